From an optimization exercise on the open Yosys and OpenROAD flow, aimed at small area and a short achievable clock period; shortcuts taken in it are not production practice.
Where RTL was checked, it was by simulation tests only, not by an equivalence proof against the original.
Runs are listed by start time; runs that overlapped did not see each other's results, and the first one shown may already differ from the original design.
Not every run is shown, and edits may drop behaviour that the tests do not exercise.
Function not checked in runs 1 to 3, 12, 13 and 24: the RTL went through the layout flow alone.
No activity file was given, so power comes from the tool's default toggle rates.

==> design/flow/design.v <==
package cmp_pkg;
    localparam int OPERAND_WIDTH = 512;
    localparam int GROUP_WIDTH = 64;
    localparam int NUM_GROUPS = OPERAND_WIDTH / GROUP_WIDTH;
    localparam int LEAF_WIDTH = 1;
    localparam int PIPE_LATENCY = 4;
    typedef struct packed {
        logic [OPERAND_WIDTH-1:0] a;
        logic [OPERAND_WIDTH-1:0] b;
    } operand_pair_t;
    typedef struct packed {
        logic gt;
        logic eq;
        logic lt;
    } cmp_flags_t;
    typedef union packed {
        logic [2:0] code;
        cmp_flags_t flags;
    } cmp_result_u;
endpackage
`timescale 1ns/1ps
module operand_capture (
    input  cmp_pkg::operand_pair_t                operands,
    output logic [cmp_pkg::NUM_GROUPS-1:0]        gt_c,
    output logic [cmp_pkg::NUM_GROUPS-1:0]        ge_c
);
    localparam int GW = cmp_pkg::GROUP_WIDTH;
    for (genvar g = 0; g < cmp_pkg::NUM_GROUPS; g++) begin : g_grp
        group_select #(.W(GW), .LW(cmp_pkg::LEAF_WIDTH)) i_grp (
            .a    (operands.a[g*GW +: GW]),
            .b    (operands.b[g*GW +: GW]),
            .gt_o (gt_c[g]),
            .ge_o (ge_c[g])
        );
    end
endmodule
`timescale 1ns/1ps
module cmp_leaf #(
    parameter int W = 1
) (
    input  logic [W-1:0] a,
    input  logic [W-1:0] b,
    output logic         gt_n,
    output logic         ge_n
);
    assign gt_n = ~(a > b);
    assign ge_n = ~(a >= b);
endmodule
module cmp_node #(
    parameter bit INV_IN = 1'b0
) (
    input  logic gt_h,
    input  logic ge_h,
    input  logic gt_l,
    input  logic ge_l,
    output logic gt_o,
    output logic ge_o
);
    if (INV_IN) begin : g_inv
        assign gt_o = ~(gt_h & (ge_h | gt_l));
        assign ge_o = ~(gt_h & (ge_h | ge_l));
    end else begin : g_true
        assign gt_o = ~(gt_h | (ge_h & gt_l));
        assign ge_o = ~(gt_h | (ge_h & ge_l));
    end
endmodule
module gp_tree #(
    parameter int N      = 2,
    parameter bit INV_IN = 1'b0
) (
    input  logic [N-1:0] gt_in,
    input  logic [N-1:0] ge_in,
    output logic         gt_out,
    output logic         ge_out
);
    if (N == 2) begin : g_pair
        cmp_node #(.INV_IN(INV_IN)) i_node (
            .gt_h (gt_in[1]),
            .ge_h (ge_in[1]),
            .gt_l (gt_in[0]),
            .ge_l (ge_in[0]),
            .gt_o (gt_out),
            .ge_o (ge_out)
        );
    end else begin : g_split
        localparam int H = N / 2;
        localparam bit INV_MID = INV_IN ^ ($clog2(H) % 2 == 1);
        logic gt_hi, ge_hi, gt_lo, ge_lo;
        gp_tree #(.N(H), .INV_IN(INV_IN)) i_hi (
            .gt_in  (gt_in[N-1:H]),
            .ge_in  (ge_in[N-1:H]),
            .gt_out (gt_hi),
            .ge_out (ge_hi)
        );
        gp_tree #(.N(H), .INV_IN(INV_IN)) i_lo (
            .gt_in  (gt_in[H-1:0]),
            .ge_in  (ge_in[H-1:0]),
            .gt_out (gt_lo),
            .ge_out (ge_lo)
        );
        cmp_node #(.INV_IN(INV_MID)) i_node (
            .gt_h (gt_hi),
            .ge_h (ge_hi),
            .gt_l (gt_lo),
            .ge_l (ge_lo),
            .gt_o (gt_out),
            .ge_o (ge_out)
        );
    end
endmodule
`timescale 1ns/1ps
module group_select #(
    parameter int W  = 8,
    parameter int LW = 1
) (
    input  logic [W-1:0] a,
    input  logic [W-1:0] b,
    output logic         gt_o,
    output logic         ge_o
);
    localparam int NL = W / LW;
    logic [NL-1:0] gt_n, ge_n;
    for (genvar i = 0; i < NL; i++) begin : g_leaf
        cmp_leaf #(.W(LW)) i_leaf (
            .a    (a[LW*i +: LW]),
            .b    (b[LW*i +: LW]),
            .gt_n (gt_n[i]),
            .ge_n (ge_n[i])
        );
    end
    gp_tree #(.N(NL), .INV_IN(1'b1)) i_tree (
        .gt_in  (gt_n),
        .ge_in  (ge_n),
        .gt_out (gt_o),
        .ge_out (ge_o)
    );
endmodule
`timescale 1ns/1ps
module result_encode (
    input  logic                 gt,
    input  logic                 ge,
    output cmp_pkg::cmp_result_u code
);
    always_comb begin
        code.flags.gt = gt;
        code.flags.eq = ge & ~gt;
        code.flags.lt = ~ge;
    end
endmodule
`timescale 1ns/1ps
module comparator_512bit (
    input  logic                   clk,
    input  logic                   reset,
    input  logic                   in_valid,
    input  cmp_pkg::operand_pair_t operands,
    output logic                   result_valid,
    output cmp_pkg::cmp_result_u   result
);
    localparam int NG = cmp_pkg::NUM_GROUPS;
    localparam bit INV1 = ($clog2(cmp_pkg::GROUP_WIDTH / cmp_pkg::LEAF_WIDTH) % 2 == 0);
    localparam bit INV2 = INV1 ^ ($clog2(NG) % 2 == 1);
    logic          v1, v2, v3;
    logic [NG-1:0] gt1_c, ge1_c;
    logic [NG-1:0] gt1, ge1;
    logic          gt2_c, ge2_c;
    logic          gt2, ge2;
    logic          gt3, ge3;
    cmp_pkg::cmp_result_u code_c;
    operand_capture i_operand_capture (
        .operands (operands),
        .gt_c     (gt1_c),
        .ge_c     (ge1_c)
    );
    always_ff @(posedge clk) begin
        if (reset) v1 <= 1'b0;
        else       v1 <= in_valid;
        gt1 <= gt1_c;
        ge1 <= ge1_c;
    end
    gp_tree #(.N(NG), .INV_IN(INV1)) i_stage2 (
        .gt_in  (gt1),
        .ge_in  (ge1),
        .gt_out (gt2_c),
        .ge_out (ge2_c)
    );
    always_ff @(posedge clk) begin
        if (reset) v2 <= 1'b0;
        else       v2 <= v1;
        gt2 <= gt2_c ^ INV2;
        ge2 <= ge2_c ^ INV2;
    end
    always_ff @(posedge clk) begin
        if (reset) v3 <= 1'b0;
        else       v3 <= v2;
        gt3 <= gt2;
        ge3 <= ge2;
    end
    result_encode i_result_encode (
        .gt   (gt3),
        .ge   (ge3),
        .code (code_c)
    );
    always_ff @(posedge clk) begin
        if (reset) begin
            result_valid <= 1'b0;
            result.code  <= 3'b000;
        end else begin
            result_valid <= v3;
            if (v3) begin
                result <= code_c;
            end
        end
    end
endmodule
==> design/flow/flow/run.sh <==
#!/bin/bash
# Standard layout, with two changes: the port buffers are the smallest buffer, and the
# combinational cells start at their smallest size before floorplanning.
set -uo pipefail
HERE=$(pwd)
export BUFFER_PORTS_ARGS="-buffer_cell sky130_fd_sc_hd__buf_1"
export PRE_FLOORPLAN_TCL="$HERE/flow/downsize.tcl"
bash standard.sh > "$HERE/standard.log" 2>&1
==> design/flow/flow/downsize.tcl <==
# Set every combinational cell from synthesis to its smallest drive strength;
# the resizer steps of the flow size up again only where timing, slew or load need it.
set db [ord::get_db]
set n 0
foreach inst [[ord::get_db_block] getInsts] {
  set name [[$inst getMaster] getName]
  if {![regexp {^(sky130_fd_sc_hd__([a-z0-9]+))_([0-9]+)$} $name -> base fn size]} { continue }
  if {[regexp {^(df|dl|sdf|edf|sed|tap|fill|decap|conb|diode)} $fn]} { continue }
  if {$size <= 1} { continue }
  set small [$db findMaster ${base}_1]
  if {$small eq "NULL" || $small eq ""} { continue }
  $inst swapMaster $small
  incr n
}
puts "downsize: $n cells set to drive strength 1"
==> design/flow/standard.sh <==
#!/bin/bash
# synth_recipe.tcl (not shown) runs the flow's synth.tcl, then flattens the netlist and writes it again
# the make line also repeats each setting of config.mk as NAME=value (left out here)
make -C /OpenROAD-flow-scripts/flow DESIGN_CONFIG=/design/flow/config.mk WORK_HOME=/design/flow/orfs CLKGATE_MAP_FILE= SYNTH_SCRIPT=/design/flow/synth_recipe.tcl "${@:-finish}"
==> design/flow/config.mk <==
export PLATFORM = sky130hd
export DESIGN_NAME = comparator_512bit
export DESIGN_NICKNAME = comparator_512bit
export VERILOG_FILES = /design/flow/design.v
export SDC_FILE = /design/flow/constraint.sdc
export NUM_CORES = 4
export LEC_CHECK = 0
export CAP_MARGIN = 20
export CORE_AREA = 4 4 296 296
export DIE_AREA = 0 0 300 300
export SETUP_SLACK_MARGIN = 1.2
export SLEW_MARGIN = 20
export SYNTH_HIERARCHICAL = 1
==> design/flow/constraint.sdc <==
create_clock -name core_clock -period 2.8 [get_ports {clk}]
set_input_delay 0.5600 -clock core_clock [delete_from_list [all_inputs] [get_ports {clk}]]
set_output_delay 0.5600 -clock core_clock [all_outputs]
set_load 0.01 [all_outputs]
==> results of run 1 <==
-- sequential cells by signal, summed over array words and instances (netlist names) --
register and flops:
v1 1, ge1 8, v3 1, gt3 1
gt2 1, ge3 1, v2 1, ge2 1
result_valid 1, gt1 8, result 3
-- routing by layer --
layer  share of wire [%]  wire length, um
met5                0.25              209
met4                 3.2             2680
met3                  10             8520
met2                  48            41000
met1                  38            32300
-- cell usage in the layout (no fill, tap or decap), types with 4 or more instances in the layout --
master,instances
buf_1,1007
o21ai_1,575
nand2b_1,507
nor2b_1,444
a21oi_1,222
a21oi_2,114
o21ai_2,95
nor2b_2,54
diode_2,34
dfxtp_1,27
nor2b_4,19
clkbuf_2,16
o21ai_4,12
buf_2,5
a21oi_4,4
-- stage by stage --
step / instance area (um^2) / total power [mW]
2_1_floorplan: 12100 / 1.78
3_3_place_gp: 17400 / 2.77
3_5_place_dp: 17400 / 2.83
4_1_cts: 17800 / 3.38
5_1_grt: 18900 / 3.96
6_report: 18900 / 3.61
-- worst max-delay path by stage --
stage	to	slack (ps)	cells past startpoint
after floorplan	ge1[0]	1310	7
after global placement	ge1[6]	650	8
after detailed placement	ge1[6]	620	8
after CTS	ge1[6]	1150	8
after global routing	gt1[4]	1100	8
final	gt1[4]	1160	8
-- timing repair --
action / in CTS / in global routing
setup endpoints to repair: 12 / 16
pin swaps: 17 / 63
cloned: 0 / 0
gates resized for setup: 76 / 288
-- worst max-delay path, cell delays in order --
cell     delay (ps)
buf_1            80
nor2b_2         170
o21ai_2         430
a21oi_2          80
o21ai_1         150
a21oi_1         100
o21ai_1         180
a21oi_2          70
-- power by group through the flow --
stage               Sequential, mW  Clock (mW)  Combinational (mW)
finish                       0.390       0.419                2.80
CTS                          0.391       0.469                2.52
global placement             0.400           0                2.37
global route                 0.391       0.469                3.10
floorplan                    0.398           0                1.39
detailed placement           0.400           0                2.43
-- final cells by class --
| class | count | share of cell area (%) |
|---|---|---|
| multi-input combinational | 2057 | 68.0 |
| timing repair buffer | 1032 | 20.7 |
| tap | 1134 | 7.50 |
| sequential | 27 | 2.86 |
| antenna | 34 | 0.450 |
| clock buffer | 3 | 0.397 |
| clock inverter | 1 | 0.0463 |
| inverter | 1 | 0.0198 |
==> flow_summary.json, run 1 <==
{
  "grt_pass1_wl_um": 113000,
  "r2r_start": "ge1[3]",
  "required_ps": 2990,
  "die_h_um": 300,
  "cts_tree": "done",
  "path_class": "in -> reg",
  "start_util_pct": 14.4,
  "seqPwrFrac_pct": 10.8,
  "comb_power_share_pct": 77.5,
  "status": "finished clean",
  "startpoint_type": "input pin",
  "final_nets": 4149,
  "grt.overflow.total": 0,
  "skew_ps": 22.0,
  "port-buffer-count": 1030,
  "path_clk_slew_ps": 90,
  "fin_ws_ps": 1160,
  "period_share_pct": 58.5,
  "period_minus_slack_ps": 1640,
  "cts_root_buf": "clkbuf_16",
  "die_area_um2": 90000,
  "peakVddDrop_mv": 0.230,
  "hold_end": "ge3",
  "clockPowerShare_pct": 11.6,
  "synth_nets": 3113,
  "cts_setup_buffers": 0,
  "min_path_type": "reg -> reg",
  "via_per_inst": 4.51,
  "gr-usage-met3_pct": 4.86,
  "r2r_cells": 3,
  "htree_levels": 1,
  "grt_pass1_vias": 17700,
  "fin_hold_ws_ps": 332,
  "path_max_fanout": 2,
  "first_iter_violations": 1283,
  "num_vias": 19300,
  "end_kind": "flip-flop",
  "place.gp.congestion": 0.988,
  "reg2reg_to": "ge2",
  "rows": 106,
  "routedWlPerCell_um": 19.7,
  "slew_headroom_pct": 57.8,
  "p_per_area_nw_per_um2": 191,
  "seq_area_um2": 541,
  "power_leakage_nw": 5.51,
  "clkSinkCount": 27,
  "met1_usage_pct": 20.1,
  "fmax_mhz": 610,
  "critical_path.startpoint": "operands[279]",
  "p_int_mw": 1.81,
  "hold_violations": 0,
  "core_um2": 84100,
  "tightestPinTransition_ps": 629,
  "swShare_pct": 49.7,
  "grt_usage_pct": 17.1,
  "antenna_left": 0,
  "cts_buffers": 3,
  "insertion_delay_ps": 310,
  "antenna_found_initial": 71,
  "dp_slack_ps": 620,
  "holdPathStages": 0,
  "drc": 0,
  "wl_um": 84700,
  "ctsHoldBuffers": 0,
  "yosysWarningCount": 8,
  "io_pins": 1031,
  "finalSetupViolations": 0,
  "clock_path_buffers": 2,
  "nFillCells": 9820,
  "maxSlewViolCount": 0,
  "layout.cells.non_filler": 4289,
  "drive_above_1_share_pct": 10.6,
  "multiInputGateArea_um2": 12900,
  "max_cap_viol_count": 0,
  "hpwl_um": 78700,
  "grt_max_degree": 18,
  "p_sw_mw": 1.79,
  "hp-start": "ge2",
  "synthCells": 2086,
  "grt_use_met2_pct": 29.8,
  "die_w_um": 300,
  "rsz0062_at_grt": "yes",
  "utilization_pct": 22.5,
  "timing.setup.tns_ps": 0,
  "r2r_slack_ps": 1500,
  "grt-busiest-layer": "met2",
  "dp_cells": 4251,
  "crit_arrival_ps": 1830,
  "dr.pass1.iters": 7
}
==> inputs of run 2 (changes only) <==
--- a/design/flow/design.v
+++ b/design/flow/design.v
@@ -2,3 +2,3 @@
     localparam int OPERAND_WIDTH = 512;
-    localparam int GROUP_WIDTH = 64;
+    localparam int GROUP_WIDTH = 32;
     localparam int NUM_GROUPS = OPERAND_WIDTH / GROUP_WIDTH;
==> flow_summary.json, run 2 <==
{
  "cts_buffers": 5,
  "num_vias": 18900,
  "start_util_pct": 14.8,
  "r2r_cells": 4,
  "final_nets": 4166,
  "cts_root_buf": "clkbuf_16",
  "die_h_um": 300,
  "final_common_cell": "buf_1",
  "path_max_fanout": 2,
  "nFillCells": 9878,
  "drc": 0,
  "tightestPinTransition_ps": 583,
  "crit_path_end": "ge1[15]",
  "layout.cells.non_filler": 4313,
  "comb_power_share_pct": 65.0,
  "required_ps": 3060,
  "swShare_pct": 45.4,
  "die_w_um": 300,
  "routedWlPerCell_um": 19.2,
  "status": "finished clean",
  "min_path_type": "reg -> reg",
  "clockPowerShare_pct": 17.7,
  "first_iter_violations": 1156,
  "antenna_found_initial": 69,
  "grt.overflow.total": 0,
  "grt_max_degree": 16,
  "crit_arrival_ps": 1850,
  "io_pins": 1031,
  "startpoint_type": "input pin",
  "holdPathStages": 0,
  "grt_usage_pct": 17.1,
  "totalPowerFinal_mw": 3.81,
  "layout_common_cells": "1030 x buf_1, 677 x o21ai_1, 513 x nor2b_1, 512 x nand2b_1, 322 x a21oi_1",
  "cts_tree": "done",
  "peakVddDrop_mv": 0.191,
  "die_area_um2": 90000,
  "htree_levels": 2,
  "finalSetupViolations": 0,
  "clock_path_buffers": 2,
  "dr.pass1.iters": 6,
  "synthCells": 2102,
  "r2r_slack_ps": 1310,
  "dp_cells": 4266,
  "p_per_area_nw_per_um2": 210,
  "wl_um": 82800,
  "skew_ps": 15.6,
  "path_clk_slew_ps": 80,
  "timing.setup.tns_ps": 0,
  "max_cap_viol_count": 0,
  "reg2reg_to": "ge2",
  "place.gp.congestion": 0.986,
  "fmax_mhz": 625,
  "maxSlewViolCount": 0,
  "period_share_pct": 57.1,
  "port-buffer-count": 1030,
  "critical_path.startpoint": "operands[510]",
  "p_int_mw": 2.08,
  "rsz0062_at_grt": "yes",
  "power_leakage_nw": 5.29,
  "r2r_start": "ge1[7]",
  "insertion_delay_ps": 330,
  "path_class": "in -> reg",
  "hold_violations": 0,
  "slew_headroom_pct": 60.8,
  "grt_pass1_wl_um": 112000,
  "utilization_pct": 21.5,
  "reg_top3": "ge1 (16), gt1 (16), result (3)",
  "period_minus_slack_ps": 1600,
  "hpwl_um": 78300,
  "antenna_left": 0,
  "grt_pass1_vias": 17800,
  "seqPwrFrac_pct": 17.3,
  "cts_setup_buffers": 0,
  "core_um2": 84100,
  "drive_above_1_share_pct": 1.15,
  "rows": 106,
  "yosysWarningCount": 8,
  "via_per_inst": 4.38,
  "clkSinkCount": 43,
  "p_sw_mw": 1.73,
  "end_kind": "flip-flop",
  "synth_nets": 3129
}
## run 2: changes by cell type in the layout (fill, tap and decap cells not counted), sizes merged
cell	before	now
dfxtp	27	43
clkinvlp	0	2
clkbuf	19	5
diode	34	39
buf	1016	1031
## run 2: critical path: stages
cell and delay (ps):
buf_1 80, nor2b_1 120, o21ai_1 480, a21oi_1 170
o21ai_1 180, a21oi_1 110, o21ai_1 140
## run 2: timing repair
item | 4_1_cts | 5_1_grt
hold buffers | 0 | 0
hold endpoints to repair | 0 | 0
pin swaps | 0 | 5
resized for setup | 5 | 25
endpoints found under the setup margin | 6 | 12
## run 2: power groups by stage
stage / clock network [mW] / registers, mW / logic (mW)
final: 0.674 / 0.659 / 2.48
after global routing: 0.747 / 0.663 / 2.79
after CTS: 0.746 / 0.662 / 2.44
after detailed placement: 0 / 0.676 / 2.42
after global placement: 0 / 0.677 / 2.36
after floorplan: 0 / 0.662 / 1.38
## run 2: worst min-delay path by stage
stage / from / slack (ps) / endpoint
after CTS: gt2 / 330 / gt3
after global placement: gt2 / 320 / gt3
after global routing: gt2 / 340 / gt3
after floorplan: ge2 / 310 / ge3
after detailed placement: gt2 / 310 / gt3
final: gt2 / 330 / gt3
## run 2: cell type report
cell class                      instances  area, um^2  share of cell area, %
Inverter                                1        3.75                 0.0207
Sequential cell                        43         861                   4.75
Antenna cell                           39        97.6                  0.539
Tap cell                             1134        1420                   7.83
Clock inverter                          3        23.8                  0.131
Multi-Input combinational cell       2057       11700                   64.7
Clock buffer                            5         125                  0.691
Timing Repair Buffer                 1031        3870                   21.4
## run 2: metal layers
metal  vias up  routed length (um)  GRT usage (%)
li1       9524                   -              -
met1      8493               31800           19.2
met2       711               40500           30.5
met3       150                7550           5.53
met4        30                2810           5.41
met5         -                 181              0
## run 2: through the flow
step	worst slack (ps)	instance area [um^2]	hold slack [ps]
after floorplan	1390	12500	310
after global placement	651	17800	317
after detailed placement	659	17800	314
after CTS	1100	17900	331
after global routing	1110	18100	336
final	1200	18100	328
==> inputs of run 3 (changes only) <==
--- a/design/flow/config.mk
+++ b/design/flow/config.mk
@@ -10,3 +10,3 @@
 export DIE_AREA = 0 0 300 300
-export SETUP_SLACK_MARGIN = 1.2
+export SETUP_SLACK_MARGIN = 1.5
 export SLEW_MARGIN = 20
==> flow_summary.json, run 3 <==
{
  "skew_ps": 17.8,
  "dp_slack_ps": 842,
  "layout_common_cells": "946 x buf_1, 492 x nand2b_1, 484 x o21ai_1, 320 x nor2b_1, 179 x a21oi_2",
  "layout.cells.non_filler": 4308,
  "grt.overflow.total": 0,
  "path_clk_slew_ps": 100,
  "grt_max_degree": 17,
  "design_area_um2": 21100,
  "cts_root_buf": "clkbuf_16",
  "fin_hold_ws_ps": 318,
  "max_stage_delay_ps": 210,
  "tightestPinTransition_ps": 342,
  "path_class": "in -> reg",
  "slew_headroom_pct": 77.2,
  "cts_tree": "done",
  "antenna_left": 0,
  "rows": 106,
  "die_area_um2": 90000,
  "clkSinkCount": 43,
  "die_h_um": 300,
  "yosysWarningCount": 8,
  "dp_cells": 4265,
  "seqPwrFrac_pct": 14.7,
  "grt_usage_pct": 18.3,
  "comb_power_share_pct": 69.2,
  "final_nets": 4169,
  "routedWlPerCell_um": 21.3,
  "p_per_area_nw_per_um2": 215,
  "period_minus_slack_ps": 1330,
  "cts_buffers": 5,
  "port-buffer-count": 1030,
  "hold_violations": 0,
  "crit_family": "compound AO/OA/AOI/OAI gates",
  "path_cells": "buf_6 -> nor2b_4 -> o21ai_4 -> a21oi_4 -> o21ai_2 -> a21oi_4 -> o21ai_1",
  "p_sw_mw": 2.16,
  "synth_nets": 3129,
  "num_vias": 19800,
  "crit_slowest_cell": "a21oi_4",
  "synthCells": 2102,
  "min_path_type": "reg -> reg",
  "dpl-instance-area_um2": 18000,
  "finalSetupViolations": 0,
  "period_share_pct": 47.5,
  "totalPowerFinal_mw": 4.55,
  "fmax_mhz": 752,
  "end_kind": "flip-flop",
  "io_pins": 1031,
  "via_per_inst": 4.60,
  "grt_pass1_vias": 18000,
  "final_common_cell": "buf_1",
  "maxSlewViolCount": 0,
  "peakVddDrop_mv": 0.234,
  "rsz0062_at_grt": "yes",
  "wl_um": 91800,
  "crit_arrival_ps": 1540,
  "max_cap_viol_count": 0,
  "drc": 0,
  "startpoint_type": "input pin",
  "hpwl_um": 83900,
  "place.gp.congestion": 0.992,
  "reg_top3": "ge1 (16), gt1 (16), result (3)",
  "die_w_um": 300,
  "insertion_delay_ps": 340,
  "timing.setup.tns_ps": 0,
  "path_buf_inv": 1,
  "htree_levels": 2,
  "swShare_pct": 47.6,
  "power_leakage_nw": 6.49,
  "utilization_pct": 25.1,
  "path_max_fanout": 2,
  "first_iter_violations": 1379,
  "core_um2": 84100,
  "nFillCells": 9576,
  "cp_common_cell": "a21oi_4",
  "start_util_pct": 14.8,
  "grt_pass1_wl_um": 119000,
  "required_ps": 3010,
  "antenna_found_initial": 66,
  "fin_ws_ps": 1470,
  "dr.pass1.iters": 5,
  "clockPowerShare_pct": 16.1,
  "p_int_mw": 2.38,
  "status": "finished clean",
  "clock_path_buffers": 2,
  "drive_above_1_share_pct": 22.7
}
[run 3: path summary, 6_finish.rpt]
check | startpoint | to | slack [ps] | cells after the start
worst min-delay path | ge2 | ge3 | 320 | 0
worst max-delay path | operands[119] | ge1[3] | 1470 | 7
worst min register to register | ge2 | ge3 | 320 | 0
worst max register to register | ge1[3] | gt2 | 1550 | 4
[run 3: area by class of cell]
| type | count | area [um^2] | area share [%] |
|---|---|---|---|
| antenna | 31 | 77.6 | 0.367 |
| multi-input combinational | 2057 | 14400 | 68.3 |
| clock inverter | 3 | 26.3 | 0.124 |
| sequential | 43 | 868 | 4.11 |
| clock buffer | 5 | 125 | 0.592 |
| timing repair buffer | 1034 | 4190 | 19.8 |
| inverter | 1 | 3.75 | 0.0178 |
| tap | 1134 | 1420 | 6.71 |
[run 3: what timing repair did]
action	4_1_cts	5_1_grt
setup endpoints to repair	33	38
cloned	0	0
setup buffers	2	2
hold buffers	0	0
pin swaps	32	135
gates resized for setup	170	615
[run 3: routing by layer]
layer	track usage [%]	up-vias	part of all wire (%)
met5	0	-	0.19
met3	5.01	193	9.0
met4	5.22	24	3.5
li1	-	9536	-
met2	32.7	877	50
met1	21.4	9183	38
[run 3: power groups by stage]
stage | clock, mW | combinational [mW] | sequential (mW)
after floorplan | 0 | 1.41 | 0.662
after global placement | 0 | 2.41 | 0.677
after detailed placement | 0 | 2.46 | 0.676
after CTS | 0.815 | 2.63 | 0.669
after global routing | 0.819 | 3.44 | 0.672
final | 0.732 | 3.15 | 0.667
==> inputs of run 4 (changes only) <==
--- a/design/flow/design.v
+++ b/design/flow/design.v
@@ -6,2 +6,10 @@
     localparam int PIPE_LATENCY = 4;
+    function automatic bit odd_log2(input int n);
+        bit r;
+        r = 1'b0;
+        for (int k = n; k > 1; k = k / 2) begin
+            r = ~r;
+        end
+        odd_log2 = r;
+    endfunction
     typedef struct packed {
@@ -86,3 +94,3 @@
         localparam int H = N / 2;
-        localparam bit INV_MID = INV_IN ^ ($clog2(H) % 2 == 1);
+        localparam bit INV_MID = INV_IN ^ cmp_pkg::odd_log2(H);
         logic gt_hi, ge_hi, gt_lo, ge_lo;
@@ -159,4 +167,4 @@
     localparam int NG = cmp_pkg::NUM_GROUPS;
-    localparam bit INV1 = ($clog2(cmp_pkg::GROUP_WIDTH / cmp_pkg::LEAF_WIDTH) % 2 == 0);
-    localparam bit INV2 = INV1 ^ ($clog2(NG) % 2 == 1);
+    localparam bit INV1 = ~cmp_pkg::odd_log2(cmp_pkg::GROUP_WIDTH / cmp_pkg::LEAF_WIDTH);
+    localparam bit INV2 = INV1 ^ cmp_pkg::odd_log2(NG);
     logic          v1, v2, v3;
--- a/design/flow/config.mk
+++ b/design/flow/config.mk
@@ -10,3 +10,3 @@
 export DIE_AREA = 0 0 300 300
-export SETUP_SLACK_MARGIN = 1.5
+export SETUP_SLACK_MARGIN = 1.2
 export SLEW_MARGIN = 20
==> flow_summary.json, run 4 <==
{
  "status": "finished clean",
  "grt_usage_pct": 17.1,
  "ctsHoldBuffers": 0,
  "crit_path_end": "ge1[15]",
  "period_minus_slack_ps": 1600,
  "grt_pass1_vias": 17800,
  "drive_above_1_share_pct": 1.15,
  "path_clk_slew_ps": 80,
  "finalSetupViolations": 0,
  "core_um2": 84100,
  "die_w_um": 300,
  "routedWlPerCell_um": 19.2,
  "grt_max_degree": 16,
  "via_per_inst": 4.38,
  "final_common_cell": "buf_1",
  "fmax_mhz": 625,
  "synth_nets": 3129,
  "grt.overflow.total": 0,
  "critical_path.startpoint": "operands[510]",
  "end_kind": "flip-flop",
  "path_cells": "buf_1 -> nor2b_1 -> o21ai_1 -> a21oi_1 -> o21ai_1 -> a21oi_1 -> o21ai_1",
  "r2r_cells": 4,
  "grt_pass1_wl_um": 112000,
  "maxSlewViolCount": 0,
  "peakVddDrop_mv": 0.191,
  "hpwl_um": 78300,
  "design_area_um2": 18100,
  "slew_headroom_pct": 60.8,
  "power_leakage_nw": 5.29,
  "antenna_left": 0,
  "crit_slowest_cell": "o21ai_1",
  "max_stage_delay_ps": 480,
  "path_class": "in -> reg",
  "start_util_pct": 14.8,
  "crit_arrival_ps": 1850,
  "dp_slack_ps": 659,
  "hold_violations": 0,
  "first_iter_violations": 1156,
  "hp-start": "gt2",
  "startpoint_type": "input pin",
  "p_per_area_nw_per_um2": 210,
  "htree_levels": 2,
  "dr.pass1.iters": 6,
  "cp_common_cell": "o21ai_1",
  "min_path_type": "reg -> reg",
  "die_h_um": 300,
  "tightestPinTransition_ps": 583,
  "die_area_um2": 90000,
  "cts_tree": "done",
  "max_cap_viol_count": 0,
  "reg2reg_to": "ge2",
  "r2r_start": "ge1[7]",
  "yosysWarningCount": 8,
  "place.gp.congestion": 0.986,
  "cts_buffers": 5,
  "final_nets": 4166,
  "clkSinkCount": 43,
  "antenna_found_initial": 69,
  "required_ps": 3060,
  "port-buffer-count": 1030,
  "skew_ps": 15.6,
  "timing.setup.tns_ps": 0,
  "drc": 0,
  "dpl-instance-area_um2": 17800,
  "num_vias": 18900,
  "path_max_fanout": 2,
  "rows": 106,
  "period_share_pct": 57.1,
  "totalPowerFinal_mw": 3.81,
  "reg_top3": "ge1 (16), gt1 (16), result (3)",
  "io_pins": 1031,
  "wl_um": 82800,
  "synthCells": 2102,
  "cts_root_buf": "clkbuf_16",
  "layout_common_cells": "1030 x buf_1, 677 x o21ai_1, 513 x nor2b_1, 512 x nand2b_1, 322 x a21oi_1",
  "rsz0062_at_grt": "yes",
  "insertion_delay_ps": 330,
  "fin_ws_ps": 1200,
  "clock_path_buffers": 2,
  "r2r_slack_ps": 1310
}
==> run 4: cell count changes in the layout (fill, tap and decap cells not counted), sizes merged <==
| cell | change |
|---|---|
| clkbuf | -50 |
| buf | +47 |
| diode | +8 |
| clkinvlp | +2 |
| clkinv | -1 |
| inv | -1 |
==> run 4: critical path, delay by kind of cell <==
kind	cells	cell delay [ps]
compound gates	5	1080
simple gates	1	120
buf+inv	1	80
==> run 4: power by group <==
part / internal [mW] / switching [mW]
clock network: 0.336 / 0.338
logic: 1.11 / 1.37
registers: 0.639 / 0.0194
total: 2.08 / 1.73
==> run 4: metal layers <==
| metal | global-route usage [%] | share of wire [%] |
|---|---|---|
| met4 | 5.41 | 3.4 |
| met5 | 0 | 0.22 |
| met2 | 30.5 | 49 |
| met1 | 19.2 | 38 |
| met3 | 5.53 | 9.1 |
==> run 4: final cells by class <==
| class | count | area [um^2] |
|---|---|---|
| antenna | 39 | 97.6 |
| clock inverter | 3 | 23.8 |
| fill | 9878 | 66000 |
| clock buffer | 5 | 125 |
| timing repair buffer | 1031 | 3870 |
| inverter | 1 | 3.75 |
| multi-input combinational | 2057 | 11700 |
| sequential | 43 | 861 |
| tap | 1134 | 1420 |
==> run 4: per-stage QoR <==
step                util [%]  std cells  hold WS [ps]
floorplan                  -       2102           310
global placement        21.1       4266           317
detailed placement      21.1       4266           314
CTS                     21.3       4274           331
global route            21.5       4293           336
finish                  21.5       4313           328
==> run 4: timing repair <==
item | 4_1_cts | 5_1_grt
pin swaps | 0 | 5
endpoints found under the setup margin | 6 | 12
setup buffers | 0 | 0
gates resized for setup | 5 | 25
==> run 4: worst min path at each step <==
stage / to / cells after the start
floorplan: ge3 / 0
global placement: gt3 / 0
detailed placement: gt3 / 0
CTS: gt3 / 0
global route: gt3 / 0
finish: gt3 / 0
==> inputs of run 5 (changes only) <==
==> design/flow/flow/run.sh (replaced) <==
#!/bin/bash
# Standard layout, with three changes: the port buffers are the smallest buffer, the
# combinational cells start at their smallest size before floorplanning, and the operand
# pins are placed in runs of positions along the die edge.
set -uo pipefail
HERE=$(pwd)
export BUFFER_PORTS_ARGS="-buffer_cell sky130_fd_sc_hd__buf_1"
export PRE_FLOORPLAN_TCL="$HERE/flow/downsize.tcl"
export PRE_IO_PLACEMENT_TCL="$HERE/flow/io.tcl"
bash standard.sh > "$HERE/standard.log" 2>&1
==> design/flow/flow/io.tcl (new file) <==
# Operand positions in runs of 32: each run's 64 pins (a and b bit of a position side by
# side, positions in order) sit together on one stretch of the die edge, so the comparison
# tree of a run can be placed next to its pins.
set die [ord::get_die_area]
set w [expr {[lindex $die 2] - [lindex $die 0]}]
set h [expr {[lindex $die 3] - [lindex $die 1]}]
# runs per edge: bottom, right, top, left
set edges {bottom right top left}
set counts {5 3 5 3}
set g 0
foreach edge $edges n $counts {
  set len [expr {($edge eq "bottom" || $edge eq "top") ? $w : $h}]
  set step [expr {($len - 10.0) / $n}]
  for {set k 0} {$k < $n} {incr k} {
    set lo [expr {5.0 + $k * $step}]
    set hi [expr {$lo + $step}]
    set pins {}
    for {set i [expr {$g * 32}]} {$i < [expr {$g * 32 + 32}]} {incr i} {
      lappend pins "operands\[[expr {512 + $i}]\]" "operands\[$i\]"
    }
    set_io_pin_constraint -pin_names $pins -region $edge:$lo-$hi
    set_io_pin_constraint -group -order -pin_names $pins
    incr g
  }
}
--- a/design/flow/config.mk
+++ b/design/flow/config.mk
@@ -8,4 +8,4 @@
 export CAP_MARGIN = 20
-export CORE_AREA = 4 4 296 296
-export DIE_AREA = 0 0 300 300
+export CORE_AREA = 4 4 316 316
+export DIE_AREA = 0 0 320 320
 export SETUP_SLACK_MARGIN = 1.2
==> flow_summary.json, run 5 <==
{
  "status": "finished clean",
  "wl_um": 42800,
  "grt.overflow.total": 0,
  "die_area_um2": 102000,
  "final_common_cell": "buf_1",
  "rows": 114,
  "grt_pass1_vias": 16800,
  "dr.pass1.iters": 5,
  "core_um2": 96600,
  "r2r_cells": 4,
  "slew_headroom_pct": 57.1,
  "cts_root_buf": "clkbuf_16",
  "path_class": "reg -> reg",
  "design_area_um2": 18100,
  "peakVddDrop_mv": 0.205,
  "grt_usage_pct": 7.67,
  "start_util_pct": 12.9,
  "holdPathStages": 0,
  "hold_end": "ge3",
  "swShare_pct": 42.7,
  "cts_tree": "done",
  "antenna_found_initial": 0,
  "layout.cells.non_filler": 4415,
  "grt_pass1_wl_um": 67500,
  "crit_arrival_ps": 1660,
  "timing.setup.tns_ps": 0,
  "num_vias": 17800,
  "final_nets": 4165,
  "drive_above_1_share_pct": 0.382,
  "period_share_pct": 51.5,
  "reg2reg_to": "gt2",
  "power_leakage_nw": 5.27,
  "end_kind": "flip-flop",
  "drc": 0,
  "synth_nets": 3129,
  "hold_violations": 0,
  "fmax_mhz": 693,
  "comb_power_share_pct": 61.9,
  "dp_cells": 4407,
  "finalSetupViolations": 0,
  "routedWlPerCell_um": 9.70,
  "dpl-instance-area_um2": 17900,
  "period_minus_slack_ps": 1440,
  "via_per_inst": 4.02,
  "path_max_fanout": 2,
  "p_per_area_nw_per_um2": 200,
  "die_h_um": 320,
  "hpwl_um": 39700,
  "grt_max_degree": 16,
  "clock_path_buffers": 2,
  "r2r_slack_ps": 1360,
  "yosysWarningCount": 8,
  "max_cap_viol_count": 0,
  "r2r_start": "ge1[15]",
  "cts_buffers": 5,
  "reg_top3": "ge1 (16), gt1 (16), result (3)",
  "clkSinkCount": 43,
  "path_clk_slew_ps": 90,
  "p_sw_mw": 1.54,
  "fin_hold_ws_ps": 343,
  "antenna_left": 0,
  "layout_common_cells": "1030 x buf_1, 682 x o21ai_1, 517 x nor2b_1, 512 x nand2b_1, 336 x a21oi_1",
  "skew_ps": 8.41,
  "totalPowerFinal_mw": 3.61,
  "tightestPinTransition_ps": 643,
  "required_ps": 3020,
  "port-buffer-count": 1030,
  "hp-start": "ge2",
  "antennaDiodeCount": 0,
  "dp_slack_ps": 960,
  "synthCells": 2102,
  "p_int_mw": 2.07,
  "fin_ws_ps": 1360,
  "htree_levels": 2,
  "startpoint_type": "flip-flop",
  "seqPwrFrac_pct": 18.3,
  "rsz0062_at_grt": "no",
  "utilization_pct": 18.7,
  "first_iter_violations": 364,
  "io_pins": 1031,
  "place.gp.congestion": 0.783,
  "clockPowerShare_pct": 19.8,
  "maxSlewViolCount": 0,
  "insertion_delay_ps": 340,
  "die_w_um": 320,
  "min_path_type": "reg -> reg"
}
## run 5: cell types whose count changed in the layout (fill, tap and decap cells not counted), sizes merged
cell	before	now
diode	39	0
buf	1031	1030
## run 5: area by class of cell
class / count / area [um^2]
fill: 11200 / 78500
multi-input combinational: 2057 / 11600
timing repair buffer: 1030 / 3870
tap: 1276 / 1600
sequential: 43 / 861
clock buffer: 5 / 125
clock inverter: 3 / 23.8
inverter: 1 / 3.75
## run 5: worst max path at each step
stage	slack, ps	from	depth (start not counted)	to
after floorplan	1390	operands[31]	6	gt1[0]
after global placement	960	operands[255]	7	gt1[7]
after detailed placement	960	operands[415]	7	gt1[12]
after CTS	1280	ge1[0]	4	ge2
after global routing	1210	operands[255]	7	ge1[7]
final	1360	ge1[15]	4	gt2
## run 5: per-layer routing
layer	up-vias	wire, um	GRT usage, %
met5	-	0	0
met4	0	780	1.88
met3	61	2750	1.30
met2	465	23500	15.7
met1	7754	15800	7.91
li1	9487	-	-
## run 5: power groups by stage
stage          registers [mW]  logic (mW)  clock network (mW)
6_report                0.661        2.23               0.715
5_1_grt                 0.665        2.59               0.824
4_1_cts                 0.662        2.26               0.823
3_5_place_dp            0.675        2.24                   0
3_3_place_gp            0.676        2.18                   0
2_1_floorplan           0.662        1.38                   0
## run 5: timing repair
action                                  in CTS  in global routing
hold buffers                                 0                  0
cloned                                       0                  0
endpoints found under the setup margin       2                  2
gates resized for setup                      2                  2
setup buffers                                0                  0
## run 5: critical path, stage by stage, from the launching register on
cell and delay, ps:
dfxtp_1 360, a21oi_2 490, o21ai_1 180, a21oi_1 190, o21ai_1 100
==> inputs of run 6 (changes only) <==
--- a/design/flow/design.v
+++ b/design/flow/design.v
@@ -4,2 +4,3 @@
     localparam int NUM_GROUPS = OPERAND_WIDTH / GROUP_WIDTH;
+    localparam int NUM_GROUPS2 = 4;
     localparam int LEAF_WIDTH = 1;
@@ -166,11 +167,15 @@
 );
-    localparam int NG = cmp_pkg::NUM_GROUPS;
+    localparam int NG  = cmp_pkg::NUM_GROUPS;
+    localparam int NG2 = cmp_pkg::NUM_GROUPS2;
+    localparam int S2  = NG / NG2;
     localparam bit INV1 = ~cmp_pkg::odd_log2(cmp_pkg::GROUP_WIDTH / cmp_pkg::LEAF_WIDTH);
-    localparam bit INV2 = INV1 ^ cmp_pkg::odd_log2(NG);
-    logic          v1, v2, v3;
-    logic [NG-1:0] gt1_c, ge1_c;
-    logic [NG-1:0] gt1, ge1;
-    logic          gt2_c, ge2_c;
-    logic          gt2, ge2;
-    logic          gt3, ge3;
+    localparam bit INV2 = INV1 ^ cmp_pkg::odd_log2(S2);
+    localparam bit INV3 = INV2 ^ cmp_pkg::odd_log2(NG2);
+    logic           v1, v2, v3;
+    logic [NG-1:0]  gt1_c, ge1_c;
+    logic [NG-1:0]  gt1, ge1;
+    logic [NG2-1:0] gt2_c, ge2_c;
+    logic [NG2-1:0] gt2, ge2;
+    logic           gt3_c, ge3_c;
+    logic           gt3, ge3;
     cmp_pkg::cmp_result_u code_c;
@@ -187,8 +192,10 @@
     end
-    gp_tree #(.N(NG), .INV_IN(INV1)) i_stage2 (
-        .gt_in  (gt1),
-        .ge_in  (ge1),
-        .gt_out (gt2_c),
-        .ge_out (ge2_c)
-    );
+    for (genvar g = 0; g < NG2; g++) begin : g_stage2
+        gp_tree #(.N(S2), .INV_IN(INV1)) i_tree (
+            .gt_in  (gt1[g*S2 +: S2]),
+            .ge_in  (ge1[g*S2 +: S2]),
+            .gt_out (gt2_c[g]),
+            .ge_out (ge2_c[g])
+        );
+    end
     always_ff @(posedge clk) begin
@@ -196,5 +203,11 @@
         else       v2 <= v1;
-        gt2 <= gt2_c ^ INV2;
-        ge2 <= ge2_c ^ INV2;
-    end
+        gt2 <= gt2_c;
+        ge2 <= ge2_c;
+    end
+    gp_tree #(.N(NG2), .INV_IN(INV2)) i_stage3 (
+        .gt_in  (gt2),
+        .ge_in  (ge2),
+        .gt_out (gt3_c),
+        .ge_out (ge3_c)
+    );
     always_ff @(posedge clk) begin
@@ -202,4 +215,4 @@
         else       v3 <= v2;
-        gt3 <= gt2;
-        ge3 <= ge2;
+        gt3 <= gt3_c ^ INV3;
+        ge3 <= ge3_c ^ INV3;
     end
--- a/design/flow/config.mk
+++ b/design/flow/config.mk
@@ -10,3 +10,3 @@
 export DIE_AREA = 0 0 320 320
-export SETUP_SLACK_MARGIN = 1.2
+export SETUP_SLACK_MARGIN = 1.45
 export SLEW_MARGIN = 20
==> flow_summary.json, run 6 <==
{
  "reg2reg_to": "ge2[3]",
  "core_um2": 96600,
  "r2r_start": "ge1[12]",
  "hpwl_um": 39800,
  "tightestPinTransition_ps": 430,
  "grt.overflow.total": 0,
  "holdPathStages": 1,
  "via_per_inst": 4.01,
  "max_cap_viol_count": 0,
  "path_max_fanout": 2,
  "fin_hold_ws_ps": 446,
  "multiInputGateArea_um2": 12000,
  "swShare_pct": 42.2,
  "drive_above_1_share_pct": 4.42,
  "comb_power_share_pct": 61.1,
  "seq_area_um2": 990,
  "critical_path.startpoint": "result[1]",
  "num_vias": 17700,
  "synthCells": 2108,
  "place.gp.congestion": 0.763,
  "maxSlewViolCount": 0,
  "dr.pass1.iters": 4,
  "p_int_mw": 2.20,
  "final_common_cell": "buf_1",
  "ctsHoldBuffers": 0,
  "seqPwrFrac_pct": 19.6,
  "synth_nets": 3135,
  "clock_path_buffers": 2,
  "drc": 0,
  "first_iter_violations": 384,
  "totalPowerFinal_mw": 3.80,
  "slew_headroom_pct": 71.3,
  "skew_ps": 9.50,
  "crit_path_end": "result[1]",
  "die_area_um2": 102000,
  "routedWlPerCell_um": 9.82,
  "p_per_area_nw_per_um2": 204,
  "reg_top3": "ge1 (16), gt1 (16)",
  "grt_usage_pct": 7.62,
  "nFillCells": 11200,
  "insertion_delay_ps": 330,
  "antenna_left": 0,
  "peakVddDrop_mv": 0.188,
  "crit_cells": 1,
  "clockPowerShare_pct": 19.3,
  "crit_family": "flip-flops",
  "required_ps": 2240,
  "period_share_pct": 49.2,
  "cts_tree": "done",
  "startpoint_type": "flip-flop",
  "end_kind": "output port",
  "hp-start": "v2",
  "finalSetupViolations": 0,
  "r2r_cells": 2,
  "grt_max_degree": 19,
  "crit_slowest_cell": "dfxtp_4",
  "cts_buffers": 5,
  "max_stage_delay_ps": 370,
  "p_sw_mw": 1.60,
  "htree_levels": 2,
  "path_class": "reg -> out",
  "die_w_um": 320,
  "antenna_found_initial": 0,
  "yosysWarningCount": 8,
  "path_cells": "buf_6",
  "timing.setup.tns_ps": 0,
  "start_util_pct": 13.0,
  "r2r_slack_ps": 1720,
  "grt_pass1_vias": 16700,
  "min_path_type": "reg -> reg",
  "cts_setup_buffers": 0,
  "clkSinkCount": 49,
  "wl_um": 43400,
  "final_nets": 4173,
  "utilization_pct": 19.3,
  "power_leakage_nw": 5.45,
  "rows": 114,
  "path_clk_slew_ps": 90,
  "rsz0062_at_grt": "yes",
  "io_pins": 1031,
  "fmax_mhz": 725,
  "hold_violations": 0,
  "period_minus_slack_ps": 1380,
  "status": "finished clean",
  "crit_arrival_ps": 820,
  "path_buf_inv": 1,
  "layout_common_cells": "1026 x buf_1, 674 x o21ai_1, 512 x nand2b_1, 444 x nor2b_1, 299 x a21oi_1",
  "die_h_um": 320,
  "port-buffer-count": 1030,
  "grt_pass1_wl_um": 67000,
  "cts_root_buf": "clkbuf_16"
}
-- run 6: power groups by stage --
stage | combinational [mW] | clock (mW) | sequential [mW]
3_5_place_dp | 2.26 | 0 | 0.767
2_1_floorplan | 1.40 | 0 | 0.749
6_report | 2.32 | 0.732 | 0.746
4_1_cts | 2.28 | 0.845 | 0.750
3_3_place_gp | 2.20 | 0 | 0.767
5_1_grt | 2.67 | 0.858 | 0.751
-- run 6: layout make-up --
cell class / count / share of cell area, %
repair buffers: 1032 / 21.0
inverters: 1 / 0.0202
flip-flops and latches: 49 / 5.32
multi-input cells: 2057 / 64.3
clock inverters: 3 / 0.155
diodes: 1 / 0.0134
well taps: 1276 / 8.58
clock buffers: 5 / 0.672
-- run 6: per-stage QoR --
stage	instances	setup WS [ps]	area, um^2
after floorplan	2108	1440	12700
after global placement	4415	1190	18200
after detailed placement	4415	1170	18200
after CTS	4423	1360	18400
after global routing	4423	1370	18600
final	4424	1420	18600
-- run 6: timing repair --
action,in CTS,in global routing
gates resized for setup,13,59
setup endpoints to repair,4,30
pin swaps,0,2
-- run 6: worst min path at each step --
stage / end / slack [ps]
after floorplan: v2 / 410
after detailed placement: v3 / 430
final: v3 / 450
after global routing: v1 / 450
after CTS: v1 / 430
after global placement: v3 / 420
-- run 6: per-layer routing --
metal | track usage, % | routed length, um
met1 | 7.58 | 15500
met5 | 0 | 0
met3 | 1.27 | 2750
met4 | 1.96 | 755
met2 | 15.9 | 24400
==> inputs of run 7 (changes only) <==
--- a/design/flow/config.mk
+++ b/design/flow/config.mk
@@ -10,3 +10,3 @@
 export DIE_AREA = 0 0 320 320
-export SETUP_SLACK_MARGIN = 1.45
+export SETUP_SLACK_MARGIN = 1.2
 export SLEW_MARGIN = 20
==> flow_summary.json, run 7 <==
{
  "r2r_cells": 2,
  "cts_setup_buffers": 0,
  "htree_levels": 2,
  "crit_arrival_ps": 830,
  "power_leakage_nw": 5.32,
  "first_iter_violations": 376,
  "die_area_um2": 102000,
  "dp_slack_ps": 1080,
  "clock_path_buffers": 2,
  "io_pins": 1031,
  "hold_violations": 0,
  "ctsResizeCount": 0,
  "max_cap_viol_count": 0,
  "start_util_pct": 13.0,
  "fmax_mhz": 719,
  "reg2reg_to": "gt3",
  "hp-start": "v2",
  "design_area_um2": 18200,
  "path_cells": "buf_1",
  "status": "finished clean",
  "num_vias": 17700,
  "synthCells": 2108,
  "clockPowerShare_pct": 19.4,
  "tightestPinTransition_ps": 716,
  "insertion_delay_ps": 330,
  "path_class": "reg -> out",
  "antenna_left": 0,
  "min_path_type": "reg -> reg",
  "cts_root_buf": "clkbuf_16",
  "fin_ws_ps": 1410,
  "drc": 0,
  "max_stage_delay_ps": 350,
  "crit_path_end": "result[2]",
  "wl_um": 42600,
  "crit_family": "flip-flops",
  "timing.setup.tns_ps": 0,
  "via_per_inst": 4.00,
  "cts_buffers": 5,
  "comb_power_share_pct": 60.4,
  "reg_top3": "ge1 (16), gt1 (16)",
  "period_share_pct": 49.7,
  "skew_ps": 5.44,
  "ctsHoldBuffers": 0,
  "r2r_start": "ge2[3]",
  "dr.pass1.iters": 4,
  "synth_nets": 3135,
  "hpwl_um": 39500,
  "die_w_um": 320,
  "peakVddDrop_mv": 0.192,
  "antenna_found_initial": 2,
  "crit_slowest_cell": "dfxtp_1",
  "dpl-instance-area_um2": 18000,
  "p_per_area_nw_per_um2": 203,
  "antennaDiodeCount": 0,
  "swShare_pct": 41.6,
  "final_nets": 4171,
  "totalPowerFinal_mw": 3.69,
  "port-buffer-count": 1030,
  "place.gp.congestion": 0.768,
  "crit_cells": 1,
  "layout_common_cells": "1030 x buf_1, 682 x o21ai_1, 517 x nor2b_1, 512 x nand2b_1, 340 x a21oi_1",
  "seqPwrFrac_pct": 20.2,
  "path_buf_inv": 1,
  "finalSetupViolations": 0,
  "grt_max_degree": 18,
  "period_minus_slack_ps": 1390,
  "grt_pass1_vias": 17000,
  "grt_usage_pct": 7.70,
  "p_int_mw": 2.16,
  "path_clk_slew_ps": 80,
  "utilization_pct": 18.8,
  "slew_headroom_pct": 52.3,
  "r2r_slack_ps": 1600,
  "startpoint_type": "flip-flop",
  "p_sw_mw": 1.54,
  "clkSinkCount": 49,
  "rows": 114,
  "yosysWarningCount": 8,
  "critical_path.startpoint": "result[2]",
  "maxSlewViolCount": 0,
  "die_h_um": 320,
  "cts_tree": "done",
  "grt.overflow.total": 0,
  "rsz0062_at_grt": "no",
  "routedWlPerCell_um": 9.64,
  "path_max_fanout": 2,
  "drive_above_1_share_pct": 0.254,
  "final_common_cell": "buf_1",
  "core_um2": 96600,
  "required_ps": 2240,
  "grt_pass1_wl_um": 67900,
  "end_kind": "output port"
}
[run 7: power by group through the flow]
stage | Sequential (mW) | Combinational, mW | Clock, mW
6_report | 0.747 | 2.23 | 0.716
5_1_grt | 0.752 | 2.59 | 0.843
4_1_cts | 0.750 | 2.25 | 0.826
3_5_place_dp | 0.766 | 2.24 | 0
3_3_place_gp | 0.767 | 2.18 | 0
2_1_floorplan | 0.749 | 1.38 | 0
[run 7: worst register-to-register path, stage by stage (launching register included)]
cell and delay [ps]:
dfxtp_1 320, a21oi_1 580, o21ai_1 160
[run 7: metrics by stage]
| stage | instances | hold slack (ps) |
|---|---|---|
| finish | 4421 | 455 |
| global route | 4421 | 428 |
| CTS | 4421 | 413 |
| detailed placement | 4413 | 426 |
| global placement | 4413 | 421 |
| floorplan | 2108 | 414 |
[run 7: per-layer routing]
layer | part of all wire, % | GRT usage [%]
met5 | 0 | 0
met4 | 1.8 | 2.08
met3 | 6.5 | 1.32
met2 | 56 | 16.1
met1 | 36 | 7.66
[run 7: cell type report]
cell class,instances,area [um^2]
repair buffers,1030,3870
well taps,1276,1600
inverters,1,3.75
multi-input cells,2057,11600
clock inverters,3,26.3
fillers,11200,78400
flip-flops and latches,49,981
clock buffers,5,125
[run 7: worst min-delay path by stage]
stage,slack [ps],endpoint,cells after the start
floorplan,410,v2,1
global placement,420,v2,1
detailed placement,430,v2,1
CTS,410,v1,2
global route,430,v1,2
finish,460,v3,1
==> inputs of run 8 (changes only) <==
--- a/design/flow/flow/run.sh
+++ b/design/flow/flow/run.sh
@@ -9,2 +9,3 @@
 export PRE_IO_PLACEMENT_TCL="$HERE/flow/io.tcl"
+export CTS_ARGS="-sink_clustering_enable -repair_clock_nets -dont_use_dummy_load -buf_list {sky130_fd_sc_hd__clkbuf_4 sky130_fd_sc_hd__clkbuf_8}"
 bash standard.sh > "$HERE/standard.log" 2>&1
==> flow_summary.json, run 8 <==
{
  "status": "finished clean",
  "r2r_start": "ge2[3]",
  "cts_root_buf": "clkbuf_8",
  "synthCells": 2108,
  "die_w_um": 320,
  "path_buf_inv": 1,
  "crit_arrival_ps": 890,
  "timing.setup.tns_ps": 0,
  "skew_ps": 18.7,
  "slew_headroom_pct": 52.2,
  "start_util_pct": 13.0,
  "path_max_fanout": 2,
  "ctsResizeCount": 0,
  "reg_top3": "ge1 (16), gt1 (16)",
  "min_path_type": "in -> reg",
  "final_common_cell": "buf_1",
  "grt_pass1_wl_um": 67900,
  "via_per_inst": 4.00,
  "power_leakage_nw": 5.29,
  "max_cap_viol_count": 0,
  "die_area_um2": 102000,
  "totalPowerFinal_mw": 3.45,
  "dr.pass1.iters": 4,
  "grt_max_degree": 18,
  "crit_family": "flip-flops",
  "core_um2": 96600,
  "wl_um": 42600,
  "dp_slack_ps": 1080,
  "path_cells": "buf_1",
  "end_kind": "output port",
  "insertion_delay_ps": 370,
  "layout_common_cells": "1030 x buf_1, 682 x o21ai_1, 517 x nor2b_1, 512 x nand2b_1, 340 x a21oi_1",
  "hold_violations": 0,
  "dpl-instance-area_um2": 18000,
  "critical_path.startpoint": "result[2]",
  "antenna_left": 0,
  "clock_path_buffers": 2,
  "antenna_found_initial": 2,
  "required_ps": 2240,
  "io_pins": 1031,
  "hpwl_um": 39500,
  "rows": 114,
  "period_minus_slack_ps": 1450,
  "hp-start": "in_valid",
  "final_nets": 4171,
  "crit_slowest_cell": "dfxtp_1",
  "yosysWarningCount": 8,
  "dp_cells": 4413,
  "utilization_pct": 18.8,
  "routedWlPerCell_um": 9.64,
  "drive_above_1_share_pct": 0.159,
  "fin_hold_ws_ps": 407,
  "clkSinkCount": 49,
  "ctsHoldBuffers": 0,
  "cts_setup_buffers": 0,
  "place.gp.congestion": 0.768,
  "num_vias": 17700,
  "finalSetupViolations": 0,
  "synth_nets": 3135,
  "period_share_pct": 51.9,
  "path_clk_slew_ps": 120,
  "first_iter_violations": 378,
  "peakVddDrop_mv": 0.152,
  "grt.overflow.total": 0,
  "drc": 0,
  "cts_tree": "done",
  "path_class": "reg -> out",
  "fin_ws_ps": 1350,
  "startpoint_type": "flip-flop",
  "design_area_um2": 18100,
  "port-buffer-count": 1030,
  "maxSlewViolCount": 0,
  "p_per_area_nw_per_um2": 191,
  "die_h_um": 320,
  "rsz0062_at_grt": "no",
  "max_stage_delay_ps": 360,
  "htree_levels": 2,
  "tightestPinTransition_ps": 716,
  "grt_pass1_vias": 17000,
  "layout.cells.non_filler": 4419,
  "grt_usage_pct": 7.70,
  "fmax_mhz": 688,
  "cts_buffers": 5
}
[run 8: metal layers]
layer	wire (um)	global-route usage (%)	part of all wire (%)
met1	15200	7.61	36
met2	23900	16.1	56
met3	2780	1.32	6.5
met4	774	2.08	1.8
met5	0	0	0
[run 8: worst paths after layout]
check,to,slack (ps),cells after the start
min,v1,410,2
min reg2reg,v3,460,1
max,result[2],1350,1
max reg2reg,gt3,1620,2
[run 8: power breakdown]
group	internal [mW]	total [mW]	switching [mW]
Clock	0.163	0.479	0.315
Sequential	0.725	0.747	0.0224
Combinational	1.09	2.23	1.14
[run 8: final cells by class]
class                           instances  area, um^2
Sequential cell                        49         981
Inverter                                1        3.75
Antenna cell                            1        2.50
Tap cell                             1276        1600
Timing Repair Buffer                 1030        3870
Clock buffer                            5        68.8
Fill cell                           11200       78500
Multi-Input combinational cell       2057       11600
==> inputs of run 9 (changes only) <==
==> design/flow/flow/run.sh (replaced) <==
#!/bin/bash
# Standard layout, with these changes: the input port buffers are the smallest buffer, the
# output ports get a stronger buffer and stronger registers, the combinational cells start
# at their smallest size before floorplanning, and the operand pins are placed in runs of
# positions along the die edge.
set -uo pipefail
HERE=$(pwd)
export BUFFER_PORTS_ARGS="-inputs -buffer_cell sky130_fd_sc_hd__buf_1"
export PRE_GLOBAL_PLACE_TCL="$HERE/flow/outbuf.tcl"
export PRE_FLOORPLAN_TCL="$HERE/flow/downsize.tcl"
export PRE_IO_PLACEMENT_TCL="$HERE/flow/io.tcl"
bash standard.sh > "$HERE/standard.log" 2>&1
==> design/flow/flow/outbuf.tcl (new file) <==
# Buffer the output ports with a stronger buffer than the input ports get, and give the
# registers that drive them a stronger drive, since the outputs are due early in the cycle.
buffer_ports -outputs -buffer_cell sky130_fd_sc_hd__buf_4
set db [ord::get_db]
set block [ord::get_db_block]
set ff4 [$db findMaster sky130_fd_sc_hd__dfxtp_4]
foreach bt [$block getBTerms] {
  if {[$bt getIoType] ne "OUTPUT"} { continue }
  set buf ""
  foreach it [[$bt getNet] getITerms] {
    if {[$it isOutputSignal]} { set buf [$it getInst] }
  }
  if {$buf eq ""} { continue }
  foreach it [$buf getITerms] {
    if {![$it isInputSignal]} { continue }
    foreach d [[$it getNet] getITerms] {
      if {![$d isOutputSignal]} { continue }
      set ff [$d getInst]
      if {[[$ff getMaster] getName] eq "sky130_fd_sc_hd__dfxtp_1"} {
        $ff swapMaster $ff4
        puts "outbuf: [$ff getName] set to dfxtp_4"
      }
    }
  }
}
==> flow_summary.json, run 9 <==
{
  "hpwl_um": 39400,
  "die_w_um": 320,
  "startpoint_type": "input pin",
  "first_iter_violations": 403,
  "ctsResizeCount": 0,
  "clkSinkCount": 49,
  "io_pins": 1031,
  "drc": 0,
  "synthCells": 2108,
  "grt_use_met2_pct": 15.7,
  "hold_violations": 0,
  "crit_arrival_ps": 1560,
  "place.gp.congestion": 0.765,
  "totalPowerFinal_mw": 3.70,
  "max_cap_viol_count": 0,
  "reg_top3": "ge1 (16), gt1 (16)",
  "peakVddDrop_mv": 0.203,
  "num_vias": 17700,
  "fin_ws_ps": 1460,
  "gr-usage-met3_pct": 1.39,
  "port-buffer-count": 1030,
  "required_ps": 3020,
  "hp-start": "v1",
  "die_area_um2": 102000,
  "grt_pass1_wl_um": 66900,
  "timing.setup.tns_ps": 0,
  "dr.pass1.iters": 4,
  "synth_nets": 3135,
  "htree_levels": 2,
  "met1_usage_pct": 7.58,
  "power_leakage_nw": 5.32,
  "cp_common_cell": "o21ai_1",
  "cts_buffers": 5,
  "rsz0062_at_grt": "no",
  "period_minus_slack_ps": 1340,
  "path_class": "in -> reg",
  "nFillCells": 11200,
  "max_stage_delay_ps": 220,
  "yosysWarningCount": 8,
  "cts_tree": "done",
  "start_util_pct": 13.0,
  "grt.overflow.total": 0,
  "slew_headroom_pct": 49.6,
  "end_kind": "flip-flop",
  "grt_usage_pct": 7.58,
  "antenna_left": 0,
  "routedWlPerCell_um": 9.62,
  "rows": 114,
  "finalSetupViolations": 0,
  "crit_slowest_cell": "a21oi_1",
  "grt_max_degree": 18,
  "critical_path.startpoint": "operands[415]",
  "tightestPinTransition_ps": 757,
  "dp_slack_ps": 1100,
  "p_per_area_nw_per_um2": 203,
  "wl_um": 42500,
  "period_share_pct": 48.0,
  "grt_pass1_vias": 16800,
  "ctsHoldBuffers": 0,
  "cts_setup_buffers": 0,
  "via_per_inst": 4.01,
  "path_clk_slew_ps": 80,
  "grt-busiest-layer": "met2",
  "skew_ps": 11.8,
  "drive_above_1_share_pct": 0.382,
  "insertion_delay_ps": 330,
  "r2r_start": "ge2[3]",
  "status": "finished clean",
  "die_h_um": 320,
  "min_path_type": "reg -> reg",
  "cts_root_buf": "clkbuf_16",
  "final_common_cell": "buf_1",
  "antenna_found_initial": 1,
  "maxSlewViolCount": 0,
  "path_max_fanout": 2,
  "layout_common_cells": "1026 x buf_1, 682 x o21ai_1, 517 x nor2b_1, 512 x nand2b_1, 340 x a21oi_1",
  "final_nets": 4167,
  "clock_path_buffers": 2,
  "path_cells": "buf_1 -> nor2b_1 -> o21ai_1 -> a21oi_1 -> o21ai_1 -> a21oi_1 -> o21ai_1",
  "core_um2": 96600,
  "fmax_mhz": 744
}
==> run 9: layout make-up <==
| type | count | area [um^2] | share of cell area [%] |
|---|---|---|---|
| Clock inverter | 3 | 26.3 | 0.144 |
| Clock buffer | 5 | 125 | 0.687 |
| Sequential cell | 49 | 996 | 5.47 |
| Timing Repair Buffer | 1026 | 3850 | 21.2 |
| Antenna cell | 3 | 7.51 | 0.0412 |
| Tap cell | 1276 | 1600 | 8.77 |
| Multi-Input combinational cell | 2057 | 11600 | 63.7 |
| Inverter | 1 | 3.75 | 0.0206 |
==> run 9: path summary, 6_finish.rpt <==
check	to	slack, ps	depth (start not counted)
max	gt1[12]	1460	7
min	v2	450	1
max reg2reg	gt3	1590	2
min reg2reg	v2	450	1
==> run 9: metal layers <==
metal,share of wire (%),vias to the layer above
met5,0,-
met4,1.8,0
met3,6.6,59
met2,55,489
met1,36,7672
li1,-,9494
==> run 9: through the flow <==
step | cells | utilization, % | hold WS (ps) | instance area (um^2)
2_1_floorplan | 2108 | - | 414 | 12600
3_3_place_gp | 4409 | 18.7 | 419 | 18000
3_5_place_dp | 4409 | 18.7 | 440 | 18000
4_1_cts | 4417 | 18.8 | 423 | 18200
5_1_grt | 4417 | 18.8 | 464 | 18200
6_report | 4420 | 18.8 | 451 | 18200
==> run 9: worst max-delay path, delay by kind of cell <==
kind | cells | cell delay [ps]
AND/OR/NAND/NOR | 1 | 170
AO/OA/AOI/OAI | 5 | 750
buffers and inverters | 1 | 80
==> run 9: report_power, final <==
group | internal (mW) | switching (mW)
clock | 0.341 | 0.380
sequential | 0.721 | 0.0238
combinational | 1.09 | 1.14
==> inputs of run 10 (changes only) <==
--- a/design/flow/config.mk
+++ b/design/flow/config.mk
@@ -10,3 +10,3 @@
 export DIE_AREA = 0 0 320 320
-export SETUP_SLACK_MARGIN = 1.2
+export SETUP_SLACK_MARGIN = 1.5
 export SLEW_MARGIN = 20
==> flow_summary.json, run 10 <==
{
  "comb_power_share_pct": 62.7,
  "crit_arrival_ps": 720,
  "grt_pass1_wl_um": 67200,
  "p_int_mw": 2.27,
  "htree_levels": 2,
  "tightestPinTransition_ps": 463,
  "start_util_pct": 13.0,
  "cts_tree": "done",
  "final_nets": 4169,
  "num_vias": 18000,
  "required_ps": 2240,
  "seqPwrFrac_pct": 18.7,
  "yosysWarningCount": 8,
  "maxSlewViolCount": 0,
  "clock_path_buffers": 2,
  "cts_root_buf": "clkbuf_16",
  "clkSinkCount": 49,
  "slew_headroom_pct": 69.1,
  "die_area_um2": 102000,
  "max_cap_viol_count": 0,
  "via_per_inst": 4.06,
  "path_class": "reg -> out",
  "hpwl_um": 40100,
  "synthCells": 2108,
  "antenna_left": 0,
  "first_iter_violations": 352,
  "layout_common_cells": "1021 x buf_1, 623 x o21ai_1, 510 x nand2b_1, 378 x nor2b_1, 237 x a21oi_1",
  "drive_above_1_share_pct": 10.2,
  "insertion_delay_ps": 330,
  "rows": 114,
  "port-buffer-count": 1030,
  "dr.pass1.iters": 5,
  "final_common_cell": "buf_1",
  "wl_um": 44700,
  "totalPowerFinal_mw": 3.99,
  "synth_nets": 3135,
  "r2r_slack_ps": 1700,
  "clockPowerShare_pct": 18.6,
  "fin_ws_ps": 1520,
  "antenna_found_initial": 1,
  "path_max_fanout": 2,
  "reg_top3": "ge1 (16), gt1 (16)",
  "core_um2": 96600,
  "startpoint_type": "flip-flop",
  "swShare_pct": 43.1,
  "io_pins": 1031,
  "p_per_area_nw_per_um2": 206,
  "status": "finished clean",
  "drc": 0,
  "cts_buffers": 5,
  "rsz0062_at_grt": "yes",
  "routedWlPerCell_um": 10.1,
  "power_leakage_nw": 5.68,
  "die_w_um": 320,
  "period_share_pct": 45.8,
  "die_h_um": 320,
  "finalSetupViolations": 0,
  "dp_slack_ps": 1160,
  "path_clk_slew_ps": 90,
  "peakVddDrop_mv": 0.208,
  "grt.overflow.total": 0,
  "place.gp.congestion": 0.761,
  "timing.setup.tns_ps": 0,
  "p_sw_mw": 1.72,
  "grt_usage_pct": 7.65,
  "period_minus_slack_ps": 1280,
  "fmax_mhz": 779,
  "antennaDiodeCount": 0,
  "hold_violations": 0,
  "end_kind": "output port",
  "min_path_type": "in -> reg",
  "grt_max_degree": 19,
  "grt_pass1_vias": 16600,
  "skew_ps": 12.7
}
[run 10: area by class of cell]
cell class	count	area, um^2
repair buffers	1028	3870
well taps	1276	1600
fillers	11100	77300
clock buffers	5	125
multi-input cells	2057	12700
clock inverters	3	28.8
flip-flops and latches	49	996
inverters	1	3.75
[run 10: metrics by stage]
stage	util [%]	instance area, um^2	instances	hold slack, ps
2_1_floorplan	-	12900	2108	414
4_1_cts	19.2	18500	4419	406
5_1_grt	20.0	19300	4419	427
6_report	20.0	19300	4419	444
3_5_place_dp	19.0	18300	4411	430
3_3_place_gp	19.0	18300	4411	422
[run 10: repair_timing]
item                       in CTS  in global routing
resized for setup               0                233
setup endpoints to repair       3                 34
hold buffers                    0                  0
gates cloned                    0                  0
pin swaps                       0                 47
setup buffers                   0                  0
[run 10: path summary, 6_finish.rpt]
check	startpoint	end	depth (start not counted)
worst min-delay path	in_valid	v1	2
worst min register to register	v2	v3	1
worst max register to register	ge1[12]	ge2[3]	2
worst max-delay path	result[1]	result[1]	0
[run 10: metal layers]
layer | track usage [%] | wire (um) | part of all wire (%) | vias up
met4 | 1.59 | 607 | 1.4 | 0
li1 | - | - | - | 9516
met1 | 7.70 | 15900 | 35 | 7931
met3 | 1.28 | 2810 | 6.3 | 48
met5 | 0 | 0 | 0 | -
met2 | 16.1 | 25400 | 57 | 460
[run 10: power by group through the flow]
stage          Combinational, mW  Sequential [mW]  Clock, mW
6_report                    2.50            0.745      0.740
5_1_grt                     2.84            0.750      0.857
4_1_cts                     2.30            0.748      0.848
3_5_place_dp                2.28            0.764          0
3_3_place_gp                2.23            0.765          0
2_1_floorplan               1.41            0.749          0
==> inputs of run 11 (changes only) <==
==> design/flow/flow/run.sh (replaced) <==
#!/bin/bash
# Standard layout, with these changes: the port buffers are the smallest buffer, except that
# the output ports get a stronger buffer and stronger registers after global placement, the
# combinational cells start at their smallest size before floorplanning, and the operand
# pins are placed in runs of positions along the die edge.
set -uo pipefail
HERE=$(pwd)
export BUFFER_PORTS_ARGS="-buffer_cell sky130_fd_sc_hd__buf_1"
export POST_GLOBAL_PLACE_TCL="$HERE/flow/outbuf.tcl"
export PRE_FLOORPLAN_TCL="$HERE/flow/downsize.tcl"
export PRE_IO_PLACEMENT_TCL="$HERE/flow/io.tcl"
bash standard.sh > "$HERE/standard.log" 2>&1
--- a/design/flow/flow/outbuf.tcl
+++ b/design/flow/flow/outbuf.tcl
@@ -1,4 +1,3 @@
-# Buffer the output ports with a stronger buffer than the input ports get, and give the
-# registers that drive them a stronger drive, since the outputs are due early in the cycle.
-buffer_ports -outputs -buffer_cell sky130_fd_sc_hd__buf_4
+# The output ports are due early in the cycle: give their port buffers and the registers
+# that drive them a stronger drive (same cells, larger size; placement legalizes after).
 set db [ord::get_db]
@@ -6,2 +5,3 @@
 set ff4 [$db findMaster sky130_fd_sc_hd__dfxtp_4]
+set buf4 [$db findMaster sky130_fd_sc_hd__buf_4]
 foreach bt [$block getBTerms] {
@@ -13,2 +13,6 @@
   if {$buf eq ""} { continue }
+  if {[[$buf getMaster] getName] eq "sky130_fd_sc_hd__buf_1"} {
+    $buf swapMaster $buf4
+    puts "outbuf: [$buf getName] set to buf_4"
+  }
   foreach it [$buf getITerms] {
--- a/design/flow/config.mk
+++ b/design/flow/config.mk
@@ -10,3 +10,3 @@
 export DIE_AREA = 0 0 320 320
-export SETUP_SLACK_MARGIN = 1.5
+export SETUP_SLACK_MARGIN = 1.2
 export SLEW_MARGIN = 20
==> flow_summary.json, run 11 <==
{
  "status": "finished clean",
  "grt_pass1_vias": 17200,
  "end_kind": "output port",
  "final_common_cell": "buf_1",
  "final_nets": 4171,
  "period_share_pct": 48.9,
  "period_minus_slack_ps": 1370,
  "antenna_found_initial": 2,
  "tightestPinTransition_ps": 716,
  "port-buffer-count": 1030,
  "synth_nets": 3135,
  "dr.pass1.iters": 5,
  "cts_buffers": 5,
  "timing.setup.tns_ps": 0,
  "peakVddDrop_mv": 0.193,
  "required_ps": 2240,
  "crit_slowest_cell": "dfxtp_4",
  "cts_root_buf": "clkbuf_16",
  "ctsHoldBuffers": 0,
  "synthCells": 2108,
  "layout_common_cells": "1026 x buf_1, 682 x o21ai_1, 517 x nor2b_1, 512 x nand2b_1, 340 x a21oi_1",
  "path_max_fanout": 2,
  "max_stage_delay_ps": 350,
  "yosysWarningCount": 8,
  "drive_above_1_share_pct": 0.509,
  "grt_usage_pct": 7.71,
  "crit_arrival_ps": 810,
  "start_util_pct": 13.0,
  "insertion_delay_ps": 330,
  "critical_path.startpoint": "result[0]",
  "route.met2.wl_um": 23600,
  "wl_um": 42700,
  "antenna_left": 0,
  "holdPathStages": 1,
  "path_cells": "buf_4",
  "crit_family": "flip-flops",
  "nFillCells": 11300,
  "core_um2": 96600,
  "htree_levels": 2,
  "ctsResizeCount": 0,
  "path_clk_slew_ps": 80,
  "rsz0062_at_grt": "no",
  "hold_violations": 0,
  "path_buf_inv": 1,
  "slew_headroom_pct": 52.3,
  "hpwl_um": 39500,
  "num_vias": 17700,
  "seq_area_um2": 996,
  "grt.overflow.total": 0,
  "fin_hold_ws_ps": 444,
  "crit_cells": 1,
  "multiInputGateArea_um2": 11600,
  "r2r_start": "ge2[3]",
  "r2r_cells": 2,
  "io_pins": 1031,
  "skew_ps": 8.62,
  "drc": 0,
  "antennaDiodeCount": 0,
  "r2r_slack_ps": 1610,
  "cts_tree": "done",
  "fmax_mhz": 730,
  "grt_max_degree": 18,
  "utilization_pct": 18.9,
  "maxSlewViolCount": 0,
  "highest_layer": "met4",
  "max_cap_viol_count": 0,
  "dr_wl_met3_um": 2820,
  "routedWlPerCell_um": 9.65,
  "rows": 114,
  "min_path_type": "reg -> reg",
  "cts_setup_buffers": 0,
  "via_per_inst": 4.01,
  "met1Wirelength_um": 15300,
  "first_iter_violations": 372,
  "die_h_um": 320,
  "hp-start": "v1",
  "startpoint_type": "flip-flop",
  "clkSinkCount": 49,
  "power_leakage_nw": 5.34,
  "clock_path_buffers": 2,
  "grt_pass1_wl_um": 68100,
  "reg_top3": "ge1 (16), gt1 (16)",
  "path_class": "reg -> out",
  "die_area_um2": 102000,
  "finalSetupViolations": 0,
  "p_per_area_nw_per_um2": 203,
  "die_w_um": 320
}
==> run 11: report_power, final <==
| part | internal (mW) | total [mW] | switching [mW] |
|---|---|---|---|
| combinational | 1.09 | 2.23 | 1.14 |
| sequential | 0.721 | 0.743 | 0.0218 |
| clock | 0.340 | 0.718 | 0.377 |
| total | 2.15 | 3.69 | 1.54 |
==> run 11: routing by layer <==
layer | vias up | track usage (%)
met4 | 0 | 2.34
met5 | - | 0
li1 | 9494 | -
met3 | 69 | 1.38
met2 | 487 | 16.0
met1 | 7681 | 7.63
==> run 11: final timing paths <==
check	endpoint
worst max register to register	gt3
worst max-delay path	result[0]
worst min register to register	v2
worst min-delay path	v2
==> run 11: final cells by class <==
class	count	area share, %
sequential	49	5.47
inverter	1	0.0206
tap	1276	8.76
clock buffer	5	0.687
clock inverter	3	0.144
multi-input combinational	2057	63.6
timing repair buffer	1030	21.3
==> run 11: stage by stage <==
stage / cell area (um^2) / power [mW] / cells / setup slack, ps
after CTS: 18200 / 3.82 / 4421 / 1380
after floorplan: 12600 / 2.13 / 2108 / 1390
after global placement: 18000 / 2.95 / 4413 / 1090
after global routing: 18200 / 4.18 / 4421 / 1310
after detailed placement: 18100 / 3.00 / 4413 / 1060
final: 18200 / 3.69 / 4421 / 1430
==> inputs of run 12 (changes only) <==
--- a/design/flow/design.v
+++ b/design/flow/design.v
@@ -2,3 +2,3 @@
     localparam int OPERAND_WIDTH = 512;
-    localparam int GROUP_WIDTH = 32;
+    localparam int GROUP_WIDTH = 16;
     localparam int NUM_GROUPS = OPERAND_WIDTH / GROUP_WIDTH;
==> flow_summary.json, run 12 <==
{
  "status": "finished clean",
  "peakVddDrop_mv": 0.229,
  "startpoint_type": "flip-flop",
  "die_area_um2": 102000,
  "drc": 0,
  "synthCells": 2140,
  "cts_buffers": 9,
  "antennaDiodeCount": 0,
  "p_per_area_nw_per_um2": 256,
  "maxSlewViolCount": 0,
  "layout_common_cells": "1026 x buf_1, 682 x o21ai_1, 517 x nor2b_1, 512 x nand2b_1, 340 x a21oi_1",
  "grt_use_met2_pct": 16.2,
  "cts_tree": "done",
  "grt.overflow.total": 0,
  "start_util_pct": 13.7,
  "path_cells": "buf_4",
  "grt_usage_pct": 7.87,
  "crit_family": "flip-flops",
  "die_h_um": 320,
  "crit_slowest_cell": "dfxtp_4",
  "tightestPinTransition_ps": 545,
  "required_ps": 2240,
  "hold_violations": 0,
  "wl_um": 44100,
  "path_clk_slew_ps": 80,
  "final_common_cell": "buf_1",
  "timing.setup.tns_ps": 0,
  "grt_pass1_wl_um": 68700,
  "via_per_inst": 4.05,
  "port-buffer-count": 1030,
  "hpwl_um": 40300,
  "ctsHoldBuffers": 0,
  "io_pins": 1031,
  "antenna_left": 0,
  "ctsResizeCount": 0,
  "rows": 114,
  "slew_headroom_pct": 63.7,
  "skew_ps": 10.8,
  "finalSetupViolations": 0,
  "period_share_pct": 51.5,
  "path_class": "reg -> out",
  "fmax_mhz": 693,
  "gr-usage-met3_pct": 1.27,
  "drive_above_1_share_pct": 0.878,
  "core_um2": 96600,
  "path_buf_inv": 1,
  "yosysWarningCount": 8,
  "htree_levels": 3,
  "grt-busiest-layer": "met2",
  "insertion_delay_ps": 380,
  "routedWlPerCell_um": 9.88,
  "totalPowerFinal_mw": 4.88,
  "grt_max_degree": 17,
  "clock_path_buffers": 2,
  "final_nets": 4211,
  "min_path_type": "in -> reg",
  "max_cap_viol_count": 0,
  "cts_setup_buffers": 0,
  "clkSinkCount": 81,
  "dr.pass1.iters": 5,
  "power_leakage_nw": 5.71,
  "first_iter_violations": 431,
  "path_max_fanout": 2,
  "rsz0062_at_grt": "no",
  "met1_usage_pct": 7.78,
  "max_stage_delay_ps": 360,
  "num_vias": 18100,
  "antenna_found_initial": 0,
  "synth_nets": 3167,
  "grt_pass1_vias": 17100,
  "end_kind": "output port",
  "die_w_um": 320,
  "reg_top3": "ge1 (32), gt1 (32)",
  "cts_root_buf": "clkbuf_16",
  "crit_arrival_ps": 880,
  "period_minus_slack_ps": 1440
}
## run 12: path summary, 6_finish.rpt
| kind | startpoint | endpoint | slack (ps) | cells after the start |
|---|---|---|---|---|
| max | result[1] | result[1] | 1360 | 1 |
| min | in_valid | v1 | 410 | 2 |
| max reg2reg | ge1[16] | ge2[2] | 1630 | 3 |
| min reg2reg | v1 | v2 | 440 | 1 |
## run 12: where the power goes
group	switching [mW]	internal [mW]	total, mW
sequential	0.0460	1.26	1.31
combinational	1.14	1.09	2.23
clock	0.635	0.710	1.34
total	1.82	3.06	4.88
## run 12: cell type report
class	count	area, um^2
Tap cell	1276	1600
Clock buffer	9	225
Sequential cell	81	1640
Clock inverter	7	85.1
Multi-Input combinational cell	2057	11600
Inverter	1	3.75
Timing Repair Buffer	1034	3910
Fill cell	11200	77500
## run 12: per-layer routing
layer | routed length (um) | vias up
met1 | 15700 | 7915
met2 | 24600 | 485
li1 | - | 9626
met4 | 940 | 0
met5 | 0 | -
met3 | 2810 | 61
## run 12: metrics by stage
stage | hold slack (ps) | utilization, % | std cells | cell area (um^2) | worst slack [ps]
finish | 411 | 19.7 | 4465 | 19100 | 1360
global route | 383 | 19.7 | 4465 | 19100 | 1300
global placement | 419 | 19.4 | 4449 | 18700 | 1310
detailed placement | 428 | 19.4 | 4449 | 18700 | 1290
CTS | 356 | 19.7 | 4465 | 19100 | 1290
floorplan | 414 | - | 2140 | 13200 | 1560
==> inputs of run 13 (changes only) <==
--- a/design/flow/design.v
+++ b/design/flow/design.v
@@ -2,5 +2,5 @@
     localparam int OPERAND_WIDTH = 512;
-    localparam int GROUP_WIDTH = 16;
+    localparam int GROUP_WIDTH = 32;
     localparam int NUM_GROUPS = OPERAND_WIDTH / GROUP_WIDTH;
-    localparam int NUM_GROUPS2 = 4;
+    localparam int NUM_GROUPS2 = 2;
     localparam int LEAF_WIDTH = 1;
@@ -46,2 +46,8 @@
 `timescale 1ns/1ps
+module cmp_inv (
+    input  logic x,
+    output logic x_n
+);
+    assign x_n = ~x;
+endmodule
 module cmp_leaf #(
@@ -54,4 +60,14 @@
 );
-    assign gt_n = ~(a > b);
-    assign ge_n = ~(a >= b);
+    if (W == 1) begin : g_bit
+        logic b_n;
+        cmp_inv i_inv (
+            .x   (b[0]),
+            .x_n (b_n)
+        );
+        assign gt_n = ~(a[0] & b_n);
+        assign ge_n = ~(a[0] | b_n);
+    end else begin : g_slice
+        assign gt_n = ~(a > b);
+        assign ge_n = ~(a >= b);
+    end
 endmodule
==> flow_summary.json, run 13 <==
{
  "multiInputGateArea_um2": 9050,
  "tightestPinTransition_ps": 516,
  "dr.pass1.iters": 8,
  "gr-usage-met3_pct": 1.25,
  "core_um2": 96600,
  "crit_arrival_ps": 1730,
  "design_area_um2": 17500,
  "hold_violations": 0,
  "seqPwrFrac_pct": 18.3,
  "drive_above_1_share_pct": 0.547,
  "cts_buffers": 5,
  "grt_use_met2_pct": 15.3,
  "io_pins": 1031,
  "antenna_found_initial": 2,
  "via_per_inst": 3.81,
  "fin_ws_ps": 1250,
  "grt_pass1_vias": 16700,
  "grt-busiest-layer": "met2",
  "nFillCells": 11500,
  "layout_common_cells": "1026 x buf_1, 679 x o21ai_1, 515 x nor2_1, 513 x inv_1, 512 x nand2_1",
  "first_iter_violations": 558,
  "skew_ps": 8.16,
  "synth_nets": 3643,
  "clkSinkCount": 45,
  "period_minus_slack_ps": 1550,
  "min_path_type": "reg -> reg",
  "die_area_um2": 102000,
  "synthCells": 2616,
  "finalSetupViolations": 0,
  "max_cap_viol_count": 0,
  "path_class": "in -> reg",
  "startpoint_type": "input pin",
  "die_w_um": 320,
  "drc": 0,
  "maxSlewViolCount": 0,
  "seq_area_um2": 916,
  "port-buffer-count": 1030,
  "end_kind": "flip-flop",
  "timing.setup.tns_ps": 0,
  "dp_slack_ps": 625,
  "grt.overflow.total": 0,
  "slew_headroom_pct": 65.4,
  "required_ps": 2980,
  "fmax_mhz": 643,
  "swShare_pct": 45.3,
  "grt_max_degree": 17,
  "start_util_pct": 12.3,
  "comb_power_share_pct": 59.4,
  "grt_pass1_wl_um": 64800,
  "reg_top3": "ge1 (16), gt1 (16), result (3)",
  "clockPowerShare_pct": 22.3,
  "max_stage_delay_ps": 310,
  "status": "finished clean",
  "met1_usage_pct": 7.49,
  "p_int_mw": 2.03,
  "power_leakage_nw": 7.88,
  "rows": 114,
  "insertion_delay_ps": 330,
  "ctsHoldBuffers": 0,
  "htree_levels": 2,
  "rsz0062_at_grt": "yes",
  "peakVddDrop_mv": 0.188,
  "grt_usage_pct": 7.39,
  "path_max_fanout": 2,
  "wl_um": 42400,
  "path_clk_slew_ps": 90,
  "crit_slowest_cell": "a21oi_1",
  "num_vias": 18800,
  "final_nets": 4679,
  "cts_tree": "done",
  "clock_path_buffers": 2,
  "antennaDiodeCount": 0,
  "period_share_pct": 55.5,
  "cts_root_buf": "clkbuf_16",
  "dpl-instance-area_um2": 17400,
  "die_h_um": 320,
  "final_common_cell": "buf_1",
  "p_per_area_nw_per_um2": 212,
  "antenna_left": 0,
  "yosysWarningCount": 8,
  "p_sw_mw": 1.69,
  "hpwl_um": 39200,
  "path_cells": "buf_1 -> inv_1 -> nor2_1 -> o21ai_1 -> a21oi_1 -> o21ai_1 -> a21oi_1 -> o21ai_2",
  "routedWlPerCell_um": 8.59
}
-- run 13: final timing paths --
check,startpoint,endpoint,slack [ps],depth (start not counted)
worst min-delay path,gt2[0],gt3,440,1
worst min register to register,gt2[0],gt3,440,1
worst max register to register,ge1[7],ge2[0],1590,3
worst max-delay path,operands[415],gt1[12],1250,8
-- run 13: stage by stage --
step	hold WS [ps]	power, mW	std cells	utilization, %
after floorplan	373	2.06	2616	-
after global placement	420	2.86	4921	17.9
after detailed placement	426	2.91	4921	18.0
after CTS	423	3.87	4929	18.2
after global routing	439	4.23	4929	18.2
final	436	3.72	4929	18.2
-- run 13: layout make-up --
| cell class | instances | area share (%) |
|---|---|---|
| multi-input combinational | 2057 | 51.6 |
| timing repair buffer | 1030 | 22.1 |
| inverter | 513 | 11.0 |
| tap | 1276 | 9.10 |
| sequential | 45 | 5.22 |
| clock buffer | 5 | 0.713 |
| clock inverter | 3 | 0.271 |
-- run 13: routing by layer --
metal  vias up  routed length, um  share of wire [%]
met4         0                699                1.7
met5         -                  0                  0
met2       499              23000                 54
li1      10500                  -                  -
met3        54               2800                6.6
met1      7683              15900                 38
-- run 13: worst max-delay path: cells and delay by family --
family	cells	cell delay, ps
AND/OR/NAND/NOR	1	130
buffers and inverters	2	110
AO/OA/AOI/OAI	5	920
-- run 13: what timing repair did --
action | in CTS | in global routing
gates resized for setup | 2 | 2
setup buffers | 0 | 0
setup endpoints to repair | 2 | 4
-- run 13: power groups by stage --
stage	Sequential, mW	Clock [mW]	Combinational, mW
2_1_floorplan	0.691	0	1.37
3_3_place_gp	0.700	0	2.16
3_5_place_dp	0.696	0	2.22
4_1_cts	0.682	0.958	2.23
5_1_grt	0.684	0.954	2.59
6_report	0.680	0.830	2.21
==> inputs of run 14 (changes only) <==
--- a/design/flow/design.v
+++ b/design/flow/design.v
@@ -4,3 +4,3 @@
     localparam int NUM_GROUPS = OPERAND_WIDTH / GROUP_WIDTH;
-    localparam int NUM_GROUPS2 = 2;
+    localparam int NUM_GROUPS2 = 4;
     localparam int LEAF_WIDTH = 1;
==> flow_summary.json, run 14 <==
{
  "status": "finished clean",
  "grt_pass1_wl_um": 66000,
  "period_share_pct": 49.2,
  "dpl-instance-area_um2": 17400,
  "grt_max_degree": 19,
  "core_um2": 96600,
  "rsz0062_at_grt": "no",
  "insertion_delay_ps": 330,
  "grt_usage_pct": 7.46,
  "dp_slack_ps": 1100,
  "layout.cells.non_filler": 4939,
  "io_pins": 1031,
  "timing.setup.tns_ps": 0,
  "clock_path_buffers": 2,
  "hpwl_um": 39300,
  "max_stage_delay_ps": 350,
  "tightestPinTransition_ps": 447,
  "path_cells": "buf_4",
  "layout_common_cells": "1026 x buf_1, 682 x o21ai_1, 515 x nor2_1, 513 x inv_1, 512 x nand2_1",
  "final_nets": 4685,
  "min_path_type": "reg -> reg",
  "max_cap_viol_count": 0,
  "routedWlPerCell_um": 8.59,
  "reg_top3": "ge1 (16), gt1 (16)",
  "antenna_left": 0,
  "dr.pass1.iters": 5,
  "final_common_cell": "buf_1",
  "crit_arrival_ps": 820,
  "cts_tree": "done",
  "cts_setup_buffers": 0,
  "end_kind": "output port",
  "finalSetupViolations": 0,
  "path_clk_slew_ps": 90,
  "htree_levels": 2,
  "hold_violations": 0,
  "ctsHoldBuffers": 0,
  "design_area_um2": 17600,
  "yosysWarningCount": 8,
  "path_max_fanout": 2,
  "rows": 114,
  "grt.overflow.total": 0,
  "drive_above_1_share_pct": 0.492,
  "die_area_um2": 102000,
  "port-buffer-count": 1030,
  "dp_cells": 4927,
  "period_minus_slack_ps": 1380,
  "synthCells": 2620,
  "fmax_mhz": 726,
  "first_iter_violations": 523,
  "utilization_pct": 18.2,
  "via_per_inst": 3.82,
  "skew_ps": 7.67,
  "die_h_um": 320,
  "clkSinkCount": 49,
  "fin_hold_ws_ps": 452,
  "num_vias": 18900,
  "cts_root_buf": "clkbuf_16",
  "fin_ws_ps": 1420,
  "slew_headroom_pct": 70.1,
  "maxSlewViolCount": 0,
  "ctsResizeCount": 0,
  "cts_buffers": 5,
  "start_util_pct": 12.4,
  "synth_nets": 3647,
  "path_class": "reg -> out",
  "path_buf_inv": 1,
  "peakVddDrop_mv": 0.219,
  "crit_family": "flip-flops",
  "startpoint_type": "flip-flop",
  "antenna_found_initial": 2,
  "wl_um": 42400,
  "crit_slowest_cell": "dfxtp_4",
  "grt_pass1_vias": 16900,
  "totalPowerFinal_mw": 3.69,
  "drc": 0,
  "p_per_area_nw_per_um2": 210,
  "power_leakage_nw": 7.91,
  "required_ps": 2240,
  "die_w_um": 320
}
## run 14: cell count changes in the layout (fill, tap and decap cells not counted), moves of 2 or more
cell and change:
buf_4 +2, diode_2 +4, o21ai_2 -3, o21ai_1 +3
dfxtp_1 +4
## run 14: worst register-to-register path, delay by kind of cell (launching register included)
kind               cells  cell delay [ps]
AOI/OAI and AO/OA      2              390
DFF                    1              600
## run 14: final timing paths
kind | from | endpoint | slack, ps | depth (start not counted)
setup / recovery | result[1] | result[1] | 1420 | 1
hold / removal | v2 | v3 | 450 | 1
setup reg to reg | ge1[12] | ge2[3] | 1710 | 2
hold reg to reg | v2 | v3 | 450 | 1
## run 14: per-layer routing
metal	GRT usage [%]	wire [um]
met5	0	0
met4	1.41	554
met3	1.37	2890
met2	15.5	23200
met1	7.67	15800
## run 14: final cells by class
| cell class | instances | area [um^2] |
|---|---|---|
| Sequential cell | 49 | 996 |
| Tap cell | 1276 | 1600 |
| Multi-Input combinational cell | 2057 | 9030 |
| Timing Repair Buffer | 1032 | 3900 |
| Inverter | 513 | 1930 |
| Clock inverter | 3 | 28.8 |
| Fill cell | 11400 | 79000 |
| Antenna cell | 4 | 10.0 |
| Clock buffer | 5 | 125 |
## run 14: power by group
part / switching [mW] / internal, mW
clock network: 0.401 / 0.347
logic: 1.26 / 0.937
registers: 0.0236 / 0.721
==> inputs of run 15 (changes only) <==
--- a/design/flow/config.mk
+++ b/design/flow/config.mk
@@ -10,2 +10,3 @@
 export DIE_AREA = 0 0 320 320
+export PLACE_DENSITY = 0.4
 export SETUP_SLACK_MARGIN = 1.2
==> flow_summary.json, run 15 <==
{
  "peakVddDrop_mv": 0.219,
  "dr.pass1.iters": 7,
  "io_pins": 1031,
  "finalSetupViolations": 0,
  "path_cells": "buf_4",
  "clkSinkCount": 49,
  "routedWlPerCell_um": 10.5,
  "first_iter_violations": 556,
  "reg2reg_to": "gt3",
  "path_max_fanout": 2,
  "layout.cells.non_filler": 4938,
  "rsz0062_at_grt": "no",
  "dp_cells": 4925,
  "cts_setup_buffers": 0,
  "path_class": "reg -> out",
  "die_w_um": 320,
  "crit_family": "flip-flops",
  "reg_top3": "ge1 (16), gt1 (16)",
  "dpl-instance-area_um2": 17400,
  "via_per_inst": 3.80,
  "grt_pass1_wl_um": 79400,
  "synth_nets": 3647,
  "r2r_slack_ps": 1650,
  "ctsHoldBuffers": 0,
  "min_path_type": "reg -> reg",
  "crit_slowest_cell": "dfxtp_4",
  "drive_above_1_share_pct": 0.438,
  "crit_cells": 1,
  "end_kind": "output port",
  "timing.setup.tns_ps": 0,
  "port-buffer-count": 1030,
  "path_clk_slew_ps": 80,
  "htree_levels": 2,
  "grt_max_degree": 18,
  "grt_pass1_vias": 18200,
  "tightestPinTransition_ps": 661,
  "antenna_found_initial": 7,
  "period_minus_slack_ps": 1390,
  "synthCells": 2620,
  "max_cap_viol_count": 0,
  "crit_arrival_ps": 830,
  "insertion_delay_ps": 330,
  "rows": 114,
  "startpoint_type": "flip-flop",
  "drc": 0,
  "layout_common_cells": "1026 x buf_1, 682 x o21ai_1, 515 x nor2_1, 513 x inv_1, 512 x nand2_1",
  "clock_path_buffers": 2,
  "cts_root_buf": "clkbuf_16",
  "antenna_left": 0,
  "grt.overflow.total": 0,
  "crit_path_end": "result[0]",
  "hpwl_um": 48800,
  "die_area_um2": 102000,
  "path_buf_inv": 1,
  "totalPowerFinal_mw": 3.70,
  "ctsResizeCount": 0,
  "required_ps": 2240,
  "fin_hold_ws_ps": 447,
  "start_util_pct": 12.4,
  "critical_path.startpoint": "result[0]",
  "nFillCells": 11700,
  "final_nets": 4683,
  "cts_buffers": 5,
  "p_per_area_nw_per_um2": 210,
  "design_area_um2": 17600,
  "wl_um": 51700,
  "grt_usage_pct": 9.36,
  "skew_ps": 8.62,
  "power_leakage_nw": 7.89,
  "maxSlewViolCount": 0,
  "slew_headroom_pct": 55.9,
  "final_common_cell": "buf_1",
  "max_stage_delay_ps": 360,
  "yosysWarningCount": 8,
  "die_h_um": 320,
  "r2r_cells": 2,
  "cts_tree": "done",
  "core_um2": 96600,
  "hold_violations": 0,
  "num_vias": 18800,
  "status": "finished clean",
  "period_share_pct": 49.7,
  "fmax_mhz": 719,
  "r2r_start": "ge2[3]"
}
run 15: through the flow:
step | worst slack (ps) | util, %
floorplan | 1380 | -
global placement | 1070 | 18.0
detailed placement | 1050 | 18.1
CTS | 1350 | 18.2
global route | 1230 | 18.2
finish | 1410 | 18.2
run 15: per-layer routing:
layer | global-route usage, % | share of wire [%] | up-vias
li1 | - | - | 10500
met1 | 9.18 | 36 | 7696
met4 | 2.63 | 2.2 | 0
met5 | 0 | 0 | -
met3 | 1.78 | 6.0 | 68
met2 | 19.5 | 56 | 496
run 15: final cells by class:
cell class                      count  area (um^2)  area share, %
Antenna cell                        5         12.5         0.0711
Clock buffer                        5          125          0.711
Clock inverter                      3         26.3          0.149
Inverter                          513         1930           10.9
Multi-Input combinational cell   2057         9030           51.3
Sequential cell                    49          996           5.66
Tap cell                         1276         1600           9.07
Timing Repair Buffer             1030         3880           22.1
run 15: how the worst min path moves through the flow:
stage          from  to  slack (ps)  depth (start not counted)
6_report         v2  v3         450                          1
3_5_place_dp     v2  v3         430                          1
3_3_place_gp     v2  v3         430                          1
5_1_grt          v1  v2         470                          1
2_1_floorplan    v1  v2         410                          1
4_1_cts          v2  v3         450                          1
run 15: power by group:
part / internal (mW) / switching [mW] / leakage, nW
registers: 0.721 / 0.0212 / 0.402
logic: 0.936 / 1.30 / 7.42
clock network: 0.341 / 0.380 / 0.0680
total: 2.00 / 1.70 / 7.89
run 15: worst reg2reg max path, cell delays in order, from the launching register on:
cell	delay [ps]
dfxtp_1	310
a21oi_1	540
o21ai_1	160
==> inputs of run 16 (changes only) <==
--- a/design/flow/design.v
+++ b/design/flow/design.v
@@ -87,4 +87,4 @@
     end else begin : g_true
-        assign gt_o = ~(gt_h | (ge_h & gt_l));
-        assign ge_o = ~(gt_h | (ge_h & ge_l));
+        assign gt_o = ~(ge_h & (gt_h | gt_l));
+        assign ge_o = ~(ge_h & (gt_h | ge_l));
     end
--- a/design/flow/config.mk
+++ b/design/flow/config.mk
@@ -9,4 +9,5 @@
 export CORE_AREA = 4 4 316 316
+export CTS_CLUSTER_DIAMETER = 400
+export CTS_CLUSTER_SIZE = 50
 export DIE_AREA = 0 0 320 320
-export PLACE_DENSITY = 0.4
 export SETUP_SLACK_MARGIN = 1.2
==> flow_summary.json, run 16 <==
{
  "max_stage_delay_ps": 350,
  "power_leakage_nw": 7.90,
  "clkSinkCount": 49,
  "yosysWarningCount": 8,
  "synthFlopType": "dfxtp_1",
  "p_per_area_nw_per_um2": 243,
  "required_ps": 2240,
  "layout_common_cells": "1026 x buf_1, 1022 x o21ai_1, 515 x nor2_1, 513 x inv_1, 512 x nand2_1",
  "status": "finished clean",
  "synth_comb_area_leader": "compound AO/OA/AOI/OAI gates",
  "cts_setup_buffers": 0,
  "timing.setup.tns_ps": 0,
  "path_class": "reg -> out",
  "antenna_left": 0,
  "path_cells": "buf_4",
  "netlist_area_um2": 11900,
  "synthAdderAreaFrac_pct": 0,
  "io_pins": 1031,
  "rows": 114,
  "synth_mux_area_share_pct": 0.251,
  "path_max_fanout": 2,
  "cts_root_buf": "clkbuf_16",
  "dr.pass1.iters": 5,
  "die_area_um2": 102000,
  "hpwl_um": 39200,
  "reg_top3": "ge1 (16), gt1 (16)",
  "die_h_um": 320,
  "start_util_pct": 12.4,
  "ctsResizeCount": 0,
  "final_nets": 4683,
  "htree_levels": 2,
  "period_share_pct": 49.2,
  "path_buf_inv": 1,
  "routedWlPerCell_um": 8.51,
  "antenna_found_initial": 1,
  "cts_tree": "done",
  "drc": 0,
  "grt.overflow.total": 0,
  "synthCells": 2620,
  "crit_slowest_cell": "dfxtp_4",
  "core_um2": 96600,
  "synth_compound_area_share_pct": 42.8,
  "antennaDiodeCount": 0,
  "fin_hold_ws_ps": 448,
  "syn-mean-instance-area_um2": 4.56,
  "grt_pass1_wl_um": 65200,
  "min_path_type": "reg -> reg",
  "ys_seq_area_share_pct": 8.21,
  "synth_top_cell_area_share_pct": 42.8,
  "totalPowerFinal_mw": 4.28,
  "wl_um": 42000,
  "clock_path_buffers": 2,
  "die_w_um": 320,
  "grt_max_degree": 18,
  "peakVddDrop_mv": 0.200,
  "end_kind": "output port",
  "hold_violations": 0,
  "synth-xor-area-share_pct": 0,
  "ys_seq_elements": 49,
  "crit_arrival_ps": 820,
  "maxSlewViolCount": 0,
  "synthDistinctLibCells": 9,
  "cts_buffers": 5,
  "insertion_delay_ps": 330,
  "first_iter_violations": 520,
  "fmax_mhz": 727,
  "synthSimpleGateAreaFrac_pct": 32.6,
  "tightestPinTransition_ps": 628,
  "yosys.area.top_type": "o21ai_1",
  "final_common_cell": "buf_1",
  "ctsHoldBuffers": 0,
  "period_minus_slack_ps": 1380,
  "grt_usage_pct": 7.41,
  "grt_pass1_vias": 16800,
  "synth_nets": 3647,
  "drive_above_1_share_pct": 0.438,
  "area_delta_synth_final_pct": 47.2,
  "synth.most_common_cell": "o21ai_1",
  "synthArstFlopShare_pct": 0,
  "crit_family": "flip-flops",
  "synth-edff-count": 0,
  "num_vias": 18800,
  "max_cap_viol_count": 0,
  "layout.cells.non_filler": 4933,
  "dp_cells": 4925,
  "synthTopCellsByCount": "1022 x o21ai_1, 515 x nor2_1, 513 x inv_1",
  "port-buffer-count": 1030,
  "skew_ps": 7.82,
  "finalSetupViolations": 0,
  "slew_headroom_pct": 57.9,
  "nFillCells": 11400,
  "rsz0062_at_grt": "no",
  "synth_area_leaders": "o21ai_1 43%, nor2_1 16%, inv_1 16%, nand2_1 16%, dfxtp_1 8.2%",
  "path_clk_slew_ps": 80,
  "startpoint_type": "flip-flop",
  "via_per_inst": 3.82
}
## run 16: changes by cell type in the layout (fill, tap and decap cells not counted)
cell     change
diode_2      -5
o21ai_1    +340
a21oi_1    -340
## run 16: final cells by class
cell class,instances,area [um^2],share of cell area (%)
Clock buffer,5,125,0.712
Clock inverter,3,26.3,0.149
Inverter,513,1930,11.0
Multi-Input combinational cell,2057,9030,51.4
Sequential cell,49,996,5.66
Tap cell,1276,1600,9.08
Timing Repair Buffer,1030,3880,22.1
## run 16: worst paths after layout
| check | cells past startpoint | start | to | slack, ps |
|---|---|---|---|---|
| max | 1 | result[2] | result[2] | 1420 |
| min | 1 | v2 | v3 | 450 |
| max reg2reg | 2 | gt1[12] | gt2[3] | 1660 |
| min reg2reg | 1 | v2 | v3 | 450 |
## run 16: kinds of logic (layout without fill, tap and decap cells)
kind of cell / Yosys count / in the layout
AOI/OAI and AO/OA: 1022 / 1022
buffers and inverters: 514 / 1551
DFF: 49 / 49
muxes: 3 / 3
and+or+nand+nor: 1032 / 1032
## run 16: routing by layer
| metal | part of all wire, % | up-vias | track usage [%] |
|---|---|---|---|
| met5 | 0 | - | 0 |
| met4 | 1.7 | 0 | 1.87 |
| met3 | 6.6 | 50 | 1.30 |
| met2 | 54 | 471 | 15.3 |
| met1 | 37 | 7774 | 7.49 |
| li1 | - | 10500 | - |
## run 16: power breakdown
group | switching, mW | total [mW] | internal, mW
combinational | 1.48 | 2.53 | 1.05
clock | 0.378 | 0.719 | 0.341
sequential | 0.137 | 1.03 | 0.891
total | 2.00 | 4.28 | 2.28
## run 16: per-module statistics from Yosys (local to each module, per instance), excerpt
module	cells inside	flops+latches
cmp_inv	1	0
comparator_512bit	59	49
result_encode	3	0
## run 16: stage by stage
step           cell area [um^2]  utilization [%]  worst slack (ps)
6_report                  17600             18.2              1420
5_1_grt                   17600             18.2              1350
4_1_cts                   17600             18.2              1370
3_5_place_dp              17400             18.1              1160
3_3_place_gp              17400             18.0              1190
2_1_floorplan             11900                -              1410
==> inputs of run 17 (changes only) <==
--- a/design/flow/config.mk
+++ b/design/flow/config.mk
@@ -9,4 +9,4 @@
 export CORE_AREA = 4 4 316 316
-export CTS_CLUSTER_DIAMETER = 400
-export CTS_CLUSTER_SIZE = 50
+export CTS_CLUSTER_DIAMETER = 200
+export CTS_CLUSTER_SIZE = 25
 export DIE_AREA = 0 0 320 320
==> flow_summary.json, run 17 <==
{
  "final_nets": 4683,
  "path_clk_slew_ps": 80,
  "tightestPinTransition_ps": 628,
  "cts_tree": "done",
  "synthArstFlopShare_pct": 0,
  "first_iter_violations": 520,
  "ys_seq_area_share_pct": 8.21,
  "crit_family": "flip-flops",
  "max_stage_delay_ps": 350,
  "die_area_um2": 102000,
  "dp_cells": 4925,
  "insertion_delay_ps": 330,
  "synth-edff-count": 0,
  "die_w_um": 320,
  "synth_area_leaders": "o21ai_1 43%, nor2_1 16%, inv_1 16%, nand2_1 16%, dfxtp_1 8.2%",
  "via_per_inst": 3.82,
  "grt.overflow.total": 0,
  "antennaDiodeCount": 0,
  "htree_levels": 2,
  "required_ps": 2240,
  "final_common_cell": "buf_1",
  "startpoint_type": "flip-flop",
  "path_class": "reg -> out",
  "synthCells": 2620,
  "drive_above_1_share_pct": 0.438,
  "area_delta_synth_final_pct": 47.2,
  "antenna_left": 0,
  "fin_ws_ps": 1420,
  "layout_common_cells": "1026 x buf_1, 1022 x o21ai_1, 515 x nor2_1, 513 x inv_1, 512 x nand2_1",
  "status": "finished clean",
  "synthDistinctLibCells": 9,
  "netlist_area_um2": 11900,
  "synth-xor-area-share_pct": 0,
  "synth_comb_area_leader": "compound AO/OA/AOI/OAI gates",
  "routedWlPerCell_um": 8.51,
  "path_buf_inv": 1,
  "io_pins": 1031,
  "max_cap_viol_count": 0,
  "fin_hold_ws_ps": 448,
  "clock_path_buffers": 2,
  "skew_ps": 7.82,
  "yosysWarningCount": 8,
  "finalSetupViolations": 0,
  "hold_violations": 0,
  "cts_buffers": 5,
  "grt_max_degree": 18,
  "cts_root_buf": "clkbuf_16",
  "port-buffer-count": 1030,
  "timing.setup.tns_ps": 0,
  "grt_pass1_vias": 16800,
  "power_leakage_nw": 7.90,
  "synthFlopType": "dfxtp_1",
  "rows": 114,
  "synth_top_cell_area_share_pct": 42.8,
  "holdPathStages": 1,
  "end_kind": "output port",
  "hpwl_um": 39200,
  "synthTopCellsByCount": "1022 x o21ai_1, 515 x nor2_1, 513 x inv_1",
  "r2r_cells": 2,
  "synthSimpleGateAreaFrac_pct": 32.6,
  "path_cells": "buf_4",
  "crit_cells": 1,
  "period_share_pct": 49.2,
  "synth.most_common_cell": "o21ai_1",
  "period_minus_slack_ps": 1380,
  "syn-mean-instance-area_um2": 4.56,
  "ctsHoldBuffers": 0,
  "utilization_pct": 18.2,
  "die_h_um": 320,
  "ctsResizeCount": 0,
  "p_per_area_nw_per_um2": 243,
  "layout.cells.non_filler": 4933,
  "maxSlewViolCount": 0,
  "clkSinkCount": 49,
  "core_um2": 96600,
  "crit_slowest_cell": "dfxtp_4",
  "path_max_fanout": 2,
  "rsz0062_at_grt": "no",
  "dr.pass1.iters": 5,
  "min_path_type": "reg -> reg",
  "ys_seq_elements": 49,
  "grt_pass1_wl_um": 65200,
  "reg_top3": "ge1 (16), gt1 (16)",
  "synth_mux_area_share_pct": 0.251,
  "peakVddDrop_mv": 0.200,
  "yosys.area.top_type": "o21ai_1",
  "slew_headroom_pct": 57.9,
  "wl_um": 42000,
  "fmax_mhz": 727,
  "antenna_found_initial": 1,
  "drc": 0,
  "num_vias": 18800,
  "grt_usage_pct": 7.41,
  "crit_arrival_ps": 820,
  "cts_setup_buffers": 0,
  "synth_compound_area_share_pct": 42.8,
  "start_util_pct": 12.4,
  "dp_slack_ps": 1160,
  "synth_nets": 3647,
  "synthAdderAreaFrac_pct": 0
}
[run 17: cell counts after synthesis]
No cell type changed its count.
[run 17: cell type report]
class                   count  area (um^2)
clock inverters             3         26.3
inverters                 513         1930
fillers                 11400        79000
clock buffers               5          125
repair buffers           1030         3880
well taps                1276         1600
multi-input cells        2057         9030
flip-flops and latches     49          996
[run 17: logic make-up (layout without fill, tap and decap cells)]
| kind of cell | after synthesis | in the layout |
|---|---|---|
| and+or+nand+nor | 1032 | 1032 |
| AOI/OAI and AO/OA | 1022 | 1022 |
| buffers and inverters | 514 | 1551 |
| DFF | 49 | 49 |
| muxes | 3 | 3 |
[run 17: routing by layer]
layer	routed length, um	global-route usage [%]	share of wire, %
met5	0	0	0
met1	15700	7.49	37
met2	22800	15.3	54
met4	697	1.87	1.7
met3	2780	1.30	6.6
[run 17: per-module statistics from Yosys (local to each module, per instance), excerpt]
module             flip-flops and latches  cells  cell area (um^2)
cmp_inv                                 0      1              3.75
result_encode                           0      3              25.0
comparator_512bit                      49     59              1050
[run 17: power by group]
group | leakage (nW) | internal [mW] | switching [mW]
Clock | 0.0680 | 0.341 | 0.378
Sequential | 0.414 | 0.891 | 0.137
Combinational | 7.42 | 1.05 | 1.48
[run 17: worst paths after layout]
| check | to | slack (ps) | startpoint |
|---|---|---|---|
| setup reg to reg | gt2[3] | 1660 | gt1[12] |
| hold reg to reg | v3 | 450 | v2 |
| setup / recovery | result[2] | 1420 | result[2] |
| hold / removal | v3 | 450 | v2 |
[run 17: per-stage QoR]
step | power (mW) | instance area (um^2)
5_1_grt | 4.89 | 17600
6_report | 4.28 | 17600
2_1_floorplan | 2.54 | 11900
3_3_place_gp | 3.58 | 17400
3_5_place_dp | 3.64 | 17400
4_1_cts | 4.48 | 17600
==> inputs of run 18 (changes only) <==
--- a/design/flow/config.mk
+++ b/design/flow/config.mk
@@ -9,4 +9,2 @@
 export CORE_AREA = 4 4 316 316
-export CTS_CLUSTER_DIAMETER = 200
-export CTS_CLUSTER_SIZE = 25
 export DIE_AREA = 0 0 320 320
==> flow_summary.json, run 18 <==
{
  "end_kind": "output port",
  "clockPowerShare_pct": 16.8,
  "fin_ws_ps": 1420,
  "cts_setup_buffers": 0,
  "ys_seq_elements": 49,
  "hold_violations": 0,
  "met1_usage_pct": 7.49,
  "path_clk_slew_ps": 80,
  "rsz0062_at_grt": "no",
  "num_vias": 18800,
  "drc": 0,
  "cts_root_buf": "clkbuf_16",
  "synthCells": 2620,
  "r2r_slack_ps": 1660,
  "period_minus_slack_ps": 1380,
  "synthTopCellsByCount": "1022 x o21ai_1, 515 x nor2_1, 513 x inv_1",
  "max_cap_viol_count": 0,
  "synth.most_common_cell": "o21ai_1",
  "area_delta_synth_final_pct": 47.2,
  "period_share_pct": 49.2,
  "synth_top_cell_area_share_pct": 42.8,
  "yosysWarningCount": 8,
  "grt_pass1_wl_um": 65200,
  "utilization_pct": 18.2,
  "htree_levels": 2,
  "status": "finished clean",
  "reg2reg_to": "gt2[3]",
  "synthDistinctLibCells": 9,
  "reg_top3": "ge1 (16), gt1 (16)",
  "timing.setup.tns_ps": 0,
  "grt_max_degree": 18,
  "swShare_pct": 46.7,
  "die_w_um": 320,
  "drive_above_1_share_pct": 0.438,
  "port-buffer-count": 1030,
  "finalSetupViolations": 0,
  "slew_headroom_pct": 57.9,
  "ctsResizeCount": 0,
  "grt_usage_pct": 7.41,
  "netlist_area_um2": 11900,
  "ctsHoldBuffers": 0,
  "path_max_fanout": 2,
  "gr-usage-met3_pct": 1.30,
  "die_area_um2": 102000,
  "wl_um": 42000,
  "synth_area_leaders": "o21ai_1 43%, nor2_1 16%, inv_1 16%, nand2_1 16%, dfxtp_1 8.2%",
  "r2r_start": "gt1[12]",
  "rows": 114,
  "path_class": "reg -> out",
  "grt_pass1_vias": 16800,
  "synthArstFlopShare_pct": 0,
  "core_um2": 96600,
  "p_int_mw": 2.28,
  "p_sw_mw": 2.00,
  "crit_arrival_ps": 820,
  "clkSinkCount": 49,
  "dp_slack_ps": 1160,
  "dr.pass1.iters": 5,
  "grt.overflow.total": 0,
  "antenna_left": 0,
  "final_nets": 4683,
  "clock_path_buffers": 2,
  "power_leakage_nw": 7.90,
  "yosys.area.top_type": "o21ai_1",
  "synth_nets": 3647,
  "io_pins": 1031,
  "max_stage_delay_ps": 350,
  "grt_use_met2_pct": 15.3,
  "path_buf_inv": 1,
  "cts_buffers": 5,
  "ys_seq_area_share_pct": 8.21,
  "holdPathStages": 1,
  "dpl-instance-area_um2": 17400,
  "path_cells": "buf_4",
  "skew_ps": 7.82,
  "startpoint_type": "flip-flop",
  "start_util_pct": 12.4,
  "hpwl_um": 39200,
  "crit_cells": 1,
  "p_per_area_nw_per_um2": 243,
  "via_per_inst": 3.82,
  "comb_power_share_pct": 59.1,
  "grt-busiest-layer": "met2",
  "tightestPinTransition_ps": 628,
  "r2r_cells": 2,
  "crit_family": "flip-flops",
  "hp-start": "v2",
  "syn-mean-instance-area_um2": 4.56,
  "die_h_um": 320,
  "insertion_delay_ps": 330,
  "peakVddDrop_mv": 0.200,
  "crit_slowest_cell": "dfxtp_4",
  "layout_common_cells": "1026 x buf_1, 1022 x o21ai_1, 515 x nor2_1, 513 x inv_1, 512 x nand2_1",
  "final_common_cell": "buf_1",
  "first_iter_violations": 520,
  "seqPwrFrac_pct": 24.0,
  "min_path_type": "reg -> reg",
  "routedWlPerCell_um": 8.51,
  "cts_tree": "done",
  "synth-edff-count": 0,
  "antennaDiodeCount": 0,
  "maxSlewViolCount": 0,
  "hold_end": "v3",
  "synthFlopType": "dfxtp_1",
  "required_ps": 2240,
  "antenna_found_initial": 1,
  "fmax_mhz": 727,
  "design_area_um2": 17600
}
==> run 18: cell counts in the layout (fill, tap and decap cells not counted) <==
Identical to the previous run, type by type.
==> run 18: layer usage <==
layer | up-vias | wire (um) | part of all wire (%)
met5 | - | 0 | 0
met4 | 0 | 697 | 1.7
met3 | 50 | 2780 | 6.6
met2 | 471 | 22800 | 54
met1 | 7774 | 15700 | 37
li1 | 10500 | - | -
==> run 18: per-module statistics from Yosys, one instance, submodules excluded, excerpt <==
| module | cells inside | flip-flops and latches |
|---|---|---|
| comparator_512bit | 59 | 49 |
| result_encode | 3 | 0 |
| cmp_inv | 1 | 0 |
==> run 18: power by group through the flow <==
stage / clock [mW] / sequential (mW) / combinational, mW
finish: 0.719 / 1.03 / 2.53
global route: 0.847 / 1.06 / 2.99
CTS: 0.846 / 1.05 / 2.59
detailed placement: 0 / 1.06 / 2.58
global placement: 0 / 1.06 / 2.52
floorplan: 0 / 0.962 / 1.57
==> run 18: logic make-up (layout without fill, tap and decap cells) <==
kind of cell           count (synthesis)  count (layout)  synth area share (%)
AOI/OAI and AO/OA                   1022            1022                  42.8
buffers and inverters                514            1551                  16.2
DFF                                   49              49                  8.21
muxes                                  3               3                 0.251
and+or+nand+nor                     1032            1032                  32.6
==> run 18: stage by stage <==
stage               std cells  power, mW  hold slack, ps
global route             4933       4.89             462
detailed placement       4925       3.64             437
floorplan                2620       2.54             414
global placement         4925       3.58             423
CTS                      4933       4.48             458
finish                   4933       4.28             448
==> run 18: cell type report <==
type	instances	area [um^2]
multi-input combinational	2057	9030
inverter	513	1930
fill	11400	79000
clock buffer	5	125
sequential	49	996
timing repair buffer	1030	3880
clock inverter	3	26.3
tap	1276	1600
==> run 18: how the worst max path moves through the flow <==
stage | start | end | slack (ps)
2_1_floorplan | operands[31] | gt1[0] | 1410
3_3_place_gp | operands[255] | gt1[7] | 1190
3_5_place_dp | operands[415] | ge1[12] | 1160
4_1_cts | result[2] | result[2] | 1370
5_1_grt | operands[255] | gt1[7] | 1350
6_report | result[2] | result[2] | 1420
==> inputs of run 19 (changes only) <==
--- a/design/flow/flow/run.sh
+++ b/design/flow/flow/run.sh
@@ -11,2 +11,3 @@
 export PRE_IO_PLACEMENT_TCL="$HERE/flow/io.tcl"
+export CTS_ARGS="-sink_clustering_enable -sink_clustering_size 50 -sink_clustering_max_diameter 600 -repair_clock_nets"
 bash standard.sh > "$HERE/standard.log" 2>&1
--- a/design/flow/flow/outbuf.tcl
+++ b/design/flow/flow/outbuf.tcl
@@ -4,4 +4,4 @@
 set block [ord::get_db_block]
-set ff4 [$db findMaster sky130_fd_sc_hd__dfxtp_4]
-set buf4 [$db findMaster sky130_fd_sc_hd__buf_4]
+set ff2 [$db findMaster sky130_fd_sc_hd__dfxtp_2]
+set buf2 [$db findMaster sky130_fd_sc_hd__buf_2]
 foreach bt [$block getBTerms] {
@@ -14,4 +14,4 @@
   if {[[$buf getMaster] getName] eq "sky130_fd_sc_hd__buf_1"} {
-    $buf swapMaster $buf4
-    puts "outbuf: [$buf getName] set to buf_4"
+    $buf swapMaster $buf2
+    puts "outbuf: [$buf getName] set to buf_2"
   }
@@ -23,4 +23,4 @@
       if {[[$ff getMaster] getName] eq "sky130_fd_sc_hd__dfxtp_1"} {
-        $ff swapMaster $ff4
-        puts "outbuf: [$ff getName] set to dfxtp_4"
+        $ff swapMaster $ff2
+        puts "outbuf: [$ff getName] set to dfxtp_2"
       }
==> flow_summary.json, run 19 <==
{
  "timing.setup.tns_ps": 0,
  "power_leakage_nw": 7.90,
  "period_share_pct": 48.2,
  "clock_path_buffers": 2,
  "hold_end": "v3",
  "synthSimpleGateAreaFrac_pct": 32.6,
  "synthAdderAreaFrac_pct": 0,
  "skew_ps": 7.91,
  "totalPowerFinal_mw": 4.28,
  "port-buffer-count": 1030,
  "path_buf_inv": 1,
  "synth_compound_area_share_pct": 42.8,
  "drc": 0,
  "p_sw_mw": 1.99,
  "grt.overflow.total": 0,
  "insertion_delay_ps": 330,
  "period_minus_slack_ps": 1350,
  "via_per_inst": 3.82,
  "path_clk_slew_ps": 80,
  "grt_pass1_wl_um": 65000,
  "rsz0062_at_grt": "no",
  "drive_above_1_share_pct": 0.438,
  "synthDistinctLibCells": 9,
  "die_h_um": 320,
  "hp-start": "v2",
  "crit_family": "flip-flops",
  "r2r_cells": 2,
  "grt_pass1_vias": 16800,
  "p_per_area_nw_per_um2": 244,
  "p_int_mw": 2.28,
  "ctsHoldBuffers": 0,
  "crit_arrival_ps": 790,
  "crit_slowest_cell": "dfxtp_2",
  "yosysWarningCount": 8,
  "clockPowerShare_pct": 16.9,
  "cts_setup_buffers": 0,
  "final_common_cell": "buf_1",
  "synthFlopType": "dfxtp_1",
  "final_nets": 4683,
  "synth-xor-area-share_pct": 0,
  "die_area_um2": 102000,
  "max_cap_viol_count": 0,
  "nFillCells": 11400,
  "synth_nets": 3647,
  "max_stage_delay_ps": 330,
  "area_delta_synth_final_pct": 47.1,
  "routedWlPerCell_um": 8.49,
  "start_util_pct": 12.4,
  "path_max_fanout": 2,
  "antenna_left": 0,
  "antenna_found_initial": 1,
  "antennaDiodeCount": 0,
  "path_cells": "buf_2",
  "syn-mean-instance-area_um2": 4.56,
  "rows": 114,
  "path_class": "reg -> out",
  "end_kind": "output port",
  "dr.pass1.iters": 7,
  "synthCells": 2620,
  "ctsResizeCount": 0,
  "slew_headroom_pct": 57.8,
  "finalSetupViolations": 0,
  "netlist_area_um2": 11900,
  "holdPathStages": 1,
  "hold_violations": 0,
  "reg2reg_to": "gt3",
  "synthTopCellsByCount": "1022 x o21ai_1, 515 x nor2_1, 513 x inv_1",
  "clkSinkCount": 49,
  "first_iter_violations": 484,
  "status": "finished clean",
  "synthArstFlopShare_pct": 0,
  "startpoint_type": "flip-flop",
  "grt_usage_pct": 7.40,
  "num_vias": 18900,
  "hpwl_um": 39300,
  "die_w_um": 320,
  "cts_tree": "done",
  "peakVddDrop_mv": 0.203,
  "maxSlewViolCount": 0,
  "r2r_slack_ps": 1700,
  "ys_seq_area_share_pct": 8.21,
  "core_um2": 96600,
  "tightestPinTransition_ps": 628,
  "htree_levels": 2,
  "required_ps": 2240,
  "reg_top3": "ge1 (16), gt1 (16)",
  "comb_power_share_pct": 59.1,
  "synth_comb_area_leader": "compound AO/OA/AOI/OAI gates",
  "yosys.area.top_type": "o21ai_1",
  "synth.most_common_cell": "o21ai_1",
  "synth_mux_area_share_pct": 0.251,
  "wl_um": 41900,
  "swShare_pct": 46.6,
  "min_path_type": "reg -> reg",
  "synth-edff-count": 0,
  "ys_seq_elements": 49,
  "io_pins": 1031,
  "layout_common_cells": "1026 x buf_1, 1022 x o21ai_1, 515 x nor2_1, 513 x inv_1, 512 x nand2_1",
  "synth_area_leaders": "o21ai_1 43%, nor2_1 16%, inv_1 16%, nand2_1 16%, dfxtp_1 8.2%",
  "seqPwrFrac_pct": 24.1,
  "grt_max_degree": 18,
  "cts_buffers": 5,
  "cts_root_buf": "clkbuf_16",
  "r2r_start": "gt2[3]",
  "fmax_mhz": 741,
  "synth_top_cell_area_share_pct": 42.8
}
-- run 19: cell types whose count changed in the layout (fill, tap and decap cells not counted) --
| cell | before | now |
|---|---|---|
| buf_2 | 0 | 4 |
| buf_4 | 4 | 0 |
| dfxtp_2 | 0 | 4 |
| dfxtp_4 | 4 | 0 |
-- run 19: routing by layer --
layer | up-vias | global-route usage, % | routed length (um)
li1 | 10500 | - | -
met1 | 7778 | 7.52 | 15800
met2 | 483 | 15.2 | 22700
met4 | 0 | 1.95 | 745
met3 | 58 | 1.30 | 2740
met5 | - | 0 | 0
-- run 19: cells by family after synthesis --
logic type      Yosys count
compound gates         1022
buf+inv                 514
simple gates           1032
flops                    49
mux                       3
-- run 19: power by group through the flow --
stage | Clock [mW] | Combinational, mW | Sequential (mW)
final | 0.721 | 2.53 | 1.03
after global routing | 0.846 | 2.99 | 1.06
after CTS | 0.845 | 2.59 | 1.05
after detailed placement | 0 | 2.58 | 1.06
after global placement | 0 | 2.52 | 1.06
after floorplan | 0 | 1.57 | 0.962
-- run 19: how the worst max path moves through the flow --
stage	from	to	slack [ps]	cells past startpoint
floorplan	operands[31]	gt1[0]	1410	7
global placement	operands[255]	gt1[7]	1190	8
detailed placement	operands[407]	gt1[12]	1160	8
CTS	result[2]	result[2]	1390	1
global route	operands[255]	gt1[7]	1380	8
finish	result[2]	result[2]	1450	1
-- run 19: per-module statistics from Yosys, one instance, submodules excluded, a selection --
| module | times used | cell area, um^2 | cells |
|---|---|---|---|
| comparator_512bit | 1 | 1050 | 59 |
| cmp_inv | 512 | 3.75 | 1 |
| result_encode | 1 | 25.0 | 3 |
-- run 19: layout make-up --
| type | count | area, um^2 | area share (%) |
|---|---|---|---|
| clock buffer | 5 | 125 | 0.712 |
| clock inverter | 3 | 26.3 | 0.150 |
| inverter | 513 | 1930 | 11.0 |
| multi-input combinational | 2057 | 9030 | 51.4 |
| sequential | 49 | 986 | 5.61 |
| tap | 1276 | 1600 | 9.09 |
| timing repair buffer | 1030 | 3870 | 22.0 |
-- run 19: through the flow --
| stage | cell area (um^2) | setup slack (ps) | hold slack (ps) | utilization, % | instances |
|---|---|---|---|---|---|
| after global placement | 17400 | 1190 | 423 | 18.0 | 4925 |
| after CTS | 17600 | 1390 | 458 | 18.2 | 4933 |
| after global routing | 17600 | 1380 | 462 | 18.2 | 4933 |
| after detailed placement | 17400 | 1160 | 437 | 18.0 | 4925 |
| final | 17600 | 1450 | 449 | 18.2 | 4933 |
| after floorplan | 11900 | 1410 | 414 | - | 2620 |
==> inputs of run 20 (changes only) <==
--- a/design/flow/flow/run.sh
+++ b/design/flow/flow/run.sh
@@ -11,3 +11,2 @@
 export PRE_IO_PLACEMENT_TCL="$HERE/flow/io.tcl"
-export CTS_ARGS="-sink_clustering_enable -sink_clustering_size 50 -sink_clustering_max_diameter 600 -repair_clock_nets"
 bash standard.sh > "$HERE/standard.log" 2>&1
==> flow_summary.json, run 20 <==
{
  "dr.pass1.iters": 7,
  "finalSetupViolations": 0,
  "max_cap_viol_count": 0,
  "start_util_pct": 12.4,
  "cts_root_buf": "clkbuf_16",
  "ctsResizeCount": 0,
  "cts_tree": "done",
  "first_iter_violations": 484,
  "layout.cells.non_filler": 4933,
  "synthTopCellsByCount": "1022 x o21ai_1, 515 x nor2_1, 513 x inv_1",
  "fmax_mhz": 741,
  "status": "finished clean",
  "die_w_um": 320,
  "drc": 0,
  "io_pins": 1031,
  "synth_area_leaders": "o21ai_1 43%, nor2_1 16%, inv_1 16%, nand2_1 16%, dfxtp_1 8.2%",
  "skew_ps": 7.91,
  "hpwl_um": 39300,
  "maxSlewViolCount": 0,
  "path_cells": "buf_2",
  "path_class": "reg -> out",
  "max_stage_delay_ps": 330,
  "area_delta_synth_final_pct": 47.1,
  "slew_headroom_pct": 57.8,
  "yosys.area.top_type": "o21ai_1",
  "final_common_cell": "buf_1",
  "port-buffer-count": 1030,
  "drive_above_1_share_pct": 0.438,
  "period_minus_slack_ps": 1350,
  "hold_violations": 0,
  "grt.overflow.total": 0,
  "yosysWarningCount": 8,
  "crit_arrival_ps": 790,
  "rows": 114,
  "synth_nets": 3647,
  "startpoint_type": "flip-flop",
  "final_nets": 4683,
  "dp_cells": 4925,
  "grt_pass1_vias": 16800,
  "required_ps": 2240,
  "grt_pass1_wl_um": 65000,
  "core_um2": 96600,
  "p_per_area_nw_per_um2": 244,
  "die_area_um2": 102000,
  "layout_common_cells": "1026 x buf_1, 1022 x o21ai_1, 515 x nor2_1, 513 x inv_1, 512 x nand2_1",
  "nFillCells": 11400,
  "synthArstFlopShare_pct": 0,
  "ys_seq_elements": 49,
  "clkSinkCount": 49,
  "dp_slack_ps": 1160,
  "totalPowerFinal_mw": 4.28,
  "fin_ws_ps": 1450,
  "synth.most_common_cell": "o21ai_1",
  "gr-usage-met3_pct": 1.30,
  "grt_usage_pct": 7.40,
  "peakVddDrop_mv": 0.203,
  "wl_um": 41900,
  "antennaDiodeCount": 0,
  "cts_buffers": 5,
  "reg_top3": "ge1 (16), gt1 (16)",
  "timing.setup.tns_ps": 0,
  "synth_top_cell_area_share_pct": 42.8,
  "crit_family": "flip-flops",
  "min_path_type": "reg -> reg",
  "crit_slowest_cell": "dfxtp_2",
  "die_h_um": 320,
  "path_clk_slew_ps": 80,
  "routedWlPerCell_um": 8.49,
  "ys_seq_area_share_pct": 8.21,
  "antenna_left": 0,
  "period_share_pct": 48.2,
  "clock_path_buffers": 2,
  "grt_use_met2_pct": 15.2,
  "synthDistinctLibCells": 9,
  "htree_levels": 2,
  "fin_hold_ws_ps": 449,
  "rsz0062_at_grt": "no",
  "insertion_delay_ps": 330,
  "synthFlopType": "dfxtp_1",
  "path_buf_inv": 1,
  "synthCells": 2620,
  "grt-busiest-layer": "met2",
  "synth-edff-count": 0,
  "num_vias": 18900,
  "tightestPinTransition_ps": 628,
  "end_kind": "output port",
  "met1_usage_pct": 7.52,
  "power_leakage_nw": 7.90,
  "cts_setup_buffers": 0,
  "antenna_found_initial": 1,
  "path_max_fanout": 2,
  "grt_max_degree": 18,
  "via_per_inst": 3.82,
  "syn-mean-instance-area_um2": 4.56,
  "ctsHoldBuffers": 0,
  "netlist_area_um2": 11900
}
run 20: cell counts after synthesis:
No cell type changed its count.
run 20: worst register-to-register path, stage by stage, from the launching register on:
cell     delay [ps]
dfxtp_1         320
o21ai_1         500
o21ai_1         140
run 20: per-layer routing:
metal	vias up	wire, um
met4	0	745
met2	483	22700
met5	-	0
li1	10500	-
met1	7778	15800
met3	58	2740
run 20: Yosys stat by module (local to each module, per instance), excerpt:
module	cells inside	flip-flops and latches	copies in the design
result_encode	3	0	1
cmp_inv	1	0	512
comparator_512bit	59	49	1
run 20: stage by stage:
stage / area [um^2] / util [%]
6_report: 17600 / 18.2
5_1_grt: 17600 / 18.2
4_1_cts: 17600 / 18.2
3_5_place_dp: 17400 / 18.0
3_3_place_gp: 17400 / 18.0
2_1_floorplan: 11900 / -
run 20: report_power, final:
part,switching [mW],total (mW),internal [mW]
clock network,0.380,0.721,0.341
logic,1.48,2.53,1.05
registers,0.136,1.03,0.894
run 20: logic make-up after synthesis:
kind of cell / Yosys count / synth area share, %
buf+inv: 514 / 16.2
compound gates: 1022 / 42.8
flops: 49 / 8.21
mux: 3 / 0.251
simple gates: 1032 / 32.6
run 20: worst paths after layout:
| kind | slack, ps | end | startpoint | cells past startpoint |
|---|---|---|---|---|
| hold / removal | 450 | v3 | v2 | 1 |
| hold reg to reg | 450 | v3 | v2 | 1 |
| setup / recovery | 1450 | result[2] | result[2] | 1 |
| setup reg to reg | 1700 | gt3 | gt2[3] | 2 |
run 20: layout make-up:
cell class / instances / area, um^2 / area share, %
timing repair buffer: 1030 / 3870 / 22.0
sequential: 49 / 986 / 5.61
clock buffer: 5 / 125 / 0.712
clock inverter: 3 / 26.3 / 0.150
inverter: 513 / 1930 / 11.0
tap: 1276 / 1600 / 9.09
multi-input combinational: 2057 / 9030 / 51.4
==> inputs of run 21 (changes only) <==
--- a/design/flow/config.mk
+++ b/design/flow/config.mk
@@ -8,4 +8,4 @@
 export CAP_MARGIN = 20
-export CORE_AREA = 4 4 316 316
-export DIE_AREA = 0 0 320 320
+export CORE_AREA = 4 4 306 306
+export DIE_AREA = 0 0 310 310
 export SETUP_SLACK_MARGIN = 1.2
==> flow_summary.json, run 21 <==
{
  "status": "finished clean",
  "grt_usage_pct": 7.58,
  "slew_headroom_pct": 62.1,
  "insertion_delay_ps": 330,
  "dr_wl_met3_um": 2800,
  "clock_path_buffers": 2,
  "cts_tree": "done",
  "synthDistinctLibCells": 9,
  "end_kind": "output port",
  "required_ps": 2240,
  "power_leakage_nw": 7.90,
  "synthCells": 2620,
  "netlist_area_um2": 11900,
  "die_w_um": 310,
  "grt_max_degree": 18,
  "finalSetupViolations": 0,
  "max_stage_delay_ps": 330,
  "cts_setup_buffers": 0,
  "ctsHoldBuffers": 0,
  "synth_top_cell_area_share_pct": 42.8,
  "synth_nets": 3647,
  "drive_above_1_share_pct": 0.438,
  "path_cells": "buf_2",
  "rows": 110,
  "maxSlewViolCount": 0,
  "totalPowerFinal_mw": 4.28,
  "synth.most_common_cell": "o21ai_1",
  "synth_area_leaders": "o21ai_1 43%, nor2_1 16%, inv_1 16%, nand2_1 16%, dfxtp_1 8.2%",
  "ys_seq_elements": 49,
  "timing.setup.tns_ps": 0,
  "port-buffer-count": 1030,
  "io_pins": 1031,
  "drc": 0,
  "fin_hold_ws_ps": 450,
  "cts_buffers": 5,
  "rsz0062_at_grt": "no",
  "highest_layer": "met4",
  "antenna_left": 0,
  "r2r_start": "ge1[12]",
  "startpoint_type": "flip-flop",
  "crit_arrival_ps": 850,
  "synth-edff-count": 0,
  "start_util_pct": 13.2,
  "yosysWarningCount": 8,
  "crit_slowest_cell": "dfxtp_2",
  "syn-mean-instance-area_um2": 4.56,
  "core_um2": 90300,
  "final_common_cell": "buf_1",
  "path_clk_slew_ps": 80,
  "reg2reg_to": "ge2[3]",
  "final_nets": 4683,
  "dp_cells": 4825,
  "ctsResizeCount": 0,
  "path_buf_inv": 1,
  "max_cap_viol_count": 0,
  "hold_end": "v3",
  "min_path_type": "reg -> reg",
  "p_per_area_nw_per_um2": 245,
  "num_vias": 18900,
  "holdPathStages": 1,
  "grt_pass1_wl_um": 61700,
  "skew_ps": 7.72,
  "tightestPinTransition_ps": 565,
  "wl_um": 42800,
  "area_delta_synth_final_pct": 46.0,
  "clkSinkCount": 49,
  "grt_pass1_vias": 16100,
  "grt.overflow.total": 0,
  "antenna_found_initial": 0,
  "routedWlPerCell_um": 8.85,
  "layout_common_cells": "1026 x buf_1, 1022 x o21ai_1, 515 x nor2_1, 513 x inv_1, 512 x nand2_1",
  "hp-start": "v2",
  "hold_violations": 0,
  "first_iter_violations": 664,
  "synthFlopType": "dfxtp_1",
  "layout.cells.non_filler": 4834,
  "cts_root_buf": "clkbuf_16",
  "hpwl_um": 39900,
  "route.met2.wl_um": 23300,
  "die_area_um2": 96100,
  "nFillCells": 10700,
  "period_minus_slack_ps": 1410,
  "synthArstFlopShare_pct": 0,
  "dr.pass1.iters": 7,
  "synthTopCellsByCount": "1022 x o21ai_1, 515 x nor2_1, 513 x inv_1",
  "reg_top3": "ge1 (16), gt1 (16)",
  "r2r_cells": 2,
  "htree_levels": 2,
  "via_per_inst": 3.90,
  "r2r_slack_ps": 1670,
  "peakVddDrop_mv": 0.190,
  "crit_family": "flip-flops",
  "period_share_pct": 50.4,
  "fmax_mhz": 708,
  "path_max_fanout": 2,
  "path_class": "reg -> out",
  "met1Wirelength_um": 15700,
  "ys_seq_area_share_pct": 8.21,
  "die_h_um": 310,
  "yosys.area.top_type": "o21ai_1"
}
run 21: cell counts after synthesis:
No cell type changed its count.
run 21: cells by family after synthesis:
| group | after synthesis | synth area share [%] |
|---|---|---|
| compound gates | 1022 | 42.8 |
| buf+inv | 514 | 16.2 |
| flops | 49 | 8.21 |
| mux | 3 | 0.251 |
| simple gates | 1032 | 32.6 |
run 21: metal layers:
layer  vias to the layer above  global-route usage (%)
li1                      10600                       -
met5                         -                       0
met1                      7752                    7.61
met4                         0                    2.14
met3                        64                    1.23
met2                       495                    15.8
run 21: worst max-delay path by stage:
stage                     slack, ps         to          start  cells past startpoint
after detailed placement       1180    ge1[13]  operands[431]                      8
after global placement         1190    gt1[11]  operands[383]                      8
after floorplan                1410     gt1[0]   operands[31]                      7
after global routing           1320  result[2]      result[2]                      1
after CTS                      1310  result[2]      result[2]                      1
final                          1390  result[2]      result[2]                      1
run 21: report_power, final:
group	internal (mW)	switching (mW)	total, mW	leakage, nW
clock network	0.341	0.375	0.716	0.0680
logic	1.05	1.48	2.53	7.42
registers	0.894	0.144	1.04	0.413
run 21: stage by stage:
stage               instance area (um^2)  setup slack, ps  util, %
finish                             17400             1390     19.3
CTS                                17400             1310     19.3
detailed placement                 17300             1180     19.1
floorplan                          11900             1410        -
global placement                   17300             1190     19.1
global route                       17400             1320     19.3
run 21: per-module statistics from Yosys, one instance, submodules excluded, excerpt:
module / cell area (um^2) / copies in the design / flip-flops and latches / cells inside
comparator_512bit: 1050 / 1 / 49 / 59
cmp_inv: 3.75 / 512 / 0 / 1
result_encode: 25.0 / 1 / 0 / 3
run 21: cell type report:
cell class	instances	area [um^2]	area share (%)
clock inverter	3	26.3	0.151
tap	1176	1470	8.44
clock buffer	5	125	0.717
timing repair buffer	1030	3870	22.2
sequential	49	986	5.65
multi-input combinational	2057	9030	51.8
inverter	513	1930	11.0
antenna	1	2.50	0.0143
==> inputs of run 22 (changes only) <==
--- a/design/flow/config.mk
+++ b/design/flow/config.mk
@@ -8,4 +8,4 @@
 export CAP_MARGIN = 20
-export CORE_AREA = 4 4 306 306
-export DIE_AREA = 0 0 310 310
+export CORE_AREA = 4 4 336 336
+export DIE_AREA = 0 0 340 340
 export SETUP_SLACK_MARGIN = 1.2
==> flow_summary.json, run 22 <==
{
  "max_cap_viol_count": 0,
  "clock_path_buffers": 2,
  "path_class": "reg -> out",
  "grt_pass1_wl_um": 64600,
  "r2r_cells": 2,
  "gr-usage-met3_pct": 1.21,
  "required_ps": 2240,
  "ys_seq_elements": 49,
  "netlist_area_um2": 11900,
  "die_h_um": 340,
  "end_kind": "output port",
  "core_um2": 109000,
  "timing.setup.tns_ps": 0,
  "hold_violations": 0,
  "wl_um": 42200,
  "layout_common_cells": "1026 x buf_1, 1022 x o21ai_1, 515 x nor2_1, 513 x inv_1, 512 x nand2_1",
  "max_stage_delay_ps": 330,
  "status": "finished clean",
  "routedWlPerCell_um": 8.22,
  "grt.overflow.total": 0,
  "startpoint_type": "flip-flop",
  "hpwl_um": 39300,
  "cts_root_buf": "clkbuf_16",
  "grt-busiest-layer": "met2",
  "synth.most_common_cell": "o21ai_1",
  "grt_max_degree": 18,
  "crit_arrival_ps": 800,
  "period_share_pct": 48.5,
  "holdPathStages": 2,
  "rsz0062_at_grt": "no",
  "path_buf_inv": 1,
  "skew_ps": 8.52,
  "period_minus_slack_ps": 1360,
  "first_iter_violations": 410,
  "ys_seq_area_share_pct": 8.21,
  "ctsResizeCount": 0,
  "cts_buffers": 5,
  "grt_pass1_vias": 16700,
  "path_clk_slew_ps": 80,
  "min_path_type": "in -> reg",
  "num_vias": 18900,
  "cts_setup_buffers": 0,
  "crit_cells": 1,
  "syn-mean-instance-area_um2": 4.56,
  "crit_family": "flip-flops",
  "slew_headroom_pct": 52.8,
  "die_w_um": 340,
  "antenna_left": 0,
  "path_cells": "buf_2",
  "power_leakage_nw": 7.90,
  "grt_use_met2_pct": 13.3,
  "final_nets": 4683,
  "io_pins": 1031,
  "synthArstFlopShare_pct": 0,
  "met1_usage_pct": 6.65,
  "synthTopCellsByCount": "1022 x o21ai_1, 515 x nor2_1, 513 x inv_1",
  "die_area_um2": 116000,
  "finalSetupViolations": 0,
  "area_delta_synth_final_pct": 49.2,
  "crit_slowest_cell": "dfxtp_2",
  "drc": 0,
  "via_per_inst": 3.68,
  "maxSlewViolCount": 0,
  "synth_top_cell_area_share_pct": 42.8,
  "grt_usage_pct": 6.50,
  "insertion_delay_ps": 350,
  "synth_nets": 3647,
  "port-buffer-count": 1030,
  "rows": 121,
  "drive_above_1_share_pct": 0.438,
  "peakVddDrop_mv": 0.218,
  "fmax_mhz": 736,
  "synthCells": 2620,
  "utilization_pct": 16.3,
  "dr.pass1.iters": 5,
  "htree_levels": 2,
  "yosys.area.top_type": "o21ai_1",
  "tightestPinTransition_ps": 703,
  "start_util_pct": 10.9,
  "reg_top3": "ge1 (16), gt1 (16)",
  "clkSinkCount": 49,
  "yosysWarningCount": 8,
  "synth_area_leaders": "o21ai_1 43%, nor2_1 16%, inv_1 16%, nand2_1 16%, dfxtp_1 8.2%",
  "antenna_found_initial": 1,
  "p_per_area_nw_per_um2": 243,
  "final_common_cell": "buf_1",
  "synthFlopType": "dfxtp_1",
  "synthDistinctLibCells": 9,
  "ctsHoldBuffers": 0,
  "antennaDiodeCount": 0,
  "cts_tree": "done",
  "path_max_fanout": 2,
  "synth-edff-count": 0
}
-- run 22: changes by cell type in the layout (fill, tap and decap cells not counted), sizes merged --
cell	previous run	this run
diode	1	0
-- run 22: cells by family (layout without fill, tap and decap cells) --
group / after synthesis / count (layout) / share of synthesized area, %
compound gates: 1022 / 1022 / 42.8
simple gates: 1032 / 1032 / 32.6
flops: 49 / 49 / 8.21
buf+inv: 514 / 1551 / 16.2
mux: 3 / 3 / 0.251
-- run 22: metal layers --
metal | part of all wire, % | vias to the layer above | routed length [um]
met5 | 0 | - | 0
met4 | 1.4 | 0 | 609
met3 | 6.6 | 36 | 2780
met2 | 55 | 467 | 23100
met1 | 37 | 7865 | 15700
li1 | - | 10500 | -
-- run 22: worst paths after layout --
kind,from,to,slack (ps)
max,result[1],result[1],1440
min,in_valid,v1,420
max reg2reg,ge2[2],gt3,1630
min reg2reg,v1,v2,460
-- run 22: layout make-up --
class / count / area [um^2]
multi-input cells: 2057 / 9030
flip-flops and latches: 49 / 986
clock inverters: 3 / 26.3
well taps: 1476 / 1850
inverters: 513 / 1930
repair buffers: 1030 / 3870
clock buffers: 5 / 125
fillers: 12900 / 91300
-- run 22: per-stage QoR --
| stage | hold slack (ps) | instance area (um^2) | power (mW) | std cells | worst slack (ps) |
|---|---|---|---|---|---|
| after floorplan | 414 | 11900 | 2.54 | 2620 | 1410 |
| after global placement | 431 | 17700 | 3.60 | 5125 | 1190 |
| after detailed placement | 424 | 17700 | 3.67 | 5125 | 1170 |
| after CTS | 371 | 17800 | 4.53 | 5133 | 1380 |
| after global routing | 424 | 17800 | 4.93 | 5133 | 1380 |
| final | 423 | 17800 | 4.32 | 5133 | 1440 |
-- run 22: Yosys stat by module, one instance, submodules excluded, excerpt --
module	flip-flops and latches	times used
comparator_512bit	49	1
cmp_inv	0	512
result_encode	0	1
-- run 22: report_power, final --
| part | internal (mW) | switching (mW) |
|---|---|---|
| logic | 1.05 | 1.49 |
| clock network | 0.341 | 0.399 |
| registers | 0.894 | 0.145 |
| total | 2.28 | 2.04 |
==> inputs of run 23 (changes only) <==
--- a/design/flow/flow/run.sh
+++ b/design/flow/flow/run.sh
@@ -11,2 +11,3 @@
 export PRE_IO_PLACEMENT_TCL="$HERE/flow/io.tcl"
+export CTS_ARGS="-sink_clustering_enable -repair_clock_nets -dont_use_dummy_load"
 bash standard.sh > "$HERE/standard.log" 2>&1
--- a/design/flow/config.mk
+++ b/design/flow/config.mk
@@ -8,4 +8,4 @@
 export CAP_MARGIN = 20
-export CORE_AREA = 4 4 336 336
-export DIE_AREA = 0 0 340 340
+export CORE_AREA = 4 4 316 316
+export DIE_AREA = 0 0 320 320
 export SETUP_SLACK_MARGIN = 1.2
==> flow_summary.json, run 23 <==
{
  "synthArstFlopShare_pct": 0,
  "dr.pass1.iters": 8,
  "antenna_found_initial": 3,
  "r2r_start": "gt2[3]",
  "route.met2.wl_um": 22700,
  "comb_power_share_pct": 59.9,
  "peakVddDrop_mv": 0.196,
  "skew_ps": 9.16,
  "p_per_area_nw_per_um2": 241,
  "final_common_cell": "buf_1",
  "clockPowerShare_pct": 15.7,
  "grt_pass1_wl_um": 65000,
  "crit_arrival_ps": 790,
  "grt_usage_pct": 7.39,
  "routedWlPerCell_um": 8.49,
  "path_clk_slew_ps": 80,
  "path_cells": "buf_2",
  "antennaDiodeCount": 0,
  "synthCells": 2620,
  "crit_slowest_cell": "dfxtp_2",
  "swShare_pct": 46.5,
  "max_stage_delay_ps": 330,
  "rsz0062_at_grt": "no",
  "first_iter_violations": 516,
  "netlist_area_um2": 11900,
  "synth_top_cell_area_share_pct": 42.8,
  "ys_seq_elements": 49,
  "grt_max_degree": 18,
  "crit_family": "flip-flops",
  "multiInputGateArea_um2": 9030,
  "cts_tree": "done",
  "nFillCells": 11400,
  "port-buffer-count": 1030,
  "synthDistinctLibCells": 9,
  "met1Wirelength_um": 15700,
  "die_w_um": 320,
  "dr_wl_met3_um": 2770,
  "ys_seq_area_share_pct": 8.21,
  "design_area_um2": 17500,
  "max_cap_viol_count": 0,
  "hpwl_um": 39300,
  "hold_violations": 0,
  "grt.overflow.total": 0,
  "wl_um": 41900,
  "path_buf_inv": 1,
  "clock_path_buffers": 2,
  "dpl-instance-area_um2": 17400,
  "path_max_fanout": 2,
  "synth_nets": 3647,
  "insertion_delay_ps": 330,
  "hold_end": "v3",
  "power_leakage_nw": 7.90,
  "synthTopCellsByCount": "1022 x o21ai_1, 515 x nor2_1, 513 x inv_1",
  "synthFlopType": "dfxtp_1",
  "syn-mean-instance-area_um2": 4.56,
  "highest_layer": "met4",
  "via_per_inst": 3.82,
  "reg_top3": "ge1 (16), gt1 (16)",
  "final_nets": 4683,
  "ctsHoldBuffers": 0,
  "timing.setup.tns_ps": 0,
  "slew_headroom_pct": 57.8,
  "num_vias": 18900,
  "seq_area_um2": 986,
  "synth-edff-count": 0,
  "r2r_cells": 2,
  "clkSinkCount": 49,
  "yosysWarningCount": 8,
  "drc": 0,
  "core_um2": 96600,
  "required_ps": 2240,
  "grt_pass1_vias": 16800,
  "layout_common_cells": "1026 x buf_1, 1022 x o21ai_1, 515 x nor2_1, 513 x inv_1, 512 x nand2_1",
  "end_kind": "output port",
  "fmax_mhz": 741,
  "cts_buffers": 5,
  "htree_levels": 2,
  "period_minus_slack_ps": 1350,
  "yosys.area.top_type": "o21ai_1",
  "reg2reg_to": "gt3",
  "hp-start": "v2",
  "min_path_type": "reg -> reg",
  "status": "finished clean",
  "maxSlewViolCount": 0,
  "p_int_mw": 2.26,
  "p_sw_mw": 1.96,
  "tightestPinTransition_ps": 628,
  "synth_area_leaders": "o21ai_1 43%, nor2_1 16%, inv_1 16%, nand2_1 16%, dfxtp_1 8.2%",
  "ctsResizeCount": 0,
  "drive_above_1_share_pct": 0.356,
  "die_area_um2": 102000,
  "seqPwrFrac_pct": 24.4,
  "cts_root_buf": "clkbuf_16",
  "io_pins": 1031,
  "die_h_um": 320,
  "holdPathStages": 1,
  "cts_setup_buffers": 0,
  "antenna_left": 0,
  "synth.most_common_cell": "o21ai_1",
  "path_class": "reg -> out",
  "start_util_pct": 12.4,
  "startpoint_type": "flip-flop",
  "area_delta_synth_final_pct": 46.8,
  "period_share_pct": 48.2,
  "rows": 114,
  "finalSetupViolations": 0,
  "r2r_slack_ps": 1710
}
==> run 23: cell types whose count changed in the layout (fill, tap and decap cells not counted), sizes merged <==
cell / previous run / this run
clkinvlp: 2 / 0
inv: 514 / 513
==> run 23: worst max path at each step <==
| stage | start | endpoint | slack [ps] | cells past startpoint |
|---|---|---|---|---|
| after floorplan | operands[31] | gt1[0] | 1410 | 7 |
| after CTS | result[2] | result[2] | 1390 | 1 |
| final | result[2] | result[2] | 1450 | 1 |
| after detailed placement | operands[407] | gt1[12] | 1160 | 8 |
| after global routing | operands[31] | ge1[0] | 1370 | 8 |
| after global placement | operands[255] | gt1[7] | 1190 | 8 |
==> run 23: cells by family after synthesis <==
logic type,synth area share [%]
mux,0.251
flops,8.21
buf+inv,16.2
compound gates,42.8
simple gates,32.6
==> run 23: metal layers <==
layer,GRT usage (%),vias to the layer above
li1,-,10500
met1,7.52,7778
met2,15.2,485
met3,1.30,56
met4,1.92,0
met5,0,-
==> run 23: area by class of cell <==
type                    instances  area share (%)
repair buffers               1030            22.1
well taps                    1276            9.10
multi-input cells            2057            51.5
inverters                     513            11.0
flip-flops and latches         49            5.62
clock buffers                   5           0.714
==> run 23: power groups by stage <==
stage | combinational (mW) | clock, mW | sequential [mW]
6_report | 2.53 | 0.664 | 1.03
4_1_cts | 2.59 | 0.771 | 1.05
2_1_floorplan | 1.57 | 0 | 0.962
5_1_grt | 2.99 | 0.778 | 1.06
3_5_place_dp | 2.58 | 0 | 1.06
3_3_place_gp | 2.52 | 0 | 1.06
==> run 23: through the flow <==
stage	std cells	total power [mW]	setup WS [ps]	util, %	hold slack (ps)
detailed placement	4925	3.65	1160	18.0	437
finish	4930	4.23	1450	18.2	449
global placement	4925	3.58	1190	18.0	423
floorplan	2620	2.54	1410	-	414
global route	4930	4.83	1370	18.2	462
CTS	4930	4.41	1390	18.2	458
==> run 23: Yosys stat by module, one instance, submodules excluded, a selection <==
module             flip-flops and latches  times used  cells inside
result_encode                           0           1             3
cmp_inv                                 0         512             1
comparator_512bit                      49           1            59
==> inputs of run 24 (changes only) <==
--- a/design/flow/design.v
+++ b/design/flow/design.v
@@ -4,3 +4,3 @@
     localparam int NUM_GROUPS = OPERAND_WIDTH / GROUP_WIDTH;
-    localparam int NUM_GROUPS2 = 4;
+    localparam int NUM_GROUPS2 = 2;
     localparam int LEAF_WIDTH = 1;
--- a/design/flow/flow/run.sh
+++ b/design/flow/flow/run.sh
@@ -11,3 +11,2 @@
 export PRE_IO_PLACEMENT_TCL="$HERE/flow/io.tcl"
-export CTS_ARGS="-sink_clustering_enable -repair_clock_nets -dont_use_dummy_load"
 bash standard.sh > "$HERE/standard.log" 2>&1
==> flow_summary.json, run 24 <==
{
  "grt.overflow.total": 0,
  "syn-mean-instance-area_um2": 4.53,
  "yosysWarningCount": 8,
  "clock_path_buffers": 2,
  "reg_top3": "ge1 (16), gt1 (16), result (3)",
  "ctsResizeCount": 0,
  "crit_slowest_cell": "dfxtp_1",
  "ys_seq_area_share_pct": 7.59,
  "maxSlewViolCount": 0,
  "cts_tree": "done",
  "final_common_cell": "buf_1",
  "comb_power_share_pct": 59.7,
  "highest_layer": "met4",
  "synth_area_leaders": "o21ai_1 43%, nor2_1 16%, inv_1 16%, nand2_1 16%, dfxtp_1 7.6%",
  "status": "finished clean",
  "skew_ps": 7.40,
  "path_clk_slew_ps": 90,
  "synthCells": 2616,
  "ctsHoldBuffers": 0,
  "p_int_mw": 2.20,
  "drive_above_1_share_pct": 0.438,
  "hpwl_um": 39300,
  "power_leakage_nw": 7.87,
  "path_cells": "o21ai_1 -> o21ai_1 -> o21ai_1",
  "synthTopCellsByCount": "1022 x o21ai_1, 515 x nor2_1, 513 x inv_1",
  "die_w_um": 320,
  "dr.pass1.iters": 5,
  "die_area_um2": 102000,
  "p_per_area_nw_per_um2": 241,
  "synthFlopType": "dfxtp_1",
  "path_max_fanout": 2,
  "p_sw_mw": 2.01,
  "core_um2": 96600,
  "start_util_pct": 12.3,
  "grt_usage_pct": 7.43,
  "route.met2.wl_um": 23100,
  "ys_seq_elements": 45,
  "first_iter_violations": 541,
  "drc": 0,
  "area_delta_synth_final_pct": 47.4,
  "rsz0062_at_grt": "no",
  "max_cap_viol_count": 0,
  "timing.setup.tns_ps": 0,
  "synth-edff-count": 0,
  "end_kind": "flip-flop",
  "period_share_pct": 51.1,
  "peakVddDrop_mv": 0.187,
  "hold_violations": 0,
  "routedWlPerCell_um": 8.55,
  "cts_buffers": 5,
  "layout.cells.non_filler": 4929,
  "antenna_found_initial": 1,
  "path_class": "reg -> reg",
  "cp_common_cell": "o21ai_1",
  "rows": 114,
  "grt_pass1_vias": 16700,
  "via_per_inst": 3.81,
  "fmax_mhz": 699,
  "num_vias": 18800,
  "netlist_area_um2": 11900,
  "cts_setup_buffers": 0,
  "cts_root_buf": "clkbuf_16",
  "period_minus_slack_ps": 1430,
  "synth_nets": 3643,
  "clkSinkCount": 45,
  "slew_headroom_pct": 66.7,
  "tightestPinTransition_ps": 497,
  "startpoint_type": "flip-flop",
  "required_ps": 3000,
  "met1Wirelength_um": 15600,
  "wl_um": 42200,
  "antenna_left": 0,
  "utilization_pct": 18.1,
  "min_path_type": "reg -> reg",
  "die_h_um": 320,
  "synthDistinctLibCells": 9,
  "final_nets": 4679,
  "nFillCells": 11400,
  "dp_cells": 4921,
  "synth_top_cell_area_share_pct": 43.1,
  "layout_common_cells": "1026 x buf_1, 1022 x o21ai_1, 515 x nor2_1, 513 x inv_1, 512 x nand2_1",
  "yosys.area.top_type": "o21ai_1",
  "antennaDiodeCount": 0,
  "port-buffer-count": 1030,
  "dr_wl_met3_um": 2790,
  "htree_levels": 2,
  "max_stage_delay_ps": 610,
  "seqPwrFrac_pct": 22.8,
  "finalSetupViolations": 0,
  "synthArstFlopShare_pct": 0,
  "io_pins": 1031,
  "insertion_delay_ps": 330,
  "swShare_pct": 47.7,
  "clockPowerShare_pct": 17.4,
  "synth.most_common_cell": "o21ai_1",
  "grt_max_degree": 17,
  "crit_arrival_ps": 1630,
  "grt_pass1_wl_um": 64900
}
run 24: cells by family (layout without fill, tap and decap cells):
kind of cell	after synthesis	count (layout)	share of synthesized area [%]
muxes	3	3	0.253
buffers and inverters	514	1551	16.3
AOI/OAI and AO/OA	1022	1022	43.1
and+or+nand+nor	1032	1032	32.8
DFF	45	45	7.59
run 24: stage by stage:
step                cell area (um^2)  hold WS, ps  total power, mW  setup WS (ps)
floorplan                      11900          373             2.45           1410
global placement               17300          425             3.48           1170
detailed placement             17300          439             3.55           1150
CTS                            17500          457             4.40           1300
global route                   17500          472             4.81           1230
finish                         17500          442             4.21           1370
run 24: area by class of cell:
| cell class | instances | area, um^2 | area share, % |
|---|---|---|---|
| Clock buffer | 5 | 125 | 0.716 |
| Clock inverter | 3 | 25.0 | 0.143 |
| Inverter | 513 | 1930 | 11.0 |
| Multi-Input combinational cell | 2057 | 9030 | 51.7 |
| Sequential cell | 45 | 906 | 5.18 |
| Tap cell | 1276 | 1600 | 9.13 |
| Timing Repair Buffer | 1030 | 3870 | 22.1 |
run 24: per-layer routing:
metal  up-vias  global-route usage [%]
met4         0                    1.64
met3        40                    1.37
met5         -                       0
met2       460                    15.6
met1      7763                    7.41
li1      10500                       -
run 24: critical path: cells and delay by family (launching register included):
| kind | cells | cell delay, ps |
|---|---|---|
| compound gates | 3 | 690 |
| flops | 1 | 610 |
run 24: path summary, 6_finish.rpt:
kind	cells after the start	start	endpoint	slack, ps
worst max-delay path	3	ge1[12]	ge2[1]	1370
worst min-delay path	1	gt2[0]	gt3	440
worst max register to register	3	ge1[12]	ge2[1]	1370
worst min register to register	1	gt2[0]	gt3	440
run 24: per-module statistics from Yosys, one instance, submodules excluded, excerpt:
module             flip-flops and latches  cells  area, um^2
cmp_inv                                 0      1        3.75
comparator_512bit                      45     55         967
result_encode                           0      3        25.0
run 24: power by group through the flow:
stage	Clock, mW	Sequential (mW)	Combinational, mW
final	0.735	0.962	2.52
after CTS	0.858	0.977	2.57
after global placement	0	0.998	2.49
after global routing	0.862	0.988	2.96
after detailed placement	0	0.992	2.56
after floorplan	0	0.878	1.58
==> inputs of run 25 (changes only) <==
--- a/design/flow/design.v
+++ b/design/flow/design.v
@@ -4,3 +4,3 @@
     localparam int NUM_GROUPS = OPERAND_WIDTH / GROUP_WIDTH;
-    localparam int NUM_GROUPS2 = 2;
+    localparam int NUM_GROUPS2 = 4;
     localparam int LEAF_WIDTH = 1;
--- a/design/flow/flow/run.sh
+++ b/design/flow/flow/run.sh
@@ -4,3 +4,4 @@
 # combinational cells start at their smallest size before floorplanning, and the operand
-# pins are placed in runs of positions along the die edge.
+# pins are placed in runs of positions along the die edge; clock tree synthesis adds no
+# dummy loads.
 set -uo pipefail
@@ -11,2 +12,3 @@
 export PRE_IO_PLACEMENT_TCL="$HERE/flow/io.tcl"
+export CTS_ARGS="-sink_clustering_enable -repair_clock_nets -dont_use_dummy_load"
 bash standard.sh > "$HERE/standard.log" 2>&1
==> flow_summary.json, run 25 <==
{
  "synthArstFlopShare_pct": 0,
  "r2r_slack_ps": 1710,
  "skew_ps": 9.16,
  "final_common_cell": "buf_1",
  "drive_above_1_share_pct": 0.356,
  "yosys.area.top_type": "o21ai_1",
  "die_w_um": 320,
  "tightestPinTransition_ps": 628,
  "hold_end": "v3",
  "seq_area_um2": 986,
  "path_class": "reg -> out",
  "path_buf_inv": 1,
  "holdPathStages": 1,
  "clkSinkCount": 49,
  "crit_family": "flip-flops",
  "r2r_start": "gt2[3]",
  "final_nets": 4683,
  "start_util_pct": 12.4,
  "max_stage_delay_ps": 330,
  "synth.most_common_cell": "o21ai_1",
  "slew_headroom_pct": 57.8,
  "grt_max_degree": 18,
  "status": "finished clean",
  "hp-start": "v2",
  "yosysWarningCount": 8,
  "period_share_pct": 48.2,
  "clock_path_buffers": 2,
  "netlist_area_um2": 11900,
  "multiInputGateArea_um2": 9030,
  "power_leakage_nw": 7.90,
  "layout_common_cells": "1026 x buf_1, 1022 x o21ai_1, 515 x nor2_1, 513 x inv_1, 512 x nand2_1",
  "path_clk_slew_ps": 80,
  "peakVddDrop_mv": 0.196,
  "reg_top3": "ge1 (16), gt1 (16)",
  "grt_pass1_wl_um": 65000,
  "synth-edff-count": 0,
  "ctsResizeCount": 0,
  "synth_top_cell_area_share_pct": 42.8,
  "io_pins": 1031,
  "synthFlopType": "dfxtp_1",
  "cts_tree": "done",
  "ys_seq_elements": 49,
  "max_cap_viol_count": 0,
  "antenna_left": 0,
  "cts_setup_buffers": 0,
  "insertion_delay_ps": 330,
  "fin_hold_ws_ps": 449,
  "synthDistinctLibCells": 9,
  "syn-mean-instance-area_um2": 4.56,
  "timing.setup.tns_ps": 0,
  "crit_slowest_cell": "dfxtp_2",
  "via_per_inst": 3.82,
  "die_area_um2": 102000,
  "rows": 114,
  "hold_violations": 0,
  "nFillCells": 11400,
  "ctsHoldBuffers": 0,
  "period_minus_slack_ps": 1350,
  "crit_arrival_ps": 790,
  "path_cells": "buf_2",
  "num_vias": 18900,
  "cts_buffers": 5,
  "cts_root_buf": "clkbuf_16",
  "port-buffer-count": 1030,
  "drc": 0,
  "synth_nets": 3647,
  "wl_um": 41900,
  "grt_usage_pct": 7.39,
  "synthTopCellsByCount": "1022 x o21ai_1, 515 x nor2_1, 513 x inv_1",
  "utilization_pct": 18.2,
  "r2r_cells": 2,
  "die_h_um": 320,
  "grt.overflow.total": 0,
  "synth_area_leaders": "o21ai_1 43%, nor2_1 16%, inv_1 16%, nand2_1 16%, dfxtp_1 8.2%",
  "maxSlewViolCount": 0,
  "p_per_area_nw_per_um2": 241,
  "reg2reg_to": "gt3",
  "hpwl_um": 39300,
  "antennaDiodeCount": 0,
  "startpoint_type": "flip-flop",
  "area_delta_synth_final_pct": 46.8,
  "rsz0062_at_grt": "no",
  "synthCells": 2620,
  "grt_pass1_vias": 16800,
  "core_um2": 96600,
  "finalSetupViolations": 0,
  "design_area_um2": 17500,
  "required_ps": 2240,
  "htree_levels": 2,
  "dr.pass1.iters": 8,
  "routedWlPerCell_um": 8.49,
  "min_path_type": "reg -> reg",
  "path_max_fanout": 2,
  "antenna_found_initial": 3,
  "dpl-instance-area_um2": 17400,
  "fmax_mhz": 741,
  "ys_seq_area_share_pct": 8.21,
  "end_kind": "output port",
  "first_iter_violations": 516
}
==> run 25: cell types whose count changed after synthesis <==
| cell | previous run | this run |
|---|---|---|
| dfxtp_1 | 45 | 49 |
==> run 25: Yosys stat by module (local to each module, per instance), excerpt <==
module / flops+latches / area [um^2] / copies in the design
cmp_inv: 0 / 3.75 / 512
comparator_512bit: 49 / 1050 / 1
result_encode: 0 / 25.0 / 1
==> run 25: how the worst max path moves through the flow <==
stage	depth (start not counted)	slack (ps)	start	endpoint
after floorplan	7	1410	operands[31]	gt1[0]
after global placement	8	1190	operands[255]	gt1[7]
after detailed placement	8	1160	operands[407]	gt1[12]
after CTS	1	1390	result[2]	result[2]
after global routing	8	1370	operands[31]	ge1[0]
final	1	1450	result[2]	result[2]
==> run 25: layout make-up <==
class | count | area share, %
Clock buffer | 5 | 0.714
Inverter | 513 | 11.0
Multi-Input combinational cell | 2057 | 51.5
Sequential cell | 49 | 5.62
Tap cell | 1276 | 9.10
Timing Repair Buffer | 1030 | 22.1
==> run 25: power by group <==
part	switching (mW)	total [mW]	internal, mW
registers	0.136	1.03	0.894
logic	1.48	2.53	1.05
clock network	0.345	0.664	0.320
==> run 25: kinds of logic after synthesis <==
logic type      after synthesis  synth area share (%)
simple gates               1032                  32.6
buf+inv                     514                  16.2
mux                           3                 0.251
compound gates             1022                  42.8
flops                        49                  8.21
==> run 25: through the flow <==
step / power [mW] / setup WS, ps / cells
global placement: 3.58 / 1190 / 4925
floorplan: 2.54 / 1410 / 2620
detailed placement: 3.65 / 1160 / 4925
global route: 4.83 / 1370 / 4930
CTS: 4.41 / 1390 / 4930
finish: 4.23 / 1450 / 4930
==> run 25: routing by layer <==
layer	up-vias	wire length (um)	track usage [%]
met3	56	2770	1.30
met1	7778	15700	7.52
met5	-	0	0
met2	485	22700	15.2
met4	0	732	1.92
li1	10500	-	-
==> inputs of run 26 (changes only) <==
--- a/design/flow/flow/run.sh
+++ b/design/flow/flow/run.sh
@@ -12,3 +12,3 @@
 export PRE_IO_PLACEMENT_TCL="$HERE/flow/io.tcl"
-export CTS_ARGS="-sink_clustering_enable -repair_clock_nets -dont_use_dummy_load"
+export CTS_ARGS="-sink_clustering_enable -repair_clock_nets -dont_use_dummy_load -sink_clustering_size 8 -sink_clustering_max_diameter 60"
 bash standard.sh > "$HERE/standard.log" 2>&1
==> flow_summary.json, run 26 <==
{
  "status": "finished clean",
  "reg_top3": "ge1 (16), gt1 (16)",
  "finalSetupViolations": 0,
  "swShare_pct": 46.5,
  "max_cap_viol_count": 0,
  "synthArstFlopShare_pct": 0,
  "synthTopCellsByCount": "1022 x o21ai_1, 515 x nor2_1, 513 x inv_1",
  "synthDistinctLibCells": 9,
  "die_w_um": 320,
  "synth_area_leaders": "o21ai_1 43%, nor2_1 16%, inv_1 16%, nand2_1 16%, dfxtp_1 8.2%",
  "area_delta_synth_final_pct": 46.8,
  "seqPwrFrac_pct": 24.4,
  "drc": 0,
  "via_per_inst": 3.82,
  "ys_seq_elements": 49,
  "grt_usage_pct": 7.39,
  "crit_family": "flip-flops",
  "grt_max_degree": 18,
  "clock_path_buffers": 2,
  "wl_um": 41900,
  "num_vias": 18900,
  "utilization_pct": 18.2,
  "synthCells": 2620,
  "p_int_mw": 2.26,
  "ctsHoldBuffers": 0,
  "antennaDiodeCount": 0,
  "htree_levels": 2,
  "path_clk_slew_ps": 80,
  "totalPowerFinal_mw": 4.23,
  "grt_pass1_vias": 16800,
  "end_kind": "output port",
  "synth-edff-count": 0,
  "synth_top_cell_area_share_pct": 42.8,
  "netlist_area_um2": 11900,
  "synth_nets": 3647,
  "nFillCells": 11400,
  "synthFlopType": "dfxtp_1",
  "cts_buffers": 5,
  "fin_ws_ps": 1450,
  "yosys.area.top_type": "o21ai_1",
  "hp-start": "v2",
  "comb_power_share_pct": 59.9,
  "p_per_area_nw_per_um2": 241,
  "max_stage_delay_ps": 330,
  "synth.most_common_cell": "o21ai_1",
  "r2r_start": "gt2[3]",
  "skew_ps": 9.16,
  "timing.setup.tns_ps": 0,
  "rows": 114,
  "io_pins": 1031,
  "first_iter_violations": 516,
  "power_leakage_nw": 7.90,
  "min_path_type": "reg -> reg",
  "dp_slack_ps": 1160,
  "p_sw_mw": 1.96,
  "required_ps": 2240,
  "critical_path.startpoint": "result[2]",
  "final_nets": 4683,
  "syn-mean-instance-area_um2": 4.56,
  "antenna_left": 0,
  "insertion_delay_ps": 330,
  "grt_pass1_wl_um": 65000,
  "dr.pass1.iters": 8,
  "tightestPinTransition_ps": 628,
  "die_area_um2": 102000,
  "clockPowerShare_pct": 15.7,
  "final_common_cell": "buf_1",
  "hold_violations": 0,
  "fin_hold_ws_ps": 449,
  "cts_root_buf": "clkbuf_16",
  "rsz0062_at_grt": "no",
  "hpwl_um": 39300,
  "drive_above_1_share_pct": 0.356,
  "grt.overflow.total": 0,
  "maxSlewViolCount": 0,
  "crit_arrival_ps": 790,
  "port-buffer-count": 1030,
  "layout_common_cells": "1026 x buf_1, 1022 x o21ai_1, 515 x nor2_1, 513 x inv_1, 512 x nand2_1",
  "period_minus_slack_ps": 1350,
  "die_h_um": 320,
  "path_class": "reg -> out",
  "startpoint_type": "flip-flop",
  "ctsResizeCount": 0,
  "path_buf_inv": 1,
  "cts_tree": "done",
  "path_cells": "buf_2",
  "yosysWarningCount": 8,
  "fmax_mhz": 741,
  "core_um2": 96600,
  "crit_slowest_cell": "dfxtp_2",
  "period_share_pct": 48.2,
  "ys_seq_area_share_pct": 8.21,
  "start_util_pct": 12.4,
  "clkSinkCount": 49,
  "routedWlPerCell_um": 8.49,
  "cts_setup_buffers": 0,
  "antenna_found_initial": 3,
  "path_max_fanout": 2,
  "slew_headroom_pct": 57.8,
  "peakVddDrop_mv": 0.196
}
==> run 26: cell counts in the layout (fill, tap and decap cells not counted) <==
No cell type changed its count.
==> run 26: Yosys stat by module, one instance, submodules excluded, excerpt <==
module             cells  times used
cmp_inv                1         512
comparator_512bit     59           1
result_encode          3           1
==> run 26: power groups by stage <==
stage | logic, mW | clock network [mW] | registers, mW
final | 2.53 | 0.664 | 1.03
after CTS | 2.59 | 0.771 | 1.05
after global placement | 2.52 | 0 | 1.06
after global routing | 2.99 | 0.778 | 1.06
after floorplan | 1.57 | 0 | 0.962
after detailed placement | 2.58 | 0 | 1.06
==> run 26: per-stage QoR <==
| stage | cells | instance area (um^2) |
|---|---|---|
| finish | 4930 | 17500 |
| floorplan | 2620 | 11900 |
| detailed placement | 4925 | 17400 |
| CTS | 4930 | 17500 |
| global route | 4930 | 17500 |
| global placement | 4925 | 17400 |
==> run 26: final cells by class <==
type                            count  area, um^2  area share, %
Timing Repair Buffer             1030        3870           22.1
Inverter                          513        1930           11.0
Clock buffer                        5         125          0.714
Tap cell                         1276        1600           9.10
Sequential cell                    49         986           5.62
Multi-Input combinational cell   2057        9030           51.5
==> run 26: logic make-up after synthesis <==
logic type,Yosys count,synth area share [%]
flops,49,8.21
simple gates,1032,32.6
compound gates,1022,42.8
buf+inv,514,16.2
mux,3,0.251
==> run 26: metal layers <==
| metal | global-route usage (%) | up-vias | wire length (um) |
|---|---|---|---|
| met2 | 15.2 | 485 | 22700 |
| met1 | 7.52 | 7778 | 15700 |
| met5 | 0 | - | 0 |
| met4 | 1.92 | 0 | 732 |
| met3 | 1.30 | 56 | 2770 |
| li1 | - | 10500 | - |
==> run 26: final timing paths <==
| path | endpoint | slack [ps] | depth (start not counted) |
|---|---|---|---|
| worst max-delay path | result[2] | 1450 | 1 |
| worst max register to register | gt3 | 1710 | 2 |
| worst min-delay path | v3 | 450 | 1 |
| worst min register to register | v3 | 450 | 1 |

separate check: timing with driven ports:
How much do the figures lean on ideal ports? The routed layouts below were timed once more, with nothing changed but the port constraints. Step 1 sets driving cells, clkbuf_16 on the clock port and buf_2 on the other inputs (assumed; they add their load-dependent delay and slew). Step 2 adds t to the input delays and takes it off the output delays; t is the mean of the earliest and latest rising clock arrival at the registers after step 1. Input paths then give back, and output paths get back, about the clock's delay inside the block. a / b / c = no drivers / after step 1 / after step 2; a / b = the first two.
run	shift t [ns]	slack for setup (ns)	worst setup path after step 2
run 1	0.346	1.162 / 1.170 / 0.824	input to register
run 2	0.370	1.200 / 1.228 / 0.858	input to register
run 3	0.378	1.470 / 1.329 / 0.951	input to register
run 4	0.370	1.200 / 1.228 / 0.858	input to register
run 5	0.377	1.358 / 1.358 / 1.023	input to register
run 6	0.379	1.422 / 1.370 / 1.128	input to register
run 7	0.378	1.408 / 1.359 / 1.102	input to register
run 8	0.409	1.347 / 1.299 / 1.103	input to register
run 9	0.380	1.457 / 1.481 / 1.101	input to register
run 10	0.379	1.516 / 1.466 / 1.167	input to register
run 11	0.381	1.430 / 1.379 / 1.103	input to register
run 12	0.424	1.358 / 1.310 / 1.276	input to register
run 13	0.376	1.245 / 1.265 / 0.889	input to register
run 14	0.377	1.423 / 1.375 / 1.122	input to register
run 15	0.377	1.409 / 1.354 / 1.063	input to register
run 16	0.382	1.424 / 1.372 / 1.169	input to register
run 17	0.382	1.424 / 1.372 / 1.169	input to register
run 18	0.382	1.424 / 1.372 / 1.169	input to register
run 19	0.382	1.451 / 1.400 / 1.154	input to register
run 20	0.382	1.451 / 1.400 / 1.154	input to register
run 21	0.374	1.388 / 1.338 / 1.143	input to register
run 22	0.398	1.442 / 1.389 / 1.165	input to register
run 23	0.376	1.451 / 1.400 / 1.157	input to register
run 24	0.381	1.369 / 1.369 / 1.138	input to register
run 25	0.376	1.451 / 1.400 / 1.157	input to register
run 26	0.376	1.451 / 1.400 / 1.157	input to register
After both steps every run listed still meets setup and hold. For run 3, which loses most, drivers alone change the setup slack by -0.141 ns; drivers and shift together by -0.519 ns.
